Context: an optimization exercise on an open-source flow, tuned for a short achievable clock period and few clock cycles per item. The choices shown serve that exercise and are no tape-out recipe. RTL that was checked went through simulation tests only; none was proved equivalent to the original. Order is by start time. A run may have started before the one above it ended, and the first run may already hold edits. Some runs may be left out. An edit can pass the tests and still lose a function that they never use. Only the layout flow was run in runs 4 and 5; the RTL was not checked for function there. The clock port is modelled as an ideal driver; clocking choices that lean on that would not hold on a real chip.

==> flow/design.v <==
`default_nettype none
package ppmdec_pkg;
  typedef struct packed {
    logic [7:0] data_byte;
    logic       start_of_file;
    logic       end_of_file;
  } ppmdec_in_t;
  typedef struct packed {
    logic [1:0]  result_kind;
    logic [7:0]  red;
    logic [7:0]  green;
    logic [7:0]  blue;
    logic [15:0] pixel_x;
    logic [15:0] pixel_y;
    logic [15:0] image_width;
    logic [15:0] image_height;
    logic [7:0]  max_value;
    logic [2:0]  error_code;
    logic        last_of_run;
  } ppmdec_out_t;
  typedef enum logic [2:0] {
    PH_MAGIC  = 3'd0,
    PH_WIDTH  = 3'd1,
    PH_HEIGHT = 3'd2,
    PH_MAXVAL = 3'd3,
    PH_PIXELS = 3'd4,
    PH_DONE   = 3'd5
  } phase_t;
  typedef enum logic [2:0] {
    ST_IDLE  = 3'd0,
    ST_BYTE  = 3'd1,
    ST_DIV   = 3'd2,
    ST_EOF   = 3'd3,
    ST_EOFD  = 3'd4,
    ST_EMIT  = 3'd5
  } seq_t;
  localparam logic [1:0] KIND_HDR_ASCII = 2'd0;
  localparam logic [1:0] KIND_HDR_BIN   = 2'd1;
  localparam logic [1:0] KIND_PIXEL     = 2'd2;
  localparam logic [1:0] KIND_ERROR     = 2'd3;
  localparam logic [2:0] ERR_MAGIC      = 3'd0;
  localparam logic [2:0] ERR_INTEGER    = 3'd1;
  localparam logic [2:0] ERR_SIZE       = 3'd2;
  localparam logic [2:0] ERR_MAXVAL     = 3'd3;
  localparam logic [2:0] ERR_RANGE      = 3'd4;
  localparam logic [2:0] ERR_INCOMPLETE = 3'd5;
  localparam logic [16:0] TOKEN_SAT = 17'h1FFFF;
  localparam logic [15:0] MAGIC_P3  = 16'h5033;
  localparam logic [15:0] MAGIC_P6  = 16'h5036;
endpackage
`default_nettype wire
`default_nettype none
module ppm_image_stream_decoder_unit
#(
  parameter int MAX_DIM = 65535
) (
  input  wire logic        clk,
  input  wire logic        rst,
  input  wire logic        byte_valid,
  output logic             byte_stall,
  input  wire logic [9:0]  byte_data,
  output logic             result_valid,
  input  wire logic        result_stall,
  output logic [101:0]     result_data
);
  ppmdec_pkg::ppmdec_in_t  byte_in;
  ppmdec_pkg::ppmdec_out_t result_out;
  assign byte_in = byte_data;
  assign result_data = result_out;
  localparam logic [16:0] MAX_DIM_V = 17'(MAX_DIM);
  ppmdec_pkg::seq_t st, st_next;
  ppmdec_pkg::phase_t      phase;
  logic        bin_fmt, in_comment, tok_neg, tok_started, tok_invalid, tok_digits;
  logic [16:0] tok_val;
  logic [15:0] magic_chars;
  logic [1:0]  magic_len;
  logic [15:0] width_reg, height_reg, column, row;
  logic [7:0]  maxv;
  logic [1:0]  comp;
  logic [7:0]  red_hold, green_hold;
  logic        range_fault, cr_seen, stopped;
  logic [7:0]  cur_byte;
  logic        cur_eof;
  logic        samp_bad;
  logic        after_eof;       
  logic [16:0] div_num, div_rem;
  logic [8:0]  div_den;
  logic [3:0]  div_cnt;
  logic [9:0]  div_q;
  ppmdec_pkg::ppmdec_out_t res0, res1;
  logic [1:0]  res_cnt;
  logic        res_idx;
  logic        is_ws;
  assign byte_stall   = (st != ppmdec_pkg::ST_IDLE);
  assign result_valid = (st == ppmdec_pkg::ST_EMIT);
  always_comb begin
    result_out = res_idx ? res1 : res0;
    result_out.last_of_run = ({1'b0, res_idx} == res_cnt - 2'd1);
  end
  assign is_ws = (cur_byte == 8'h20) || (cur_byte >= 8'd9 && cur_byte <= 8'd13);
  always_comb begin
    st_next = st;
    unique case (st)
      ppmdec_pkg::ST_IDLE: if (byte_valid) st_next = ppmdec_pkg::ST_BYTE;
      ppmdec_pkg::ST_BYTE, ppmdec_pkg::ST_EOF, ppmdec_pkg::ST_EOFD, ppmdec_pkg::ST_DIV, ppmdec_pkg::ST_EMIT: st_next = st;
      default: st_next = ppmdec_pkg::ST_IDLE;
    endcase
  end
  logic        a_stop, a_neg, a_good, a_sample, a_bad, tokz, fin;
  logic [16:0] a_v;
  logic [16:0] a_num;
  logic [16:0] nv;
  logic [20:0] dprod;
  logic [17:0] trial;
  logic [7:0]  s;
  ppmdec_pkg::ppmdec_out_t r;
  always_ff @(posedge clk) begin
    if (rst) begin
      st <= ppmdec_pkg::ST_IDLE;
      phase <= ppmdec_pkg::PH_MAGIC; stopped <= 1'b0; res_cnt <= 2'd0; res_idx <= 1'b0;
      after_eof <= 1'b0; bin_fmt <= 1'b0;
      in_comment <= 1'b0; tok_started <= 1'b0; tok_val <= '0; tok_neg <= 1'b0;
      tok_invalid <= 1'b0; tok_digits <= 1'b0; magic_chars <= '0; magic_len <= '0;
      cr_seen <= 1'b0; comp <= '0; range_fault <= 1'b0;
      width_reg <= '0; height_reg <= '0; maxv <= '0; column <= '0; row <= '0;
      red_hold <= '0; green_hold <= '0;
    end else begin
      unique case (st)
        ppmdec_pkg::ST_IDLE: begin
          res_cnt <= 2'd0; res_idx <= 1'b0;
          if (byte_valid) begin
            cur_byte <= byte_in.data_byte;
            cur_eof  <= byte_in.end_of_file;
            if (byte_in.start_of_file) begin
              phase <= ppmdec_pkg::PH_MAGIC; bin_fmt <= 1'b0; in_comment <= 1'b0;
              tok_val <= '0; tok_neg <= 1'b0; tok_started <= 1'b0;
              tok_invalid <= 1'b0; tok_digits <= 1'b0; magic_chars <= '0;
              magic_len <= '0; width_reg <= '0; height_reg <= '0; maxv <= '0;
              column <= '0; row <= '0; comp <= '0; red_hold <= '0;
              green_hold <= '0; range_fault <= 1'b0; cr_seen <= 1'b0;
              stopped <= 1'b0;
            end
            st <= ppmdec_pkg::ST_BYTE;
          end
        end
        ppmdec_pkg::ST_BYTE, ppmdec_pkg::ST_EOF: begin
          a_sample = 1'b0; a_bad = 1'b0; a_v = '0; a_stop = 1'b0;
          r = '0;
          if (stopped || phase == ppmdec_pkg::PH_DONE) begin
            st <= (st == ppmdec_pkg::ST_BYTE) ? ppmdec_pkg::ST_EOF : ppmdec_pkg::ST_EOFD;
          end else if (st == ppmdec_pkg::ST_EOF && !cur_eof) begin
            st <= ppmdec_pkg::ST_EOFD;
          end else begin
            tokz = (phase <= ppmdec_pkg::PH_MAXVAL) || (phase == ppmdec_pkg::PH_PIXELS && !bin_fmt);
            fin = 1'b0;
            if (st == ppmdec_pkg::ST_EOF) begin
              fin = tokz && tok_started;
            end else if (tokz) begin
              if (in_comment) begin
                if (cur_byte == 8'h0A) in_comment <= 1'b0;
              end else if (is_ws) begin
                fin = tok_started;
              end else if (cur_byte == 8'h23) begin
                fin = tok_started;
                in_comment <= 1'b1;
              end else begin
                tok_started <= 1'b1;
                if (phase == ppmdec_pkg::PH_MAGIC) begin
                  if (magic_len < 2'd2) magic_chars <= {magic_chars[7:0], cur_byte};
                  if (magic_len < 2'd3) magic_len <= magic_len + 2'd1;
                end else if (!tok_started && (cur_byte == 8'h2B || cur_byte == 8'h2D)) begin
                  tok_neg <= (cur_byte == 8'h2D);
                end else if (cur_byte >= 8'h30 && cur_byte <= 8'h39) begin
                  dprod = {4'b0, tok_val} * 21'd10 + {13'b0, cur_byte - 8'h30};
                  nv = (dprod > {4'b0, ppmdec_pkg::TOKEN_SAT}) ? ppmdec_pkg::TOKEN_SAT : dprod[16:0];
                  tok_val <= nv;
                  tok_digits <= 1'b1;
                end else begin
                  tok_invalid <= 1'b1;
                end
              end
            end else if (in_comment) begin
              if (cur_byte == 8'h0A) in_comment <= 1'b0;
            end else if (cr_seen) begin
              cr_seen <= 1'b0;
              if (cur_byte != 8'h0A) begin
                a_sample = 1'b1; a_v = {9'b0, cur_byte}; a_bad = cur_byte > maxv;
              end
            end else begin
              a_sample = 1'b1; a_v = {9'b0, cur_byte}; a_bad = cur_byte > maxv;
            end
            if (fin) begin
              a_good = tok_digits && !tok_invalid;
              a_neg  = tok_neg && (tok_val != 17'd0);
              tok_started <= 1'b0; tok_val <= '0; tok_neg <= 1'b0;
              tok_invalid <= 1'b0; tok_digits <= 1'b0;
              unique case (phase)
                ppmdec_pkg::PH_MAGIC: begin
                  if (magic_len == 2'd2 && (magic_chars == ppmdec_pkg::MAGIC_P3 || magic_chars == ppmdec_pkg::MAGIC_P6))
                  begin
                    bin_fmt <= (magic_chars == ppmdec_pkg::MAGIC_P6);
                    phase <= ppmdec_pkg::PH_WIDTH;
                  end else begin
                    a_stop = 1'b1; r.result_kind = ppmdec_pkg::KIND_ERROR; r.error_code = ppmdec_pkg::ERR_MAGIC;
                  end
                  magic_chars <= '0; magic_len <= '0;
                end
                ppmdec_pkg::PH_WIDTH, ppmdec_pkg::PH_HEIGHT: begin
                  if (!a_good) begin
                    a_stop = 1'b1; r.result_kind = ppmdec_pkg::KIND_ERROR; r.error_code = ppmdec_pkg::ERR_INTEGER;
                  end else if (phase == ppmdec_pkg::PH_WIDTH) begin
                    width_reg <= (a_neg || tok_val > MAX_DIM_V) ? 16'd0 : tok_val[15:0];
                    phase <= ppmdec_pkg::PH_HEIGHT;
                  end else begin
                    height_reg <= (a_neg || tok_val > MAX_DIM_V) ? 16'd0 : tok_val[15:0];
                    phase <= ppmdec_pkg::PH_MAXVAL;
                  end
                end
                ppmdec_pkg::PH_MAXVAL: begin
                  a_stop = 1'b1; r.result_kind = ppmdec_pkg::KIND_ERROR;
                  if (!a_good) r.error_code = ppmdec_pkg::ERR_INTEGER;
                  else if (width_reg == 16'd0 || height_reg == 16'd0) r.error_code = ppmdec_pkg::ERR_SIZE;
                  else if (a_neg || tok_val == 17'd0 || tok_val > 17'd255)
                    r.error_code = ppmdec_pkg::ERR_MAXVAL;
                  else begin
                    a_stop = 1'b0;
                    r.result_kind = bin_fmt ? ppmdec_pkg::KIND_HDR_BIN : ppmdec_pkg::KIND_HDR_ASCII;
                    r.image_width = width_reg; r.image_height = height_reg;
                    r.max_value = tok_val[7:0];
                    maxv <= tok_val[7:0];
                    column <= '0; row <= '0; comp <= '0; range_fault <= 1'b0;
                    phase <= ppmdec_pkg::PH_PIXELS;
                    if (st == ppmdec_pkg::ST_BYTE && cur_byte == 8'h0D && bin_fmt) cr_seen <= 1'b1;
                  end
                end
                default: begin
                  if (!a_good) begin
                    a_stop = 1'b1; r.result_kind = ppmdec_pkg::KIND_ERROR; r.error_code = ppmdec_pkg::ERR_INTEGER;
                  end else begin
                    a_sample = 1'b1; a_v = tok_val;
                    a_bad = a_neg || (tok_val > {9'b0, maxv});
                  end
                end
              endcase
            end
            if (a_stop) stopped <= 1'b1;
            if (a_stop || (fin && phase == ppmdec_pkg::PH_MAXVAL)) begin
              if (res_cnt == 2'd0) res0 <= r; else res1 <= r;
              res_cnt <= res_cnt + 2'd1;
            end
            after_eof <= (st == ppmdec_pkg::ST_EOF);
            if (a_sample) begin
              a_num = {a_v[7:0], 9'b0} - {8'b0, a_v[7:0], 1'b0} + {9'b0, maxv};
              samp_bad <= a_bad;
              div_num <= a_num;
              div_den <= {maxv, 1'b0};
              div_rem <= {10'b0, a_num[16:10]}; div_q <= '0; div_cnt <= '0;
              st <= ppmdec_pkg::ST_DIV;
            end else begin
              st <= (st == ppmdec_pkg::ST_BYTE) ? ppmdec_pkg::ST_EOF : ppmdec_pkg::ST_EOFD;
            end
          end
        end
        ppmdec_pkg::ST_DIV: begin
          if (div_cnt != 4'd10) begin
            trial = {div_rem, div_num[9]} - {9'b0, div_den};
            if (!trial[17]) begin
              div_rem <= trial[16:0]; div_q <= {div_q[8:0], 1'b1};
            end else begin
              div_rem <= {div_rem[15:0], div_num[9]}; div_q <= {div_q[8:0], 1'b0};
            end
            div_num <= {div_num[15:0], 1'b0};
            div_cnt <= div_cnt + 4'd1;
          end else begin
            s = samp_bad ? 8'd0 : div_q[7:0];
            r = '0;
            st <= after_eof ? ppmdec_pkg::ST_EOFD : ppmdec_pkg::ST_EOF;
            if (comp == 2'd0) begin
              range_fault <= samp_bad; red_hold <= s; comp <= 2'd1;
            end else if (comp == 2'd1) begin
              range_fault <= range_fault | samp_bad; green_hold <= s; comp <= 2'd2;
            end else begin
              comp <= 2'd0;
              if (range_fault || samp_bad) begin
                stopped <= 1'b1; r.result_kind = ppmdec_pkg::KIND_ERROR; r.error_code = ppmdec_pkg::ERR_RANGE;
              end else begin
                r.result_kind = ppmdec_pkg::KIND_PIXEL; r.red = red_hold; r.green = green_hold;
                r.blue = s; r.pixel_x = column; r.pixel_y = row;
                if (17'(column) + 17'd1 >= 17'(width_reg)) begin
                  column <= '0; row <= row + 16'd1;
                  if (17'(row) + 17'd1 >= 17'(height_reg)) phase <= ppmdec_pkg::PH_DONE;
                end else begin
                  column <= column + 16'd1;
                end
              end
              if (res_cnt == 2'd0) res0 <= r; else res1 <= r;
              res_cnt <= res_cnt + 2'd1;
            end
          end
        end
        ppmdec_pkg::ST_EOFD: begin
          r = '0;
          if (cur_eof && !stopped && phase != ppmdec_pkg::PH_DONE) begin
            stopped <= 1'b1;
            r.result_kind = ppmdec_pkg::KIND_ERROR; r.error_code = ppmdec_pkg::ERR_INCOMPLETE;
            if (res_cnt == 2'd0) res0 <= r; else res1 <= r;
            st <= ppmdec_pkg::ST_EMIT;
            res_cnt <= res_cnt + 2'd1;
          end else begin
            st <= (res_cnt == 2'd0) ? ppmdec_pkg::ST_IDLE : ppmdec_pkg::ST_EMIT;
          end
        end
        ppmdec_pkg::ST_EMIT: begin
          if (!result_stall) begin
            if ({1'b0, res_idx} == res_cnt - 2'd1) st <= ppmdec_pkg::ST_IDLE;
            else res_idx <= 1'b1;
          end
        end
        default: st <= st_next;
      endcase
    end
  end
endmodule
`default_nettype wire
==> flow/run.sh <==
#!/bin/bash
# synth_recipe.tcl (not shown) runs the flow's synth.tcl, then flattens the netlist and writes it again
# the make line also repeats each setting of config.mk as NAME=value (left out here)
make -C /OpenROAD-flow-scripts/flow DESIGN_CONFIG=/design/flow/config.mk WORK_HOME=/design/flow/orfs CLKGATE_MAP_FILE= SYNTH_SCRIPT=/design/flow/synth_recipe.tcl finish
==> flow/config.mk <==
export PLATFORM = sky130hd
export DESIGN_NAME = ppm_image_stream_decoder_unit
export DESIGN_NICKNAME = ppm_image_stream_decoder_unit
export VERILOG_FILES = /design/flow/design.v
export SDC_FILE = /design/flow/constraint.sdc
export NUM_CORES = 4
export LEC_CHECK = 0
export CAP_MARGIN = 20
export CORE_MARGIN = 2
export CORE_UTILIZATION = 40
export SLEW_MARGIN = 20
==> flow/constraint.sdc <==
create_clock -name core_clock -period 8.0 [get_ports {clk}]
set_input_delay 1.6000 -clock core_clock [delete_from_list [all_inputs] [get_ports {clk}]]
set_output_delay 1.6000 -clock core_clock [all_outputs]
set_load 0.01 [all_outputs]
==> impl_metrics.env, run 1 <==
export IMPL_status="complete, no violations"
export IMPL_coreArea_mm2=0.0526
export IMPL_async_reset_ff_share_pct=0
export IMPL_grt_pass1_wl_um=87300
export IMPL_top_regs="res0: 101 flops, res1: 101 flops"
export IMPL_numPortBuffers=117
export IMPL_crit_slowest_cell="a21oi_1"
export IMPL_cts_root_buf="clkbuf_16"
export IMPL_n_antenna_cell=0
export IMPL_post_route_drc_count=0
export IMPL_die_width_um=235
export IMPL_multi_input_area_mm2=0.0100
export IMPL_ant_nets=0
export IMPL_cts_sinks=403
export IMPL_path_max_fanout=9
export IMPL_yosys_warnings=1
export IMPL_path_cells="inv_1, ha_1, nand4bb_1, a221o_1, a21bo_2, a21oi_1, a22oi_1, inv_1, ha_1, o21a_1, o211ai_1, a21boi_0, o311a_1, o221ai_1, nand2_1, nor4b_1, a211oi_1"
export IMPL_holdCritStartpoint="res_cnt[1]"
export IMPL_synth_seq_area_share_pct=50.1
export IMPL_critPathMaxStageDelay_ps=570
export IMPL_netlist_instances=2017
export IMPL_fp_dieArea_mm2=0.0550
export IMPL_slew_headroom_pct=26.5
export IMPL_grt_max_degree=90
export IMPL_finalCriticalPeriod_ps=5250
export IMPL_viasPerCell=5.67
export IMPL_holdPathStages=2
export IMPL_num_vias=16000
export IMPL_clkTransAtPathRegs_ps=60
export IMPL_area_growth_pct=15.6
export IMPL_worstReg2RegEnd="div_rem[5]"
export IMPL_reg2reg_slack_ps=2750
export IMPL_final_hold_viol_count=0
export IMPL_drive_above_1_share_pct=11.5
export IMPL_cts_resized=0
export IMPL_dpl_hpwl_um=38600
export IMPL_routedWlPerCell_um=19.8
export IMPL_worstSetupPathType="reg2reg"
export IMPL_die_height_um=235
export IMPL_initial_core_util_pct=40.5
export IMPL_rr_startpoint="cur_byte[4]"
export IMPL_dr_pass1_iters=5
export IMPL_drtIter0Drc=1264
export IMPL_grt_pass1_vias=15500
export IMPL_cts_inserted_buffers=46
export IMPL_synth_seq_cells=403
export IMPL_wirelength_um=55900
export IMPL_fmax_mhz=191
export IMPL_synth_flop_cell="edfxtp_1"
export IMPL_io_pins=118
export IMPL_report_final_slew_viol_count=0
export IMPL_mostFrequentLayoutCells="edfxtp_1 (259), a21oi_1 (151), dfxtp_1 (143)"
export IMPL_cts_setup_buffers=0
export IMPL_ys_types=81
export IMPL_setup_viol=0
export IMPL_cts_max_level=2
export IMPL_regArea_mm2=0.0107
export IMPL_fin_crit_sh_pct=65.6
export IMPL_synth_edf_count=259
export IMPL_r2r_cells=17
export IMPL_fill_cells=4850
export IMPL_final_common_cell="edfxtp_1"
export IMPL_gp_congestion=0.864
export IMPL_cts_hold_buf=0
export IMPL_core_rowCount=84
export IMPL_cts_tree="done"
export IMPL_rsz0062_at_grt="false"
export IMPL_overflow=0
export IMPL_syn_cell_area_mm2=0.0213
export IMPL_nets=2232
export IMPL_grt_usage_pct=20.3
export IMPL_hold_end="res_cnt[1]"
export IMPL_worst_pin_slew_ps=1090
export IMPL_cp_data_arrival_time_ps=5540
export IMPL_synth_nets=2144
export IMPL_worstSkewPairLatency_ps=570
export IMPL_cts_buffer_depth=3
export IMPL_finalSetupTns_ps=0
export IMPL_start_kind="flop"
export IMPL_synth_avg_cell_area_um2=10.5
export IMPL_finalClockSkew_ps=19.9
export IMPL_required_ps=8300
export IMPL_end_kind="flop"
export IMPL_hold_class="reg2reg"
export IMPL_grt_antenna_before_repair=0
export IMPL_maxCapViolations=0
-- per-layer routing --
metal | vias up | global-route usage (%) | routed length [um]
li1 | 7678 | - | -
met1 | 7818 | 27.7 | 25000
met2 | 442 | 32.6 | 26200
met3 | 106 | 3.29 | 2910
met4 | 0 | 7.29 | 1830
met5 | - | 0 | 0
-- area by class of cell --
class / count / share of cell area, %
Sequential cell: 403 / 43.4
Multi-Input combinational cell: 1433 / 40.7
Timing Repair Buffer: 144 / 5.58
Clock buffer: 59 / 4.96
Tap cell: 688 / 3.50
Inverter: 77 / 1.18
Clock inverter: 25 / 0.708
-- stage by stage --
stage,std cells,cell area (um^2),setup slack (ps),hold WS [ps],util (%)
floorplan,2017,21300,2090,432,-
global placement,2745,23200,2800,439,44.1
detailed placement,2745,23200,2890,445,44.1
CTS,2829,24600,2840,453,46.8
global route,2829,24600,2320,491,46.8
finish,2829,24600,2750,455,46.8
-- logic make-up after synthesis --
family          after synthesis  synth area share, %
fa+ha+maj                   113                 6.75
flops                       403                 50.1
xor+xnor                     69                 2.84
simple gates                714                 18.1
mux                         131                 6.78
compound gates              406                 12.1
buf+inv                     181                 3.27
-- cells in the mapped netlist, drive strengths merged, types with 19 or more instances --
cell | count | share of area, %
xnor2 | 39 | 1.6
nand4 | 21 | 0.62
ha | 110 | 6.5
nor4 | 56 | 1.6
xor2 | 30 | 1.2
nor2 | 140 | 2.5
a22oi | 25 | 0.88
mux2 | 104 | 5.5
dfxtp | 144 | 14
edfxtp | 259 | 37
a221oi | 19 | 0.78
nand2 | 114 | 2.0
nor3 | 44 | 1.0
inv | 77 | 1.4
o21ai | 71 | 1.7
and2 | 79 | 2.3
nand3 | 75 | 1.8
nand2b | 48 | 1.4
mux2i | 27 | 1.3
a21oi | 153 | 3.6
clkbuf | 94 | 1.7
-- worst max-delay path by stage --
stage / from / to / slack, ps / cells past startpoint
2_1_floorplan: cur_byte[4] / res0[100] / 2090 / 9
4_1_cts: cur_byte[4] / div_rem[5] / 2840 / 17
5_1_grt: phase[2] / div_rem[5] / 2320 / 13
3_3_place_gp: column[0] / row[14] / 2800 / 14
3_5_place_dp: cur_byte[4] / div_rem[5] / 2890 / 17
6_report: cur_byte[4] / div_rem[5] / 2750 / 17
-- worst max-delay path: cells and delay by family (launching register included) --
kind	cells	cell delay, ps
compound gates	10	3030
simple gates	3	660
flops	1	490
fa+ha+maj	2	470
buf+inv	2	330
Testbench counts, summed over its fixed seeds: cycles 590,046, items 61,285.
Power of run 1 is not shown: the default activity estimate is doubtful for this run.
==> run 2, diff against run 1 <==
==> flow/design.v (replaced) <==
`default_nettype none
package ppmdec_pkg;
  typedef struct packed {
    logic [7:0] data_byte;
    logic       start_of_file;
    logic       end_of_file;
  } ppmdec_in_t;
  typedef struct packed {
    logic [1:0]  result_kind;
    logic [7:0]  red;
    logic [7:0]  green;
    logic [7:0]  blue;
    logic [15:0] pixel_x;
    logic [15:0] pixel_y;
    logic [15:0] image_width;
    logic [15:0] image_height;
    logic [7:0]  max_value;
    logic [2:0]  error_code;
    logic        last_of_run;
  } ppmdec_out_t;
  localparam logic [2:0] PH_MAGIC  = 3'd0;
  localparam logic [2:0] PH_WIDTH  = 3'd1;
  localparam logic [2:0] PH_HEIGHT = 3'd2;
  localparam logic [2:0] PH_MAXVAL = 3'd3;
  localparam logic [2:0] PH_PIXELS = 3'd4;
  localparam logic [1:0] EV_NONE   = 2'd0;
  localparam logic [1:0] EV_ERROR  = 2'd1;
  localparam logic [1:0] EV_HEADER = 2'd2;
  localparam logic [1:0] EV_SAMPLE = 2'd3;
  localparam logic [1:0] KIND_HDR_ASCII = 2'd0;
  localparam logic [1:0] KIND_HDR_BIN   = 2'd1;
  localparam logic [1:0] KIND_PIXEL     = 2'd2;
  localparam logic [1:0] KIND_ERROR     = 2'd3;
  localparam logic [2:0] ERR_MAGIC      = 3'd0;
  localparam logic [2:0] ERR_INTEGER    = 3'd1;
  localparam logic [2:0] ERR_SIZE       = 3'd2;
  localparam logic [2:0] ERR_MAXVAL     = 3'd3;
  localparam logic [2:0] ERR_RANGE      = 3'd4;
  localparam logic [2:0] ERR_INCOMPLETE = 3'd5;
endpackage
`default_nettype wire
`default_nettype none
module ppm_image_stream_decoder_unit
#(
  parameter int MAX_DIM = 65535
) (
  input  wire logic        clk,
  input  wire logic        rst,
  input  wire logic        byte_valid,
  output logic             byte_stall,
  input  wire logic [9:0]  byte_data,
  output logic             result_valid,
  input  wire logic        result_stall,
  output logic [101:0]     result_data
);
  localparam logic [16:0] MAX_DIM_V = 17'(MAX_DIM);
  logic hold;
  assign byte_stall = hold;
  logic       in_v, in_sof, in_eof, force_sof;
  logic [7:0] in_b;
  always_ff @(posedge clk) begin
    if (rst) begin
      in_v <= 1'b0;
      force_sof <= 1'b1;
    end else if (!hold) begin
      in_v <= byte_valid;
      if (byte_valid) force_sof <= 1'b0;
    end
    if (!hold) begin
      in_b   <= byte_data[9:2];
      in_sof <= byte_data[1] | force_sof;
      in_eof <= byte_data[0];
    end
  end
  logic       c_v, c_sof, c_eof;
  logic [7:0] c_b;
  logic       c_ws, c_hash, c_lf, c_cr, c_dig, c_sign, c_minus, c_p, c_3, c_6;
  logic [3:0] c_dv;
  always_ff @(posedge clk) begin
    if (rst) c_v <= 1'b0;
    else if (!hold) c_v <= in_v;
    if (!hold) begin
      c_sof   <= in_sof;
      c_eof   <= in_eof;
      c_b     <= in_b;
      c_ws    <= (in_b == 8'h20) || (in_b >= 8'h09 && in_b <= 8'h0D);
      c_hash  <= (in_b == 8'h23);
      c_lf    <= (in_b == 8'h0A);
      c_cr    <= (in_b == 8'h0D);
      c_dig   <= (in_b >= 8'h30 && in_b <= 8'h39);
      c_sign  <= (in_b == 8'h2B) || (in_b == 8'h2D);
      c_minus <= (in_b == 8'h2D);
      c_p     <= (in_b == 8'h50);
      c_3     <= (in_b == 8'h33);
      c_6     <= (in_b == 8'h36);
      c_dv    <= in_b[3:0];
    end
  end
  logic [2:0]  t_ph;
  logic        t_txt;           
  logic        t_bin, t_cmt, t_st, t_ng, t_inv, t_dg, t_ovf, t_crs;
  logic [19:0] t_bcd;
  logic [1:0]  t_ml;
  logic        t_mp, t_m3, t_m6;
  logic        e_v, e_sof, e_eof, e_tok, e_smp;
  logic [2:0]  e_ph;
  logic        e_bin, e_mok, e_good, e_ng, e_ovf;
  logic [19:0] e_bcd;
  logic [7:0]  e_b;
  logic [2:0]  n_ph;
  logic        n_txt, n_bin, n_cmt, n_st, n_ng, n_inv, n_dg, n_ovf, n_crs;
  logic [19:0] n_bcd;
  logic [1:0]  n_ml;
  logic        n_mp, n_m3, n_m6;
  logic        is_char, fin, tok_end, smp;
  always_comb begin
    n_ph  = c_sof ? ppmdec_pkg::PH_MAGIC : t_ph;
    n_txt = c_sof ? 1'b1 : t_txt;
    n_bin = c_sof ? 1'b0 : t_bin;
    n_cmt = c_sof ? 1'b0 : t_cmt;
    n_st  = c_sof ? 1'b0 : t_st;
    n_ng  = c_sof ? 1'b0 : t_ng;
    n_inv = c_sof ? 1'b0 : t_inv;
    n_dg  = c_sof ? 1'b0 : t_dg;
    n_ovf = c_sof ? 1'b0 : t_ovf;
    n_crs = c_sof ? 1'b0 : t_crs;
    n_bcd = c_sof ? 20'd0 : t_bcd;
    n_ml  = c_sof ? 2'd0 : t_ml;
    n_mp  = c_sof ? 1'b0 : t_mp;
    n_m3  = c_sof ? 1'b0 : t_m3;
    n_m6  = c_sof ? 1'b0 : t_m6;
    is_char = 1'b0;
    fin     = 1'b0;
    smp     = 1'b0;
    if (n_cmt) begin
      if (c_lf) n_cmt = 1'b0;
    end else if (n_txt) begin
      if (c_ws || c_hash) begin
        fin = n_st;
        if (c_hash) n_cmt = 1'b1;
      end else begin
        is_char = 1'b1;
      end
    end else if (n_crs) begin
      n_crs = 1'b0;
      smp = !c_lf;
    end else begin
      smp = 1'b1;
    end
    if (is_char) begin
      if (n_ph == ppmdec_pkg::PH_MAGIC) begin
        if (n_ml == 2'd0) n_mp = c_p;
        if (n_ml == 2'd1) begin n_m3 = c_3; n_m6 = c_6; end
        if (n_ml != 2'd3) n_ml = n_ml + 2'd1;
      end else if (!n_st && c_sign) begin
        n_ng = c_minus;
      end else if (c_dig) begin
        n_ovf = n_ovf | (n_bcd[19:16] != 4'd0);
        n_bcd = {n_bcd[15:0], c_dv};
        n_dg  = 1'b1;
      end else begin
        n_inv = 1'b1;
      end
      n_st = 1'b1;
    end
  end
  assign tok_end = fin || (c_eof && is_char);
  always_ff @(posedge clk) begin
    if (rst) e_v <= 1'b0;
    else if (!hold) e_v <= c_v;
    if (!hold) begin
      e_sof  <= c_sof;
      e_eof  <= c_eof;
      e_tok  <= tok_end;
      e_smp  <= smp;
      e_ph   <= n_ph;
      e_bin  <= n_bin;
      e_mok  <= (n_ml == 2'd2) && n_mp && (n_m3 || n_m6);
      e_good <= n_dg && !n_inv;
      e_ng   <= n_ng;
      e_ovf  <= n_ovf;
      e_bcd  <= n_bcd;
      e_b    <= c_b;
    end
    if (!hold && c_v) begin
      t_cmt <= n_cmt;
      t_crs <= n_crs;
      if (tok_end) begin
        t_st <= 1'b0; t_ng <= 1'b0; t_inv <= 1'b0; t_dg <= 1'b0;
        t_ovf <= 1'b0; t_bcd <= 20'd0;
        t_ml <= 2'd0; t_mp <= 1'b0; t_m3 <= 1'b0; t_m6 <= 1'b0;
        t_bin <= n_bin;
        t_txt <= n_txt;
        t_ph  <= n_ph;
        unique case (n_ph)
          ppmdec_pkg::PH_MAGIC:  begin t_ph <= ppmdec_pkg::PH_WIDTH; t_bin <= n_m6; end
          ppmdec_pkg::PH_WIDTH:  t_ph <= ppmdec_pkg::PH_HEIGHT;
          ppmdec_pkg::PH_HEIGHT: t_ph <= ppmdec_pkg::PH_MAXVAL;
          ppmdec_pkg::PH_MAXVAL: begin
            t_ph <= ppmdec_pkg::PH_PIXELS;
            t_txt <= !n_bin;
            if (n_bin && fin && c_cr) t_crs <= 1'b1;
          end
          default: ;
        endcase
      end else begin
        t_st <= n_st; t_ng <= n_ng; t_inv <= n_inv; t_dg <= n_dg;
        t_ovf <= n_ovf; t_bcd <= n_bcd;
        t_ml <= n_ml; t_mp <= n_mp; t_m3 <= n_m3; t_m6 <= n_m6;
        t_bin <= n_bin; t_txt <= n_txt; t_ph <= n_ph;
      end
    end
  end
  logic        v1_v, v1_sof, v1_eof, v1_tok, v1_smp;
  logic [2:0]  v1_ph;
  logic        v1_bin, v1_mok, v1_good, v1_ng, v1_ovf, v1_nz;
  logic [16:0] v1_hi;
  logic [9:0]  v1_lo;
  logic [7:0]  v1_b;
  always_ff @(posedge clk) begin
    if (rst) v1_v <= 1'b0;
    else if (!hold) v1_v <= e_v;
    if (!hold) begin
      v1_sof <= e_sof; v1_eof <= e_eof; v1_tok <= e_tok; v1_smp <= e_smp;
      v1_ph <= e_ph; v1_bin <= e_bin; v1_mok <= e_mok; v1_good <= e_good;
      v1_ng <= e_ng; v1_ovf <= e_ovf; v1_b <= e_b;
      v1_nz <= e_ovf || (e_bcd != 20'd0);
      v1_hi <= 17'(e_bcd[19:16]) * 17'd10000 + 17'(e_bcd[15:12]) * 17'd1000;
      v1_lo <= 10'(e_bcd[11:8]) * 10'd100 + 10'(e_bcd[7:4]) * 10'd10 + 10'(e_bcd[3:0]);
    end
  end
  logic        v2_v, v2_sof, v2_eof, v2_tok, v2_smp;
  logic [2:0]  v2_ph;
  logic        v2_bin, v2_mok, v2_good, v2_neg, v2_ovf, v2_nz;
  logic [16:0] v2_val;
  logic [7:0]  v2_b;
  always_ff @(posedge clk) begin
    if (rst) v2_v <= 1'b0;
    else if (!hold) v2_v <= v1_v;
    if (!hold) begin
      v2_sof <= v1_sof; v2_eof <= v1_eof; v2_tok <= v1_tok; v2_smp <= v1_smp;
      v2_ph <= v1_ph; v2_bin <= v1_bin; v2_mok <= v1_mok; v2_good <= v1_good;
      v2_neg <= v1_ng && v1_nz; v2_ovf <= v1_ovf; v2_nz <= v1_nz; v2_b <= v1_b;
      v2_val <= v1_hi + 17'(v1_lo);
    end
  end
  logic [15:0] hw, hh;
  logic [7:0]  hm;
  logic        v_big, v_le255;
  logic [15:0] v_dim;
  logic [1:0]  v_kind;
  logic [2:0]  v_code;
  logic [7:0]  v_s;
  logic        v_bad;
  always_comb begin
    v_big   = v2_ovf || (v2_val > MAX_DIM_V);
    v_le255 = !v2_ovf && (v2_val[16:8] == 9'd0);
    v_dim   = (v2_neg || v_big) ? 16'd0 : v2_val[15:0];
    v_kind  = ppmdec_pkg::EV_NONE;
    v_code  = ppmdec_pkg::ERR_MAGIC;
    v_s     = v2_val[7:0];
    v_bad   = 1'b0;
    if (v2_tok) begin
      if (v2_ph == ppmdec_pkg::PH_MAGIC) begin
        if (!v2_mok) v_kind = ppmdec_pkg::EV_ERROR;
      end else if (!v2_good) begin
        v_kind = ppmdec_pkg::EV_ERROR; v_code = ppmdec_pkg::ERR_INTEGER;
      end else if (v2_ph == ppmdec_pkg::PH_MAXVAL) begin
        if (hw == 16'd0 || hh == 16'd0) begin
          v_kind = ppmdec_pkg::EV_ERROR; v_code = ppmdec_pkg::ERR_SIZE;
        end else if (v2_neg || !v2_nz || !v_le255) begin
          v_kind = ppmdec_pkg::EV_ERROR; v_code = ppmdec_pkg::ERR_MAXVAL;
        end else begin
          v_kind = ppmdec_pkg::EV_HEADER;
        end
      end else if (v2_ph == ppmdec_pkg::PH_PIXELS) begin
        v_kind = ppmdec_pkg::EV_SAMPLE;
        v_bad  = v2_neg || !v_le255 || (v2_val[7:0] > hm);
      end
    end else if (v2_smp) begin
      v_kind = ppmdec_pkg::EV_SAMPLE;
      v_s    = v2_b;
      v_bad  = v2_b > hm;
    end
  end
  localparam int NK = 11;
  logic [NK-1:0]        p_v, p_sof, p_eof, p_bin, p_bad;
  logic [NK-1:0][1:0]   p_kind;
  logic [NK-1:0][2:0]   p_code;
  logic [NK-1:0][15:0]  p_w, p_h;
  logic [NK-1:0][7:0]   p_m;
  logic [NK-1:0][16:0]  p_x;    
  logic [NK-1:0][9:0]   d_t;
  logic [NK-1:0]        d_ge;
  always_comb begin
    d_t  = '0;
    d_ge = '0;
    for (int k = 3; k < NK; k++) begin
      d_t[k]  = {p_x[k-1][16:8], p_x[k-1][7]};
      d_ge[k] = d_t[k] >= {1'b0, p_m[k-1], 1'b0};
    end
  end
  always_ff @(posedge clk) begin
    if (rst) p_v <= '0;
    else if (!hold) p_v <= {p_v[NK-2:0], v2_v};
    if (!hold) begin
      p_sof[0]  <= v2_sof;
      p_eof[0]  <= v2_eof;
      p_bin[0]  <= v2_bin;
      p_kind[0] <= v_kind;
      p_code[0] <= v_code;
      p_bad[0]  <= v_bad;
      p_w[0]    <= hw;
      p_h[0]    <= hh;
      p_m[0]    <= (v_kind == ppmdec_pkg::EV_HEADER) ? v2_val[7:0] : hm;
      p_x[0]    <= {9'd0, v_s};
      for (int k = 1; k < NK; k++) begin
        p_sof[k]  <= p_sof[k-1];
        p_eof[k]  <= p_eof[k-1];
        p_bin[k]  <= p_bin[k-1];
        p_kind[k] <= p_kind[k-1];
        p_code[k] <= p_code[k-1];
        p_bad[k]  <= p_bad[k-1];
        p_w[k]    <= p_w[k-1];
        p_h[k]    <= p_h[k-1];
        p_m[k]    <= p_m[k-1];
      end
      p_x[1] <= {1'b0, p_x[0][7:0], 8'd0} - {9'd0, p_x[0][7:0]};
      p_x[2] <= {p_x[1][15:0], 1'b0} + {9'd0, p_m[1]};
      for (int k = 3; k < NK; k++) begin
        p_x[k][16:8] <= d_ge[k] ? 9'(d_t[k] - {1'b0, p_m[k-1], 1'b0}) : d_t[k][8:0];
        p_x[k][7:0]  <= {p_x[k-1][6:0], d_ge[k]};
      end
    end
    if (!hold && v2_v && v2_tok) begin
      if (v2_ph == ppmdec_pkg::PH_WIDTH)  hw <= v_dim;
      if (v2_ph == ppmdec_pkg::PH_HEIGHT) hh <= v_dim;
      if (v2_ph == ppmdec_pkg::PH_MAXVAL) hm <= v2_val[7:0];
    end
  end
  localparam int SK = NK - 1;
  logic        s_stop, s_done, s_rf;
  logic [1:0]  s_comp;
  logic [7:0]  s_red, s_green;
  logic [15:0] s_col, s_row, s_wm1, s_hm1;
  logic [15:0] s_col1, s_row1;
  logic        s_lastc, s_lastr;
  ppmdec_pkg::ppmdec_out_t r1, r2;
  logic        r1v, r2v;
  logic        q_stop, q_done, q_rf;
  logic [1:0]  q_comp;
  logic [7:0]  q_s;
  logic        act;
  always_comb begin
    q_stop = p_sof[SK] ? 1'b0 : s_stop;
    q_done = p_sof[SK] ? 1'b0 : s_done;
    q_comp = p_sof[SK] ? 2'd0 : s_comp;
    q_rf   = p_sof[SK] ? 1'b0 : s_rf;
    q_s    = p_bad[SK] ? 8'd0 : p_x[SK][7:0];
    act    = p_v[SK] && !q_stop && !q_done;
    r1 = '0;
    r2 = '0;
    r1v = 1'b0;
    r2v = 1'b0;
    if (act) begin
      unique case (p_kind[SK])
        ppmdec_pkg::EV_ERROR: begin
          r1v = 1'b1; r1.result_kind = ppmdec_pkg::KIND_ERROR; r1.error_code = p_code[SK];
          q_stop = 1'b1;
        end
        ppmdec_pkg::EV_HEADER: begin
          r1v = 1'b1;
          r1.result_kind  = p_bin[SK] ? ppmdec_pkg::KIND_HDR_BIN : ppmdec_pkg::KIND_HDR_ASCII;
          r1.image_width  = p_w[SK];
          r1.image_height = p_h[SK];
          r1.max_value    = p_m[SK];
          q_comp = 2'd0; q_rf = 1'b0;
        end
        ppmdec_pkg::EV_SAMPLE: begin
          if (q_comp == 2'd2) begin
            q_comp = 2'd0;
            r1v = 1'b1;
            if (q_rf || p_bad[SK]) begin
              r1.result_kind = ppmdec_pkg::KIND_ERROR; r1.error_code = ppmdec_pkg::ERR_RANGE;
              q_stop = 1'b1;
            end else begin
              r1.result_kind = ppmdec_pkg::KIND_PIXEL;
              r1.red = s_red; r1.green = s_green; r1.blue = q_s;
              r1.pixel_x = s_col; r1.pixel_y = s_row;
              if (s_lastc && s_lastr) q_done = 1'b1;
            end
          end else begin
            q_comp = q_comp + 2'd1;
            q_rf = q_rf || p_bad[SK];
          end
        end
        default: ;
      endcase
    end
    if (p_v[SK] && p_eof[SK] && !q_stop && !q_done) begin
      r2v = 1'b1; r2.result_kind = ppmdec_pkg::KIND_ERROR; r2.error_code = ppmdec_pkg::ERR_INCOMPLETE;
      q_stop = 1'b1;
    end
    r1.last_of_run = !r2v;
    r2.last_of_run = 1'b1;
  end
  logic        rr_v, rr_two;
  ppmdec_pkg::ppmdec_out_t rr_a, rr_b;
  always_ff @(posedge clk) begin
    s_col1  <= s_col + 16'd1;
    s_row1  <= s_row + 16'd1;
    s_lastc <= (s_col == s_wm1);
    s_lastr <= (s_row == s_hm1);
    if (rst) rr_v <= 1'b0;
    else if (!hold) rr_v <= r1v || r2v;
    if (!hold) begin
      rr_two <= r1v && r2v;
      rr_a   <= r1v ? r1 : r2;
      rr_b   <= r2;
    end
    if (!hold && p_v[SK]) begin
      s_stop <= q_stop;
      s_done <= q_done;
      s_comp <= q_comp;
      s_rf   <= q_rf;
      if (act && p_kind[SK] == ppmdec_pkg::EV_HEADER) begin
        s_col <= 16'd0; s_row <= 16'd0;
        s_wm1 <= p_w[SK] - 16'd1;
        s_hm1 <= p_h[SK] - 16'd1;
      end
      if (act && p_kind[SK] == ppmdec_pkg::EV_SAMPLE) begin
        if (s_comp == 2'd0 || p_sof[SK]) s_red <= q_s;
        if (s_comp == 2'd1 && !p_sof[SK]) s_green <= q_s;
        if (q_comp == 2'd0 && !q_stop) begin
          if (s_lastc) begin
            s_col <= 16'd0; s_row <= s_row1;
          end else begin
            s_col <= s_col1;
          end
        end
      end
    end
  end
  logic [3:0][101:0] q_mem;
  logic [1:0]  q_wp, q_rp;
  logic [2:0]  q_cnt, q_cnt_n;
  logic        push, pop;
  logic        out_v;
  ppmdec_pkg::ppmdec_out_t out_d;
  assign push = rr_v && !hold;
  assign pop  = !out_v && (q_cnt != 3'd0);
  assign q_cnt_n = q_cnt + (push ? (rr_two ? 3'd2 : 3'd1) : 3'd0) - (pop ? 3'd1 : 3'd0);
  always_ff @(posedge clk) begin
    if (rst) begin
      q_cnt <= 3'd0; q_wp <= 2'd0; q_rp <= 2'd0; out_v <= 1'b0; hold <= 1'b0;
    end else begin
      q_cnt <= q_cnt_n;
      hold  <= (q_cnt_n > 3'd2);
      if (push) q_wp <= q_wp + (rr_two ? 2'd2 : 2'd1);
      if (pop) q_rp <= q_rp + 2'd1;
      if (out_v) out_v <= result_stall;
      else out_v <= (q_cnt != 3'd0);
    end
    for (int i = 0; i < 4; i++) begin
      if (push && q_wp == 2'(i)) q_mem[i] <= rr_a;
      if (push && rr_two && q_wp == 2'(i - 1)) q_mem[i] <= rr_b;
    end
    if (pop) out_d <= q_mem[q_rp];
  end
  assign result_valid = out_v;
  assign result_data  = out_d;
endmodule
`default_nettype wire
==> impl_metrics.env, run 2 <==
export IMPL_syn_cell_area_mm2=0.0666
export IMPL_synth_nets=4165
export IMPL_routedWlPerCell_um=17.2
export IMPL_clkTransAtPathRegs_ps=60
export IMPL_final_hold_viol_count=0
export IMPL_synth_seq_area_share_pct=74.7
export IMPL_setup_viol=0
export IMPL_die_width_um=412
export IMPL_synth_edf_count=1617
export IMPL_synth_flop_cell="edfxtp_1"
export IMPL_reg2reg_slack_ps=3580
export IMPL_slew_headroom_pct=32.1
export IMPL_grt_max_degree=185
export IMPL_worstSkewPairLatency_ps=770
export IMPL_initial_core_util_pct=40.3
export IMPL_worstSetupPathType="reg2reg"
export IMPL_worst_pin_slew_ps=1020
export IMPL_holdPathStages=0
export IMPL_hold_class="reg2reg"
export IMPL_area_growth_pct=14.2
export IMPL_post_route_drc_count=0
export IMPL_cts_resized=0
export IMPL_status="complete, no violations"
export IMPL_core_rowCount=149
export IMPL_setup_slack_ps=3580
export IMPL_gp_congestion=0.783
export IMPL_synth_avg_cell_area_um2=16.9
export IMPL_grt_usage_pct=13.3
export IMPL_start_kind="flop"
export IMPL_num_vias=31200
export IMPL_cts_inserted_buffers=167
export IMPL_synth_top_area_share_pct=72.9
export IMPL_cts_setup_buffers=0
export IMPL_grt_pass1_vias=31700
export IMPL_yosys_top_cells_count="edfxtp_1 (1617), nor2b_1 (344), and2_1 (175), inv_1 (175), ha_1 (171)"
export IMPL_cts_sinks=1678
export IMPL_dr_pass1_iters=7
export IMPL_synth_seq_cells=1678
export IMPL_final_common_cell="edfxtp_1"
export IMPL_required_ps=8500
export IMPL_synth_most_common_cell="edfxtp_1"
export IMPL_finalClockSkew_ps=34.1
export IMPL_yosys_warnings=1
export IMPL_rsz0062_at_grt="false"
export IMPL_nets=4369
export IMPL_finalCriticalPeriod_ps=4420
export IMPL_mostFrequentLayoutCells="edfxtp_1 (1617), nor2b_1 (343), and2_1 (175)"
export IMPL_pre_cts_slack_ps=3610
export IMPL_viasPerCell=4.82
export IMPL_netlist_instances=3954
export IMPL_fmax_mhz=226
export IMPL_async_reset_ff_share_pct=0
export IMPL_fp_dieArea_mm2=0.170
export IMPL_cts_tree="done"
export IMPL_ys_types=74
export IMPL_cts_root_buf="clkbuf_16"
export IMPL_numPortBuffers=117
export IMPL_synthTopCellsByArea="edfxtp_1 (73%), mux4_2 (3.4%), nor2b_1 (3.2%)"
export IMPL_r2r_cells=17
export IMPL_grt_pass1_wl_um=177000
export IMPL_drtIter0Drc=1893
export IMPL_dpl_hpwl_um=69600
export IMPL_io_pins=118
export IMPL_cp_data_arrival_time_ps=4910
export IMPL_end_kind="flop"
export IMPL_ant_nets=0
export IMPL_cts_buffer_depth=3
export IMPL_path_max_fanout=6
export IMPL_wirelength_um=112000
export IMPL_die_height_um=412
export IMPL_report_final_slew_viol_count=0
export IMPL_regMostFlops="q_mem"
export IMPL_overflow=0
export IMPL_maxCapViolations=0
export IMPL_cts_hold_buf=0
export IMPL_fin_crit_sh_pct=55.2
export IMPL_cts_max_level=4
export IMPL_largest_reg_flops=408
export IMPL_synth_area_leader_cell="edfxtp_1"
export IMPL_coreArea_mm2=0.165
export IMPL_drive_above_1_share_pct=11.6
export IMPL_grt_antenna_before_repair=0
export IMPL_top_regs="q_mem: 408 flops, p_h: 176 flops, p_w: 176 flops"
-- run 2: cell types whose count changed after synthesis, sizes merged, moves of 49 or more --
cell,change
ha,+61
edfxtp,+1358
mux2,-49
dfxtp,-83
a21oi,-80
and2,+96
and3,+57
nor2b,+326
inv,+99
mux4,+102
xnor2,+85
-- run 2: final timing paths --
| kind | start | endpoint |
|---|---|---|
| setup / recovery | e_bcd[14] | v1_hi[16] |
| setup reg to reg | e_bcd[14] | v1_hi[16] |
| hold / removal | p_x[39] | p_x[57] |
| hold reg to reg | p_x[39] | p_x[57] |
-- run 2: cell families (layout without fill, tap and decap cells) --
family                   count (synthesis)  after routing  synth area share (%)
multiplexers                           203            203                  5.07
AND/OR/NAND/NOR                       1090           1090                  9.26
adder cells (fa/ha/maj)                197            197                  3.99
flip-flops                            1678           1678                  74.7
other                                    0              1                     0
XOR/XNOR                               179            179                  2.37
AO/OA/AOI/OAI                          303            303                  2.84
buffers and inverters                  304            642                  1.77
-- run 2: area by class of cell --
class,count,area (um^2)
diodes,1,2.50
clock buffers,208,4480
clock inverters,95,1020
fillers,14200,89100
inverters,176,664
multi-input cells,1972,15800
flip-flops and latches,1678,49800
well taps,2189,2740
repair buffers,163,1580
-- run 2: layer usage --
layer	vias up	track usage, %	routed length (um)	part of all wire (%)
li1	15100	-	-	-
met1	15400	17.2	48800	44
met4	0	4.27	2540	2.3
met2	560	22.5	55800	50
met5	-	0	0	0
met3	186	2.46	4640	4.2
-- run 2: metrics by stage --
stage / hold WS (ps) / TNS (ps) / cell area, um^2 / util, % / std cells
finish: 383 / 0 / 76100 / 46.1 / 6482
global route: 395 / 0 / 76100 / 46.1 / 6481
CTS: 385 / 0 / 76000 / 46.0 / 6480
detailed placement: 405 / 0 / 70500 / 42.7 / 6177
global placement: 400 / 0 / 70500 / 42.7 / 6177
floorplan: 400 / -9714730 / 66700 / - / 3954
-- run 2: worst max-delay path: stages (launching register included) --
cell and delay, ps:
edfxtp_1 510, fa_1 620, inv_1 100, fa_1 500, inv_1 40, ha_1 320, nor2b_1 140, o21ai_0 210
a21oi_1 100, o21ai_0 140, nand2_1 80, xor2_1 140, ha_1 330, nand2_1 70, o21ai_0 140, o21ai_0 150
nor3b_1 280, xnor3_1 280
Testbench counts for the RTL of run 2, summed over its fixed seeds: cycles 61,437, items 61,285.
Power of run 2 is not shown: the default activity estimate is doubtful for this run.
==> run 3, diff against run 2 <==
--- a/flow/config.mk
+++ b/flow/config.mk
@@ -6,6 +6,8 @@
 export NUM_CORES = 4
 export LEC_CHECK = 0
+export ABC_CLOCK_PERIOD_IN_PS = 2500
 export CAP_MARGIN = 20
 export CORE_MARGIN = 2
 export CORE_UTILIZATION = 40
+export SETUP_SLACK_MARGIN = 5
 export SLEW_MARGIN = 20
==> impl_metrics.env, run 3 <==
export IMPL_status="complete, no violations"
export IMPL_grt_pass1_vias=31900
export IMPL_mostFrequentLayoutCells="edfxtp_1 (1617), nor2b_1 (342), and2_1 (175)"
export IMPL_cts_buffer_depth=3
export IMPL_routedWlPerCell_um=17.4
export IMPL_fp_dieArea_mm2=0.170
export IMPL_synthTopCellsByArea="edfxtp_1 (73%), mux4_2 (3.4%), nor2b_1 (3.2%)"
export IMPL_finalCriticalPeriod_ps=3850
export IMPL_clkTransAtPathRegs_ps=60
export IMPL_cp_data_arrival_time_ps=4350
export IMPL_gp_congestion=0.783
export IMPL_rr_startpoint="e_bcd[13]"
export IMPL_start_kind="flop"
export IMPL_synth_edf_count=1617
export IMPL_layout_cells_non_filler=6512
export IMPL_cts_sinks=1678
export IMPL_fin_crit_sh_pct=48.1
export IMPL_worstReg2RegEnd="v1_hi[16]"
export IMPL_regArea_mm2=0.0498
export IMPL_final_hold_viol_count=0
export IMPL_grt_pass1_wl_um=179000
export IMPL_placedInstanceArea_mm2=0.0705
export IMPL_cts_root_buf="clkbuf_16"
export IMPL_slew_headroom_pct=35.4
export IMPL_syn_cell_area_mm2=0.0666
export IMPL_dr_pass1_iters=5
export IMPL_yosys_top_cells_count="edfxtp_1 (1617), nor2b_1 (344), and2_1 (175), inv_1 (175), ha_1 (171)"
export IMPL_synth_nets=4165
export IMPL_required_ps=8500
export IMPL_die_height_um=412
export IMPL_drive_above_1_share_pct=15.6
export IMPL_final_common_cell="edfxtp_1"
export IMPL_holdPathStages=0
export IMPL_io_pins=118
export IMPL_maxCapViolations=0
export IMPL_largest_reg_flops=408
export IMPL_viasPerCell=4.82
export IMPL_grt_antenna_before_repair=1
export IMPL_r2r_cells=15
export IMPL_worst_pin_slew_ps=970
export IMPL_regMostFlops="q_mem"
export IMPL_final_cell_area_mm2=0.0762
export IMPL_num_vias=31400
export IMPL_reg2reg_slack_ps=4150
export IMPL_multi_input_area_mm2=0.0161
export IMPL_ys_types=74
export IMPL_synth_avg_cell_area_um2=16.9
export IMPL_path_max_fanout=4
export IMPL_grt_usage_pct=13.4
export IMPL_drtIter0Drc=1950
export IMPL_report_final_slew_viol_count=0
export IMPL_die_width_um=412
export IMPL_synth_top_area_share_pct=72.9
export IMPL_initial_core_util_pct=40.3
export IMPL_synth_flop_cell="edfxtp_1"
export IMPL_worstSkewPairLatency_ps=770
export IMPL_finalClockSkew_ps=35.4
export IMPL_coreArea_mm2=0.165
export IMPL_synth_most_common_cell="edfxtp_1"
export IMPL_dpl_hpwl_um=69600
export IMPL_netlist_instances=3954
export IMPL_grt_max_degree=185
export IMPL_numPortBuffers=117
export IMPL_setup_viol=0
export IMPL_yosys_warnings=1
export IMPL_synth_seq_cells=1678
export IMPL_fill_cells=14200
export IMPL_rsz0062_at_grt="true"
export IMPL_end_kind="flop"
export IMPL_nets=4399
export IMPL_hold_class="reg2reg"
export IMPL_async_reset_ff_share_pct=0
export IMPL_top_regs="q_mem: 408 flops, p_h: 176 flops, p_w: 176 flops"
export IMPL_worstSetupPathType="reg2reg"
export IMPL_core_rowCount=149
export IMPL_post_route_drc_count=0
export IMPL_hold_end="p_x[57]"
export IMPL_finalCoreUtilization_pct=46.1
export IMPL_wirelength_um=113000
export IMPL_overflow=0
export IMPL_synth_area_leader_cell="edfxtp_1"
export IMPL_cts_max_level=4
export IMPL_holdCritStartpoint="p_x[39]"
export IMPL_cts_inserted_buffers=167
export IMPL_dp_cells=6177
export IMPL_cts_hold_buf=0
export IMPL_ant_nets=0
export IMPL_cts_tree="done"
export IMPL_area_growth_pct=14.3
export IMPL_synth_seq_area_share_pct=74.7
export IMPL_fmax_mhz=260
-- run 3: changes by cell type in the layout (fill, tap and decap cells not counted), moves of 3 or more --
| cell | delta |
|---|---|
| clkdlybuf4s50_1 | -104 |
| o21ai_2 | +5 |
| o21ai_0 | -8 |
| a21oi_1 | -6 |
| nor2_1 | -3 |
| ha_1 | -10 |
| nor2_2 | +3 |
| ha_4 | +9 |
| a21oi_2 | +5 |
| buf_6 | +12 |
| buf_2 | +103 |
| buf_4 | +14 |
-- run 3: through the flow --
stage          setup TNS (ps)  setup WS, ps  hold WS [ps]
6_report                    0          4150           381
2_1_floorplan        -9714730         -9130           400
3_3_place_gp                0          3640           400
3_5_place_dp                0          3610           405
4_1_cts                     0          4160           385
5_1_grt                     0          3950           395
-- run 3: critical path: stages (launching register included) --
cell and delay [ps]:
edfxtp_1 430, fa_1 540, buf_4 160, fa_1 360, ha_1 230, nand2b_1 150, a21boi_0 350, a31oi_4 50
a21oi_2 150, xnor2_1 90, ha_1 340, nand2_2 80, o21ai_2 140, o21ai_2 80, nor3b_2 190, xnor3_1 250
-- run 3: timing repair --
action	4_1_cts	5_1_grt
cloned	1	1
pin swaps	22	29
endpoints found under the setup margin	672	629
gates resized for setup	453	44
setup buffers	18	10
-- run 3: how the worst max path moves through the flow --
stage,startpoint,endpoint,slack [ps],cells past startpoint
3_3_place_gp,e_bcd[14],v1_hi[16],3640,17
6_report,e_bcd[13],v1_hi[16],4150,15
3_5_place_dp,e_bcd[14],v1_hi[16],3610,17
2_1_floorplan,hold,q_mem[0],-9130,4
5_1_grt,e_bcd[13],v1_hi[16],3950,17
4_1_cts,e_bcd[15],v1_hi[16],4160,17
-- run 3: logic make-up (layout without fill, tap and decap cells) --
group	Yosys count	count (layout)	share of synthesized area [%]
AO/OA/AOI/OAI	303	303	2.84
other	0	1	0
buffers and inverters	304	672	1.77
flip-flops	1678	1678	74.7
XOR/XNOR	179	179	2.37
multiplexers	203	203	5.07
AND/OR/NAND/NOR	1090	1090	9.26
adder cells (fa/ha/maj)	197	197	3.99
-- run 3: final cells by class --
class                      instances  area share (%)
antenna                            1         0.00328
clock buffer                     208            5.88
clock inverter                    95            1.34
inverter                         176           0.872
multi-input combinational       1972            21.1
sequential                      1678            65.4
tap                             2189            3.60
timing repair buffer             193            1.86
-- run 3: routing by layer --
layer  share of wire, %  global-route usage (%)  up-vias
li1                   -                       -    15200
met1                 44                    17.4    15500
met2                 50                    22.6      550
met3                4.2                    2.49      197
met4                2.4                    4.35        0
met5                  0                       0        -
Power of run 3 is not shown: the default activity estimate is doubtful for this run.
==> run 4, diff against run 3 <==
--- a/flow/design.v
+++ b/flow/design.v
@@ -113,5 +113,5 @@
   logic [1:0]  n_ml;
   logic        n_mp, n_m3, n_m6;
-  logic        is_char, fin, tok_end, smp;
+  logic        is_char, fin, tok_end, smp, n_mok;
   always_comb begin
     n_ph  = c_sof ? ppmdec_pkg::PH_MAGIC : t_ph;
@@ -165,4 +165,5 @@
     end
   end
+  assign n_mok = (n_ml == 2'd2) && n_mp && (n_m3 || n_m6);
   assign tok_end = fin || (c_eof && is_char);
   always_ff @(posedge clk) begin
@@ -176,5 +177,5 @@
       e_ph   <= n_ph;
       e_bin  <= n_bin;
-      e_mok  <= (n_ml == 2'd2) && n_mp && (n_m3 || n_m6);
+      e_mok  <= n_mok;
       e_good <= n_dg && !n_inv;
       e_ng   <= n_ng;
@@ -194,5 +195,5 @@
         t_ph  <= n_ph;
         unique case (n_ph)
-          ppmdec_pkg::PH_MAGIC:  begin t_ph <= ppmdec_pkg::PH_WIDTH; t_bin <= n_m6; end
+          ppmdec_pkg::PH_MAGIC:  if (n_mok) begin t_ph <= ppmdec_pkg::PH_WIDTH; t_bin <= n_m6; end
           ppmdec_pkg::PH_WIDTH:  t_ph <= ppmdec_pkg::PH_HEIGHT;
           ppmdec_pkg::PH_HEIGHT: t_ph <= ppmdec_pkg::PH_MAXVAL;
@@ -215,7 +216,7 @@
   logic [2:0]  v1_ph;
   logic        v1_bin, v1_mok, v1_good, v1_ng, v1_ovf, v1_nz;
-  logic [16:0] v1_hi;
-  logic [9:0]  v1_lo;
-  logic [7:0]  v1_b;
+  logic [6:0]  v1_a, v1_b;
+  logic [3:0]  v1_c;
+  logic [7:0]  v1_byte;
   always_ff @(posedge clk) begin
     if (rst) v1_v <= 1'b0;
@@ -224,8 +225,9 @@
       v1_sof <= e_sof; v1_eof <= e_eof; v1_tok <= e_tok; v1_smp <= e_smp;
       v1_ph <= e_ph; v1_bin <= e_bin; v1_mok <= e_mok; v1_good <= e_good;
-      v1_ng <= e_ng; v1_ovf <= e_ovf; v1_b <= e_b;
+      v1_ng <= e_ng; v1_ovf <= e_ovf; v1_byte <= e_b;
       v1_nz <= e_ovf || (e_bcd != 20'd0);
-      v1_hi <= 17'(e_bcd[19:16]) * 17'd10000 + 17'(e_bcd[15:12]) * 17'd1000;
-      v1_lo <= 10'(e_bcd[11:8]) * 10'd100 + 10'(e_bcd[7:4]) * 10'd10 + 10'(e_bcd[3:0]);
+      v1_a <= 7'(e_bcd[19:16]) * 7'd10 + 7'(e_bcd[15:12]);
+      v1_b <= 7'(e_bcd[11:8]) * 7'd10 + 7'(e_bcd[7:4]);
+      v1_c <= e_bcd[3:0];
     end
   end
@@ -233,6 +235,7 @@
   logic [2:0]  v2_ph;
   logic        v2_bin, v2_mok, v2_good, v2_neg, v2_ovf, v2_nz;
-  logic [16:0] v2_val;
-  logic [7:0]  v2_b;
+  logic [16:0] v2_hi;
+  logic [9:0]  v2_lo;
+  logic [7:0]  v2_byte;
   always_ff @(posedge clk) begin
     if (rst) v2_v <= 1'b0;
@@ -241,6 +244,22 @@
       v2_sof <= v1_sof; v2_eof <= v1_eof; v2_tok <= v1_tok; v2_smp <= v1_smp;
       v2_ph <= v1_ph; v2_bin <= v1_bin; v2_mok <= v1_mok; v2_good <= v1_good;
-      v2_neg <= v1_ng && v1_nz; v2_ovf <= v1_ovf; v2_nz <= v1_nz; v2_b <= v1_b;
-      v2_val <= v1_hi + 17'(v1_lo);
+      v2_neg <= v1_ng && v1_nz; v2_ovf <= v1_ovf; v2_nz <= v1_nz; v2_byte <= v1_byte;
+      v2_hi <= {v1_a, 10'd0} - {6'd0, v1_a, 4'd0} - {7'd0, v1_a, 3'd0};
+      v2_lo <= {v1_b, 3'd0} + {2'd0, v1_b, 1'd0} + 10'(v1_c);
+    end
+  end
+  logic        v3_v, v3_sof, v3_eof, v3_tok, v3_smp;
+  logic [2:0]  v3_ph;
+  logic        v3_bin, v3_mok, v3_good, v3_neg, v3_ovf, v3_nz;
+  logic [16:0] v3_val;
+  logic [7:0]  v3_byte;
+  always_ff @(posedge clk) begin
+    if (rst) v3_v <= 1'b0;
+    else if (!hold) v3_v <= v2_v;
+    if (!hold) begin
+      v3_sof <= v2_sof; v3_eof <= v2_eof; v3_tok <= v2_tok; v3_smp <= v2_smp;
+      v3_ph <= v2_ph; v3_bin <= v2_bin; v3_mok <= v2_mok; v3_good <= v2_good;
+      v3_neg <= v2_neg; v3_ovf <= v2_ovf; v3_nz <= v2_nz; v3_byte <= v2_byte;
+      v3_val <= v2_hi + 17'(v2_lo);
     end
   end
@@ -254,39 +273,41 @@
   logic        v_bad;
   always_comb begin
-    v_big   = v2_ovf || (v2_val > MAX_DIM_V);
-    v_le255 = !v2_ovf && (v2_val[16:8] == 9'd0);
-    v_dim   = (v2_neg || v_big) ? 16'd0 : v2_val[15:0];
+    v_big   = v3_ovf || (v3_val > MAX_DIM_V);
+    v_le255 = !v3_ovf && (v3_val[16:8] == 9'd0);
+    v_dim   = (v3_neg || v_big) ? 16'd0 : v3_val[15:0];
     v_kind  = ppmdec_pkg::EV_NONE;
     v_code  = ppmdec_pkg::ERR_MAGIC;
-    v_s     = v2_val[7:0];
+    v_s     = v3_val[7:0];
     v_bad   = 1'b0;
-    if (v2_tok) begin
-      if (v2_ph == ppmdec_pkg::PH_MAGIC) begin
-        if (!v2_mok) v_kind = ppmdec_pkg::EV_ERROR;
-      end else if (!v2_good) begin
+    if (v3_tok) begin
+      if (v3_ph == ppmdec_pkg::PH_MAGIC) begin
+        if (!v3_mok) v_kind = ppmdec_pkg::EV_ERROR;
+      end else if (!v3_good) begin
         v_kind = ppmdec_pkg::EV_ERROR; v_code = ppmdec_pkg::ERR_INTEGER;
-      end else if (v2_ph == ppmdec_pkg::PH_MAXVAL) begin
+      end else if (v3_ph == ppmdec_pkg::PH_MAXVAL) begin
         if (hw == 16'd0 || hh == 16'd0) begin
           v_kind = ppmdec_pkg::EV_ERROR; v_code = ppmdec_pkg::ERR_SIZE;
-        end else if (v2_neg || !v2_nz || !v_le255) begin
+        end else if (v3_neg || !v3_nz || !v_le255) begin
           v_kind = ppmdec_pkg::EV_ERROR; v_code = ppmdec_pkg::ERR_MAXVAL;
         end else begin
           v_kind = ppmdec_pkg::EV_HEADER;
         end
-      end else if (v2_ph == ppmdec_pkg::PH_PIXELS) begin
+      end else if (v3_ph == ppmdec_pkg::PH_PIXELS) begin
         v_kind = ppmdec_pkg::EV_SAMPLE;
-        v_bad  = v2_neg || !v_le255 || (v2_val[7:0] > hm);
+        v_bad  = v3_neg || !v_le255 || (v3_val[7:0] > hm);
       end
-    end else if (v2_smp) begin
+    end else if (v3_smp) begin
       v_kind = ppmdec_pkg::EV_SAMPLE;
-      v_s    = v2_b;
-      v_bad  = v2_b > hm;
+      v_s    = v3_byte;
+      v_bad  = v3_byte > hm;
     end
   end
+  logic [1:0][31:0] hq;
+  logic             hq_wp, hq_rp;
   localparam int NK = 11;
+  localparam int SK = NK - 1;
   logic [NK-1:0]        p_v, p_sof, p_eof, p_bin, p_bad;
   logic [NK-1:0][1:0]   p_kind;
   logic [NK-1:0][2:0]   p_code;
-  logic [NK-1:0][15:0]  p_w, p_h;
   logic [NK-1:0][7:0]   p_m;
   logic [NK-1:0][16:0]  p_x;    
@@ -302,16 +323,20 @@
   end
   always_ff @(posedge clk) begin
-    if (rst) p_v <= '0;
-    else if (!hold) p_v <= {p_v[NK-2:0], v2_v};
+    if (rst) begin
+      p_v <= '0; hq_wp <= 1'b0; hq_rp <= 1'b0;
+    end else if (!hold) begin
+      p_v <= {p_v[NK-2:0], v3_v};
+      if (v3_v && v_kind == ppmdec_pkg::EV_HEADER) hq_wp <= !hq_wp;
+      if (p_v[SK] && p_kind[SK] == ppmdec_pkg::EV_HEADER) hq_rp <= !hq_rp;
+    end
+    if (!hold && v3_v && v_kind == ppmdec_pkg::EV_HEADER) hq[hq_wp] <= {hw, hh};
     if (!hold) begin
-      p_sof[0]  <= v2_sof;
-      p_eof[0]  <= v2_eof;
-      p_bin[0]  <= v2_bin;
+      p_sof[0]  <= v3_sof;
+      p_eof[0]  <= v3_eof;
+      p_bin[0]  <= v3_bin;
       p_kind[0] <= v_kind;
       p_code[0] <= v_code;
       p_bad[0]  <= v_bad;
-      p_w[0]    <= hw;
-      p_h[0]    <= hh;
-      p_m[0]    <= (v_kind == ppmdec_pkg::EV_HEADER) ? v2_val[7:0] : hm;
+      p_m[0]    <= (v_kind == ppmdec_pkg::EV_HEADER) ? v3_val[7:0] : hm;
       p_x[0]    <= {9'd0, v_s};
       for (int k = 1; k < NK; k++) begin
@@ -322,6 +347,4 @@
         p_code[k] <= p_code[k-1];
         p_bad[k]  <= p_bad[k-1];
-        p_w[k]    <= p_w[k-1];
-        p_h[k]    <= p_h[k-1];
         p_m[k]    <= p_m[k-1];
       end
@@ -333,11 +356,11 @@
       end
     end
-    if (!hold && v2_v && v2_tok) begin
-      if (v2_ph == ppmdec_pkg::PH_WIDTH)  hw <= v_dim;
-      if (v2_ph == ppmdec_pkg::PH_HEIGHT) hh <= v_dim;
-      if (v2_ph == ppmdec_pkg::PH_MAXVAL) hm <= v2_val[7:0];
+    if (!hold && v3_v && v3_tok) begin
+      if (v3_ph == ppmdec_pkg::PH_WIDTH)  hw <= v_dim;
+      if (v3_ph == ppmdec_pkg::PH_HEIGHT) hh <= v_dim;
+      if (v3_ph == ppmdec_pkg::PH_MAXVAL) hm <= v3_val[7:0];
     end
   end
-  localparam int SK = NK - 1;
+  localparam int RW = 62;
   logic        s_stop, s_done, s_rf;
   logic [1:0]  s_comp;
@@ -346,10 +369,14 @@
   logic [15:0] s_col1, s_row1;
   logic        s_lastc, s_lastr;
-  ppmdec_pkg::ppmdec_out_t r1, r2;
+  logic [1:0]  r_kind;
+  logic [2:0]  r_code;
+  logic [55:0] r_pay;
   logic        r1v, r2v;
   logic        q_stop, q_done, q_rf;
   logic [1:0]  q_comp;
   logic [7:0]  q_s;
+  logic [31:0] s_hsz;
   logic        act;
+  assign s_hsz = hq[hq_rp];
   always_comb begin
     q_stop = p_sof[SK] ? 1'b0 : s_stop;
@@ -359,6 +386,7 @@
     q_s    = p_bad[SK] ? 8'd0 : p_x[SK][7:0];
     act    = p_v[SK] && !q_stop && !q_done;
-    r1 = '0;
-    r2 = '0;
+    r_kind = ppmdec_pkg::KIND_ERROR;
+    r_code = 3'd0;
+    r_pay  = '0;
     r1v = 1'b0;
     r2v = 1'b0;
@@ -366,13 +394,11 @@
       unique case (p_kind[SK])
         ppmdec_pkg::EV_ERROR: begin
-          r1v = 1'b1; r1.result_kind = ppmdec_pkg::KIND_ERROR; r1.error_code = p_code[SK];
+          r1v = 1'b1; r_code = p_code[SK];
           q_stop = 1'b1;
         end
         ppmdec_pkg::EV_HEADER: begin
           r1v = 1'b1;
-          r1.result_kind  = p_bin[SK] ? ppmdec_pkg::KIND_HDR_BIN : ppmdec_pkg::KIND_HDR_ASCII;
-          r1.image_width  = p_w[SK];
-          r1.image_height = p_h[SK];
-          r1.max_value    = p_m[SK];
+          r_kind = p_bin[SK] ? ppmdec_pkg::KIND_HDR_BIN : ppmdec_pkg::KIND_HDR_ASCII;
+          r_pay  = {s_hsz, p_m[SK], 16'd0};
           q_comp = 2'd0; q_rf = 1'b0;
         end
@@ -382,10 +408,9 @@
             r1v = 1'b1;
             if (q_rf || p_bad[SK]) begin
-              r1.result_kind = ppmdec_pkg::KIND_ERROR; r1.error_code = ppmdec_pkg::ERR_RANGE;
+              r_code = ppmdec_pkg::ERR_RANGE;
               q_stop = 1'b1;
             end else begin
-              r1.result_kind = ppmdec_pkg::KIND_PIXEL;
-              r1.red = s_red; r1.green = s_green; r1.blue = q_s;
-              r1.pixel_x = s_col; r1.pixel_y = s_row;
+              r_kind = ppmdec_pkg::KIND_PIXEL;
+              r_pay  = {s_red, s_green, q_s, s_col, s_row};
               if (s_lastc && s_lastr) q_done = 1'b1;
             end
@@ -399,12 +424,11 @@
     end
     if (p_v[SK] && p_eof[SK] && !q_stop && !q_done) begin
-      r2v = 1'b1; r2.result_kind = ppmdec_pkg::KIND_ERROR; r2.error_code = ppmdec_pkg::ERR_INCOMPLETE;
+      r2v = 1'b1;
       q_stop = 1'b1;
     end
-    r1.last_of_run = !r2v;
-    r2.last_of_run = 1'b1;
+    if (!r1v) r_code = ppmdec_pkg::ERR_INCOMPLETE;
   end
-  logic        rr_v, rr_two;
-  ppmdec_pkg::ppmdec_out_t rr_a, rr_b;
+  logic          rr_v, rr_two;
+  logic [RW-1:0] rr_a;
   always_ff @(posedge clk) begin
     s_col1  <= s_col + 16'd1;
@@ -416,6 +440,5 @@
     if (!hold) begin
       rr_two <= r1v && r2v;
-      rr_a   <= r1v ? r1 : r2;
-      rr_b   <= r2;
+      rr_a   <= {r_kind, r_code, !(r1v && r2v), r_pay};
     end
     if (!hold && p_v[SK]) begin
@@ -426,6 +449,6 @@
       if (act && p_kind[SK] == ppmdec_pkg::EV_HEADER) begin
         s_col <= 16'd0; s_row <= 16'd0;
-        s_wm1 <= p_w[SK] - 16'd1;
-        s_hm1 <= p_h[SK] - 16'd1;
+        s_wm1 <= s_hsz[31:16] - 16'd1;
+        s_hm1 <= s_hsz[15:0] - 16'd1;
       end
       if (act && p_kind[SK] == ppmdec_pkg::EV_SAMPLE) begin
@@ -442,13 +465,35 @@
     end
   end
-  logic [3:0][101:0] q_mem;
+  localparam logic [RW-1:0] RES_INCOMPLETE =
+    {ppmdec_pkg::KIND_ERROR, ppmdec_pkg::ERR_INCOMPLETE, 1'b1, 56'd0};
+  logic [3:0][RW-1:0] q_mem;
   logic [1:0]  q_wp, q_rp;
   logic [2:0]  q_cnt, q_cnt_n;
   logic        push, pop;
   logic        out_v;
-  ppmdec_pkg::ppmdec_out_t out_d;
+  logic [RW-1:0] q_head;
+  ppmdec_pkg::ppmdec_out_t out_d, q_full;
   assign push = rr_v && !hold;
   assign pop  = !out_v && (q_cnt != 3'd0);
   assign q_cnt_n = q_cnt + (push ? (rr_two ? 3'd2 : 3'd1) : 3'd0) - (pop ? 3'd1 : 3'd0);
+  assign q_head = q_mem[q_rp];
+  always_comb begin
+    q_full = '0;
+    q_full.result_kind = q_head[61:60];
+    q_full.error_code  = q_head[59:57];
+    q_full.last_of_run = q_head[56];
+    if (q_head[61:60] == ppmdec_pkg::KIND_PIXEL) begin
+      q_full.red     = q_head[55:48];
+      q_full.green   = q_head[47:40];
+      q_full.blue    = q_head[39:32];
+      q_full.pixel_x = q_head[31:16];
+      q_full.pixel_y = q_head[15:0];
+    end
+    if (!q_head[61]) begin
+      q_full.image_width  = q_head[55:40];
+      q_full.image_height = q_head[39:24];
+      q_full.max_value    = q_head[23:16];
+    end
+  end
   always_ff @(posedge clk) begin
     if (rst) begin
@@ -464,7 +509,7 @@
     for (int i = 0; i < 4; i++) begin
       if (push && q_wp == 2'(i)) q_mem[i] <= rr_a;
-      if (push && rr_two && q_wp == 2'(i - 1)) q_mem[i] <= rr_b;
+      if (push && rr_two && q_wp == 2'(i - 1)) q_mem[i] <= RES_INCOMPLETE;
     end
-    if (pop) out_d <= q_mem[q_rp];
+    if (pop) out_d <= q_full;
   end
   assign result_valid = out_v;
==> impl_metrics.env, run 4 <==
export IMPL_synth_top_area_share_pct=53.9
export IMPL_grt_usage_pct=15.3
export IMPL_yosys_top_cells_count="edfxtp_1 (919), nand2_1 (630), a21oi_1 (319)"
export IMPL_finalCriticalPeriod_ps=2930
export IMPL_regArea_mm2=0.0339
export IMPL_nets=4288
export IMPL_synth_area_leader_cell="edfxtp_1"
export IMPL_fill_cells=11300
export IMPL_largest_reg_flops=248
export IMPL_crit_buf_inv=1
export IMPL_core_rowCount=131
export IMPL_fp_dieArea_mm2=0.131
export IMPL_critPathMaxStageDelay_ps=360
export IMPL_end_kind="primary output"
export IMPL_cts_sinks=1231
export IMPL_initial_core_util_pct=40.2
export IMPL_cts_max_level=4
export IMPL_dpl_hpwl_um=63800
export IMPL_die_width_um=362
export IMPL_viasPerCell=5.03
export IMPL_worst_pin_slew_ps=971
export IMPL_area_growth_pct=14.4
export IMPL_setup_viol=0
export IMPL_dr_pass1_iters=6
export IMPL_required_ps=6400
export IMPL_multi_input_area_mm2=0.0163
export IMPL_drive_above_1_share_pct=13.5
export IMPL_netlist_instances=3977
export IMPL_synth_flop_cell="edfxtp_1"
export IMPL_synth_nets=4156
export IMPL_cts_buffer_depth=3
export IMPL_numPortBuffers=117
export IMPL_coreArea_mm2=0.127
export IMPL_maxCapViolations=0
export IMPL_fin_crit_sh_pct=36.7
export IMPL_regMostFlops="q_mem"
export IMPL_synth_avg_cell_area_um2=12.9
export IMPL_cts_inserted_buffers=130
export IMPL_report_final_slew_viol_count=0
export IMPL_final_hold_viol_count=0
export IMPL_routedWlPerCell_um=17.0
export IMPL_synth_edf_count=919
export IMPL_num_vias=29600
export IMPL_path_max_fanout=1
export IMPL_top_regs="q_mem: 248 flops, out_d: 102 flops, p_m: 88 flops"
export IMPL_final_common_cell="edfxtp_1"
export IMPL_syn_cell_area_mm2=0.0512
export IMPL_clkTransAtPathRegs_ps=60
export IMPL_cts_hold_buf=0
export IMPL_slew_headroom_pct=35.3
export IMPL_worstSkewPairLatency_ps=740
export IMPL_synthTopCellsByArea="edfxtp_1 (54%), dfxtp_1 (12%), nand2_1 (4.6%)"
export IMPL_crit_family="flip-flops"
export IMPL_yosys_warnings=1
export IMPL_status="complete, no violations"
export IMPL_cts_tree="done"
export IMPL_overflow=0
export IMPL_wirelength_um=99900
export IMPL_post_route_drc_count=0
export IMPL_start_kind="flop"
export IMPL_mostFrequentLayoutCells="edfxtp_1 (919), nand2_1 (623), dfxtp_1 (307)"
export IMPL_worstSetupPathType="reg2out"
export IMPL_grt_antenna_before_repair=0
export IMPL_finalClockSkew_ps=29.4
export IMPL_grt_max_degree=90
export IMPL_synth_seq_cells=1231
export IMPL_fmax_mhz=341
export IMPL_finalSetupTns_ps=0
export IMPL_async_reset_ff_share_pct=0
export IMPL_grt_pass1_vias=29300
export IMPL_drtIter0Drc=2146
export IMPL_die_height_um=362
export IMPL_crit_slowest_cell="edfxtp_1"
export IMPL_cts_root_buf="clkbuf_16"
export IMPL_io_pins=118
export IMPL_ys_types=87
export IMPL_cp_data_arrival_time_ps=1330
export IMPL_n_antenna_cell=0
export IMPL_hold_class="reg2reg"
export IMPL_ant_nets=0
export IMPL_synth_most_common_cell="edfxtp_1"
export IMPL_grt_pass1_wl_um=160000
export IMPL_rsz0062_at_grt="true"
export IMPL_path_cells="clkdlybuf4s15_1"
export IMPL_synth_seq_area_share_pct=66.2
export IMPL_gp_congestion=0.808
run 4: changes by cell type after synthesis, moves of 19 or more:
cell | before | now
nor3_1 | 30 | 49
mux4_2 | 102 | 62
and2_1 | 175 | 87
a21oi_1 | 73 | 319
clkbuf_1 | 105 | 129
a22oi_1 | 0 | 28
nor2_1 | 168 | 219
nor2b_1 | 344 | 109
dfxtp_1 | 61 | 312
and3_1 | 73 | 34
nand2_1 | 114 | 630
ha_1 | 171 | 149
edfxtp_1 | 1617 | 919
inv_1 | 175 | 154
run 4: area by class of cell:
type,instances,share of cell area (%)
Clock buffer,174,6.24
Clock inverter,64,1.19
Inverter,155,1.00
Multi-Input combinational cell,2423,27.9
Sequential cell,1231,57.9
Tap cell,1662,3.55
Timing Repair Buffer,167,2.27
Timing Repair inverter,1,0.00855
run 4: stage by stage:
step                      worst slack, ps  std cells  area (um^2)  hold WS (ps)  utilization (%)
after global placement               4010       5630        54300           401             42.7
after floorplan                     -2320       3977        51500           400                -
after global routing                 4990       5877        58500           406             46.0
after CTS                            5000       5874        58500           398             46.0
after detailed placement             3950       5630        54300           405             42.7
final                                5070       5877        58500           394             46.0
run 4: kinds of logic (layout without fill, tap and decap cells):
group,after synthesis,after routing,synth area share [%]
AND/OR/NAND/NOR,1326,1327,12.1
multiplexers,187,187,5.34
buffers and inverters,324,561,2.50
AO/OA/AOI/OAI,566,566,6.58
flip-flops,1231,1231,66.2
adder cells (fa/ha/maj),165,165,4.27
XOR/XNOR,178,178,3.05
run 4: what timing repair did:
action	in CTS	in global routing
gates resized for setup	339	17
endpoints found under the hold margin	0	0
gates cloned	1	1
setup buffers	5	2
endpoints found under the setup margin	604	337
pin swaps	1	1
run 4: final timing paths:
check / startpoint / end / slack [ps] / cells after the start
worst max register to register: v3_val[9] / flop / 5150 / 5
worst max-delay path: out_d[95] / result_data[95] / 5070 / 1
worst min-delay path: p_x[156] / p_x[174] / 390 / 0
worst min register to register: p_x[156] / p_x[174] / 390 / 0
run 4: routing by layer:
| metal | up-vias | GRT usage, % | wire, um |
|---|---|---|---|
| met5 | - | 0 | 0 |
| met3 | 189 | 2.46 | 4060 |
| met2 | 633 | 26.0 | 48500 |
| met4 | 0 | 6.07 | 2860 |
| li1 | 14500 | - | - |
| met1 | 14200 | 19.6 | 44500 |
Power of run 4 is not shown: the default activity estimate is doubtful for this run.
==> run 5, diff against run 4 <==
==> flow/flow/run.sh (new file) <==
#!/bin/bash
# Standard layout, with the resizer's setup repair aiming below the clock
# period (a larger slack margin); everything else as the standard flow's own flow.
set -euo pipefail
bash standard.sh SETUP_SLACK_MARGIN=6 finish > standard_flow.log 2>&1
==> flow/standard.sh (new file) <==
#!/bin/bash
# synth_recipe.tcl (not shown) runs the flow's synth.tcl, then flattens the netlist and writes it again
# the make line also repeats each setting of config.mk as NAME=value (left out here)
make -C /OpenROAD-flow-scripts/flow DESIGN_CONFIG=/design/flow/config.mk WORK_HOME=/design/flow/orfs CLKGATE_MAP_FILE= SYNTH_SCRIPT=/design/flow/synth_recipe.tcl "${@:-finish}"
--- a/flow/config.mk
+++ b/flow/config.mk
@@ -10,4 +10,3 @@
 export CORE_MARGIN = 2
 export CORE_UTILIZATION = 40
-export SETUP_SLACK_MARGIN = 5
 export SLEW_MARGIN = 20
removed: flow/run.sh
==> impl_metrics.env, run 5 <==
export IMPL_crit_slowest_cell="edfxtp_1"
export IMPL_synth_seq_cells=1231
export IMPL_dr_pass1_iters=7
export IMPL_cts_inserted_buffers=130
export IMPL_drtIter0Drc=2702
export IMPL_path_cells="buf_2"
export IMPL_grt_util_met3_pct=3.04
export IMPL_area_growth_pct=30.0
export IMPL_cts_root_buf="clkbuf_16"
export IMPL_grt_max_degree=90
export IMPL_num_vias=32600
export IMPL_die_height_um=362
export IMPL_cts_hold_buf=0
export IMPL_final_common_cell="edfxtp_1"
export IMPL_cts_tree="done"
export IMPL_nets=4696
export IMPL_setup_viol=0
export IMPL_grt_pass1_wl_um=182000
export IMPL_synthTopCellsByArea="edfxtp_1 (54%), dfxtp_1 (12%), nand2_1 (4.6%)"
export IMPL_wirelength_um=125000
export IMPL_fill_cells=10400
export IMPL_largest_reg_flops=248
export IMPL_synth_nets=4156
export IMPL_clkTransAtPathRegs_ps=60
export IMPL_grtUsageMet2_pct=30.7
export IMPL_yosys_warnings=1
export IMPL_syn_cell_area_mm2=0.0512
export IMPL_cts_sinks=1231
export IMPL_met1_usage_pct=21.6
export IMPL_slew_headroom_pct=44.0
export IMPL_synth_area_leader_cell="edfxtp_1"
export IMPL_path_max_fanout=1
export IMPL_fin_crit_sh_pct=36.6
export IMPL_end_kind="primary output"
export IMPL_post_route_drc_count=0
export IMPL_top_usage_layer="met2"
export IMPL_cp_data_arrival_time_ps=1320
export IMPL_core_rowCount=131
export IMPL_io_pins=118
export IMPL_viasPerCell=5.19
export IMPL_n_antenna_cell=0
export IMPL_layout_cells_non_filler=6285
export IMPL_dp_cells=5630
export IMPL_regArea_mm2=0.0339
export IMPL_coreArea_mm2=0.127
export IMPL_cts_buffer_depth=3
export IMPL_fp_dieArea_mm2=0.131
export IMPL_start_kind="flop"
export IMPL_grt_pass1_vias=32000
export IMPL_regMostFlops="q_mem"
export IMPL_hold_class="reg2reg"
export IMPL_dpl_hpwl_um=63800
export IMPL_report_final_slew_viol_count=0
export IMPL_overflow=0
export IMPL_netlist_instances=3977
export IMPL_routedWlPerCell_um=19.9
export IMPL_worstSetupPathType="reg2out"
export IMPL_mostFrequentLayoutCells="edfxtp_1 (919), nand2_1 (604), dfxtp_1 (302)"
export IMPL_async_reset_ff_share_pct=0
export IMPL_yosys_top_cells_count="edfxtp_1 (919), nand2_1 (630), a21oi_1 (319)"
export IMPL_r2r_cells=6
export IMPL_maxCapViolations=0
export IMPL_ys_types=87
export IMPL_top_regs="q_mem: 248 flops, out_d: 102 flops, p_m: 88 flops"
export IMPL_path_depth=1
export IMPL_worstSkewPairLatency_ps=750
export IMPL_synth_seq_area_share_pct=66.2
export IMPL_crit_buf_inv=1
export IMPL_cts_max_level=4
export IMPL_fmax_mhz=342
export IMPL_rsz0062_at_grt="true"
export IMPL_holdPathStages=0
export IMPL_critPathMaxStageDelay_ps=420
export IMPL_required_ps=6400
export IMPL_ant_nets=0
export IMPL_multi_input_area_mm2=0.0194
export IMPL_crit_family="flip-flops"
export IMPL_gp_congestion=0.808
export IMPL_finalClockSkew_ps=30.0
export IMPL_drive_above_1_share_pct=30.6
export IMPL_initial_core_util_pct=40.2
export IMPL_synth_edf_count=919
export IMPL_synth_most_common_cell="edfxtp_1"
export IMPL_synth_flop_cell="edfxtp_1"
export IMPL_synth_avg_cell_area_um2=12.9
export IMPL_finalCriticalPeriod_ps=2920
export IMPL_synth_top_area_share_pct=53.9
export IMPL_grt_antenna_before_repair=0
export IMPL_numPortBuffers=117
export IMPL_status="complete, no violations"
export IMPL_grt_usage_pct=17.8
export IMPL_die_width_um=362
export IMPL_final_hold_viol_count=0
export IMPL_finalCoreUtilization_pct=52.3
export IMPL_worst_pin_slew_ps=839
run 5: logic make-up (layout without fill, tap and decap cells):
| logic type | Yosys count | count (layout) | share of synthesized area, % |
|---|---|---|---|
| AND/OR/NAND/NOR | 1326 | 1336 | 12.1 |
| flip-flops | 1231 | 1231 | 66.2 |
| AO/OA/AOI/OAI | 566 | 566 | 6.58 |
| buffers and inverters | 324 | 960 | 2.50 |
| multiplexers | 187 | 187 | 5.34 |
| XOR/XNOR | 178 | 178 | 3.05 |
| adder cells (fa/ha/maj) | 165 | 165 | 4.27 |
run 5: final timing paths:
check | slack (ps) | end | from
max reg2reg | 5380 | flop | v3_val[9]
min | 400 | p_x[174] | p_x[156]
max | 5080 | result_data[70] | out_d[70]
min reg2reg | 400 | p_x[174] | p_x[156]
run 5: final cells by class:
class | instances | area share [%]
Timing Repair inverter | 1 | 0.00753
Inverter | 155 | 0.884
Timing Repair Buffer | 566 | 9.32
Multi-Input combinational cell | 2432 | 29.2
Tap cell | 1662 | 3.13
Clock inverter | 64 | 1.05
Sequential cell | 1231 | 50.9
Clock buffer | 174 | 5.49
run 5: per-layer routing:
layer,wire (um),vias up
met1,50600,16000
met5,0,-
met2,62700,962
met4,5800,0
li1,-,15400
met3,5870,297
run 5: per-stage QoR:
step                hold WS [ps]  setup WS (ps)  TNS [ps]  area, um^2
global route                 403           5030         0       66500
CTS                          398           5000         0       63900
detailed placement           405           3950         0       54300
finish                       397           5080         0       66500
floorplan                    400          -2320  -1396570       51500
global placement             401           4010         0       54300
run 5: repair_timing:
action	in CTS	in global routing
resized for setup	1006	293
setup buffers	238	107
hold endpoints to repair	0	0
endpoints found under the setup margin	1494	958
pin swaps	210	135
gates cloned	49	23
Power of run 5 is not shown: the default activity estimate is doubtful for this run.
==> run 6, diff against run 5 <==
--- a/flow/design.v
+++ b/flow/design.v
@@ -468,32 +468,24 @@
     {ppmdec_pkg::KIND_ERROR, ppmdec_pkg::ERR_INCOMPLETE, 1'b1, 56'd0};
   logic [3:0][RW-1:0] q_mem;
-  logic [1:0]  q_wp, q_rp;
+  logic [1:0]  q_wp, q_rp, q_rp1;
   logic [2:0]  q_cnt, q_cnt_n;
   logic        push, pop;
   logic        out_v;
-  logic [RW-1:0] q_head;
-  ppmdec_pkg::ppmdec_out_t out_d, q_full;
+  logic [RW-1:0] q_c0, q_c1;
+  logic [101:0] out_d, q_e0, q_e1;
   assign push = rr_v && !hold;
-  assign pop  = !out_v && (q_cnt != 3'd0);
+  assign pop  = out_v && !result_stall;
   assign q_cnt_n = q_cnt + (push ? (rr_two ? 3'd2 : 3'd1) : 3'd0) - (pop ? 3'd1 : 3'd0);
-  assign q_head = q_mem[q_rp];
-  always_comb begin
-    q_full = '0;
-    q_full.result_kind = q_head[61:60];
-    q_full.error_code  = q_head[59:57];
-    q_full.last_of_run = q_head[56];
-    if (q_head[61:60] == ppmdec_pkg::KIND_PIXEL) begin
-      q_full.red     = q_head[55:48];
-      q_full.green   = q_head[47:40];
-      q_full.blue    = q_head[39:32];
-      q_full.pixel_x = q_head[31:16];
-      q_full.pixel_y = q_head[15:0];
-    end
-    if (!q_head[61]) begin
-      q_full.image_width  = q_head[55:40];
-      q_full.image_height = q_head[39:24];
-      q_full.max_value    = q_head[23:16];
-    end
-  end
+  assign q_c0 = (q_cnt == 3'd0) ? rr_a : q_mem[q_rp];
+  assign q_rp1 = q_rp + 2'd1;
+  assign q_c1 = (q_cnt >= 3'd2) ? q_mem[q_rp1] : rr_a;
+  assign q_e0 = {q_c0[61:60],
+                 (q_c0[61:60] == ppmdec_pkg::KIND_PIXEL) ? q_c0[55:0] : 56'd0,
+                 !q_c0[61] ? q_c0[55:16] : 40'd0,
+                 q_c0[59:56]};
+  assign q_e1 = {q_c1[61:60],
+                 (q_c1[61:60] == ppmdec_pkg::KIND_PIXEL) ? q_c1[55:0] : 56'd0,
+                 !q_c1[61] ? q_c1[55:16] : 40'd0,
+                 q_c1[59:56]};
   always_ff @(posedge clk) begin
     if (rst) begin
@@ -504,6 +496,5 @@
       if (push) q_wp <= q_wp + (rr_two ? 2'd2 : 2'd1);
       if (pop) q_rp <= q_rp + 2'd1;
-      if (out_v) out_v <= result_stall;
-      else out_v <= (q_cnt != 3'd0);
+      out_v <= (q_cnt_n != 3'd0);
     end
     for (int i = 0; i < 4; i++) begin
@@ -511,5 +502,5 @@
       if (push && rr_two && q_wp == 2'(i - 1)) q_mem[i] <= RES_INCOMPLETE;
     end
-    if (pop) out_d <= q_full;
+    out_d <= pop ? q_e1 : q_e0;
   end
   assign result_valid = out_v;
--- a/flow/config.mk
+++ b/flow/config.mk
@@ -10,3 +10,5 @@
 export CORE_MARGIN = 2
 export CORE_UTILIZATION = 40
+export CTS_CLUSTER_DIAMETER = 150
+export CTS_CLUSTER_SIZE = 20
 export SLEW_MARGIN = 20
==> impl_metrics.env, run 6 <==
export IMPL_synth_seq_area_share_pct=61.5
export IMPL_finalCriticalPeriod_ps=2800
export IMPL_worstSkewPairLatency_ps=690
export IMPL_slew_headroom_pct=45.0
export IMPL_cts_tree="done"
export IMPL_cts_hold_buf=0
export IMPL_holdPathStages=0
export IMPL_final_common_cell="edfxtp_1"
export IMPL_synth_top_area_share_pct=46.0
export IMPL_ys_types=75
export IMPL_drive_above_1_share_pct=33.2
export IMPL_clkTransAtPathRegs_ps=100
export IMPL_start_kind="flop"
export IMPL_path_depth=1
export IMPL_routedWlPerCell_um=21.1
export IMPL_grt_pass1_vias=36000
export IMPL_cp_data_arrival_time_ps=1200
export IMPL_worstSetupPathType="reg2out"
export IMPL_cts_root_buf="clkbuf_16"
export IMPL_maxCapViolations=0
export IMPL_gp_congestion=0.836
export IMPL_cts_sinks=1231
export IMPL_finalClockSkew_ps=44.5
export IMPL_io_pins=118
export IMPL_fin_crit_sh_pct=35.0
export IMPL_report_final_slew_viol_count=0
export IMPL_yosys_warnings=1
export IMPL_regMostFlops="q_mem"
export IMPL_mostFrequentLayoutCells="edfxtp_1 (817), nand2_1 (730), dfxtp_1 (354)"
export IMPL_post_route_drc_count=0
export IMPL_setup_slack_ps=5200
export IMPL_largest_reg_flops=248
export IMPL_synth_edf_count=817
export IMPL_synth_flop_cell="edfxtp_1"
export IMPL_dr_pass1_iters=6
export IMPL_async_reset_ff_share_pct=0
export IMPL_crit_buf_inv=1
export IMPL_critPathMaxStageDelay_ps=400
export IMPL_die_height_um=369
export IMPL_synth_most_common_cell="nand2_1"
export IMPL_overflow=0
export IMPL_n_antenna_cell=0
export IMPL_numPortBuffers=117
export IMPL_crit_family="flip-flops"
export IMPL_num_vias=37000
export IMPL_syn_cell_area_mm2=0.0534
export IMPL_cts_max_level=3
export IMPL_synth_seq_cells=1231
export IMPL_nets=5240
export IMPL_synth_area_leader_cell="edfxtp_1"
export IMPL_grt_usage_pct=19.9
export IMPL_path_cells="buf_6"
export IMPL_required_ps=6400
export IMPL_rsz0062_at_grt="true"
export IMPL_path_max_fanout=2
export IMPL_r2r_cells=7
export IMPL_fp_dieArea_mm2=0.136
export IMPL_grt_antenna_before_repair=0
export IMPL_cts_inserted_buffers=71
export IMPL_synth_nets=4808
export IMPL_grt_pass1_wl_um=212000
export IMPL_status="complete, no violations"
export IMPL_area_growth_pct=28.6
export IMPL_end_kind="primary output"
export IMPL_yosys_top_cells_count="nand2_1 (827), edfxtp_1 (817), dfxtp_1 (414)"
export IMPL_worst_pin_slew_ps=816
export IMPL_initial_core_util_pct=40.1
export IMPL_die_width_um=369
export IMPL_hold_class="reg2reg"
export IMPL_pre_cts_slack_ps=3250
export IMPL_wirelength_um=145000
export IMPL_coreArea_mm2=0.133
export IMPL_synthTopCellsByArea="edfxtp_1 (46%), dfxtp_1 (16%), nand2_1 (5.8%)"
export IMPL_dpl_hpwl_um=73900
export IMPL_drtIter0Drc=2854
export IMPL_fmax_mhz=358
export IMPL_netlist_instances=4629
export IMPL_setup_viol=0
export IMPL_grt_max_degree=91
export IMPL_viasPerCell=5.39
export IMPL_cts_buffer_depth=3
export IMPL_core_rowCount=134
export IMPL_synth_avg_cell_area_um2=11.5
export IMPL_final_hold_viol_count=0
export IMPL_ant_nets=0
export IMPL_crit_slowest_cell="dfxtp_4"
export IMPL_top_regs="q_mem: 248 flops, out_d: 102 flops, p_m: 88 flops"
==> run 6: cell types whose count changed in the layout (fill, tap and decap cells not counted), sizes merged, moves of 49 or more <==
cell,delta
nand2,+201
o21ai,+141
o22ai,+114
dfxtp,+102
edfxtp,-102
mux2i,+98
clkbuf,-76
nor2b,-49
==> run 6: what timing repair did <==
item	4_1_cts	5_1_grt
resized for setup	1219	514
setup buffers	253	102
cloned	59	25
setup endpoints to repair	1455	1065
pin swaps	235	252
==> run 6: cells by family (layout without fill, tap and decap cells) <==
group	count (synthesis)	in the layout	synth area share [%]
flops	1231	1231	61.5
simple gates	1500	1521	12.5
mux	309	309	7.09
buf+inv	393	836	2.93
fa+ha+maj	165	165	4.09
compound gates	849	849	8.94
xor+xnor	182	182	2.99
==> run 6: final cells by class <==
type / instances / area, um^2
clock buffers: 98 / 1900
clock inverters: 7 / 97.6
fillers: 11100 / 64300
inverters: 150 / 587
multi-input cells: 3026 / 24100
flip-flops and latches: 1231 / 32900
well taps: 1768 / 2210
repair buffers: 580 / 6860
repair inverters: 1 / 7.51
==> run 6: worst paths after layout <==
check              from            to  slack, ps
max               out_v  result_valid       5200
min            p_x[156]      p_x[174]        400
max reg2reg  v3_val[15]          flop       5500
min reg2reg    p_x[156]      p_x[174]        400
==> run 6: through the flow <==
step	setup TNS (ps)	instances	utilization, %	hold WS (ps)	area [um^2]
after detailed placement	0	6317	42.8	405	56900
after global placement	0	6317	42.8	400	56900
final	0	6861	51.6	404	68600
after CTS	0	6734	48.9	406	65000
after floorplan	-1557910	4629	-	400	54400
after global routing	0	6861	51.6	425	68600
==> run 6: layer usage <==
metal  track usage, %  share of wire [%]
met2             35.1                 50
met3             2.61                5.3
met4             6.62                3.8
met1             25.1                 41
met5                0                  0
Testbench counts for the RTL of run 6, summed over its fixed seeds: cycles 61,437, items 61,285.
Power of run 6 is not shown: the default activity estimate is doubtful for this run.
==> run 7, diff against run 6 <==
--- a/flow/design.v
+++ b/flow/design.v
@@ -476,5 +476,10 @@
   assign push = rr_v && !hold;
   assign pop  = out_v && !result_stall;
-  assign q_cnt_n = q_cnt + (push ? (rr_two ? 3'd2 : 3'd1) : 3'd0) - (pop ? 3'd1 : 3'd0);
+  logic [2:0] q_cnt_p;
+  logic       q_any_n, q_any_p;
+  assign q_cnt_n = q_cnt + (push ? (rr_two ? 3'd2 : 3'd1) : 3'd0);
+  assign q_cnt_p = q_cnt_n - 3'd1;
+  assign q_any_n = push || (q_cnt != 3'd0);
+  assign q_any_p = push || (q_cnt > 3'd1);
   assign q_c0 = (q_cnt == 3'd0) ? rr_a : q_mem[q_rp];
   assign q_rp1 = q_rp + 2'd1;
@@ -492,9 +497,9 @@
       q_cnt <= 3'd0; q_wp <= 2'd0; q_rp <= 2'd0; out_v <= 1'b0; hold <= 1'b0;
     end else begin
-      q_cnt <= q_cnt_n;
-      hold  <= (q_cnt_n > 3'd2);
+      q_cnt <= pop ? q_cnt_p : q_cnt_n;
+      hold  <= pop ? (q_cnt_p > 3'd2) : (q_cnt_n > 3'd2);
       if (push) q_wp <= q_wp + (rr_two ? 2'd2 : 2'd1);
-      if (pop) q_rp <= q_rp + 2'd1;
-      out_v <= (q_cnt_n != 3'd0);
+      if (pop) q_rp <= q_rp1;
+      out_v <= pop ? q_any_p : q_any_n;
     end
     for (int i = 0; i < 4; i++) begin
==> impl_metrics.env, run 7 <==
export IMPL_path_max_fanout=1
export IMPL_gp_congestion=0.821
export IMPL_r2r_cells=9
export IMPL_rr_startpoint="p_sof[10]"
export IMPL_routedWlPerCell_um=21.5
export IMPL_synth_area_leader_cell="edfxtp_1"
export IMPL_synth_seq_area_share_pct=61.3
export IMPL_layout_cells_non_filler=6878
export IMPL_cp_startpoint="out_d[38]"
export IMPL_numPortBuffers=117
export IMPL_worstReg2RegEnd="s_col[4]"
export IMPL_finalSetupTns_ps=0
export IMPL_drtIter0Drc=3634
export IMPL_fp_dieArea_mm2=0.137
export IMPL_finalCriticalPeriod_ps=2790
export IMPL_holdPathStages=0
export IMPL_cts_tree="done"
export IMPL_area_growth_pct=25.8
export IMPL_synth_edf_count=817
export IMPL_viasPerCell=5.47
export IMPL_finalClockSkew_ps=41.5
export IMPL_die_width_um=370
export IMPL_end_kind="primary output"
export IMPL_fin_crit_sh_pct=34.8
export IMPL_cts_root_buf="clkbuf_16"
export IMPL_cts_sinks=1231
export IMPL_critPathMaxStageDelay_ps=380
export IMPL_coreArea_mm2=0.133
export IMPL_yosys_warnings=1
export IMPL_clkTransAtPathRegs_ps=90
export IMPL_crit_buf_inv=1
export IMPL_synth_nets=4872
export IMPL_synth_flop_cell="edfxtp_1"
export IMPL_crit_slowest_cell="dfxtp_4"
export IMPL_synthTopCellsByArea="edfxtp_1 (46%), dfxtp_1 (15%), nand2_1 (6.0%)"
export IMPL_largest_reg_flops=248
export IMPL_worstSkewPairLatency_ps=690
export IMPL_slew_headroom_pct=49.2
export IMPL_netlist_instances=4691
export IMPL_num_vias=37600
export IMPL_syn_cell_area_mm2=0.0535
export IMPL_rsz0062_at_grt="true"
export IMPL_async_reset_ff_share_pct=0
export IMPL_synth_seq_cells=1231
export IMPL_io_pins=118
export IMPL_worstSetupPathType="reg2out"
export IMPL_synth_most_common_cell="nand2_1"
export IMPL_regMostFlops="q_mem"
export IMPL_required_ps=6400
export IMPL_path_cells="buf_6"
export IMPL_n_antenna_cell=0
export IMPL_hold_end="p_x[125]"
export IMPL_final_common_cell="nand2_1"
export IMPL_grt_antenna_before_repair=0
export IMPL_wirelength_um=148000
export IMPL_overflow=0
export IMPL_reg2reg_slack_ps=5550
export IMPL_worst_pin_slew_ps=762
export IMPL_post_route_drc_count=0
export IMPL_cts_buffer_depth=3
export IMPL_top_regs="q_mem: 248 flops, out_d: 102 flops, p_m: 88 flops"
export IMPL_dp_cells=6376
export IMPL_setup_viol=0
export IMPL_ys_types=76
export IMPL_final_hold_viol_count=0
export IMPL_synth_avg_cell_area_um2=11.4
export IMPL_dr_pass1_iters=6
export IMPL_grt_pass1_vias=35900
export IMPL_maxCapViolations=0
export IMPL_nets=5263
export IMPL_die_height_um=370
export IMPL_synth_top_area_share_pct=45.8
export IMPL_core_rowCount=134
export IMPL_hold_class="reg2reg"
export IMPL_grt_usage_pct=20.0
export IMPL_drive_above_1_share_pct=27.1
export IMPL_cts_max_level=3
export IMPL_grt_pass1_wl_um=213000
export IMPL_cp_data_arrival_time_ps=1190
export IMPL_mostFrequentLayoutCells="nand2_1 (826), edfxtp_1 (817), dfxtp_1 (332)"
export IMPL_crit_family="flip-flops"
export IMPL_ant_nets=0
export IMPL_dpl_hpwl_um=73600
export IMPL_fmax_mhz=359
export IMPL_holdCritStartpoint="p_x[107]"
export IMPL_start_kind="flop"
export IMPL_status="complete, no violations"
export IMPL_yosys_top_cells_count="nand2_1 (860), edfxtp_1 (817), dfxtp_1 (414)"
export IMPL_initial_core_util_pct=40.2
export IMPL_cts_inserted_buffers=71
export IMPL_grt_max_degree=89
export IMPL_report_final_slew_viol_count=0
run 7: cell types whose count changed in the layout (fill, tap and decap cells not counted), sizes merged, moves of 23 or more:
cell / before / now
nor2: 265 / 310
o22ai: 115 / 81
buf: 536 / 494
and2: 58 / 30
o21ai: 230 / 253
nand2: 835 / 865
run 7: cell families (layout without fill, tap and decap cells):
group	Yosys count	in the layout	synth area share [%]
multiplexers	301	302	6.88
buffers and inverters	395	800	2.89
XOR/XNOR	182	182	2.98
flip-flops	1231	1231	61.3
AND/OR/NAND/NOR	1568	1581	12.8
adder cells (fa/ha/maj)	167	167	4.13
AO/OA/AOI/OAI	847	847	8.96
run 7: area by class of cell:
type | instances | area [um^2]
fillers | 11300 | 65800
inverters | 150 | 576
flip-flops and latches | 1231 | 33000
clock inverters | 5 | 53.8
well taps | 1768 | 2210
multi-input cells | 3079 | 22600
clock buffers | 96 | 1890
repair buffers | 549 | 6970
run 7: timing repair:
action | CTS | global route
gates cloned | 62 | 32
setup buffers | 194 | 113
endpoints found under the setup margin | 1426 | 1099
pin swaps | 238 | 168
resized for setup | 1223 | 350
hold buffers | 0 | 0
run 7: through the flow:
step / utilization, % / hold WS [ps] / setup slack, ps / instance area (um^2)
2_1_floorplan: - / 400 / -3040 / 53600
3_3_place_gp: 42.4 / 400 / 4020 / 56500
3_5_place_dp: 42.4 / 405 / 4010 / 56500
4_1_cts: 48.2 / 413 / 5150 / 64200
5_1_grt: 50.6 / 426 / 5150 / 67300
6_report: 50.6 / 405 / 5210 / 67300
run 7: worst reg2reg max path: cells and delay by family, from the launching register on:
kind / cells / cell delay (ps)
flip-flops: 1 / 510
AO/OA/AOI/OAI: 3 / 510
buffers and inverters: 3 / 470
AND/OR/NAND/NOR: 3 / 710
run 7: how the worst max path moves through the flow:
stage / cells past startpoint / endpoint / slack (ps)
floorplan: 11 / hold / -3040
CTS: 1 / byte_stall / 5150
global placement: 7 / out_d[53] / 4020
detailed placement: 7 / out_d[51] / 4010
finish: 1 / result_data[38] / 5210
global route: 1 / byte_stall / 5150
run 7: per-layer routing:
| metal | vias to the layer above | GRT usage, % | wire length [um] | part of all wire (%) |
|---|---|---|---|---|
| met5 | - | 0 | 0 | 0 |
| met1 | 18500 | 25.4 | 59500 | 40 |
| met4 | 0 | 7.78 | 6660 | 4.5 |
| met2 | 1306 | 34.5 | 72700 | 49 |
| li1 | 17400 | - | - | - |
| met3 | 326 | 2.61 | 8820 | 6.0 |
Testbench counts for the RTL of run 7, summed over its fixed seeds: cycles 61,437, items 61,285.
Power of run 7 is not shown: the default activity estimate is doubtful for this run.
==> run 8, diff against run 7 <==
--- a/flow/config.mk
+++ b/flow/config.mk
@@ -9,5 +9,5 @@
 export CAP_MARGIN = 20
 export CORE_MARGIN = 2
-export CORE_UTILIZATION = 40
+export CORE_UTILIZATION = 55
 export CTS_CLUSTER_DIAMETER = 150
 export CTS_CLUSTER_SIZE = 20
==> impl_metrics.env, run 8 <==
export IMPL_cts_hold_buf=0
export IMPL_coreArea_mm2=0.0966
export IMPL_die_height_um=316
export IMPL_synth_seq_area_share_pct=61.3
export IMPL_die_width_um=316
export IMPL_end_kind="primary output"
export IMPL_rr_startpoint="hold"
export IMPL_dr_pass1_iters=8
export IMPL_final_hold_viol_count=0
export IMPL_slew_headroom_pct=35.6
export IMPL_placedInstanceArea_mm2=0.0559
export IMPL_final_common_cell="edfxtp_1"
export IMPL_fp_dieArea_mm2=0.0998
export IMPL_cp_data_arrival_time_ps=1170
export IMPL_worst_pin_slew_ps=957
export IMPL_numPortBuffers=117
export IMPL_nets=5366
export IMPL_synthTopCellsByArea="edfxtp_1 (46%), dfxtp_1 (15%), nand2_1 (6.0%)"
export IMPL_overflow=0
export IMPL_finalCriticalPeriod_ps=2770
export IMPL_dp_cells=5887
export IMPL_path_cells="buf_6"
export IMPL_worstSkewPairLatency_ps=670
export IMPL_area_growth_pct=31.2
export IMPL_netlist_instances=4691
export IMPL_grt_pass1_wl_um=221000
export IMPL_crit_buf_inv=1
export IMPL_crit_slowest_cell="dfxtp_4"
export IMPL_synth_edf_count=817
export IMPL_cts_tree="done"
export IMPL_path_max_fanout=1
export IMPL_cp_startpoint="out_d[78]"
export IMPL_holdCritStartpoint="p_bin[9]"
export IMPL_fill_cells=6419
export IMPL_hold_class="reg2reg"
export IMPL_cts_inserted_buffers=71
export IMPL_ant_nets=0
export IMPL_yosys_warnings=1
export IMPL_start_kind="flop"
export IMPL_gp_congestion=0.829
export IMPL_viasPerCell=5.92
export IMPL_finalClockSkew_ps=28.2
export IMPL_largest_reg_flops=248
export IMPL_num_vias=38400
export IMPL_cts_buffer_depth=3
export IMPL_synth_most_common_cell="nand2_1"
export IMPL_core_rowCount=114
export IMPL_fmax_mhz=361
export IMPL_routedWlPerCell_um=24.0
export IMPL_cts_root_buf="clkbuf_16"
export IMPL_synth_nets=4872
export IMPL_clkTransAtPathRegs_ps=90
export IMPL_whs_ps=407
export IMPL_final_cell_area_mm2=0.0702
export IMPL_synth_top_area_share_pct=45.8
export IMPL_required_ps=6400
export IMPL_synth_area_leader_cell="edfxtp_1"
export IMPL_status="complete, no violations"
export IMPL_post_route_drc_count=0
export IMPL_ys_types=76
export IMPL_grt_usage_pct=29.3
export IMPL_async_reset_ff_share_pct=0
export IMPL_critPathMaxStageDelay_ps=370
export IMPL_drive_above_1_share_pct=34.6
export IMPL_layout_cells_non_filler=6495
export IMPL_grt_antenna_before_repair=2
export IMPL_fin_crit_sh_pct=34.6
export IMPL_grt_max_degree=89
export IMPL_dpl_hpwl_um=73200
export IMPL_rsz0062_at_grt="true"
export IMPL_synth_avg_cell_area_um2=11.4
export IMPL_regMostFlops="q_mem"
export IMPL_report_final_slew_viol_count=0
export IMPL_yosys_top_cells_count="nand2_1 (860), edfxtp_1 (817), dfxtp_1 (414)"
export IMPL_syn_cell_area_mm2=0.0535
export IMPL_worstSetupPathType="reg2out"
export IMPL_grt_pass1_vias=36300
export IMPL_drtIter0Drc=3089
export IMPL_cts_sinks=1231
export IMPL_wirelength_um=156000
export IMPL_setup_viol=0
export IMPL_io_pins=118
export IMPL_maxCapViolations=0
export IMPL_top_regs="q_mem: 248 flops, out_d: 102 flops, p_m: 88 flops"
export IMPL_synth_flop_cell="edfxtp_1"
export IMPL_synth_seq_cells=1231
export IMPL_crit_family="flip-flops"
export IMPL_mostFrequentLayoutCells="edfxtp_1 (817), nand2_1 (654), dfxtp_1 (350)"
export IMPL_n_antenna_cell=0
export IMPL_cts_max_level=3
export IMPL_initial_core_util_pct=55.4
run 8: cell count changes in the layout (fill, tap and decap cells not counted), moves of 20 or more:
cell | previous run | this run
nor2_1 | 257 | 232
nand2_1 | 826 | 654
nand2_2 | 16 | 80
a21oi_1 | 318 | 211
buf_12 | 48 | 79
buf_4 | 226 | 248
a21oi_2 | 30 | 135
nor2_4 | 21 | 41
nand2_4 | 15 | 120
buf_16 | 43 | 76
run 8: repair_timing:
item / 4_1_cts / 5_1_grt
setup buffers: 260 / 131
cloned: 87 / 23
pin swaps: 258 / 370
gates resized for setup: 1326 / 819
setup endpoints to repair: 1431 / 998
run 8: per-stage QoR:
stage | utilization, % | setup slack (ps) | setup TNS [ps]
after floorplan | - | -3040 | -1630280
after global placement | 57.9 | 4020 | 0
after detailed placement | 57.9 | 3940 | 0
after CTS | 67.8 | 5200 | 0
after global routing | 72.7 | 5200 | 0
final | 72.7 | 5230 | 0
run 8: cells by family after synthesis:
| logic type | after synthesis | synth area share [%] |
|---|---|---|
| xor+xnor | 182 | 2.98 |
| mux | 301 | 6.88 |
| fa+ha+maj | 167 | 4.13 |
| buf+inv | 395 | 2.89 |
| simple gates | 1568 | 12.8 |
| flops | 1231 | 61.3 |
| compound gates | 847 | 8.96 |
run 8: per-layer routing:
| layer | up-vias | GRT usage (%) | part of all wire, % |
|---|---|---|---|
| li1 | 17700 | - | - |
| met1 | 18800 | 36.7 | 38 |
| met2 | 1488 | 50.7 | 48 |
| met3 | 509 | 3.78 | 6.4 |
| met4 | 2 | 13.3 | 7.1 |
| met5 | - | 0 | 0.0045 |
run 8: worst paths after layout:
check	end	slack, ps	cells after the start
min reg2reg	p_bin[10]	410	0
min	p_bin[10]	410	0
max reg2reg	hold	5390	15
max	result_data[78]	5230	1
run 8: area by class of cell:
type	instances	area, um^2	share of cell area [%]
Clock buffer	100	1910	2.72
Clock inverter	7	97.6	0.139
Inverter	150	569	0.811
Multi-Input combinational cell	3075	24500	35.0
Sequential cell	1231	32900	46.9
Tap cell	1276	1600	2.27
Timing Repair Buffer	654	8560	12.2
Timing Repair inverter	2	12.5	0.0178
Power of run 8 is not shown: the default activity estimate is doubtful for this run.
==> run 9, diff against run 8 <==
==> flow/flow/run.sh (replaced) <==
#!/bin/bash
# Standard layout up to CTS; then the top of the clock tree is flattened
# (retree.tcl); then the standard layout runs on to the end. The resizer's
# setup repair aims below the clock period (a larger slack margin).
set -euo pipefail
bash standard.sh SETUP_SLACK_MARGIN=6 cts > standard_cts.log 2>&1
export RES=orfs/results/$FLOW_PLATFORM/ppm_image_stream_decoder_unit/base
openroad -no_init -exit flow/retree.tcl > retree.log 2>&1
bash standard.sh SETUP_SLACK_MARGIN=6 finish > standard_finish.log 2>&1
==> flow/flow/retree.tcl (new file) <==
# Rebuild the clock tree's top after CTS: the clock port drives four root
# buffers, each driving the leaf buffers of one region of the die, in place
# of the root buffer and the H-tree level below it. Leaf clusters and leaf
# buffers stay as CTS made them.
set P $::env(FLOW_HOME)/platforms/$::env(FLOW_PLATFORM)
set RES $::env(RES)
read_lef $P/lef/sky130_fd_sc_hd.tlef
read_lef $P/lef/sky130_fd_sc_hd_merged.lef
read_liberty $P/lib/sky130_fd_sc_hd__tt_025C_1v80.lib
read_db $RES/4_cts.odb
read_sdc $RES/4_cts.sdc
source $P/setRC.tcl
source [file dirname [info script]]/retree_proc.tcl
set_propagated_clock [all_clocks]
estimate_parasitics -placement
report_clock_latency
retree 4
detailed_placement
check_placement
estimate_parasitics -placement
report_clock_latency
report_clock_skew
write_db $RES/4_cts.odb
==> flow/flow/retree_proc.tcl (new file) <==
# Flatten the clock tree's middle level: K root buffers on the clock port,
# each driving the leaf buffers of one region directly.
proc retree {K} {
  set block [ord::get_db_block]
  set clknet [$block findNet clk]
  set master [[ord::get_db] findMaster sky130_fd_sc_hd__clkbuf_16]
  # The old root and the H-tree level buffers.
  set root [[lindex [$clknet getITerms] 0] getInst]
  set rootnet [[$root findITerm X] getNet]
  set mids {}
  foreach it [$rootnet getITerms] {
    if {[$it isInputSignal]} { lappend mids [$it getInst] }
  }
  set leaves {}
  foreach m $mids {
    set n [[$m findITerm X] getNet]
    foreach it [$n getITerms] {
      if {[$it isInputSignal]} { lappend leaves $it }
    }
  }
  puts "RETREE root [$root getName] mids [llength $mids] leaves [llength $leaves]"
  # Sort leaves into K groups by angle around the die centre.
  set die [$block getDieArea]
  set cx [expr {([$die xMin] + [$die xMax]) / 2.0}]
  set cy [expr {([$die yMin] + [$die yMax]) / 2.0}]
  set items {}
  foreach it $leaves {
    set bb [[$it getInst] getBBox]
    set x [expr {([$bb xMin] + [$bb xMax]) / 2.0}]
    set y [expr {([$bb yMin] + [$bb yMax]) / 2.0}]
    lappend items [list [expr {atan2($y - $cy, $x - $cx)}] $it $x $y]
  }
  set items [lsort -real -index 0 $items]
  set n [llength $items]
  # Disconnect the old tree.
  foreach it $leaves { $it disconnect }
  foreach m $mids {
    set on [[$m findITerm X] getNet]
    odb::dbInst_destroy $m
    odb::dbNet_destroy $on
  }
  odb::dbInst_destroy $root
  odb::dbNet_destroy $rootnet
  for {set k 0} {$k < $K} {incr k} {
    set lo [expr {$k * $n / $K}]
    set hi [expr {($k + 1) * $n / $K}]
    set net [odb::dbNet_create $block "clknet_r${k}_clk"]
    $net setSigType CLOCK
    set buf [odb::dbInst_create $block $master "clkbuf_r${k}_clk"]
    [$buf findITerm A] connect $clknet
    [$buf findITerm X] connect $net
    set sx 0; set sy 0
    for {set i $lo} {$i < $hi} {incr i} {
      set e [lindex $items $i]
      [lindex $e 1] connect $net
      set sx [expr {$sx + [lindex $e 2]}]; set sy [expr {$sy + [lindex $e 3]}]
    }
    set m [expr {$hi - $lo}]
    $buf setLocation [expr {int($sx / $m)}] [expr {int($sy / $m)}]
    $buf setPlacementStatus PLACED
    puts "RETREE root $k drives $m leaves"
  }
}
--- a/flow/config.mk
+++ b/flow/config.mk
@@ -9,5 +9,5 @@
 export CAP_MARGIN = 20
 export CORE_MARGIN = 2
-export CORE_UTILIZATION = 55
+export CORE_UTILIZATION = 40
 export CTS_CLUSTER_DIAMETER = 150
 export CTS_CLUSTER_SIZE = 20
==> impl_metrics.env, run 9 <==
export IMPL_status="complete, no violations"
export IMPL_report_final_slew_viol_count=0
export IMPL_cts_hold_buf=0
export IMPL_grt_max_degree=89
export IMPL_whs_ps=393
export IMPL_hold_class="reg2reg"
export IMPL_dr_pass1_iters=6
export IMPL_grt_usage_pct=19.8
export IMPL_synth_area_leader_cell="edfxtp_1"
export IMPL_routedWlPerCell_um=21.7
export IMPL_regMostFlops="q_mem"
export IMPL_crit_slowest_cell="dfxtp_4"
export IMPL_finalCriticalPeriod_ps=2620
export IMPL_worst_pin_slew_ps=760
export IMPL_clkTransAtPathRegs_ps=90
export IMPL_top_regs="q_mem: 248 flops, out_d: 102 flops, p_m: 88 flops"
export IMPL_ant_nets=0
export IMPL_fp_dieArea_mm2=0.137
export IMPL_n_antenna_cell=0
export IMPL_slew_headroom_pct=49.3
export IMPL_end_kind="primary output"
export IMPL_io_pins=118
export IMPL_placedInstanceArea_mm2=0.0565
export IMPL_synth_nets=4872
export IMPL_start_kind="flop"
export IMPL_fin_crit_sh_pct=32.8
export IMPL_yosys_top_cells_count="nand2_1 (860), edfxtp_1 (817), dfxtp_1 (414)"
export IMPL_synthTopCellsByArea="edfxtp_1 (46%), dfxtp_1 (15%), nand2_1 (6.0%)"
export IMPL_numPortBuffers=117
export IMPL_crit_family="flip-flops"
export IMPL_synth_edf_count=817
export IMPL_nets=5263
export IMPL_cts_root_buf="clkbuf_16"
export IMPL_synth_flop_cell="edfxtp_1"
export IMPL_cts_inserted_buffers=71
export IMPL_crit_buf_inv=1
export IMPL_cts_max_level=3
export IMPL_initial_core_util_pct=40.2
export IMPL_overflow=0
export IMPL_grt_pass1_vias=35900
export IMPL_gp_congestion=0.821
export IMPL_synth_seq_area_share_pct=61.3
export IMPL_path_cells="buf_6"
export IMPL_num_vias=37800
export IMPL_path_max_fanout=2
export IMPL_largest_reg_flops=248
export IMPL_finalClockSkew_ps=44.1
export IMPL_fmax_mhz=381
export IMPL_required_ps=6400
export IMPL_syn_cell_area_mm2=0.0535
export IMPL_critPathMaxStageDelay_ps=380
export IMPL_core_rowCount=134
export IMPL_final_cell_area_mm2=0.0683
export IMPL_viasPerCell=5.50
export IMPL_drtIter0Drc=3622
export IMPL_die_height_um=370
export IMPL_grt_antenna_before_repair=0
export IMPL_synth_most_common_cell="nand2_1"
export IMPL_mostFrequentLayoutCells="edfxtp_1 (817), nand2_1 (767), dfxtp_1 (331)"
export IMPL_die_width_um=370
export IMPL_final_common_cell="edfxtp_1"
export IMPL_finalSetupTns_ps=0
export IMPL_cts_sinks=1231
export IMPL_worstSkewPairLatency_ps=520
export IMPL_synth_top_area_share_pct=45.8
export IMPL_synth_seq_cells=1231
export IMPL_cts_tree="done"
export IMPL_cp_data_arrival_time_ps=1020
export IMPL_worstSetupPathType="reg2out"
export IMPL_drive_above_1_share_pct=29.7
export IMPL_final_hold_viol_count=0
export IMPL_grt_pass1_wl_um=213000
export IMPL_post_route_drc_count=0
export IMPL_async_reset_ff_share_pct=0
export IMPL_maxCapViolations=0
export IMPL_cts_buffer_depth=3
export IMPL_area_growth_pct=27.6
export IMPL_rsz0062_at_grt="true"
export IMPL_setup_viol=0
export IMPL_synth_avg_cell_area_um2=11.4
export IMPL_wirelength_um=149000
export IMPL_ys_types=76
export IMPL_netlist_instances=4691
export IMPL_coreArea_mm2=0.133
export IMPL_dpl_hpwl_um=73600
export IMPL_yosys_warnings=1
run 9: kinds of logic (layout without fill, tap and decap cells):
logic type,Yosys count,in the layout,share of synthesized area [%]
buffers and inverters,395,800,2.89
flip-flops,1231,1231,61.3
adder cells (fa/ha/maj),167,167,4.13
multiplexers,301,302,6.88
AO/OA/AOI/OAI,847,847,8.96
XOR/XNOR,182,182,2.98
AND/OR/NAND/NOR,1568,1581,12.8
run 9: metal layers:
layer  up-vias  track usage [%]  routed length [um]
met5         -                0                   0
met4         0             7.27                7390
met3       380             2.16                8820
met2      1364             34.6               73500
met1     18600             25.3               59400
li1      17500                -                   -
run 9: cell type report:
class / instances / area (um^2)
fillers: 11200 / 64800
flip-flops and latches: 1231 / 33000
multi-input cells: 3079 / 23500
repair buffers: 554 / 7200
well taps: 1768 / 2210
clock buffers: 87 / 1670
inverters: 150 / 576
plain buffers: 4 / 100
clock inverters: 5 / 53.8
run 9: final timing paths:
path	startpoint	to	slack, ps	depth (start not counted)
max reg2reg	p_sof[10]	s_row[2]	5530	9
min reg2reg	p_code[13]	p_code[16]	390	0
min	p_code[13]	p_code[16]	390	0
max	hold	byte_stall	5380	1
run 9: what timing repair did:
action	4_1_cts	5_1_grt
pin swaps	238	237
gates resized for setup	1223	592
cloned	62	41
endpoints found under the setup margin	1426	1174
setup buffers	194	109
run 9: stage by stage:
| stage | cells | util, % | setup slack [ps] |
|---|---|---|---|
| 3_3_place_gp | 6376 | 42.4 | 4020 |
| 5_1_grt | 6878 | 51.3 | 5330 |
| 2_1_floorplan | 4691 | - | -3040 |
| 6_report | 6878 | 51.3 | 5380 |
| 3_5_place_dp | 6376 | 42.4 | 4010 |
| 4_1_cts | 6733 | 48.2 | 5150 |
Power of run 9 is not shown: the default activity estimate is doubtful for this run.
==> run 10, diff against run 9 <==
--- a/flow/design.v
+++ b/flow/design.v
@@ -216,6 +216,7 @@
   logic [2:0]  v1_ph;
   logic        v1_bin, v1_mok, v1_good, v1_ng, v1_ovf, v1_nz;
-  logic [6:0]  v1_a, v1_b;
-  logic [3:0]  v1_c;
+  logic [16:0] v1_t4, v1_t3;
+  logic [9:0]  v1_t2;
+  logic [6:0]  v1_t1;
   logic [7:0]  v1_byte;
   always_ff @(posedge clk) begin
@@ -227,7 +228,8 @@
       v1_ng <= e_ng; v1_ovf <= e_ovf; v1_byte <= e_b;
       v1_nz <= e_ovf || (e_bcd != 20'd0);
-      v1_a <= 7'(e_bcd[19:16]) * 7'd10 + 7'(e_bcd[15:12]);
-      v1_b <= 7'(e_bcd[11:8]) * 7'd10 + 7'(e_bcd[7:4]);
-      v1_c <= e_bcd[3:0];
+      v1_t4 <= 17'(e_bcd[19:16]) * 17'd10000;
+      v1_t3 <= 17'(e_bcd[15:12]) * 17'd1000;
+      v1_t2 <= 10'(e_bcd[11:8]) * 10'd100;
+      v1_t1 <= 7'(e_bcd[7:4]) * 7'd10 + 7'(e_bcd[3:0]);
     end
   end
@@ -245,6 +247,6 @@
       v2_ph <= v1_ph; v2_bin <= v1_bin; v2_mok <= v1_mok; v2_good <= v1_good;
       v2_neg <= v1_ng && v1_nz; v2_ovf <= v1_ovf; v2_nz <= v1_nz; v2_byte <= v1_byte;
-      v2_hi <= {v1_a, 10'd0} - {6'd0, v1_a, 4'd0} - {7'd0, v1_a, 3'd0};
-      v2_lo <= {v1_b, 3'd0} + {2'd0, v1_b, 1'd0} + 10'(v1_c);
+      v2_hi <= v1_t4 + v1_t3;
+      v2_lo <= v1_t2 + 10'(v1_t1);
     end
   end
@@ -388,5 +390,6 @@
     r_kind = ppmdec_pkg::KIND_ERROR;
     r_code = 3'd0;
-    r_pay  = '0;
+    r_pay  = (p_kind[SK] == ppmdec_pkg::EV_HEADER) ? {s_hsz, p_m[SK], 16'd0}
+                                                    : {s_red, s_green, p_x[SK][7:0], s_col, s_row};
     r1v = 1'b0;
     r2v = 1'b0;
@@ -400,5 +403,4 @@
           r1v = 1'b1;
           r_kind = p_bin[SK] ? ppmdec_pkg::KIND_HDR_BIN : ppmdec_pkg::KIND_HDR_ASCII;
-          r_pay  = {s_hsz, p_m[SK], 16'd0};
           q_comp = 2'd0; q_rf = 1'b0;
         end
@@ -412,5 +414,4 @@
             end else begin
               r_kind = ppmdec_pkg::KIND_PIXEL;
-              r_pay  = {s_red, s_green, q_s, s_col, s_row};
               if (s_lastc && s_lastr) q_done = 1'b1;
             end
@@ -447,13 +448,13 @@
       s_comp <= q_comp;
       s_rf   <= q_rf;
-      if (act && p_kind[SK] == ppmdec_pkg::EV_HEADER) begin
+      if (p_kind[SK] == ppmdec_pkg::EV_HEADER) begin
         s_col <= 16'd0; s_row <= 16'd0;
         s_wm1 <= s_hsz[31:16] - 16'd1;
         s_hm1 <= s_hsz[15:0] - 16'd1;
       end
-      if (act && p_kind[SK] == ppmdec_pkg::EV_SAMPLE) begin
-        if (s_comp == 2'd0 || p_sof[SK]) s_red <= q_s;
-        if (s_comp == 2'd1 && !p_sof[SK]) s_green <= q_s;
-        if (q_comp == 2'd0 && !q_stop) begin
+      if (p_kind[SK] == ppmdec_pkg::EV_SAMPLE) begin
+        if (s_comp == 2'd0 || p_sof[SK]) s_red <= p_x[SK][7:0];
+        if (s_comp == 2'd1 && !p_sof[SK]) s_green <= p_x[SK][7:0];
+        if (s_comp == 2'd2 && !p_sof[SK]) begin
           if (s_lastc) begin
             s_col <= 16'd0; s_row <= s_row1;
@@ -469,5 +470,5 @@
   logic [3:0][RW-1:0] q_mem;
   logic [1:0]  q_wp, q_rp, q_rp1;
-  logic [2:0]  q_cnt, q_cnt_n;
+  logic [3:0]  q_th, q_th_a, q_th_p;    
   logic        push, pop;
   logic        out_v;
@@ -476,13 +477,9 @@
   assign push = rr_v && !hold;
   assign pop  = out_v && !result_stall;
-  logic [2:0] q_cnt_p;
-  logic       q_any_n, q_any_p;
-  assign q_cnt_n = q_cnt + (push ? (rr_two ? 3'd2 : 3'd1) : 3'd0);
-  assign q_cnt_p = q_cnt_n - 3'd1;
-  assign q_any_n = push || (q_cnt != 3'd0);
-  assign q_any_p = push || (q_cnt > 3'd1);
-  assign q_c0 = (q_cnt == 3'd0) ? rr_a : q_mem[q_rp];
+  assign q_th_a = !push ? q_th : (rr_two ? {q_th[1:0], 2'b11} : {q_th[2:0], 1'b1});
+  assign q_th_p = {1'b0, q_th_a[3:1]};
+  assign q_c0 = !q_th[0] ? rr_a : q_mem[q_rp];
   assign q_rp1 = q_rp + 2'd1;
-  assign q_c1 = (q_cnt >= 3'd2) ? q_mem[q_rp1] : rr_a;
+  assign q_c1 = q_th[1] ? q_mem[q_rp1] : rr_a;
   assign q_e0 = {q_c0[61:60],
                  (q_c0[61:60] == ppmdec_pkg::KIND_PIXEL) ? q_c0[55:0] : 56'd0,
@@ -495,11 +492,11 @@
   always_ff @(posedge clk) begin
     if (rst) begin
-      q_cnt <= 3'd0; q_wp <= 2'd0; q_rp <= 2'd0; out_v <= 1'b0; hold <= 1'b0;
+      q_th <= 4'd0; q_wp <= 2'd0; q_rp <= 2'd0; out_v <= 1'b0; hold <= 1'b0;
     end else begin
-      q_cnt <= pop ? q_cnt_p : q_cnt_n;
-      hold  <= pop ? (q_cnt_p > 3'd2) : (q_cnt_n > 3'd2);
+      q_th  <= pop ? q_th_p : q_th_a;
+      hold  <= pop ? q_th_p[2] : q_th_a[2];
       if (push) q_wp <= q_wp + (rr_two ? 2'd2 : 2'd1);
       if (pop) q_rp <= q_rp1;
-      out_v <= pop ? q_any_p : q_any_n;
+      out_v <= pop ? q_th_p[0] : q_th_a[0];
     end
     for (int i = 0; i < 4; i++) begin
==> impl_metrics.env, run 10 <==
export IMPL_ys_types=76
export IMPL_synthTopCellsByArea="edfxtp_1 (47%), dfxtp_1 (15%), mux4_2 (5.1%)"
export IMPL_gp_congestion=0.791
export IMPL_cts_hold_buf=0
export IMPL_end_kind="flop"
export IMPL_synth_area_leader_cell="edfxtp_1"
export IMPL_regMostFlops="q_mem"
export IMPL_cts_inserted_buffers=72
export IMPL_worst_pin_slew_ps=834
export IMPL_wirelength_um=136000
export IMPL_clkTransAtPathRegs_ps=80
export IMPL_met3WireLength_um=7340
export IMPL_wl_met2_um=70300
export IMPL_viasPerCell=5.38
export IMPL_hold_class="reg2reg"
export IMPL_grt_pass1_vias=34100
export IMPL_worstSkewPairLatency_ps=560
export IMPL_fmax_mhz=360
export IMPL_drive_above_1_share_pct=29.0
export IMPL_grt_antenna_before_repair=0
export IMPL_top_layer="met4"
export IMPL_area_growth_pct=23.1
export IMPL_slew_headroom_pct=44.3
export IMPL_synth_seq_area_share_pct=61.9
export IMPL_dp_cells=6048
export IMPL_maxCapViolations=0
export IMPL_fp_dieArea_mm2=0.138
export IMPL_dr_pass1_iters=6
export IMPL_cts_buffer_depth=3
export IMPL_nets=4892
export IMPL_grt_pass1_wl_um=199000
export IMPL_final_hold_viol_count=0
export IMPL_mostFrequentLayoutCells="edfxtp_1 (837), nand2_1 (602), dfxtp_1 (327)"
export IMPL_overflow=0
export IMPL_start_kind="flop"
export IMPL_drtIter0Drc=2655
export IMPL_fin_crit_sh_pct=34.7
export IMPL_synth_top_area_share_pct=46.6
export IMPL_die_width_um=371
export IMPL_synth_avg_cell_area_um2=12.5
export IMPL_yosys_warnings=1
export IMPL_setup_viol=0
export IMPL_worstSetupPathType="reg2reg"
export IMPL_post_route_drc_count=0
export IMPL_finalCriticalPeriod_ps=2780
export IMPL_status="complete, no violations"
export IMPL_path_max_fanout=2
export IMPL_coreArea_mm2=0.134
export IMPL_initial_core_util_pct=40.4
export IMPL_synth_most_common_cell="edfxtp_1"
export IMPL_dpl_hpwl_um=73900
export IMPL_cts_tree="done"
export IMPL_routedWlPerCell_um=21.0
export IMPL_synth_edf_count=837
export IMPL_netlist_instances=4328
export IMPL_layout_cells_non_filler=6492
export IMPL_cp_data_arrival_time_ps=3090
export IMPL_report_final_slew_viol_count=0
export IMPL_met1Wirelength_um=54200
export IMPL_n_antenna_cell=0
export IMPL_io_pins=118
export IMPL_cts_sinks=1250
export IMPL_grt_max_degree=91
export IMPL_async_reset_ff_share_pct=0
export IMPL_grt_usage_pct=18.5
export IMPL_finalClockSkew_ps=79.9
export IMPL_ant_nets=0
export IMPL_die_height_um=371
export IMPL_cts_max_level=3
export IMPL_rsz0062_at_grt="true"
export IMPL_synth_seq_cells=1250
export IMPL_cts_root_buf="clkbuf_16"
export IMPL_final_common_cell="edfxtp_1"
export IMPL_core_rowCount=134
export IMPL_syn_cell_area_mm2=0.0540
export IMPL_numPortBuffers=117
export IMPL_num_vias=35000
export IMPL_synth_flop_cell="edfxtp_1"
export IMPL_yosys_top_cells_count="edfxtp_1 (837), nand2_1 (662), dfxtp_1 (413)"
export IMPL_synth_nets=4529
export IMPL_required_ps=8310
export IMPL_largest_reg_flops=248
export IMPL_top_regs="q_mem: 248 flops, out_d: 102 flops, p_m: 88 flops"
==> run 10: cell count changes after synthesis, sizes merged, moves of 38 or more <==
| cell | before | now |
|---|---|---|
| nand2 | 861 | 662 |
| o21ai | 253 | 108 |
| nor2 | 310 | 211 |
| mux4 | 42 | 122 |
| clkbuf | 187 | 148 |
| nor2b | 73 | 111 |
==> run 10: what timing repair did <==
action                     4_1_cts  5_1_grt
setup endpoints to repair     1457      794
resized for setup             1041      409
gates cloned                    37       17
pin swaps                      130      166
setup buffers                  171      117
==> run 10: final timing paths <==
path                            startpoint         to  slack [ps]  cells past startpoint
worst min register to register      p_m[7]    p_m[15]         400                      0
worst max-delay path             e_bcd[15]  v1_t3[12]        5220                     11
worst min-delay path                p_m[7]    p_m[15]         400                      0
worst max register to register   e_bcd[15]  v1_t3[12]        5220                     11
==> run 10: logic make-up after synthesis <==
family	synth area share, %
adders and majority gates	4.67
AOI/OAI and AO/OA	7.40
muxes	9.55
and+or+nand+nor	10.8
buffers and inverters	2.65
DFF	61.9
xor gates and xnor gates	3.03
==> run 10: critical path, stage by stage (launching register included) <==
cell and delay [ps]:
edfxtp_1 430, fa_2 570, inv_2 40, fa_1 510, inv_2 60, ha_4 220, a21o_1 170, a21oi_2 150
nor2b_1 60, nor2_1 90, o21ai_1 80, xor2_1 150
==> run 10: layer usage <==
| layer | up-vias | global-route usage [%] |
|---|---|---|
| met5 | - | 0 |
| met4 | 0 | 5.64 |
| met3 | 227 | 2.01 |
| met2 | 1083 | 33.7 |
| met1 | 17300 | 23.0 |
| li1 | 16300 | - |
==> run 10: cell type report <==
| class | count | area (um^2) |
|---|---|---|
| Sequential cell | 1250 | 33500 |
| Clock inverter | 7 | 92.6 |
| Timing Repair inverter | 1 | 5.00 |
| Timing Repair Buffer | 482 | 5640 |
| Clock buffer | 91 | 1700 |
| Tap cell | 1768 | 2210 |
| Multi-Input combinational cell | 2721 | 22500 |
| Buffer | 4 | 100 |
| Fill cell | 11300 | 67200 |
| Inverter | 168 | 647 |
==> run 10: metrics by stage <==
step | worst slack (ps) | utilization [%] | TNS [ps] | hold WS, ps | cell area, um^2
2_1_floorplan | -2870 | - | -2007840 | 400 | 54200
3_3_place_gp | 3950 | 42.7 | 0 | 400 | 57000
3_5_place_dp | 3900 | 42.7 | 0 | 405 | 57100
4_1_cts | 5060 | 47.4 | 0 | 399 | 63400
5_1_grt | 5110 | 49.7 | 0 | 406 | 66400
6_report | 5220 | 49.7 | 0 | 396 | 66400
Testbench counts for the RTL of run 10, summed over its fixed seeds: cycles 61,437, items 61,285.
Power of run 10 is not shown: the default activity estimate is doubtful for this run.
==> run 11, diff against run 10 <==
--- a/flow/design.v
+++ b/flow/design.v
@@ -220,4 +220,66 @@
   logic [6:0]  v1_t1;
   logic [7:0]  v1_byte;
+  logic [16:0] e_t4, e_t3;
+  logic [9:0]  e_t2, e_t1;
+  always_comb begin
+    unique case (e_bcd[19:16])
+      4'd0: e_t4 = 17'd0;
+      4'd1: e_t4 = 17'd10000;
+      4'd2: e_t4 = 17'd20000;
+      4'd3: e_t4 = 17'd30000;
+      4'd4: e_t4 = 17'd40000;
+      4'd5: e_t4 = 17'd50000;
+      4'd6: e_t4 = 17'd60000;
+      4'd7: e_t4 = 17'd70000;
+      4'd8: e_t4 = 17'd80000;
+      4'd9: e_t4 = 17'd90000;
+      default: e_t4 = 17'd0;
+    endcase
+  end
+  always_comb begin
+    unique case (e_bcd[15:12])
+      4'd0: e_t3 = 17'd0;
+      4'd1: e_t3 = 17'd1000;
+      4'd2: e_t3 = 17'd2000;
+      4'd3: e_t3 = 17'd3000;
+      4'd4: e_t3 = 17'd4000;
+      4'd5: e_t3 = 17'd5000;
+      4'd6: e_t3 = 17'd6000;
+      4'd7: e_t3 = 17'd7000;
+      4'd8: e_t3 = 17'd8000;
+      4'd9: e_t3 = 17'd9000;
+      default: e_t3 = 17'd0;
+    endcase
+  end
+  always_comb begin
+    unique case (e_bcd[11:8])
+      4'd0: e_t2 = 10'd0;
+      4'd1: e_t2 = 10'd100;
+      4'd2: e_t2 = 10'd200;
+      4'd3: e_t2 = 10'd300;
+      4'd4: e_t2 = 10'd400;
+      4'd5: e_t2 = 10'd500;
+      4'd6: e_t2 = 10'd600;
+      4'd7: e_t2 = 10'd700;
+      4'd8: e_t2 = 10'd800;
+      4'd9: e_t2 = 10'd900;
+      default: e_t2 = 10'd0;
+    endcase
+  end
+  always_comb begin
+    unique case (e_bcd[7:4])
+      4'd0: e_t1 = 10'd0;
+      4'd1: e_t1 = 10'd10;
+      4'd2: e_t1 = 10'd20;
+      4'd3: e_t1 = 10'd30;
+      4'd4: e_t1 = 10'd40;
+      4'd5: e_t1 = 10'd50;
+      4'd6: e_t1 = 10'd60;
+      4'd7: e_t1 = 10'd70;
+      4'd8: e_t1 = 10'd80;
+      4'd9: e_t1 = 10'd90;
+      default: e_t1 = 10'd0;
+    endcase
+  end
   always_ff @(posedge clk) begin
     if (rst) v1_v <= 1'b0;
@@ -228,8 +290,8 @@
       v1_ng <= e_ng; v1_ovf <= e_ovf; v1_byte <= e_b;
       v1_nz <= e_ovf || (e_bcd != 20'd0);
-      v1_t4 <= 17'(e_bcd[19:16]) * 17'd10000;
-      v1_t3 <= 17'(e_bcd[15:12]) * 17'd1000;
-      v1_t2 <= 10'(e_bcd[11:8]) * 10'd100;
-      v1_t1 <= 7'(e_bcd[7:4]) * 7'd10 + 7'(e_bcd[3:0]);
+      v1_t4 <= e_t4;
+      v1_t3 <= e_t3;
+      v1_t2 <= e_t2;
+      v1_t1 <= 7'(e_t1) + 7'(e_bcd[3:0]);
     end
   end
--- a/flow/config.mk
+++ b/flow/config.mk
@@ -10,5 +10,5 @@
 export CORE_MARGIN = 2
 export CORE_UTILIZATION = 40
-export CTS_CLUSTER_DIAMETER = 150
-export CTS_CLUSTER_SIZE = 20
+export CTS_CLUSTER_DIAMETER = 120
+export CTS_CLUSTER_SIZE = 25
 export SLEW_MARGIN = 20
==> impl_metrics.env, run 11 <==
export IMPL_synth_compound_area_share_pct=7.99
export IMPL_top_regs="q_mem: 248 flops, out_d: 102 flops, p_m: 88 flops"
export IMPL_synthMuxAreaShare_pct=9.29
export IMPL_initial_core_util_pct=40.3
export IMPL_synth_comb_area_leader="simple AND/OR/NAND/NOR gates"
export IMPL_rr_startpoint="v3_val[13]"
export IMPL_synth_seq_area_share_pct=62.2
export IMPL_gp_congestion=0.798
export IMPL_netlist_instances=4338
export IMPL_cp_data_arrival_time_ps=1090
export IMPL_maxCapViolations=0
export IMPL_holdPathStages=0
export IMPL_largest_reg_flops=248
export IMPL_final_hold_viol_count=0
export IMPL_report_final_slew_viol_count=0
export IMPL_synth_top_area_share_pct=46.6
export IMPL_holdCritStartpoint="p_kind[19]"
export IMPL_r2r_cells=6
export IMPL_ys_types=85
export IMPL_regMostFlops="q_mem"
export IMPL_setup_viol=0
export IMPL_synth_edf_count=836
export IMPL_post_route_drc_count=0
export IMPL_viasPerCell=5.65
export IMPL_worstSetupPathType="reg2out"
export IMPL_grt_max_degree=91
export IMPL_crit_slowest_cell="dfxtp_4"
export IMPL_fp_dieArea_mm2=0.138
export IMPL_die_width_um=371
export IMPL_slew_headroom_pct=37.4
export IMPL_async_reset_ff_share_pct=0
export IMPL_synthAdderAreaFrac_pct=3.68
export IMPL_coreArea_mm2=0.133
export IMPL_pre_cts_slack_ps=3800
export IMPL_overflow=0
export IMPL_area_growth_pct=30.2
export IMPL_cts_inserted_buffers=56
export IMPL_yosys_warnings=1
export IMPL_cts_buffer_depth=3
export IMPL_synthTopCellsByArea="edfxtp_1 (47%), dfxtp_1 (16%), mux4_2 (5.1%)"
export IMPL_num_vias=37700
export IMPL_crit_family="flip-flops"
export IMPL_cts_max_level=2
export IMPL_end_kind="primary output"
export IMPL_numPortBuffers=117
export IMPL_cts_root_buf="clkbuf_16"
export IMPL_core_rowCount=134
export IMPL_grt_antenna_before_repair=1
export IMPL_status="complete, no violations"
export IMPL_critPathMaxStageDelay_ps=450
export IMPL_cts_sinks=1255
export IMPL_final_common_cell="edfxtp_1"
export IMPL_worstSkewPairLatency_ps=500
export IMPL_finalClockSkew_ps=55.5
export IMPL_fin_crit_sh_pct=33.6
export IMPL_finalCriticalPeriod_ps=2690
export IMPL_synth_avg_cell_area_um2=12.4
export IMPL_rsz0062_at_grt="true"
export IMPL_drtIter0Drc=4375
export IMPL_io_pins=118
export IMPL_hold_class="reg2reg"
export IMPL_grt_pass1_wl_um=210000
export IMPL_die_height_um=371
export IMPL_path_max_fanout=2
export IMPL_clkTransAtPathRegs_ps=110
export IMPL_synth_seq_cells=1255
export IMPL_synth_most_common_cell="edfxtp_1"
export IMPL_dpl_hpwl_um=73900
export IMPL_nets=5036
export IMPL_start_kind="flop"
export IMPL_setup_slack_ps=5310
export IMPL_hold_end="p_kind[21]"
export IMPL_cts_tree="done"
export IMPL_path_depth=1
export IMPL_worst_pin_slew_ps=939
export IMPL_syn_cell_area_mm2=0.0538
export IMPL_drive_above_1_share_pct=33.6
export IMPL_synthSimpleGateAreaFrac_pct=11.1
export IMPL_synth_area_leader_cell="edfxtp_1"
export IMPL_reg2reg_slack_ps=5610
export IMPL_grt_pass1_vias=34700
export IMPL_routedWlPerCell_um=24.3
export IMPL_yosys_top_cells_count="edfxtp_1 (836), nand2_1 (685), dfxtp_1 (419)"
export IMPL_fmax_mhz=372
export IMPL_required_ps=6400
export IMPL_wirelength_um=162000
export IMPL_dr_pass1_iters=7
export IMPL_grt_usage_pct=19.7
export IMPL_crit_buf_inv=1
export IMPL_mostFrequentLayoutCells="edfxtp_1 (836), nand2_1 (578), dfxtp_1 (343)"
export IMPL_synth_xor_area_share_pct=2.91
export IMPL_path_cells="buf_6"
export IMPL_synth_flop_cell="edfxtp_1"
export IMPL_synth_nets=4503
export IMPL_ant_nets=0
run 11: changes by cell type after synthesis, sizes merged, moves of 8 or more:
cell    previous run  this run
nand2            662       686
nand3             50        41
ha               163       139
mux2i            115       107
and2              28        37
nor3b             12        21
fa                24        12
nor2             211       180
o21ai            108       120
buf               55        72
a21oi            367       397
a21o              17        28
o21bai            11         3
nor3              58        67
run 11: area by class of cell:
class                   count  area [um^2]
diodes                      1         2.50
well taps                1768         2210
repair inverters            4         42.5
clock buffers              80         1410
clock inverters             4         42.5
fillers                 10900        63400
plain buffers               4          100
multi-input cells        2744        23200
repair buffers            646         8750
flip-flops and latches   1255        33600
inverters                 165          657
run 11: timing repair:
action | CTS | global route
setup buffers | 231 | 141
setup endpoints to repair | 1493 | 1257
gates resized for setup | 1077 | 720
pin swaps | 132 | 249
hold buffers | 0 | 0
cloned | 65 | 95
run 11: routing by layer:
| metal | wire length [um] | vias to the layer above | global-route usage (%) |
|---|---|---|---|
| met4 | 11300 | 0 | 7.58 |
| li1 | - | 16800 | - |
| met5 | 0 | - | 0 |
| met2 | 78200 | 1825 | 34.7 |
| met3 | 13300 | 592 | 2.89 |
| met1 | 59100 | 18500 | 24.4 |
run 11: stage by stage:
step	util, %	setup TNS [ps]	cells	area, um^2	hold slack [ps]
after floorplan	-	-1836490	4338	54000	400
after global placement	42.5	0	6048	56800	401
after detailed placement	42.6	0	6050	56800	405
after CTS	47.9	0	6435	63900	402
after global routing	52.5	0	6670	70100	403
final	52.5	0	6671	70100	393
run 11: kinds of logic after synthesis:
| family | Yosys count |
|---|---|
| AO/OA/AOI/OAI | 748 |
| buffers and inverters | 379 |
| multiplexers | 334 |
| adder cells (fa/ha/maj) | 151 |
| AND/OR/NAND/NOR | 1292 |
| flip-flops | 1255 |
| XOR/XNOR | 179 |
run 11: worst max path at each step:
stage	startpoint	end	slack (ps)
floorplan	hold	q_mem[213]	-2590
global placement	result_stall	out_d[45]	3880
detailed placement	result_stall	out_d[50]	3800
CTS	hold	byte_stall	5080
global route	hold	byte_stall	5290
finish	hold	byte_stall	5310
Testbench counts for the RTL of run 11, summed over its fixed seeds: cycles 61,437, items 61,285.
Power of run 11 is not shown: the default activity estimate is doubtful for this run.
==> run 12, diff against run 11 <==
--- a/flow/config.mk
+++ b/flow/config.mk
@@ -10,5 +10,5 @@
 export CORE_MARGIN = 2
 export CORE_UTILIZATION = 40
-export CTS_CLUSTER_DIAMETER = 120
-export CTS_CLUSTER_SIZE = 25
+export CTS_CLUSTER_DIAMETER = 150
+export CTS_CLUSTER_SIZE = 20
 export SLEW_MARGIN = 20
==> impl_metrics.env, run 12 <==
export IMPL_cts_inserted_buffers=72
export IMPL_grt_antenna_before_repair=3
export IMPL_fmax_mhz=367
export IMPL_multi_input_area_mm2=0.0230
export IMPL_grt_util_met3_pct=2.90
export IMPL_final_cell_area_mm2=0.0709
export IMPL_cts_tree="done"
export IMPL_status="complete, no violations"
export IMPL_start_kind="flop"
export IMPL_grt_usage_pct=20.0
export IMPL_worstSetupPathType="reg2out"
export IMPL_clkTransAtPathRegs_ps=90
export IMPL_post_route_drc_count=0
export IMPL_met1_usage_pct=24.4
export IMPL_num_vias=38300
export IMPL_top_regs="q_mem: 248 flops, out_d: 102 flops, p_m: 88 flops"
export IMPL_synth_edf_count=836
export IMPL_layout_cells_non_filler=6741
export IMPL_die_width_um=371
export IMPL_maxCapViolations=0
export IMPL_hold_class="reg2reg"
export IMPL_grt_pass1_wl_um=212000
export IMPL_placedInstanceArea_mm2=0.0568
export IMPL_cp_data_arrival_time_ps=1120
export IMPL_grt_pass1_vias=35000
export IMPL_top_usage_layer="met2"
export IMPL_slew_headroom_pct=25.0
export IMPL_io_pins=118
export IMPL_crit_family="flip-flops"
export IMPL_wirelength_um=167000
export IMPL_synth_seq_cells=1255
export IMPL_cts_root_buf="clkbuf_16"
export IMPL_worstSkewPairLatency_ps=550
export IMPL_report_final_slew_viol_count=0
export IMPL_netlist_instances=4338
export IMPL_viasPerCell=5.68
export IMPL_synth_area_leader_cell="edfxtp_1"
export IMPL_drtIter0Drc=4010
export IMPL_path_cells="buf_6"
export IMPL_grt_max_degree=91
export IMPL_core_rowCount=134
export IMPL_mostFrequentLayoutCells="edfxtp_1 (836), nand2_1 (612), dfxtp_1 (343)"
export IMPL_die_height_um=371
export IMPL_dr_pass1_iters=6
export IMPL_fp_dieArea_mm2=0.138
export IMPL_synth_top_area_share_pct=46.6
export IMPL_initial_core_util_pct=40.3
export IMPL_fin_crit_sh_pct=34.0
export IMPL_critPathMaxStageDelay_ps=440
export IMPL_largest_reg_flops=248
export IMPL_setup_viol=0
export IMPL_coreArea_mm2=0.133
export IMPL_yosys_top_cells_count="edfxtp_1 (836), nand2_1 (685), dfxtp_1 (419)"
export IMPL_async_reset_ff_share_pct=0
export IMPL_yosys_warnings=1
export IMPL_synth_nets=4503
export IMPL_final_common_cell="edfxtp_1"
export IMPL_finalCriticalPeriod_ps=2720
export IMPL_worst_pin_slew_ps=1130
export IMPL_nets=5092
export IMPL_syn_cell_area_mm2=0.0538
export IMPL_routedWlPerCell_um=24.8
export IMPL_synthTopCellsByArea="edfxtp_1 (47%), dfxtp_1 (16%), mux4_2 (5.1%)"
export IMPL_grtUsageMet2_pct=34.7
export IMPL_ant_nets=0
export IMPL_cts_hold_buf=0
export IMPL_numPortBuffers=117
export IMPL_synth_seq_area_share_pct=62.2
export IMPL_cts_max_level=3
export IMPL_end_kind="primary output"
export IMPL_fill_cells=10800
export IMPL_cts_sinks=1255
export IMPL_drive_above_1_share_pct=33.4
export IMPL_finalClockSkew_ps=62.3
export IMPL_synth_avg_cell_area_um2=12.4
export IMPL_synth_flop_cell="edfxtp_1"
export IMPL_final_hold_viol_count=0
export IMPL_dp_cells=6050
export IMPL_cts_buffer_depth=3
export IMPL_crit_slowest_cell="dfxtp_4"
export IMPL_required_ps=6400
export IMPL_pre_cts_slack_ps=3800
export IMPL_gp_congestion=0.798
export IMPL_regArea_mm2=0.0336
export IMPL_area_growth_pct=31.7
export IMPL_whs_ps=368
export IMPL_rsz0062_at_grt="true"
export IMPL_dpl_hpwl_um=73900
export IMPL_path_max_fanout=2
export IMPL_synth_most_common_cell="edfxtp_1"
export IMPL_regMostFlops="q_mem"
export IMPL_ys_types=85
export IMPL_crit_buf_inv=1
export IMPL_setup_slack_ps=5280
export IMPL_overflow=0
[run 12: cell counts after synthesis]
No cell type changed its count.
[run 12: timing repair]
action / 4_1_cts / 5_1_grt
setup buffers: 235 / 173
cloned: 63 / 105
setup endpoints to repair: 1472 / 1183
resized for setup: 1045 / 677
pin swaps: 123 / 241
hold endpoints to repair: 0 / 0
[run 12: metrics by stage]
step / utilization (%) / setup TNS (ps)
floorplan: - / -1836490
global placement: 42.5 / 0
detailed placement: 42.6 / 0
CTS: 48.2 / 0
global route: 53.1 / 0
finish: 53.1 / 0
[run 12: cells by family (layout without fill, tap and decap cells)]
logic type | Yosys count | count (layout) | share of synthesized area (%)
and+or+nand+nor | 1292 | 1320 | 11.1
DFF | 1255 | 1255 | 62.2
AOI/OAI and AO/OA | 748 | 748 | 7.99
buffers and inverters | 379 | 974 | 2.86
muxes | 334 | 343 | 9.29
xor gates and xnor gates | 179 | 179 | 2.91
adders and majority gates | 151 | 151 | 3.68
other | 0 | 3 | 0
[run 12: path summary, 6_finish.rpt]
path              slack [ps]          to  startpoint  cells after the start
hold / removal           370  p_kind[21]  p_kind[19]                      0
hold reg to reg          370  p_kind[21]  p_kind[19]                      0
setup reg to reg        5560  q_mem[230]        hold                     15
setup / recovery        5280  byte_stall        hold                      1
[run 12: cell type report]
| cell class | instances | area share [%] |
|---|---|---|
| repair inverters | 3 | 0.0335 |
| clock buffers | 100 | 2.42 |
| repair buffers | 694 | 13.4 |
| plain buffers | 4 | 0.141 |
| inverters | 165 | 0.907 |
| well taps | 1768 | 3.12 |
| multi-input cells | 2741 | 32.4 |
| diodes | 3 | 0.0106 |
| clock inverters | 8 | 0.124 |
| flip-flops and latches | 1255 | 47.5 |
[run 12: routing by layer]
layer | share of wire, % | up-vias
met3 | 8.7 | 662
met1 | 36 | 18700
met2 | 48 | 1959
li1 | - | 16900
met4 | 7.6 | 0
met5 | 0 | -
Power of run 12 is not shown: the default activity estimate is doubtful for this run.
==> run 13, diff against run 12 <==
--- a/flow/design.v
+++ b/flow/design.v
@@ -55,6 +55,6 @@
 );
   localparam logic [16:0] MAX_DIM_V = 17'(MAX_DIM);
-  logic hold;
-  assign byte_stall = hold;
+  logic hold, in_stall;
+  assign byte_stall = in_stall;
   logic       in_v, in_sof, in_eof, force_sof;
   logic [7:0] in_b;
@@ -64,6 +64,6 @@
       force_sof <= 1'b1;
     end else if (!hold) begin
-      in_v <= byte_valid;
-      if (byte_valid) force_sof <= 1'b0;
+      in_v <= byte_valid && !in_stall;
+      if (byte_valid && !in_stall) force_sof <= 1'b0;
     end
     if (!hold) begin
@@ -554,8 +554,9 @@
   always_ff @(posedge clk) begin
     if (rst) begin
-      q_th <= 4'd0; q_wp <= 2'd0; q_rp <= 2'd0; out_v <= 1'b0; hold <= 1'b0;
+      q_th <= 4'd0; q_wp <= 2'd0; q_rp <= 2'd0; out_v <= 1'b0; hold <= 1'b0; in_stall <= 1'b0;
     end else begin
       q_th  <= pop ? q_th_p : q_th_a;
       hold  <= pop ? q_th_p[2] : q_th_a[2];
+      in_stall <= pop ? q_th_p[1] : q_th_a[1];
       if (push) q_wp <= q_wp + (rr_two ? 2'd2 : 2'd1);
       if (pop) q_rp <= q_rp1;
==> flow/flow/run.sh (replaced) <==
#!/bin/bash
# Standard layout, with three additions:
#  - after placement, output buffers and the flip-flops driving them are
#    moved next to their pins (pullout.tcl);
#  - after CTS, the top of the clock tree is flattened (retree.tcl);
#  - the resizer's setup repair aims below the clock period (a larger
#    slack margin).
# Each tool's output goes to its own log in this folder.
set -euo pipefail
export RES=orfs/results/$FLOW_PLATFORM/ppm_image_stream_decoder_unit/base
bash standard.sh SETUP_SLACK_MARGIN=6 place > standard_place.log 2>&1
openroad -no_init -exit flow/pullout.tcl > pullout.log 2>&1
bash standard.sh SETUP_SLACK_MARGIN=6 cts > standard_cts.log 2>&1
openroad -no_init -exit flow/retree.tcl > retree.log 2>&1
bash standard.sh SETUP_SLACK_MARGIN=6 finish > standard_finish.log 2>&1
==> flow/flow/pullout.tcl (new file) <==
# After global and detailed placement: put each output port's buffer, and
# the flip-flop that drives it, next to the port's pin (pullout_proc.tcl),
# then legalize.
set P $::env(FLOW_HOME)/platforms/$::env(FLOW_PLATFORM)
set RES $::env(RES)
read_lef $P/lef/sky130_fd_sc_hd.tlef
read_lef $P/lef/sky130_fd_sc_hd_merged.lef
read_liberty $P/lib/sky130_fd_sc_hd__tt_025C_1v80.lib
read_db $RES/3_place.odb
read_sdc $RES/3_place.sdc
source $P/setRC.tcl
source [file dirname [info script]]/pullout_proc.tcl
estimate_parasitics -placement
report_checks -path_delay max -to [all_outputs] -format end -group_path_count 5
pull_outputs
detailed_placement
check_placement
estimate_parasitics -placement
report_checks -path_delay max -to [all_outputs] -format end -group_path_count 5
write_db $RES/3_place.odb
==> flow/flow/pullout_proc.tcl (new file) <==
# Move each output port's buffer next to its pin, and the flip-flop that
# drives the buffer next to the buffer; detailed placement then legalizes.
proc pull_outputs {} {
  set block [ord::get_db_block]
  set core [$block getCoreArea]
  set cx0 [$core xMin]; set cy0 [$core yMin]; set cx1 [$core xMax]; set cy1 [$core yMax]
  set n 0
  foreach bt [$block getBTerms] {
    if {[$bt getIoType] != "OUTPUT"} continue
    set net [$bt getNet]
    set buf ""
    foreach it [$net getITerms] { if {[$it isOutputSignal]} { set buf [$it getInst] } }
    if {$buf eq ""} continue
    set ff ""
    set ait [$buf findITerm A]
    if {$ait eq "NULL"} continue
    foreach it [[$ait getNet] getITerms] { if {[$it isOutputSignal]} { set ff [$it getInst] } }
    set bb [$bt getBBox]
    set px [expr {([$bb xMin] + [$bb xMax]) / 2}]
    set py [expr {([$bb yMin] + [$bb yMax]) / 2}]
    set x [expr {min(max($px, $cx0), $cx1 - 3000)}]
    set y [expr {min(max($py, $cy0), $cy1 - 3000)}]
    $buf setLocation $x $y
    if {$ff ne "" && [string match "*df*" [[$ff getMaster] getName]]} {
      $ff setLocation $x $y
    }
    incr n
  }
  puts "PULLOUT moved $n output buffers"
}
--- a/flow/config.mk
+++ b/flow/config.mk
@@ -10,5 +10,5 @@
 export CORE_MARGIN = 2
 export CORE_UTILIZATION = 40
-export CTS_CLUSTER_DIAMETER = 150
-export CTS_CLUSTER_SIZE = 20
+export CTS_CLUSTER_DIAMETER = 120
+export CTS_CLUSTER_SIZE = 25
 export SLEW_MARGIN = 20
==> impl_metrics.env, run 13 <==
export IMPL_die_width_um=370
export IMPL_r2r_cells=7
export IMPL_area_growth_pct=25.9
export IMPL_synthSimpleGateAreaFrac_pct=10.9
export IMPL_regMostFlops="q_mem"
export IMPL_synth_nets=4504
export IMPL_yosys_warnings=1
export IMPL_top_regs="q_mem: 248 flops, out_d: 102 flops, p_m: 88 flops"
export IMPL_maxCapViolations=0
export IMPL_layout_cells_non_filler=6478
export IMPL_num_vias=35700
export IMPL_dpl_hpwl_um=73600
export IMPL_ys_types=74
export IMPL_netlist_instances=4339
export IMPL_coreArea_mm2=0.133
export IMPL_worstSkewPairLatency_ps=500
export IMPL_setup_viol=0
export IMPL_synth_seq_area_share_pct=62.4
export IMPL_dr_pass1_iters=6
export IMPL_final_common_cell="edfxtp_1"
export IMPL_synth_compound_area_share_pct=8.02
export IMPL_report_final_slew_viol_count=0
export IMPL_wirelength_um=146000
export IMPL_cts_tree="done"
export IMPL_drive_above_1_share_pct=30.1
export IMPL_yosys_top_cells_count="edfxtp_1 (836), nand2_1 (691), dfxtp_1 (419)"
export IMPL_grt_pass1_vias=34200
export IMPL_async_reset_ff_share_pct=0
export IMPL_gp_congestion=0.799
export IMPL_finalCriticalPeriod_ps=2770
export IMPL_grt_usage_pct=19.6
export IMPL_fmax_mhz=362
export IMPL_synth_edf_count=836
export IMPL_hold_end="p_eof[9]"
export IMPL_setup_slack_ps=5230
export IMPL_finalCoreUtilization_pct=50.7
export IMPL_synth_xor_area_share_pct=2.92
export IMPL_synthMuxAreaShare_pct=9.34
export IMPL_initial_core_util_pct=40.3
export IMPL_synth_top_area_share_pct=46.8
export IMPL_syn_cell_area_mm2=0.0537
export IMPL_dp_cells=6046
export IMPL_mostFrequentLayoutCells="edfxtp_1 (836), nand2_1 (645), dfxtp_1 (339)"
export IMPL_required_ps=8180
export IMPL_numPortBuffers=117
export IMPL_die_height_um=370
export IMPL_holdCritStartpoint="p_eof[8]"
export IMPL_largest_reg_flops=248
export IMPL_pre_cts_slack_ps=4110
export IMPL_hold_class="reg2reg"
export IMPL_synthTopCellsByArea="edfxtp_1 (47%), dfxtp_1 (16%), mux4_2 (5.1%)"
export IMPL_fin_crit_sh_pct=34.6
export IMPL_clkTransAtPathRegs_ps=100
export IMPL_end_kind="flop"
export IMPL_cts_hold_buf=0
export IMPL_routedWlPerCell_um=22.6
export IMPL_cts_sinks=1255
export IMPL_core_rowCount=134
export IMPL_finalClockSkew_ps=46.4
export IMPL_cp_data_arrival_time_ps=2940
export IMPL_reg2reg_slack_ps=5230
export IMPL_cts_max_level=2
export IMPL_cts_root_buf="clkbuf_16"
export IMPL_grt_pass1_wl_um=208000
export IMPL_synth_seq_cells=1255
export IMPL_start_kind="flop"
export IMPL_rr_startpoint="v3_val[9]"
export IMPL_cts_buffer_depth=3
export IMPL_synth_avg_cell_area_um2=12.4
export IMPL_finalSetupTns_ps=0
export IMPL_viasPerCell=5.52
export IMPL_ant_nets=0
export IMPL_synth_most_common_cell="edfxtp_1"
export IMPL_cts_inserted_buffers=56
export IMPL_post_route_drc_count=0
export IMPL_slew_headroom_pct=47.0
export IMPL_synth_area_leader_cell="edfxtp_1"
export IMPL_grt_antenna_before_repair=1
export IMPL_rsz0062_at_grt="true"
export IMPL_overflow=0
export IMPL_status="complete, no violations"
export IMPL_synth_flop_cell="edfxtp_1"
export IMPL_drtIter0Drc=3570
export IMPL_synthAdderAreaFrac_pct=3.69
export IMPL_grt_max_degree=89
export IMPL_io_pins=118
export IMPL_final_hold_viol_count=0
export IMPL_fp_dieArea_mm2=0.137
export IMPL_holdPathStages=0
export IMPL_synth_comb_area_leader="simple AND/OR/NAND/NOR gates"
export IMPL_worst_pin_slew_ps=774
export IMPL_path_max_fanout=16
export IMPL_worstSetupPathType="reg2reg"
export IMPL_nets=4846
export IMPL_fill_cells=11100
==> run 13: cell types whose count changed in the layout (fill, tap and decap cells not counted), sizes merged, moves of 9 or more <==
cell,delta
buf,-162
nor3,-9
clkbuf,-69
and2,-12
==> run 13: area by class of cell <==
type | instances | area (um^2) | area share (%)
flip-flops and latches | 1255 | 33600 | 49.7
multi-input cells | 2720 | 23300 | 34.4
repair buffers | 487 | 6330 | 9.37
well taps | 1768 | 2210 | 3.27
clock buffers | 76 | 1390 | 2.06
inverters | 162 | 623 | 0.922
plain buffers | 4 | 100 | 0.148
clock inverters | 5 | 41.3 | 0.0611
diodes | 1 | 2.50 | 0.00370
==> run 13: metal layers <==
metal  GRT usage, %  up-vias  wire length [um]
met5              0        -                 0
met4           7.46        0              7990
met3           1.96      408              8500
met2           35.0     1332             72600
met1           24.4    17600             57100
li1               -    16400                 -
==> run 13: through the flow <==
stage | cell area (um^2) | hold WS (ps)
floorplan | 53800 | 400
global placement | 56700 | 401
detailed placement | 56700 | 405
CTS | 63800 | 413
global route | 67600 | 407
finish | 67600 | 391
==> run 13: critical path: stages (launching register included) <==
cell and delay, ps:
edfxtp_1 390, or4_4 550, or4b_4 570, nor4bb_2 270, buf_4 180, buf_6 100
and3_4 240, buf_16 170
==> run 13: repair_timing <==
item,in CTS,in global routing
setup endpoints to repair,1308,923
resized for setup,1177,509
pin swaps,145,176
setup buffers,180,85
gates cloned,54,27
==> run 13: worst max path at each step <==
stage | startpoint | end | slack, ps | depth (start not counted)
finish | v3_val[9] | flop | 5230 | 7
CTS | q_th[1] | byte_stall | 5180 | 1
detailed placement | result_stall | out_d[23] | 4110 | 5
global route | v3_val[9] | flop | 5180 | 7
floorplan | hold | q_mem[100] | -2410 | 8
global placement | result_stall | out_d[26] | 4150 | 5
==> run 13: cell families after synthesis <==
family                   Yosys count
AND/OR/NAND/NOR                 1287
flip-flops                      1255
buffers and inverters            381
XOR/XNOR                         179
AO/OA/AOI/OAI                    751
adder cells (fa/ha/maj)          151
multiplexers                     335
Testbench counts for the RTL of run 13, summed over its fixed seeds: cycles 61,437, items 61,285.
Power of run 13 is not shown: the default activity estimate is doubtful for this run.
==> run 14, diff against run 13 <==
--- a/flow/config.mk
+++ b/flow/config.mk
@@ -10,5 +10,5 @@
 export CORE_MARGIN = 2
 export CORE_UTILIZATION = 40
-export CTS_CLUSTER_DIAMETER = 120
-export CTS_CLUSTER_SIZE = 25
+export CTS_CLUSTER_DIAMETER = 150
+export CTS_CLUSTER_SIZE = 20
 export SLEW_MARGIN = 20
==> impl_metrics.env, run 14 <==
export IMPL_syn_cell_area_mm2=0.0537
export IMPL_hold_class="reg2reg"
export IMPL_worstSkewPairLatency_ps=530
export IMPL_dpl_hpwl_um=73600
export IMPL_synth_edf_count=836
export IMPL_numPortBuffers=117
export IMPL_final_common_cell="edfxtp_1"
export IMPL_ant_nets=0
export IMPL_grt_usage_pct=19.4
export IMPL_initial_core_util_pct=40.3
export IMPL_fp_dieArea_mm2=0.137
export IMPL_synth_flop_cell="edfxtp_1"
export IMPL_cp_data_arrival_time_ps=2970
export IMPL_async_reset_ff_share_pct=0
export IMPL_synthTopCellsByArea="edfxtp_1 (47%), dfxtp_1 (16%), mux4_2 (5.1%)"
export IMPL_netlist_instances=4339
export IMPL_drtIter0Drc=3642
export IMPL_regMostFlops="q_mem"
export IMPL_holdPathStages=0
export IMPL_rsz0062_at_grt="true"
export IMPL_nets=4855
export IMPL_r2r_cells=8
export IMPL_ys_types=74
export IMPL_setup_viol=0
export IMPL_cts_max_level=3
export IMPL_report_final_slew_viol_count=0
export IMPL_cts_buffer_depth=3
export IMPL_finalClockSkew_ps=42.7
export IMPL_holdCritStartpoint="v2_byte[0]"
export IMPL_grt_max_degree=89
export IMPL_area_growth_pct=25.7
export IMPL_start_kind="flop"
export IMPL_routedWlPerCell_um=22.5
export IMPL_cts_inserted_buffers=72
export IMPL_finalCriticalPeriod_ps=2750
export IMPL_grt_pass1_wl_um=206000
export IMPL_mostFrequentLayoutCells="edfxtp_1 (836), nand2_1 (658), dfxtp_1 (336)"
export IMPL_viasPerCell=5.49
export IMPL_grt_antenna_before_repair=4
export IMPL_cts_tree="done"
export IMPL_status="complete, no violations"
export IMPL_cts_hold_buf=0
export IMPL_end_kind="flop"
export IMPL_hold_end="v3_byte[0]"
export IMPL_drive_above_1_share_pct=29.7
export IMPL_dp_cells=6046
export IMPL_wirelength_um=146000
export IMPL_clkTransAtPathRegs_ps=80
export IMPL_coreArea_mm2=0.133
export IMPL_maxCapViolations=0
export IMPL_worst_pin_slew_ps=709
export IMPL_largest_reg_flops=248
export IMPL_synth_seq_cells=1255
export IMPL_fmax_mhz=364
export IMPL_slew_headroom_pct=51.5
export IMPL_cts_root_buf="clkbuf_16"
export IMPL_synth_most_common_cell="edfxtp_1"
export IMPL_overflow=0
export IMPL_path_max_fanout=8
export IMPL_fill_cells=11100
export IMPL_synth_avg_cell_area_um2=12.4
export IMPL_num_vias=35700
export IMPL_required_ps=8230
export IMPL_gp_congestion=0.799
export IMPL_dr_pass1_iters=7
export IMPL_finalSetupTns_ps=0
export IMPL_layout_cells_non_filler=6495
export IMPL_fin_crit_sh_pct=34.3
export IMPL_whs_ps=410
export IMPL_reg2reg_slack_ps=5250
export IMPL_synth_top_area_share_pct=46.8
export IMPL_final_hold_viol_count=0
export IMPL_yosys_warnings=1
export IMPL_n_antenna_cell=0
export IMPL_grt_pass1_vias=34000
export IMPL_cts_sinks=1255
export IMPL_die_height_um=370
export IMPL_core_rowCount=134
export IMPL_io_pins=118
export IMPL_die_width_um=370
export IMPL_rr_startpoint="v3_val[9]"
export IMPL_synth_seq_area_share_pct=62.4
export IMPL_synth_nets=4504
export IMPL_worstSetupPathType="reg2reg"
export IMPL_yosys_top_cells_count="edfxtp_1 (836), nand2_1 (691), dfxtp_1 (419)"
export IMPL_post_route_drc_count=0
export IMPL_top_regs="q_mem: 248 flops, out_d: 102 flops, p_m: 88 flops"
export IMPL_synth_area_leader_cell="edfxtp_1"
## run 14: cells by family after synthesis
| family | synth area share [%] |
|---|---|
| flops | 62.4 |
| xor+xnor | 2.92 |
| simple gates | 10.9 |
| buf+inv | 2.72 |
| compound gates | 8.02 |
| mux | 9.34 |
| fa+ha+maj | 3.69 |
## run 14: metrics by stage
| step | worst slack, ps | util, % | cell area, um^2 |
|---|---|---|---|
| 2_1_floorplan | -2410 | - | 53800 |
| 3_3_place_gp | 4150 | 42.5 | 56700 |
| 3_5_place_dp | 4110 | 42.5 | 56700 |
| 4_1_cts | 5200 | 47.7 | 63600 |
| 5_1_grt | 5170 | 50.6 | 67500 |
| 6_report | 5250 | 50.6 | 67500 |
## run 14: how the worst max path moves through the flow
stage | from | to | slack (ps) | cells after the start
finish | v3_val[9] | flop | 5250 | 8
global route | v3_val[14] | flop | 5170 | 8
CTS | q_th[0] | result_valid | 5200 | 1
detailed placement | result_stall | out_d[23] | 4110 | 5
global placement | result_stall | out_d[26] | 4150 | 5
floorplan | hold | q_mem[100] | -2410 | 8
## run 14: per-layer routing
layer | track usage [%] | routed length (um)
met5 | 0 | 49
met4 | 6.51 | 7210
met3 | 2.73 | 8950
met2 | 34.2 | 72800
met1 | 24.3 | 57200
## run 14: repair_timing
item,4_1_cts,5_1_grt
pin swaps,130,156
resized for setup,1070,543
setup buffers,176,93
setup endpoints to repair,1308,831
cloned,45,29
## run 14: final cells by class
class | instances | area, um^2 | area share, %
plain buffers | 4 | 100 | 0.148
clock inverters | 4 | 41.3 | 0.0612
inverters | 162 | 628 | 0.931
well taps | 1768 | 2210 | 3.28
repair inverters | 1 | 8.76 | 0.0130
multi-input cells | 2720 | 23000 | 34.0
repair buffers | 483 | 6190 | 9.17
flip-flops and latches | 1255 | 33600 | 49.8
clock buffers | 98 | 1750 | 2.59
## run 14: critical path, stage by stage, from the launching register on
cell	delay [ps]
edfxtp_1	380
or4_4	560
or4b_4	540
nor4bb_2	290
buf_4	180
nand2_4	60
nor2_4	180
buf_12	150
clkbuf_16	140
Power of run 14 is not shown: the default activity estimate is doubtful for this run.
==> run 15, diff against run 14 <==
--- a/flow/design.v
+++ b/flow/design.v
@@ -215,9 +215,23 @@
   logic        v1_v, v1_sof, v1_eof, v1_tok, v1_smp;
   logic [2:0]  v1_ph;
-  logic        v1_bin, v1_mok, v1_good, v1_ng, v1_ovf, v1_nz;
+  logic        v1_bin, v1_mok, v1_good, v1_ng, v1_ovf, v1_nz, v1_big, v1_le255;
   logic [16:0] v1_t4, v1_t3;
   logic [9:0]  v1_t2;
   logic [6:0]  v1_t1;
   logic [7:0]  v1_byte;
+  localparam logic [3:0] MD4 = 4'((MAX_DIM / 10000) % 10);
+  localparam logic [3:0] MD3 = 4'((MAX_DIM / 1000) % 10);
+  localparam logic [3:0] MD2 = 4'((MAX_DIM / 100) % 10);
+  localparam logic [3:0] MD1 = 4'((MAX_DIM / 10) % 10);
+  localparam logic [3:0] MD0 = 4'(MAX_DIM % 10);
+  logic e_gtmax, e_le255;
+  assign e_gtmax = (MAX_DIM > 99999) ? 1'b0 :
+                   (e_bcd[19:16] > MD4) || (e_bcd[19:16] == MD4 &&
+                   ((e_bcd[15:12] > MD3) || (e_bcd[15:12] == MD3 &&
+                   ((e_bcd[11:8] > MD2) || (e_bcd[11:8] == MD2 &&
+                   ((e_bcd[7:4] > MD1) || (e_bcd[7:4] == MD1 && e_bcd[3:0] > MD0)))))));
+  assign e_le255 = (e_bcd[19:12] == 8'd0) &&
+                   ((e_bcd[11:8] < 4'd2) || (e_bcd[11:8] == 4'd2 &&
+                   ((e_bcd[7:4] < 4'd5) || (e_bcd[7:4] == 4'd5 && e_bcd[3:0] <= 4'd5))));
   logic [16:0] e_t4, e_t3;
   logic [9:0]  e_t2, e_t1;
@@ -290,4 +304,6 @@
       v1_ng <= e_ng; v1_ovf <= e_ovf; v1_byte <= e_b;
       v1_nz <= e_ovf || (e_bcd != 20'd0);
+      v1_big <= e_ovf || e_gtmax;
+      v1_le255 <= !e_ovf && e_le255;
       v1_t4 <= e_t4;
       v1_t3 <= e_t3;
@@ -298,5 +314,5 @@
   logic        v2_v, v2_sof, v2_eof, v2_tok, v2_smp;
   logic [2:0]  v2_ph;
-  logic        v2_bin, v2_mok, v2_good, v2_neg, v2_ovf, v2_nz;
+  logic        v2_bin, v2_mok, v2_good, v2_neg, v2_ovf, v2_nz, v2_big, v2_le255;
   logic [16:0] v2_hi;
   logic [9:0]  v2_lo;
@@ -309,4 +325,5 @@
       v2_ph <= v1_ph; v2_bin <= v1_bin; v2_mok <= v1_mok; v2_good <= v1_good;
       v2_neg <= v1_ng && v1_nz; v2_ovf <= v1_ovf; v2_nz <= v1_nz; v2_byte <= v1_byte;
+      v2_big <= v1_big; v2_le255 <= v1_le255;
       v2_hi <= v1_t4 + v1_t3;
       v2_lo <= v1_t2 + 10'(v1_t1);
@@ -315,5 +332,5 @@
   logic        v3_v, v3_sof, v3_eof, v3_tok, v3_smp;
   logic [2:0]  v3_ph;
-  logic        v3_bin, v3_mok, v3_good, v3_neg, v3_ovf, v3_nz;
+  logic        v3_bin, v3_mok, v3_good, v3_neg, v3_ovf, v3_nz, v3_big, v3_le255;
   logic [16:0] v3_val;
   logic [7:0]  v3_byte;
@@ -325,8 +342,10 @@
       v3_ph <= v2_ph; v3_bin <= v2_bin; v3_mok <= v2_mok; v3_good <= v2_good;
       v3_neg <= v2_neg; v3_ovf <= v2_ovf; v3_nz <= v2_nz; v3_byte <= v2_byte;
+      v3_big <= v2_big; v3_le255 <= v2_le255;
       v3_val <= v2_hi + 17'(v2_lo);
     end
   end
   logic [15:0] hw, hh;
+  logic        hwz, hhz;    
   logic [7:0]  hm;
   logic        v_big, v_le255;
@@ -337,6 +356,6 @@
   logic        v_bad;
   always_comb begin
-    v_big   = v3_ovf || (v3_val > MAX_DIM_V);
-    v_le255 = !v3_ovf && (v3_val[16:8] == 9'd0);
+    v_big   = v3_big;
+    v_le255 = v3_le255;
     v_dim   = (v3_neg || v_big) ? 16'd0 : v3_val[15:0];
     v_kind  = ppmdec_pkg::EV_NONE;
@@ -350,5 +369,5 @@
         v_kind = ppmdec_pkg::EV_ERROR; v_code = ppmdec_pkg::ERR_INTEGER;
       end else if (v3_ph == ppmdec_pkg::PH_MAXVAL) begin
-        if (hw == 16'd0 || hh == 16'd0) begin
+        if (hwz || hhz) begin
           v_kind = ppmdec_pkg::EV_ERROR; v_code = ppmdec_pkg::ERR_SIZE;
         end else if (v3_neg || !v3_nz || !v_le255) begin
@@ -421,6 +440,6 @@
     end
     if (!hold && v3_v && v3_tok) begin
-      if (v3_ph == ppmdec_pkg::PH_WIDTH)  hw <= v_dim;
-      if (v3_ph == ppmdec_pkg::PH_HEIGHT) hh <= v_dim;
+      if (v3_ph == ppmdec_pkg::PH_WIDTH)  begin hw <= v_dim; hwz <= v3_neg || v3_big || !v3_nz; end
+      if (v3_ph == ppmdec_pkg::PH_HEIGHT) begin hh <= v_dim; hhz <= v3_neg || v3_big || !v3_nz; end
       if (v3_ph == ppmdec_pkg::PH_MAXVAL) hm <= v3_val[7:0];
     end
==> impl_metrics.env, run 15 <==
export IMPL_status="complete, no violations"
export IMPL_holdCritStartpoint="p_x[157]"
export IMPL_finalClockSkew_ps=35.2
export IMPL_ys_types=79
export IMPL_worstSetupPathType="reg2out"
export IMPL_fp_dieArea_mm2=0.138
export IMPL_gp_congestion=0.786
export IMPL_async_reset_ff_share_pct=0
export IMPL_drtIter0Drc=2936
export IMPL_rsz0062_at_grt="true"
export IMPL_synthTopCellsByArea="edfxtp_1 (47%), dfxtp_1 (16%), mux4_2 (4.8%)"
export IMPL_area_growth_pct=27.0
export IMPL_nets=4918
export IMPL_die_height_um=371
export IMPL_grt_pass1_vias=34300
export IMPL_regArea_mm2=0.0337
export IMPL_drive_above_1_share_pct=34.2
export IMPL_crit_family="flip-flops"
export IMPL_core_rowCount=134
export IMPL_die_width_um=371
export IMPL_netlist_instances=4356
export IMPL_grt_max_degree=104
export IMPL_routedWlPerCell_um=22.0
export IMPL_final_common_cell="edfxtp_1"
export IMPL_synth_seq_cells=1257
export IMPL_r2r_cells=9
export IMPL_largest_reg_flops=248
export IMPL_finalSetupTns_ps=0
export IMPL_synth_edf_count=838
export IMPL_fill_cells=11100
export IMPL_cts_buffer_depth=3
export IMPL_holdPathStages=0
export IMPL_post_route_drc_count=0
export IMPL_clkTransAtPathRegs_ps=90
export IMPL_multi_input_area_mm2=0.0238
export IMPL_synth_flop_cell="edfxtp_1"
export IMPL_maxCapViolations=0
export IMPL_finalCriticalPeriod_ps=2720
export IMPL_coreArea_mm2=0.134
export IMPL_cts_inserted_buffers=72
export IMPL_synth_most_common_cell="edfxtp_1"
export IMPL_syn_cell_area_mm2=0.0539
export IMPL_grt_pass1_wl_um=208000
export IMPL_slew_headroom_pct=37.4
export IMPL_critPathMaxStageDelay_ps=370
export IMPL_cts_tree="done"
export IMPL_hold_end="p_x[175]"
export IMPL_cts_max_level=3
export IMPL_worstReg2RegEnd="e_t1[1]"
export IMPL_worst_pin_slew_ps=936
export IMPL_cts_root_buf="clkbuf_16"
export IMPL_fin_crit_sh_pct=34.0
export IMPL_whs_ps=400
export IMPL_grt_usage_pct=19.5
export IMPL_top_regs="q_mem: 248 flops, out_d: 102 flops, p_m: 88 flops"
export IMPL_yosys_top_cells_count="edfxtp_1 (838), nand2_1 (676), dfxtp_1 (419)"
export IMPL_wirelength_um=144000
export IMPL_worstSkewPairLatency_ps=520
export IMPL_synth_seq_area_share_pct=62.3
export IMPL_cp_data_arrival_time_ps=1120
export IMPL_report_final_slew_viol_count=0
export IMPL_hold_class="reg2reg"
export IMPL_start_kind="flop"
export IMPL_synth_top_area_share_pct=46.7
export IMPL_path_cells="buf_16, buf_6"
export IMPL_reg2reg_slack_ps=5690
export IMPL_initial_core_util_pct=40.3
export IMPL_fmax_mhz=368
export IMPL_io_pins=118
export IMPL_cts_sinks=1257
export IMPL_setup_viol=0
export IMPL_pre_cts_slack_ps=3760
export IMPL_end_kind="primary output"
export IMPL_crit_buf_inv=2
export IMPL_dpl_hpwl_um=74500
export IMPL_mostFrequentLayoutCells="edfxtp_1 (838), nand2_1 (607), dfxtp_1 (326)"
export IMPL_ant_nets=0
export IMPL_numPortBuffers=117
export IMPL_grt_antenna_before_repair=1
export IMPL_rr_startpoint="t_ph[2]"
export IMPL_crit_slowest_cell="dfxtp_4"
export IMPL_overflow=0
export IMPL_synth_area_leader_cell="edfxtp_1"
export IMPL_required_ps=6400
export IMPL_regMostFlops="q_mem"
export IMPL_dr_pass1_iters=6
export IMPL_num_vias=35500
export IMPL_synth_nets=4522
export IMPL_viasPerCell=5.41
export IMPL_final_hold_viol_count=0
export IMPL_setup_slack_ps=5280
export IMPL_synth_avg_cell_area_um2=12.4
export IMPL_yosys_warnings=1
export IMPL_path_max_fanout=2
[run 15: changes by cell type in the layout (fill, tap and decap cells not counted), sizes merged, moves of 9 or more]
cell    change
nor3       -11
and2       +12
a31oi       +9
buf        +44
nor4        -9
mux2       +15
clkbuf      -9
nand2      -21
nor2       +20
[run 15: timing repair]
item                                    in CTS  in global routing
gates cloned                                46                 20
endpoints found under the setup margin    1150                709
hold buffers                                 0                  0
pin swaps                                  115                215
resized for setup                          982                647
setup buffers                              175                142
[run 15: cell families (layout without fill, tap and decap cells)]
family                   count (synthesis)  after routing  share of synthesized area [%]
XOR/XNOR                               177            177                           2.88
AND/OR/NAND/NOR                       1270           1287                           10.8
buffers and inverters                  385            800                           2.81
flip-flops                            1257           1257                           62.3
multiplexers                           346            346                           9.36
adder cells (fa/ha/maj)                152            152                           3.70
other                                    0              2                              0
AO/OA/AOI/OAI                          769            769                           8.19
[run 15: metrics by stage]
| step | instance area, um^2 | cells | utilization [%] |
|---|---|---|---|
| global route | 68400 | 6556 | 51.2 |
| floorplan | 55000 | 4356 | - |
| detailed placement | 57600 | 6068 | 43.1 |
| CTS | 64000 | 6399 | 47.9 |
| global placement | 57600 | 6068 | 43.1 |
| finish | 68400 | 6558 | 51.2 |
[run 15: worst max-delay path by stage]
| stage | endpoint | from | depth (start not counted) | slack [ps] |
|---|---|---|---|---|
| floorplan | flop | hold | 3 | 4410 |
| global placement | out_d[54] | result_stall | 5 | 3810 |
| detailed placement | out_d[54] | result_stall | 5 | 3760 |
| CTS | result_valid | q_th[0] | 2 | 5060 |
| global route | byte_stall | q_th[1] | 2 | 5250 |
| finish | byte_stall | q_th[1] | 2 | 5280 |
[run 15: cell type report]
type | instances | area share (%)
flip-flops and latches | 1257 | 49.2
multi-input cells | 2731 | 34.8
clock buffers | 97 | 2.58
inverters | 169 | 0.987
repair buffers | 522 | 8.89
repair inverters | 4 | 0.0823
well taps | 1768 | 3.23
plain buffers | 4 | 0.146
clock inverters | 4 | 0.0457
diodes | 2 | 0.00731
[run 15: routing by layer]
layer | global-route usage (%) | vias up | share of wire [%]
li1 | - | 16500 | -
met1 | 24.3 | 17600 | 40
met5 | 0 | - | 0
met4 | 6.42 | 0 | 4.5
met2 | 35.1 | 1050 | 51
met3 | 1.95 | 336 | 4.7
Testbench counts for the RTL of run 15, summed over its fixed seeds: cycles 61,437, items 61,285.
Power of run 15 is not shown: the default activity estimate is doubtful for this run.
==> run 16, diff against run 15 <==
--- a/flow/design.v
+++ b/flow/design.v
@@ -551,5 +551,6 @@
   logic [3:0][RW-1:0] q_mem;
   logic [1:0]  q_wp, q_rp, q_rp1;
-  logic [3:0]  q_th, q_th_a, q_th_p;    
+  logic [3:0]  q_th, q_th_a, q_th_p;
+  logic        q_th3, q_th2, q_nt1, q_nt0;
   logic        push, pop;
   logic        out_v;
@@ -557,5 +558,6 @@
   logic [101:0] out_d, q_e0, q_e1;
   assign push = rr_v && !hold;
-  assign pop  = out_v && !result_stall;
+  assign q_th = {q_th3, q_th2, !q_nt1, !q_nt0};
+  assign pop  = !q_nt0 && !result_stall;
   assign q_th_a = !push ? q_th : (rr_two ? {q_th[1:0], 2'b11} : {q_th[2:0], 1'b1});
   assign q_th_p = {1'b0, q_th_a[3:1]};
@@ -573,7 +575,10 @@
   always_ff @(posedge clk) begin
     if (rst) begin
-      q_th <= 4'd0; q_wp <= 2'd0; q_rp <= 2'd0; out_v <= 1'b0; hold <= 1'b0; in_stall <= 1'b0;
+      q_th3 <= 1'b0; q_th2 <= 1'b0; q_nt1 <= 1'b1; q_nt0 <= 1'b1; q_wp <= 2'd0; q_rp <= 2'd0; out_v <= 1'b0; hold <= 1'b0; in_stall <= 1'b0;
     end else begin
-      q_th  <= pop ? q_th_p : q_th_a;
+      q_th3 <= pop ? q_th_p[3] : q_th_a[3];
+      q_th2 <= pop ? q_th_p[2] : q_th_a[2];
+      q_nt1 <= pop ? !q_th_p[1] : !q_th_a[1];
+      q_nt0 <= pop ? !q_th_p[0] : !q_th_a[0];
       hold  <= pop ? q_th_p[2] : q_th_a[2];
       in_stall <= pop ? q_th_p[1] : q_th_a[1];
==> impl_metrics.env, run 16 <==
export IMPL_end_kind="primary output"
export IMPL_synth_most_common_cell="edfxtp_1"
export IMPL_fmax_mhz=386
export IMPL_synth_seq_area_share_pct=62.6
export IMPL_grt_pass1_vias=34500
export IMPL_finalSetupTns_ps=0
export IMPL_netlist_instances=4398
export IMPL_finalCoreUtilization_pct=50.3
export IMPL_syn_cell_area_mm2=0.0537
export IMPL_grtUsageMet2_pct=33.9
export IMPL_cts_root_buf="clkbuf_16"
export IMPL_final_common_cell="edfxtp_1"
export IMPL_num_vias=36100
export IMPL_synthTopCellsByArea="edfxtp_1 (47%), dfxtp_1 (16%), nand2_1 (4.9%)"
export IMPL_synth_area_leader_cell="edfxtp_1"
export IMPL_viasPerCell=5.49
export IMPL_path_cells="buf_2"
export IMPL_cts_inserted_buffers=72
export IMPL_die_height_um=370
export IMPL_placedInstanceArea_mm2=0.0570
export IMPL_cts_sinks=1259
export IMPL_final_hold_viol_count=0
export IMPL_holdPathStages=0
export IMPL_r2r_cells=9
export IMPL_path_depth=1
export IMPL_finalCriticalPeriod_ps=2590
export IMPL_drtIter0Drc=3437
export IMPL_ys_types=78
export IMPL_core_rowCount=134
export IMPL_largest_reg_flops=248
export IMPL_io_pins=118
export IMPL_slew_headroom_pct=44.2
export IMPL_mostFrequentLayoutCells="edfxtp_1 (838), nand2_1 (663), dfxtp_1 (341)"
export IMPL_top_usage_layer="met2"
export IMPL_synth_flop_cell="edfxtp_1"
export IMPL_critPathMaxStageDelay_ps=340
export IMPL_start_kind="flop"
export IMPL_top_regs="q_mem: 248 flops, out_d: 102 flops, p_m: 88 flops"
export IMPL_maxCapViolations=0
export IMPL_synth_avg_cell_area_um2=12.2
export IMPL_ant_nets=0
export IMPL_worstSetupPathType="reg2out"
export IMPL_dpl_hpwl_um=74700
export IMPL_cts_max_level=3
export IMPL_crit_family="flip-flops"
export IMPL_fp_dieArea_mm2=0.137
export IMPL_final_cell_area_mm2=0.0671
export IMPL_grt_usage_pct=19.6
export IMPL_synth_nets=4565
export IMPL_die_width_um=370
export IMPL_yosys_warnings=1
export IMPL_routedWlPerCell_um=22.1
export IMPL_fin_crit_sh_pct=32.4
export IMPL_met1_usage_pct=25.4
export IMPL_crit_buf_inv=1
export IMPL_grt_pass1_wl_um=210000
export IMPL_synth_top_area_share_pct=46.9
export IMPL_numPortBuffers=117
export IMPL_hold_class="reg2reg"
export IMPL_rsz0062_at_grt="true"
export IMPL_drive_above_1_share_pct=29.3
export IMPL_dr_pass1_iters=7
export IMPL_grt_max_degree=79
export IMPL_async_reset_ff_share_pct=0
export IMPL_post_route_drc_count=0
export IMPL_yosys_top_cells_count="edfxtp_1 (838), nand2_1 (694), dfxtp_1 (421)"
export IMPL_synth_edf_count=838
export IMPL_cts_hold_buf=0
export IMPL_area_growth_pct=25.0
export IMPL_clkTransAtPathRegs_ps=90
export IMPL_synth_seq_cells=1259
export IMPL_gp_congestion=0.814
export IMPL_wirelength_um=145000
export IMPL_initial_core_util_pct=40.3
export IMPL_cp_data_arrival_time_ps=990
export IMPL_setup_viol=0
export IMPL_finalClockSkew_ps=24.6
export IMPL_path_max_fanout=1
export IMPL_crit_slowest_cell="dfxtp_1"
export IMPL_worst_pin_slew_ps=834
export IMPL_grt_util_met3_pct=2.15
export IMPL_report_final_slew_viol_count=0
export IMPL_overflow=0
export IMPL_required_ps=6400
export IMPL_cts_tree="done"
export IMPL_status="complete, no violations"
export IMPL_grt_antenna_before_repair=2
export IMPL_cts_buffer_depth=3
export IMPL_worstSkewPairLatency_ps=510
export IMPL_nets=4929
export IMPL_regMostFlops="q_mem"
export IMPL_coreArea_mm2=0.133
export IMPL_whs_ps=409
==> run 16: changes by cell type in the layout (fill, tap and decap cells not counted), sizes merged, moves of 9 or more <==
| cell | delta |
|---|---|
| clkbuf | +11 |
| a211oi | +16 |
| mux4 | -24 |
| nand2 | +18 |
| nor2 | +36 |
| nor2b | -45 |
| mux2i | +11 |
| o21ai | +9 |
| buf | -32 |
| a22oi | +50 |
==> run 16: cells by family (layout without fill, tap and decap cells) <==
kind of cell    Yosys count  after routing  share of synthesized area, %
simple gates           1273           1291                          10.5
flops                  1259           1259                          62.6
compound gates          818            819                          8.94
buf+inv                 389            770                          2.81
mux                     331            331                          8.55
xor+xnor                175            175                          2.86
fa+ha+maj               153            153                          3.73
other cells               0              1                             0
==> run 16: stage by stage <==
stage	setup WS (ps)	instances
detailed placement	4170	6103
finish	5410	6567
floorplan	-2540	4398
CTS	5200	6439
global route	5370	6566
global placement	3310	6096
==> run 16: final timing paths <==
check | startpoint | end | slack (ps)
setup / recovery | out_d[39] | result_data[39] | 5410
hold / removal | v1_ph[1] | v2_ph[1] | 410
setup reg to reg | c_sof | e_t1[3] | 5430
hold reg to reg | v1_ph[1] | v2_ph[1] | 410
==> run 16: metal layers <==
layer  routed length (um)  up-vias  part of all wire [%]
met5                    0        -                     0
met4                 7110        0                   4.9
met3                 8380      346                   5.8
met2                70900     1340                    49
met1                58800    17700                    41
li1                     -    16600                     -
==> run 16: layout make-up <==
cell class | instances | area [um^2]
diodes | 1 | 2.50
plain buffers | 4 | 100
clock buffers | 98 | 1770
clock inverters | 3 | 26.3
fillers | 11200 | 66200
inverters | 165 | 633
multi-input cells | 2769 | 22300
flip-flops and latches | 1259 | 33700
well taps | 1768 | 2210
repair buffers | 499 | 6340
repair inverters | 1 | 7.51
==> run 16: what timing repair did <==
item | CTS | global route
pin swaps | 123 | 159
setup endpoints to repair | 1411 | 870
resized for setup | 1061 | 393
setup buffers | 172 | 107
gates cloned | 54 | 25
Testbench counts for the RTL of run 16, summed over its fixed seeds: cycles 61,437, items 61,285.
Power of run 16 is not shown: the default activity estimate is doubtful for this run.
==> run 17, diff against run 16 <==
--- a/flow/design.v
+++ b/flow/design.v
@@ -115,19 +115,19 @@
   logic        is_char, fin, tok_end, smp, n_mok;
   always_comb begin
-    n_ph  = c_sof ? ppmdec_pkg::PH_MAGIC : t_ph;
-    n_txt = c_sof ? 1'b1 : t_txt;
-    n_bin = c_sof ? 1'b0 : t_bin;
-    n_cmt = c_sof ? 1'b0 : t_cmt;
-    n_st  = c_sof ? 1'b0 : t_st;
-    n_ng  = c_sof ? 1'b0 : t_ng;
-    n_inv = c_sof ? 1'b0 : t_inv;
-    n_dg  = c_sof ? 1'b0 : t_dg;
-    n_ovf = c_sof ? 1'b0 : t_ovf;
-    n_crs = c_sof ? 1'b0 : t_crs;
-    n_bcd = c_sof ? 20'd0 : t_bcd;
-    n_ml  = c_sof ? 2'd0 : t_ml;
-    n_mp  = c_sof ? 1'b0 : t_mp;
-    n_m3  = c_sof ? 1'b0 : t_m3;
-    n_m6  = c_sof ? 1'b0 : t_m6;
+    n_ph  = t_ph;
+    n_txt = t_txt;
+    n_bin = t_bin;
+    n_cmt = t_cmt;
+    n_st = t_st;
+    n_ng = t_ng;
+    n_inv = t_inv;
+    n_dg = t_dg;
+    n_ovf = t_ovf;
+    n_crs = t_crs;
+    n_bcd = t_bcd;
+    n_ml = t_ml;
+    n_mp = t_mp;
+    n_m3 = t_m3;
+    n_m6 = t_m6;
     is_char = 1'b0;
     fin     = 1'b0;
@@ -212,4 +212,25 @@
       end
     end
+    if (!hold && c_sof) begin
+      e_tok  <= c_eof && !c_ws && !c_hash;
+      e_smp  <= 1'b0;
+      e_ph   <= ppmdec_pkg::PH_MAGIC;
+      e_bin  <= 1'b0;
+      e_mok  <= 1'b0;
+      e_good <= 1'b0;
+      e_ng   <= 1'b0;
+      e_ovf  <= 1'b0;
+      e_bcd  <= 20'd0;
+    end
+    if (!hold && c_v && c_sof) begin
+      t_cmt <= c_hash;
+      t_crs <= 1'b0;
+      t_st  <= !c_ws && !c_hash && !c_eof;
+      t_ng <= 1'b0; t_inv <= 1'b0; t_dg <= 1'b0; t_ovf <= 1'b0; t_bcd <= 20'd0;
+      t_ml  <= (!c_ws && !c_hash && !c_eof) ? 2'd1 : 2'd0;
+      t_mp  <= !c_ws && !c_hash && !c_eof && c_p;
+      t_m3 <= 1'b0; t_m6 <= 1'b0;
+      t_bin <= 1'b0; t_txt <= 1'b1; t_ph <= ppmdec_pkg::PH_MAGIC;
+    end
   end
   logic        v1_v, v1_sof, v1_eof, v1_tok, v1_smp;
==> impl_metrics.env, run 17 <==
export IMPL_status="complete, no violations"
export IMPL_synth_avg_cell_area_um2=12.4
export IMPL_ant_nets=0
export IMPL_holdCritStartpoint="p_kind[13]"
export IMPL_fill_cells=11100
export IMPL_drtIter0Drc=3082
export IMPL_end_kind="primary output"
export IMPL_fmax_mhz=387
export IMPL_num_vias=35300
export IMPL_initial_core_util_pct=40.4
export IMPL_multi_input_area_mm2=0.0221
export IMPL_cts_inserted_buffers=72
export IMPL_wirelength_um=141000
export IMPL_async_reset_ff_share_pct=0
export IMPL_cts_root_buf="clkbuf_16"
export IMPL_crit_slowest_cell="dfxtp_1"
export IMPL_worstReg2RegEnd="s_wm1[10]"
export IMPL_post_route_drc_count=0
export IMPL_drive_above_1_share_pct=28.3
export IMPL_cp_data_arrival_time_ps=980
export IMPL_start_kind="flop"
export IMPL_finalSetupTns_ps=0
export IMPL_area_growth_pct=23.2
export IMPL_largest_reg_flops=248
export IMPL_critPathMaxStageDelay_ps=330
export IMPL_io_pins=118
export IMPL_grt_max_degree=180
export IMPL_worstSkewPairLatency_ps=520
export IMPL_viasPerCell=5.48
export IMPL_worst_pin_slew_ps=1020
export IMPL_numPortBuffers=117
export IMPL_synthTopCellsByArea="edfxtp_1 (44%), dfxtp_1 (18%), mux4_2 (5.2%)"
export IMPL_fin_crit_sh_pct=32.3
export IMPL_crit_buf_inv=1
export IMPL_coreArea_mm2=0.132
export IMPL_routedWlPerCell_um=21.8
export IMPL_rr_startpoint="hq_rp"
export IMPL_synth_flop_cell="edfxtp_1"
export IMPL_holdPathStages=0
export IMPL_hold_end="p_kind[15]"
export IMPL_overflow=0
export IMPL_finalClockSkew_ps=42.4
export IMPL_whs_ps=403
export IMPL_final_hold_viol_count=0
export IMPL_reg2reg_slack_ps=5730
export IMPL_top_regs="q_mem: 248 flops, out_d: 102 flops, p_m: 88 flops"
export IMPL_dr_pass1_iters=5
export IMPL_slew_headroom_pct=31.8
export IMPL_synth_seq_area_share_pct=61.8
export IMPL_cts_sinks=1259
export IMPL_grt_pass1_wl_um=207000
export IMPL_finalCriticalPeriod_ps=2580
export IMPL_path_cells="buf_2"
export IMPL_clkTransAtPathRegs_ps=90
export IMPL_die_height_um=369
export IMPL_yosys_warnings=1
export IMPL_ys_types=88
export IMPL_synth_seq_cells=1259
export IMPL_die_width_um=369
export IMPL_grt_usage_pct=19.4
export IMPL_synth_nets=4472
export IMPL_setup_viol=0
export IMPL_hold_class="reg2reg"
export IMPL_r2r_cells=9
export IMPL_cts_max_level=3
export IMPL_nets=4824
export IMPL_cts_buffer_depth=3
export IMPL_gp_congestion=0.804
export IMPL_fp_dieArea_mm2=0.136
export IMPL_cts_tree="done"
export IMPL_synth_area_leader_cell="edfxtp_1"
export IMPL_yosys_top_cells_count="edfxtp_1 (777), nand2_1 (710), dfxtp_1 (482)"
export IMPL_grt_antenna_before_repair=1
export IMPL_syn_cell_area_mm2=0.0533
export IMPL_grt_pass1_vias=34500
export IMPL_final_common_cell="edfxtp_1"
export IMPL_synth_most_common_cell="edfxtp_1"
export IMPL_worstSetupPathType="reg2out"
export IMPL_rsz0062_at_grt="true"
export IMPL_synth_edf_count=777
export IMPL_mostFrequentLayoutCells="edfxtp_1 (777), nand2_1 (677), dfxtp_1 (399)"
export IMPL_crit_family="flip-flops"
export IMPL_regMostFlops="q_mem"
export IMPL_regArea_mm2=0.0331
export IMPL_maxCapViolations=0
export IMPL_netlist_instances=4305
export IMPL_report_final_slew_viol_count=0
export IMPL_core_rowCount=133
export IMPL_path_max_fanout=1
export IMPL_synth_top_area_share_pct=43.7
export IMPL_dpl_hpwl_um=72700
export IMPL_required_ps=6400
==> run 17: worst max path at each step <==
stage	startpoint	end	cells after the start
floorplan	result_stall	in_stall	7
global placement	result_stall	out_d[80]	6
detailed placement	result_stall	out_d[69]	6
CTS	out_d[60]	result_data[60]	1
global route	out_d[44]	result_data[44]	1
finish	out_d[35]	result_data[35]	1
==> run 17: per-layer routing <==
metal	vias up	wire, um	global-route usage [%]
met4	2	6540	6.64
met2	1202	70600	34.7
met3	321	8140	2.53
met5	-	12	0
li1	16300	-	-
met1	17500	55400	24.1
==> run 17: cell type report <==
cell class                 count  share of cell area [%]
timing repair buffer         471                    8.65
tap                         1755                    3.34
buffer                         4                   0.152
multi-input combinational   2684                    33.7
antenna                        1                 0.00381
clock buffer                  95                    2.65
sequential                  1259                    50.4
timing repair inverter         3                  0.0343
clock inverter                 3                  0.0514
inverter                     171                    1.06
==> run 17: metrics by stage <==
stage	util [%]	cells	area (um^2)	setup slack [ps]
detailed placement	42.6	5997	56200	4270
global placement	42.6	5997	56200	4330
global route	49.8	6445	65700	5390
floorplan	-	4305	53400	5480
CTS	47.9	6353	63200	5190
finish	49.8	6446	65700	5420
==> run 17: what timing repair did <==
item	4_1_cts	5_1_grt
gates resized for setup	1056	364
pin swaps	117	153
setup endpoints to repair	1305	881
hold buffers	0	0
gates cloned	54	20
setup buffers	195	77
==> run 17: kinds of logic after synthesis <==
kind of cell | Yosys count | synth area share (%)
DFF | 1259 | 61.8
and+or+nand+nor | 1192 | 10.0
AOI/OAI and AO/OA | 784 | 8.73
buffers and inverters | 386 | 2.94
muxes | 351 | 9.75
xor gates and xnor gates | 180 | 2.96
adders and majority gates | 153 | 3.76
==> run 17: worst register-to-register path: stages, from the launching register on <==
cell	delay, ps
dfxtp_4	400
buf_12	120
mux2i_4	340
buf_6	150
ha_4	140
o221ai_2	110
or3b_4	450
nor2_2	110
xnor2_1	120
mux2i_1	90
Testbench counts for the RTL of run 17, summed over its fixed seeds: cycles 61,437, items 61,285.
Power of run 17 is not shown: the default activity estimate is doubtful for this run.
==> run 18, diff against run 17 <==
--- a/flow/config.mk
+++ b/flow/config.mk
@@ -10,5 +10,5 @@
 export CORE_MARGIN = 2
 export CORE_UTILIZATION = 40
-export CTS_CLUSTER_DIAMETER = 150
-export CTS_CLUSTER_SIZE = 20
+export CTS_CLUSTER_DIAMETER = 120
+export CTS_CLUSTER_SIZE = 25
 export SLEW_MARGIN = 20
==> impl_metrics.env, run 18 <==
export IMPL_status="complete, no violations"
export IMPL_overflow=0
export IMPL_maxCapViolations=0
export IMPL_ys_types=88
export IMPL_fill_cells=11100
export IMPL_synth_edf_count=777
export IMPL_synth_most_common_cell="edfxtp_1"
export IMPL_clkTransAtPathRegs_ps=100
export IMPL_path_max_fanout=1
export IMPL_final_common_cell="edfxtp_1"
export IMPL_grt_pass1_vias=34800
export IMPL_gp_congestion=0.804
export IMPL_drive_above_1_share_pct=29.3
export IMPL_fp_dieArea_mm2=0.136
export IMPL_synth_seq_cells=1259
export IMPL_cts_buffer_depth=3
export IMPL_rsz0062_at_grt="true"
export IMPL_regMostFlops="q_mem"
export IMPL_async_reset_ff_share_pct=0
export IMPL_synth_flop_cell="edfxtp_1"
export IMPL_dpl_hpwl_um=72700
export IMPL_final_hold_viol_count=0
export IMPL_final_cell_area_mm2=0.0666
export IMPL_nets=4835
export IMPL_synth_avg_cell_area_um2=12.4
export IMPL_drtIter0Drc=3422
export IMPL_synth_nets=4472
export IMPL_ant_nets=0
export IMPL_setup_viol=0
export IMPL_num_vias=35700
export IMPL_required_ps=6400
export IMPL_netlist_instances=4305
export IMPL_synthTopCellsByArea="edfxtp_1 (44%), dfxtp_1 (18%), mux4_2 (5.2%)"
export IMPL_regArea_mm2=0.0331
export IMPL_yosys_top_cells_count="edfxtp_1 (777), nand2_1 (710), dfxtp_1 (482)"
export IMPL_synth_seq_area_share_pct=61.8
export IMPL_cp_data_arrival_time_ps=1000
export IMPL_crit_buf_inv=1
export IMPL_fin_crit_sh_pct=32.6
export IMPL_core_rowCount=133
export IMPL_hold_class="reg2reg"
export IMPL_area_growth_pct=24.8
export IMPL_cts_tree="done"
export IMPL_grt_pass1_wl_um=210000
export IMPL_cts_root_buf="clkbuf_16"
export IMPL_syn_cell_area_mm2=0.0533
export IMPL_finalCriticalPeriod_ps=2600
export IMPL_worstSkewPairLatency_ps=510
export IMPL_crit_slowest_cell="dfxtp_2"
export IMPL_start_kind="flop"
export IMPL_report_final_slew_viol_count=0
export IMPL_viasPerCell=5.53
export IMPL_yosys_warnings=1
export IMPL_setup_slack_ps=5400
export IMPL_worst_pin_slew_ps=966
export IMPL_die_width_um=369
export IMPL_placedInstanceArea_mm2=0.0562
export IMPL_top_usage_layer="met2"
export IMPL_finalSetupTns_ps=0
export IMPL_cts_inserted_buffers=57
export IMPL_coreArea_mm2=0.132
export IMPL_cts_sinks=1259
export IMPL_routedWlPerCell_um=22.3
export IMPL_fmax_mhz=384
export IMPL_grt_usage_pct=19.8
export IMPL_grt_antenna_before_repair=6
export IMPL_wirelength_um=144000
export IMPL_worstSetupPathType="reg2out"
export IMPL_path_cells="buf_6"
export IMPL_finalClockSkew_ps=66.0
export IMPL_grt_util_met3_pct=2.89
export IMPL_slew_headroom_pct=35.6
export IMPL_grt_max_degree=180
export IMPL_multi_input_area_mm2=0.0226
export IMPL_synth_area_leader_cell="edfxtp_1"
export IMPL_largest_reg_flops=248
export IMPL_whs_ps=388
export IMPL_die_height_um=369
export IMPL_grtUsageMet2_pct=34.8
export IMPL_n_antenna_cell=0
export IMPL_top_regs="q_mem: 248 flops, out_d: 102 flops, p_m: 88 flops"
export IMPL_cts_hold_buf=0
export IMPL_io_pins=118
export IMPL_cts_max_level=2
export IMPL_post_route_drc_count=0
export IMPL_numPortBuffers=117
export IMPL_dr_pass1_iters=5
export IMPL_critPathMaxStageDelay_ps=370
export IMPL_mostFrequentLayoutCells="edfxtp_1 (777), nand2_1 (661), dfxtp_1 (385)"
export IMPL_initial_core_util_pct=40.4
export IMPL_pre_cts_slack_ps=4270
export IMPL_end_kind="primary output"
export IMPL_met1_usage_pct=24.2
export IMPL_crit_family="flip-flops"
export IMPL_synth_top_area_share_pct=43.7
-- run 18: stage by stage --
stage / utilization, % / instances
final: 50.4 / 6455
after global routing: 50.4 / 6455
after detailed placement: 42.6 / 5997
after floorplan: - / 4305
after CTS: 48.2 / 6357
after global placement: 42.6 / 5997
-- run 18: cells by family (layout without fill, tap and decap cells) --
kind of cell | after synthesis | count (layout) | synth area share (%)
compound gates | 784 | 784 | 8.73
xor+xnor | 180 | 180 | 2.96
fa+ha+maj | 153 | 153 | 3.76
buf+inv | 386 | 761 | 2.94
flops | 1259 | 1259 | 61.8
mux | 351 | 356 | 9.75
simple gates | 1192 | 1207 | 10.0
-- run 18: what timing repair did --
action                      CTS  global route
setup buffers               205            86
pin swaps                   140           186
gates cloned                 64            13
setup endpoints to repair  1330           880
gates resized for setup    1130           430
-- run 18: per-layer routing --
metal  wire (um)  vias up
met5          64        -
met4        8040       10
met3        8460      417
met2       71400     1331
met1       55700    17600
li1            -    16400
-- run 18: worst paths after layout --
check | slack [ps] | start | depth (start not counted) | end
min | 390 | v1_eof | 0 | v2_eof
min reg2reg | 390 | v1_eof | 0 | v2_eof
max | 5400 | out_d[74] | 1 | result_data[74]
max reg2reg | 5670 | q_rp[0] | 9 | out_d[67]
-- run 18: layout make-up --
cell class / count / area share [%]
Multi-Input combinational cell: 2680 / 34.0
Buffer: 4 / 0.150
Inverter: 171 / 1.06
Tap cell: 1755 / 3.30
Clock buffer: 82 / 2.20
Sequential cell: 1259 / 49.8
Clock inverter: 4 / 0.0808
Timing Repair Buffer: 497 / 9.39
Timing Repair inverter: 3 / 0.0338
Power of run 18 is not shown: the default activity estimate is doubtful for this run.

==> re-timing with driven ports <==
Ports are ideal in the flow. The routed layouts listed here were re-timed in OpenROAD. Step 1 assumes that a clkbuf_16 drives the clock port and a buf_2 every other input. Step 2 also shifts input and output timing later by t, the mid clock arrival at the registers, as if the neighbouring blocks saw the same clock. Slacks: ideal ports / drivers / drivers and shift; pairs: ideal ports / drivers.
run | shift t [ns] | slack for setup (ns) | worst hold slack (ns) | worst register clock-pin slew, ns | cell pins on the clock port's net
run 1 | 0.619 | 2.753 / 2.753 / 2.753 | 0.455 / 0.455 / 0.455 | 0.06 / 0.06 | 1
run 2 | 0.834 | 3.584 / 3.584 / 3.584 | 0.383 / 0.383 / 0.383 | 0.07 / 0.07 | 1
run 3 | 0.833 | 4.151 / 4.151 / 4.151 | 0.381 / 0.381 / 0.381 | 0.06 / 0.06 | 1
run 4 | 0.793 | 5.067 / 5.003 / 5.149 | 0.394 / 0.394 / 0.394 | 0.06 / 0.06 | 1
run 5 | 0.800 | 5.076 / 5.011 / 5.274 | 0.397 / 0.397 / 0.397 | 0.07 / 0.07 | 1
run 6 | 0.738 | 5.203 / 5.130 / 4.516 | 0.404 / 0.404 / 0.404 | 0.10 / 0.10 | 1
run 7 | 0.736 | 5.212 / 5.143 / 5.237 | 0.405 / 0.405 / 0.405 | 0.09 / 0.09 | 1
run 8 | 0.730 | 5.230 / 5.158 / 5.140 | 0.407 / 0.407 / 0.407 | 0.09 / 0.09 | 1
run 9 | 0.655 | 5.376 / 5.224 / 5.256 | 0.393 / 0.394 / 0.394 | 0.09 / 0.09 | 4
run 10 | 0.674 | 5.221 / 5.129 / 5.221 | 0.396 / 0.396 / 0.396 | 0.09 / 0.09 | 4
run 11 | 0.629 | 5.312 / 5.158 / 5.233 | 0.393 / 0.393 / 0.393 | 0.12 / 0.12 | 4
run 12 | 0.674 | 5.276 / 5.123 / 5.271 | 0.368 / 0.368 / 0.368 | 0.10 / 0.10 | 4
run 13 | 0.629 | 5.234 / 5.234 / 5.078 | 0.391 / 0.391 / 0.391 | 0.11 / 0.11 | 4
run 14 | 0.663 | 5.255 / 5.255 / 5.148 | 0.410 / 0.409 / 0.409 | 0.10 / 0.10 | 4
run 15 | 0.659 | 5.279 / 5.130 / 5.112 | 0.400 / 0.401 / 0.401 | 0.10 / 0.10 | 4
run 16 | 0.660 | 5.410 / 5.256 / 5.132 | 0.409 / 0.409 / 0.409 | 0.10 / 0.10 | 4
run 17 | 0.663 | 5.418 / 5.262 / 5.083 | 0.403 / 0.403 / 0.403 | 0.09 / 0.09 | 4
run 18 | 0.638 | 5.396 / 5.237 / 5.081 | 0.388 / 0.388 / 0.388 | 0.12 / 0.12 | 4
After both steps setup and hold are still met in every run listed. The setup slack of run 6, which loses most, moves by -0.073 ns with the drivers and by -0.687 ns with both steps.
